Source: an optimization exercise on an open RTL-to-GDS flow (aim: small area). Production flows keep margins and buffers that such runs may drop.
At most, simulation tests tie the RTL to the original design; equivalence was not proved.
Runs are listed by start time; runs that overlapped did not see each other's results, and the first one shown may already differ from the original design.
The series may have gaps, and a smaller design here may also do less where the tests do not look.
For run 2, only the layout was checked, not whether the RTL still works.

## flow/config.mk

```make
export PLATFORM = sky130hd
export DESIGN_NAME = rect_top
export DESIGN_NICKNAME = rect_top
export VERILOG_FILES = /design/flow/design.v
export SDC_FILE = /design/flow/constraint.sdc
export NUM_CORES = 4
export LEC_CHECK = 0
export CAP_MARGIN = 20
export CORE_MARGIN = 2
export CORE_UTILIZATION = 40
export SLEW_MARGIN = 20
```

## flow/constraint.sdc

```tcl
create_clock -name core_clock -period 10.0 [get_ports {clk}]
set_input_delay 2.0000 -clock core_clock [delete_from_list [all_inputs] [get_ports {clk}]]
set_output_delay 2.0000 -clock core_clock [all_outputs]
set_load 0.01 [all_outputs]
```

## flow/design.v

```verilog
package rect_pkg;
    localparam int coord_w = 16;
    localparam int area_w = 2 * coord_w + 2;
    typedef struct packed {
        logic [coord_w-1:0] x;
        logic [coord_w-1:0] y;
    } point_t;
    typedef logic [area_w-1:0] area_t;
    typedef enum logic [1:0] {
        idle,
        fetch_i,    
        issue,      
        finish
    } sched_state_e;
endpackage
`timescale 1ns/1ps
module point_store (
    input  logic        clk,
    input  logic        rst,
    input  logic        load_en,
    input  logic [5:0]  load_addr,
    input  logic [31:0] load_point,
    input  logic [1:0]  rd_bank,
    output logic [3:0]  phase,
    output logic [31:0] rd_point
);
    logic [3:0]          phase_q;
    logic [63:0][31:0]   ring_q;     
    logic [3:0]          wslot;
    logic [63:0]         wsel_q;     
    logic [63:0]         wkeep_q;    
    logic [31:0]         wdata_q;
    always_ff @(posedge clk) begin
        if (rst) phase_q <= 4'd0;
        else     phase_q <= phase_q + 4'd1;
    end
    assign wslot = load_addr[3:0] - phase_q - 4'd2;
    always_ff @(posedge clk) begin
        wdata_q <= load_point;
        for (int k = 0; k < 64; k++) begin
            wsel_q[k]  <=   load_en && (load_addr[5:4] == 2'(k / 16)) && (wslot == 4'(k % 16));
            wkeep_q[k] <= !(load_en && (load_addr[5:4] == 2'(k / 16)) && (wslot == 4'(k % 16)));
        end
    end
    for (genvar b = 0; b < 4; b++) begin : g_bank
        for (genvar s = 0; s < 16; s++) begin : g_slot
            localparam int K = b * 16 + s;
            localparam int N = b * 16 + (s + 1) % 16;
            logic [31:0] wd_n;
            assign wd_n = (s % 2 == 1) ? wdata_q : ~wdata_q;
            always_ff @(posedge clk)
                ring_q[K] <= ~(({32{wkeep_q[K]}} | wd_n) & ({32{wsel_q[K]}} | ring_q[N]));
        end
    end
    assign phase = phase_q;
    always_comb begin
        case (rd_bank)
            2'd0:    rd_point = ring_q[0];
            2'd1:    rd_point = ring_q[16];
            2'd2:    rd_point = ring_q[32];
            default: rd_point = ring_q[48];
        endcase
    end
endmodule
`timescale 1ns/1ps
module pair_scheduler (
    input  logic       clk,
    input  logic       rst,
    input  logic       start,
    input  logic [6:0] num_points,
    input  logic [3:0] phase,
    output logic [1:0] rd_bank,
    output logic       fetch,
    output logic       pvalid,
    output logic       plast
);
    typedef enum logic [1:0] {
        S_IDLE,
        S_WAIT,    
        S_PAIR,    
        S_EMPTY    
    } state_e;
    state_e     state;
    logic [5:0] nm1_q;     
    logic [5:0] i_q;
    logic [5:0] j_q;
    logic       first_q;   
    logic       end_row;
    assign end_row = (j_q == nm1_q);
    assign fetch   = (state == S_WAIT) && (phase == i_q[3:0]);
    assign pvalid  = (state == S_PAIR);
    assign plast   = ((state == S_PAIR) && end_row && first_q) || (state == S_EMPTY);
    assign rd_bank = (state == S_PAIR) ? j_q[5:4] : i_q[5:4];
    always_ff @(posedge clk) begin
        if (rst) begin
            state <= S_IDLE;
        end else begin
            case (state)
                S_IDLE: if (start) state <= (num_points < 7'd2) ? S_EMPTY : S_WAIT;
                S_WAIT: if (fetch) state <= S_PAIR;
                S_PAIR: if (end_row) state <= first_q ? S_IDLE : S_WAIT;
                default: state <= S_IDLE;
            endcase
        end
    end
    always_ff @(posedge clk) begin
        case (state)
            S_IDLE: begin
                nm1_q <= 6'(num_points - 7'd1);
                i_q   <= 6'd0;
            end
            S_WAIT: begin
                j_q     <= i_q + 6'd1;
                first_q <= 1'b1;
            end
            S_PAIR: begin
                first_q <= 1'b0;
                j_q     <= j_q + 6'd1;
                if (end_row) i_q <= i_q + 6'd1;
            end
            default: ;
        endcase
    end
endmodule
`timescale 1ns/1ps
module area_pipeline (
    input  logic        clk,
    input  logic        rst,
    input  logic        start,
    input  logic        fetch,
    input  logic        pvalid,
    input  logic        plast,
    input  logic [31:0] tap,
    output logic [33:0] max_area,
    output logic        done
);
    logic [15:0] hx_q, hy_q;    
    logic [15:0] dx1, dy1;
    logic        v1, l1;
    logic [16:0] w, h;
    logic [32:0] prod;
    logic [32:0] max_q;
    logic        done_q;
    logic [15:0] tx, ty;
    assign tx = tap[31:16];
    assign ty = tap[15:0];
    always_ff @(posedge clk) begin
        if (fetch) begin
            hx_q <= tx;
            hy_q <= ty;
        end
    end
    always_ff @(posedge clk) begin
        dx1 <= (hx_q > tx) ? hx_q - tx : tx - hx_q;
        dy1 <= (hy_q > ty) ? hy_q - ty : ty - hy_q;
    end
    always_ff @(posedge clk) begin
        if (rst) begin
            v1 <= 1'b0;
            l1 <= 1'b0;
        end else begin
            v1 <= pvalid;
            l1 <= plast;
        end
    end
    assign w    = {1'b0, dx1} + 17'd1;
    assign h    = {1'b0, dy1} + 17'd1;
    assign prod = 33'(w) * 33'(h);
    always_ff @(posedge clk) begin
        if (start) begin
            max_q <= '0;
        end else if (v1 && prod > max_q) begin
            max_q <= prod;
        end
    end
    always_ff @(posedge clk) begin
        if (rst || start) done_q <= 1'b0;
        else if (l1)      done_q <= 1'b1;
    end
    assign max_area = {1'b0, max_q};
    assign done     = done_q;
endmodule
`timescale 1ns/1ps
module rect_top #(
    parameter int  MAX_POINTS = 64,
    localparam int IDX_W      = $clog2(MAX_POINTS)
) (
    input  logic                         clk,
    input  logic                         rst,
    input  logic                         load_en,
    input  logic [IDX_W-1:0]             load_addr,
    input  logic [rect_pkg::coord_w-1:0] load_x,
    input  logic [rect_pkg::coord_w-1:0] load_y,
    input  logic [IDX_W:0]               num_points,
    input  logic                         start,
    output logic [rect_pkg::area_w-1:0]  max_area,
    output logic                         done
);
    logic [3:0]  phase;
    logic [1:0]  rd_bank;
    logic [31:0] tap;
    logic        fetch;
    logic        pvalid;
    logic        plast;
    point_store u_store (
        .clk        (clk),
        .rst        (rst),
        .load_en    (load_en),
        .load_addr  (load_addr),
        .load_point ({load_x, load_y}),
        .rd_bank    (rd_bank),
        .phase      (phase),
        .rd_point   (tap)
    );
    pair_scheduler u_sched (
        .clk        (clk),
        .rst        (rst),
        .start      (start),
        .num_points (num_points),
        .phase      (phase),
        .rd_bank    (rd_bank),
        .fetch      (fetch),
        .pvalid     (pvalid),
        .plast      (plast)
    );
    area_pipeline u_pipe (
        .clk      (clk),
        .rst      (rst),
        .start    (start),
        .fetch    (fetch),
        .pvalid   (pvalid),
        .plast    (plast),
        .tap      (tap),
        .max_area (max_area),
        .done     (done)
    );
endmodule
```

## flow/run.sh

```bash
#!/bin/bash
# synth_recipe.tcl (not shown) runs the flow's synth.tcl, then flattens the netlist and writes it again
# the make line also repeats each setting of config.mk as NAME=value (left out here)
make -C /OpenROAD-flow-scripts/flow DESIGN_CONFIG=/design/flow/config.mk WORK_HOME=/design/flow/orfs CLKGATE_MAP_FILE= SYNTH_SCRIPT=/design/flow/synth_recipe.tcl finish
```

==> results.sh, run 1 <==
export IMPL_final_layout_size_suffix_gt1_share_pct=10.19
export IMPL_die_h_um=449.4
export IMPL_rsz0062_at_grt="false"
export IMPL_routed_wl_mm=273.9
export IMPL_critPathLaunchType="register"
export IMPL_min_path_type="register to register"
export IMPL_synth_top_cell_area_share_pct=57.57
export IMPL_multi_input_area_um2=27690
export IMPL_r2r_end="u_pipe.max_q[1]$_SDFFE_PP0P_"
export IMPL_synth_area_per_cell_um2=10.97
export IMPL_io_buffers=82
export IMPL_period_minus_slack_ns=9.419
export IMPL_cts_tree="done"
export IMPL_clock_latency_ns=0.89
export IMPL_slowest_stage="fa_1"
export IMPL_critPathMaxFanout=25
export IMPL_grt_pass1_wl_mm=394.0
export IMPL_synth_enable_flop_cells=51
export IMPL_grt_antenna_before_repair=13
export IMPL_fin_nets=7503
export IMPL_timing_fmax_mhz=106.2
export IMPL_ant_nets=0
export IMPL_cts_sinks=2333
export IMPL_fin_setup_tns_ns=0
export IMPL_synthesis_area_um2=79350
export IMPL_async_reset_ff_share_pct=0
export IMPL_floorplan_initialDensity_pct=40.24
export IMPL_cts_buffers=220
export IMPL_worst_slew_pin_slew_ns=1.287
export IMPL_ys_flop_type="dfxtp_1"
export IMPL_regToRegSetupSlack_ns=0.58
export IMPL_reg2reg_depth=34
export IMPL_htree_levels=4
export IMPL_setup_viol=0
export IMPL_dr_total_vias=58270
export IMPL_track_usage_pct=26.21
export IMPL_worstSetupPathType="register to register"
export IMPL_rr_startpoint="u_pipe.dx1[4]$_DFF_P_"
export IMPL_dieArea_um2=202000
export IMPL_status="timing/DRC/antenna clean"
export IMPL_viasPerCell=5.920
export IMPL_post_route_drc_count=0
export IMPL_register_area_um2=47360
export IMPL_cp_required_ns=10.69
export IMPL_holdBufCountCts=0
export IMPL_yosys_area_top_type="dfxtp_1"
export IMPL_grt_overflow=0
export IMPL_slew_violations=0
export IMPL_synth_common_cells="dfxtp_1 (2282), o22ai_1 (2052), clkbuf_1 (651)"
export IMPL_clk_pin_slew_ns=0.07
export IMPL_max_cap_violations=0
export IMPL_gp_congestion=0.9266
export IMPL_io_pin_count=84
export IMPL_cts_path_max_buffers=3
export IMPL_synthTopCellsByArea="dfxtp_1 (58%), o22ai_1 (16%), fa_1 (5.8%), ha_1 (3.4%), clkbuf_1 (3.1%)"
export IMPL_synthCells=7234
export IMPL_rows=163
export IMPL_cp_slowest_stage_delay_ns=0.58
export IMPL_skew_ns=0.09672
export IMPL_arrival_ns=10.11
export IMPL_area_growth_synth_to_final_pct=13.34
export IMPL_end_kind="register"
export IMPL_ys_ff_latch=2333
export IMPL_place_hpwl_mm=167.8
export IMPL_yosysMostFrequentCell="dfxtp_1"
export IMPL_cts_root_buf="clkbuf_16"
export IMPL_firstDrtPassIters=7
export IMPL_yosys_warnings=3
export IMPL_crit_path_end="u_pipe.max_q[1]$_SDFFE_PP0P_"
export IMPL_wl_per_cell_um=27.83
export IMPL_grt_pass1_vias=56580
export IMPL_crit_start="u_pipe.dx1[4]$_DFF_P_"
export IMPL_yosysUniqueCellTypes=84
export IMPL_grt_max_degree=38
export IMPL_die_x_um=449.4
export IMPL_slew_headroom_pct=13.86
export IMPL_finalHoldViolCount=0
export IMPL_synth_seq_area_share_pct=59.50
export IMPL_core_um2=197200
export IMPL_fillers=18020
export IMPL_cp_common_cell="fa_1"
export IMPL_drtIter0Drc=6530
export IMPL_finalCritPeriodShare_pct=94.19
[metal layers]
| metal | vias to the layer above | global-route usage (%) | wire [µm] |
|---|---|---|---|
| met2 | 2913 | 40.58 | 122300 |
| met4 | 6 | 12.82 | 14530 |
| li1 | 25610 | - | - |
| met3 | 632 | 5.293 | 23080 |
| met5 | - | 0 | 48 |
| met1 | 29110 | 34.93 | 114000 |
[how the worst min path moves through the flow]
| stage | start | end | slack, ns | cells after the start |
|---|---|---|---|---|
| 2_1_floorplan | u_store.ring_q[132]$_DFF_P_ | u_store.ring_q[100]$_DFF_P_ | 0.39 | 1 |
| 3_3_place_gp | u_store.ring_q[971]$_DFF_P_ | u_store.ring_q[939]$_DFF_P_ | 0.39 | 1 |
| 3_5_place_dp | u_store.ring_q[1851]$_DFF_P_ | u_store.ring_q[1819]$_DFF_P_ | 0.39 | 1 |
| 4_1_cts | u_store.ring_q[504]$_DFF_P_ | u_store.ring_q[472]$_DFF_P_ | 0.38 | 1 |
| 5_1_grt | u_store.ring_q[500]$_DFF_P_ | u_store.ring_q[468]$_DFF_P_ | 0.40 | 1 |
| 6_report | u_store.ring_q[504]$_DFF_P_ | u_store.ring_q[472]$_DFF_P_ | 0.37 | 1 |
[cell families (layout without fill, tap and decap cells)]
family,count (synthesis),after routing,share of synthesized area [%]
DFF,2333,2333,59.50
adders and majority gates,441,441,9.110
muxes,78,78,1.499
xor gates and xnor gates,132,132,1.457
and+or+nand+nor,707,707,4.008
AOI/OAI and AO/OA,2334,2334,18.66
other,1,11,0.004726
buffers and inverters,1208,1167,5.766
[stage by stage]
stage	cell area, µm²	std cells	hold slack [ns]	worst slack (ns)	utilization, %
3_5_place_dp	82280	9431	0.3940	0.3062	41.72
4_1_cts	89830	9833	0.3751	0.2842	45.55
2_1_floorplan	79350	7234	0.3881	1.200	-
3_3_place_gp	82140	9427	0.3887	0.4551	41.65
5_1_grt	89920	9833	0.3964	0.01189	45.59
6_report	89940	9843	0.3734	0.5807	45.61
[area by class of cell]
type / instances / area share, %
repair buffers: 235 / 2.248
inverters: 530 / 2.212
multi-input cells: 3693 / 30.79
clock buffers: 313 / 6.999
well taps: 2640 / 3.672
diodes: 10 / 0.02782
flip-flops and latches: 2333 / 52.65
clock inverters: 89 / 1.404
[layout by cell type, fill, tap and decap left out, types with 113 or more instances in the layout]
cell | netlist | layout
inv_1 | 529 | 497
nor2_1 | 201 | 196
o22ai_1 | 2052 | 2052
buf_4 | 3 | 148
dfxtp_1 | 2282 | 2169
nand2_1 | 292 | 292
clkbuf_16 | 0 | 220
ha_1 | 213 | 213
fa_1 | 228 | 228
dfxtp_2 | 0 | 113
[critical path, delay by kind of cell, from the launching register on]
| kind | cells | cell delay (ns) |
|---|---|---|
| flops | 1 | 0.41 |
| xor+xnor | 1 | 0.17 |
| buf+inv | 6 | 0.73 |
| simple gates | 11 | 2.03 |
| compound gates | 7 | 2.07 |
| fa+ha+maj | 8 | 3.66 |
| mux | 1 | 0.21 |
[sequential cells by signal, indices dropped and copies added, names as in the netlist]
register / cells
u_sched.state: 2
u_pipe.l1: 1
u_pipe.dx1: 16
u_sched.j_q: 6
u_pipe.done_q: 1
u_sched.nm1_q: 6
u_sched.first_q: 1
u_store.wsel_q: 64
u_store.wdata_q: 32
u_pipe.dy1: 16
u_pipe.v1: 1
u_store.wkeep_q: 64
u_sched.i_q: 6
u_pipe.hy_q: 16
u_store.ring_q: 2048
u_pipe.max_q: 33
u_store.phase_q: 4
u_pipe.hx_q: 16
[repair_timing]
action	in CTS	in global routing
setup endpoints to repair	0	32
gates resized for setup	0	8
setup buffers	0	0
Power of run 1 is left out: the tool's default activity adds up to more than one toggle a clock period on the data nets, which glitch-free logic cannot reach.
==> inputs of run 2 (changes only) <==
--- a/flow/design.v
+++ b/flow/design.v
@@ -136,8 +136,7 @@
 );
     logic [15:0] hx_q, hy_q;    
-    logic [15:0] dx1, dy1;
+    logic [15:0] dx1, dy1;      
     logic        v1, l1;
-    logic [16:0] w, h;
-    logic [32:0] prod;
+    logic [32:0] prod;          
     logic [32:0] max_q;
     logic        done_q;
@@ -151,7 +150,10 @@
         end
     end
+    logic [16:0] sx, sy;
+    assign sx = {1'b0, hx_q} - {1'b0, tx};
+    assign sy = {1'b0, hy_q} - {1'b0, ty};
     always_ff @(posedge clk) begin
-        dx1 <= (hx_q > tx) ? hx_q - tx : tx - hx_q;
-        dy1 <= (hy_q > ty) ? hy_q - ty : ty - hy_q;
+        dx1 <= sx[16] ? 16'(-sx[15:0]) : sx[15:0];
+        dy1 <= sy[16] ? 16'(-sy[15:0]) : sy[15:0];
     end
     always_ff @(posedge clk) begin
@@ -164,7 +166,785 @@
         end
     end
-    assign w    = {1'b0, dx1} + 17'd1;
-    assign h    = {1'b0, dy1} + 17'd1;
-    assign prod = 33'(w) * 33'(h);
+    logic [15:0] pp [16];
+    for (genvar i = 0; i < 16; i++) begin : g_pp
+        for (genvar j = 0; j < 16; j++) begin : g_ppj
+            assign pp[i][j] = dx1[i] & dy1[j];
+        end
+    end
+    logic ha0_s, ha0_c;
+    logic fa0_s, fa0_c;
+    logic ha1_s, ha1_c;
+    logic fa1_s, fa1_c;
+    logic fa2_s, fa2_c;
+    logic ha2_s, ha2_c;
+    logic fa3_s, fa3_c;
+    logic fa4_s, fa4_c;
+    logic fa5_s, fa5_c;
+    logic ha3_s, ha3_c;
+    logic fa6_s, fa6_c;
+    logic fa7_s, fa7_c;
+    logic fa8_s, fa8_c;
+    logic fa9_s, fa9_c;
+    logic ha4_s, ha4_c;
+    logic fa10_s, fa10_c;
+    logic fa11_s, fa11_c;
+    logic fa12_s, fa12_c;
+    logic ha5_s, ha5_c;
+    logic fa13_s, fa13_c;
+    logic fa14_s, fa14_c;
+    logic ha6_s, ha6_c;
+    logic fa15_s, fa15_c;
+    logic ha7_s, ha7_c;
+    logic ha8_s, ha8_c;
+    logic ha9_s, ha9_c;
+    logic fa16_s, fa16_c;
+    logic ha10_s, ha10_c;
+    logic fa17_s, fa17_c;
+    logic fa18_s, fa18_c;
+    logic ha11_s, ha11_c;
+    logic fa19_s, fa19_c;
+    logic fa20_s, fa20_c;
+    logic fa21_s, fa21_c;
+    logic ha12_s, ha12_c;
+    logic fa22_s, fa22_c;
+    logic fa23_s, fa23_c;
+    logic fa24_s, fa24_c;
+    logic fa25_s, fa25_c;
+    logic fa26_s, fa26_c;
+    logic fa27_s, fa27_c;
+    logic fa28_s, fa28_c;
+    logic fa29_s, fa29_c;
+    logic fa30_s, fa30_c;
+    logic fa31_s, fa31_c;
+    logic fa32_s, fa32_c;
+    logic fa33_s, fa33_c;
+    logic fa34_s, fa34_c;
+    logic fa35_s, fa35_c;
+    logic fa36_s, fa36_c;
+    logic fa37_s, fa37_c;
+    logic fa38_s, fa38_c;
+    logic fa39_s, fa39_c;
+    logic fa40_s, fa40_c;
+    logic fa41_s, fa41_c;
+    logic fa42_s, fa42_c;
+    logic fa43_s, fa43_c;
+    logic fa44_s, fa44_c;
+    logic fa45_s, fa45_c;
+    logic fa46_s, fa46_c;
+    logic fa47_s, fa47_c;
+    logic fa48_s, fa48_c;
+    logic fa49_s, fa49_c;
+    logic fa50_s, fa50_c;
+    logic fa51_s, fa51_c;
+    logic fa52_s, fa52_c;
+    logic fa53_s, fa53_c;
+    logic fa54_s, fa54_c;
+    logic fa55_s, fa55_c;
+    logic fa56_s, fa56_c;
+    logic fa57_s, fa57_c;
+    logic fa58_s, fa58_c;
+    logic fa59_s, fa59_c;
+    logic fa60_s, fa60_c;
+    logic ha13_s, ha13_c;
+    logic fa61_s, fa61_c;
+    logic fa62_s, fa62_c;
+    logic ha14_s, ha14_c;
+    logic fa63_s, fa63_c;
+    logic ha15_s, ha15_c;
+    logic ha16_s, ha16_c;
+    logic ha17_s, ha17_c;
+    logic fa64_s, fa64_c;
+    logic ha18_s, ha18_c;
+    logic fa65_s, fa65_c;
+    logic fa66_s, fa66_c;
+    logic ha19_s, ha19_c;
+    logic fa67_s, fa67_c;
+    logic fa68_s, fa68_c;
+    logic fa69_s, fa69_c;
+    logic fa70_s, fa70_c;
+    logic fa71_s, fa71_c;
+    logic fa72_s, fa72_c;
+    logic fa73_s, fa73_c;
+    logic fa74_s, fa74_c;
+    logic fa75_s, fa75_c;
+    logic fa76_s, fa76_c;
+    logic fa77_s, fa77_c;
+    logic fa78_s, fa78_c;
+    logic fa79_s, fa79_c;
+    logic fa80_s, fa80_c;
+    logic fa81_s, fa81_c;
+    logic fa82_s, fa82_c;
+    logic fa83_s, fa83_c;
+    logic fa84_s, fa84_c;
+    logic fa85_s, fa85_c;
+    logic fa86_s, fa86_c;
+    logic fa87_s, fa87_c;
+    logic fa88_s, fa88_c;
+    logic fa89_s, fa89_c;
+    logic fa90_s, fa90_c;
+    logic fa91_s, fa91_c;
+    logic fa92_s, fa92_c;
+    logic fa93_s, fa93_c;
+    logic fa94_s, fa94_c;
+    logic fa95_s, fa95_c;
+    logic fa96_s, fa96_c;
+    logic fa97_s, fa97_c;
+    logic fa98_s, fa98_c;
+    logic fa99_s, fa99_c;
+    logic fa100_s, fa100_c;
+    logic fa101_s, fa101_c;
+    logic fa102_s, fa102_c;
+    logic fa103_s, fa103_c;
+    logic fa104_s, fa104_c;
+    logic fa105_s, fa105_c;
+    logic fa106_s, fa106_c;
+    logic fa107_s, fa107_c;
+    logic fa108_s, fa108_c;
+    logic fa109_s, fa109_c;
+    logic fa110_s, fa110_c;
+    logic fa111_s, fa111_c;
+    logic fa112_s, fa112_c;
+    logic fa113_s, fa113_c;
+    logic fa114_s, fa114_c;
+    logic fa115_s, fa115_c;
+    logic fa116_s, fa116_c;
+    logic fa117_s, fa117_c;
+    logic fa118_s, fa118_c;
+    logic fa119_s, fa119_c;
+    logic ha20_s, ha20_c;
+    logic fa120_s, fa120_c;
+    logic ha21_s, ha21_c;
+    logic ha22_s, ha22_c;
+    logic ha23_s, ha23_c;
+    logic fa121_s, fa121_c;
+    logic ha24_s, ha24_c;
+    logic fa122_s, fa122_c;
+    logic fa123_s, fa123_c;
+    logic fa124_s, fa124_c;
+    logic fa125_s, fa125_c;
+    logic fa126_s, fa126_c;
+    logic fa127_s, fa127_c;
+    logic fa128_s, fa128_c;
+    logic fa129_s, fa129_c;
+    logic fa130_s, fa130_c;
+    logic fa131_s, fa131_c;
+    logic fa132_s, fa132_c;
+    logic fa133_s, fa133_c;
+    logic fa134_s, fa134_c;
+    logic fa135_s, fa135_c;
+    logic fa136_s, fa136_c;
+    logic fa137_s, fa137_c;
+    logic fa138_s, fa138_c;
+    logic fa139_s, fa139_c;
+    logic fa140_s, fa140_c;
+    logic fa141_s, fa141_c;
+    logic fa142_s, fa142_c;
+    logic fa143_s, fa143_c;
+    logic fa144_s, fa144_c;
+    logic fa145_s, fa145_c;
+    logic fa146_s, fa146_c;
+    logic fa147_s, fa147_c;
+    logic fa148_s, fa148_c;
+    logic fa149_s, fa149_c;
+    logic fa150_s, fa150_c;
+    logic fa151_s, fa151_c;
+    logic fa152_s, fa152_c;
+    logic fa153_s, fa153_c;
+    logic fa154_s, fa154_c;
+    logic fa155_s, fa155_c;
+    logic fa156_s, fa156_c;
+    logic fa157_s, fa157_c;
+    logic fa158_s, fa158_c;
+    logic fa159_s, fa159_c;
+    logic fa160_s, fa160_c;
+    logic fa161_s, fa161_c;
+    logic fa162_s, fa162_c;
+    logic fa163_s, fa163_c;
+    logic fa164_s, fa164_c;
+    logic fa165_s, fa165_c;
+    logic fa166_s, fa166_c;
+    logic fa167_s, fa167_c;
+    logic fa168_s, fa168_c;
+    logic ha25_s, ha25_c;
+    logic ha26_s, ha26_c;
+    logic ha27_s, ha27_c;
+    logic fa169_s, fa169_c;
+    logic fa170_s, fa170_c;
+    logic fa171_s, fa171_c;
+    logic fa172_s, fa172_c;
+    logic fa173_s, fa173_c;
+    logic fa174_s, fa174_c;
+    logic fa175_s, fa175_c;
+    logic fa176_s, fa176_c;
+    logic fa177_s, fa177_c;
+    logic fa178_s, fa178_c;
+    logic fa179_s, fa179_c;
+    logic fa180_s, fa180_c;
+    logic fa181_s, fa181_c;
+    logic fa182_s, fa182_c;
+    logic fa183_s, fa183_c;
+    logic fa184_s, fa184_c;
+    logic fa185_s, fa185_c;
+    logic fa186_s, fa186_c;
+    logic fa187_s, fa187_c;
+    logic fa188_s, fa188_c;
+    logic fa189_s, fa189_c;
+    logic fa190_s, fa190_c;
+    logic fa191_s, fa191_c;
+    logic fa192_s, fa192_c;
+    logic fa193_s, fa193_c;
+    logic fa194_s, fa194_c;
+    logic fa195_s, fa195_c;
+    logic fa196_s, fa196_c;
+    logic ha28_s, ha28_c;
+    logic ha29_s, ha29_c;
+    logic fa197_s, fa197_c;
+    logic fa198_s, fa198_c;
+    logic fa199_s, fa199_c;
+    logic fa200_s, fa200_c;
+    logic fa201_s, fa201_c;
+    logic fa202_s, fa202_c;
+    logic fa203_s, fa203_c;
+    logic fa204_s, fa204_c;
+    logic fa205_s, fa205_c;
+    logic fa206_s, fa206_c;
+    logic fa207_s, fa207_c;
+    logic fa208_s, fa208_c;
+    logic fa209_s, fa209_c;
+    logic fa210_s, fa210_c;
+    logic fa211_s, fa211_c;
+    logic fa212_s, fa212_c;
+    logic fa213_s, fa213_c;
+    logic fa214_s, fa214_c;
+    logic fa215_s, fa215_c;
+    logic fa216_s, fa216_c;
+    logic fa217_s, fa217_c;
+    logic fa218_s, fa218_c;
+    logic fa219_s, fa219_c;
+    logic fa220_s, fa220_c;
+    logic fa221_s, fa221_c;
+    logic fa222_s, fa222_c;
+    logic fa223_s, fa223_c;
+    logic fa224_s, fa224_c;
+    logic fa225_s, fa225_c;
+    logic ha30_s, ha30_c;
+    assign ha0_s = pp[0][11] ^ pp[1][10];
+    assign ha0_c = pp[0][11] & pp[1][10];
+    assign fa0_s = pp[0][12] ^ pp[1][11] ^ pp[2][10];
+    assign fa0_c = (pp[0][12] & pp[1][11]) | (pp[0][12] & pp[2][10]) | (pp[1][11] & pp[2][10]);
+    assign ha1_s = pp[3][9] ^ pp[4][8];
+    assign ha1_c = pp[3][9] & pp[4][8];
+    assign fa1_s = pp[0][13] ^ pp[1][12] ^ pp[2][11];
+    assign fa1_c = (pp[0][13] & pp[1][12]) | (pp[0][13] & pp[2][11]) | (pp[1][12] & pp[2][11]);
+    assign fa2_s = pp[3][10] ^ pp[4][9] ^ pp[5][8];
+    assign fa2_c = (pp[3][10] & pp[4][9]) | (pp[3][10] & pp[5][8]) | (pp[4][9] & pp[5][8]);
+    assign ha2_s = pp[6][7] ^ pp[7][6];
+    assign ha2_c = pp[6][7] & pp[7][6];
+    assign fa3_s = pp[0][14] ^ pp[1][13] ^ pp[2][12];
+    assign fa3_c = (pp[0][14] & pp[1][13]) | (pp[0][14] & pp[2][12]) | (pp[1][13] & pp[2][12]);
+    assign fa4_s = pp[3][11] ^ pp[4][10] ^ pp[5][9];
+    assign fa4_c = (pp[3][11] & pp[4][10]) | (pp[3][11] & pp[5][9]) | (pp[4][10] & pp[5][9]);
+    assign fa5_s = pp[6][8] ^ pp[7][7] ^ pp[8][6];
+    assign fa5_c = (pp[6][8] & pp[7][7]) | (pp[6][8] & pp[8][6]) | (pp[7][7] & pp[8][6]);
+    assign ha3_s = pp[9][5] ^ pp[10][4];
+    assign ha3_c = pp[9][5] & pp[10][4];
+    assign fa6_s = pp[0][15] ^ pp[1][14] ^ pp[2][13];
+    assign fa6_c = (pp[0][15] & pp[1][14]) | (pp[0][15] & pp[2][13]) | (pp[1][14] & pp[2][13]);
+    assign fa7_s = pp[3][12] ^ pp[4][11] ^ pp[5][10];
+    assign fa7_c = (pp[3][12] & pp[4][11]) | (pp[3][12] & pp[5][10]) | (pp[4][11] & pp[5][10]);
+    assign fa8_s = pp[6][9] ^ pp[7][8] ^ pp[8][7];
+    assign fa8_c = (pp[6][9] & pp[7][8]) | (pp[6][9] & pp[8][7]) | (pp[7][8] & pp[8][7]);
+    assign fa9_s = pp[9][6] ^ pp[10][5] ^ pp[11][4];
+    assign fa9_c = (pp[9][6] & pp[10][5]) | (pp[9][6] & pp[11][4]) | (pp[10][5] & pp[11][4]);
+    assign ha4_s = pp[12][3] ^ pp[13][2];
+    assign ha4_c = pp[12][3] & pp[13][2];
+    assign fa10_s = pp[1][15] ^ pp[2][14] ^ pp[3][13];
+    assign fa10_c = (pp[1][15] & pp[2][14]) | (pp[1][15] & pp[3][13]) | (pp[2][14] & pp[3][13]);
+    assign fa11_s = pp[4][12] ^ pp[5][11] ^ pp[6][10];
+    assign fa11_c = (pp[4][12] & pp[5][11]) | (pp[4][12] & pp[6][10]) | (pp[5][11] & pp[6][10]);
+    assign fa12_s = pp[7][9] ^ pp[8][8] ^ pp[9][7];
+    assign fa12_c = (pp[7][9] & pp[8][8]) | (pp[7][9] & pp[9][7]) | (pp[8][8] & pp[9][7]);
+    assign ha5_s = pp[10][6] ^ pp[11][5];
+    assign ha5_c = pp[10][6] & pp[11][5];
+    assign fa13_s = pp[2][15] ^ pp[3][14] ^ pp[4][13];
+    assign fa13_c = (pp[2][15] & pp[3][14]) | (pp[2][15] & pp[4][13]) | (pp[3][14] & pp[4][13]);
+    assign fa14_s = pp[5][12] ^ pp[6][11] ^ pp[7][10];
+    assign fa14_c = (pp[5][12] & pp[6][11]) | (pp[5][12] & pp[7][10]) | (pp[6][11] & pp[7][10]);
+    assign ha6_s = pp[8][9] ^ pp[9][8];
+    assign ha6_c = pp[8][9] & pp[9][8];
+    assign fa15_s = pp[3][15] ^ pp[4][14] ^ pp[5][13];
+    assign fa15_c = (pp[3][15] & pp[4][14]) | (pp[3][15] & pp[5][13]) | (pp[4][14] & pp[5][13]);
+    assign ha7_s = pp[6][12] ^ pp[7][11];
+    assign ha7_c = pp[6][12] & pp[7][11];
+    assign ha8_s = pp[4][15] ^ pp[5][14];
+    assign ha8_c = pp[4][15] & pp[5][14];
+    assign ha9_s = pp[0][7] ^ pp[1][6];
+    assign ha9_c = pp[0][7] & pp[1][6];
+    assign fa16_s = pp[0][8] ^ pp[1][7] ^ pp[2][6];
+    assign fa16_c = (pp[0][8] & pp[1][7]) | (pp[0][8] & pp[2][6]) | (pp[1][7] & pp[2][6]);
+    assign ha10_s = pp[3][5] ^ pp[4][4];
+    assign ha10_c = pp[3][5] & pp[4][4];
+    assign fa17_s = pp[0][9] ^ pp[1][8] ^ pp[2][7];
+    assign fa17_c = (pp[0][9] & pp[1][8]) | (pp[0][9] & pp[2][7]) | (pp[1][8] & pp[2][7]);
+    assign fa18_s = pp[3][6] ^ pp[4][5] ^ pp[5][4];
+    assign fa18_c = (pp[3][6] & pp[4][5]) | (pp[3][6] & pp[5][4]) | (pp[4][5] & pp[5][4]);
+    assign ha11_s = pp[6][3] ^ pp[7][2];
+    assign ha11_c = pp[6][3] & pp[7][2];
+    assign fa19_s = pp[0][10] ^ pp[1][9] ^ pp[2][8];
+    assign fa19_c = (pp[0][10] & pp[1][9]) | (pp[0][10] & pp[2][8]) | (pp[1][9] & pp[2][8]);
+    assign fa20_s = pp[3][7] ^ pp[4][6] ^ pp[5][5];
+    assign fa20_c = (pp[3][7] & pp[4][6]) | (pp[3][7] & pp[5][5]) | (pp[4][6] & pp[5][5]);
+    assign fa21_s = pp[6][4] ^ pp[7][3] ^ pp[8][2];
+    assign fa21_c = (pp[6][4] & pp[7][3]) | (pp[6][4] & pp[8][2]) | (pp[7][3] & pp[8][2]);
+    assign ha12_s = pp[9][1] ^ pp[10][0];
+    assign ha12_c = pp[9][1] & pp[10][0];
+    assign fa22_s = ha0_s ^ pp[2][9] ^ pp[3][8];
+    assign fa22_c = (ha0_s & pp[2][9]) | (ha0_s & pp[3][8]) | (pp[2][9] & pp[3][8]);
+    assign fa23_s = pp[4][7] ^ pp[5][6] ^ pp[6][5];
+    assign fa23_c = (pp[4][7] & pp[5][6]) | (pp[4][7] & pp[6][5]) | (pp[5][6] & pp[6][5]);
+    assign fa24_s = pp[7][4] ^ pp[8][3] ^ pp[9][2];
+    assign fa24_c = (pp[7][4] & pp[8][3]) | (pp[7][4] & pp[9][2]) | (pp[8][3] & pp[9][2]);
+    assign fa25_s = pp[10][1] ^ pp[11][0] ^ dx1[11];
+    assign fa25_c = (pp[10][1] & pp[11][0]) | (pp[10][1] & dx1[11]) | (pp[11][0] & dx1[11]);
+    assign fa26_s = ha0_c ^ fa0_s ^ ha1_s;
+    assign fa26_c = (ha0_c & fa0_s) | (ha0_c & ha1_s) | (fa0_s & ha1_s);
+    assign fa27_s = pp[5][7] ^ pp[6][6] ^ pp[7][5];
+    assign fa27_c = (pp[5][7] & pp[6][6]) | (pp[5][7] & pp[7][5]) | (pp[6][6] & pp[7][5]);
+    assign fa28_s = pp[8][4] ^ pp[9][3] ^ pp[10][2];
+    assign fa28_c = (pp[8][4] & pp[9][3]) | (pp[8][4] & pp[10][2]) | (pp[9][3] & pp[10][2]);
+    assign fa29_s = pp[11][1] ^ pp[12][0] ^ dx1[12];
+    assign fa29_c = (pp[11][1] & pp[12][0]) | (pp[11][1] & dx1[12]) | (pp[12][0] & dx1[12]);
+    assign fa30_s = fa0_c ^ ha1_c ^ fa1_s;
+    assign fa30_c = (fa0_c & ha1_c) | (fa0_c & fa1_s) | (ha1_c & fa1_s);
+    assign fa31_s = fa2_s ^ ha2_s ^ pp[8][5];
+    assign fa31_c = (fa2_s & ha2_s) | (fa2_s & pp[8][5]) | (ha2_s & pp[8][5]);
+    assign fa32_s = pp[9][4] ^ pp[10][3] ^ pp[11][2];
+    assign fa32_c = (pp[9][4] & pp[10][3]) | (pp[9][4] & pp[11][2]) | (pp[10][3] & pp[11][2]);
+    assign fa33_s = pp[12][1] ^ pp[13][0] ^ dx1[13];
+    assign fa33_c = (pp[12][1] & pp[13][0]) | (pp[12][1] & dx1[13]) | (pp[13][0] & dx1[13]);
+    assign fa34_s = fa1_c ^ fa2_c ^ ha2_c;
+    assign fa34_c = (fa1_c & fa2_c) | (fa1_c & ha2_c) | (fa2_c & ha2_c);
+    assign fa35_s = fa3_s ^ fa4_s ^ fa5_s;
+    assign fa35_c = (fa3_s & fa4_s) | (fa3_s & fa5_s) | (fa4_s & fa5_s);
+    assign fa36_s = ha3_s ^ pp[11][3] ^ pp[12][2];
+    assign fa36_c = (ha3_s & pp[11][3]) | (ha3_s & pp[12][2]) | (pp[11][3] & pp[12][2]);
+    assign fa37_s = pp[13][1] ^ pp[14][0] ^ dx1[14];
+    assign fa37_c = (pp[13][1] & pp[14][0]) | (pp[13][1] & dx1[14]) | (pp[14][0] & dx1[14]);
+    assign fa38_s = fa3_c ^ fa4_c ^ fa5_c;
+    assign fa38_c = (fa3_c & fa4_c) | (fa3_c & fa5_c) | (fa4_c & fa5_c);
+    assign fa39_s = ha3_c ^ fa6_s ^ fa7_s;
+    assign fa39_c = (ha3_c & fa6_s) | (ha3_c & fa7_s) | (fa6_s & fa7_s);
+    assign fa40_s = fa8_s ^ fa9_s ^ ha4_s;
+    assign fa40_c = (fa8_s & fa9_s) | (fa8_s & ha4_s) | (fa9_s & ha4_s);
+    assign fa41_s = pp[14][1] ^ pp[15][0] ^ dx1[15];
+    assign fa41_c = (pp[14][1] & pp[15][0]) | (pp[14][1] & dx1[15]) | (pp[15][0] & dx1[15]);
+    assign fa42_s = fa6_c ^ fa7_c ^ fa8_c;
+    assign fa42_c = (fa6_c & fa7_c) | (fa6_c & fa8_c) | (fa7_c & fa8_c);
+    assign fa43_s = fa9_c ^ ha4_c ^ fa10_s;
+    assign fa43_c = (fa9_c & ha4_c) | (fa9_c & fa10_s) | (ha4_c & fa10_s);
+    assign fa44_s = fa11_s ^ fa12_s ^ ha5_s;
+    assign fa44_c = (fa11_s & fa12_s) | (fa11_s & ha5_s) | (fa12_s & ha5_s);
+    assign fa45_s = pp[12][4] ^ pp[13][3] ^ pp[14][2];
+    assign fa45_c = (pp[12][4] & pp[13][3]) | (pp[12][4] & pp[14][2]) | (pp[13][3] & pp[14][2]);
+    assign fa46_s = fa10_c ^ fa11_c ^ fa12_c;
+    assign fa46_c = (fa10_c & fa11_c) | (fa10_c & fa12_c) | (fa11_c & fa12_c);
+    assign fa47_s = ha5_c ^ fa13_s ^ fa14_s;
+    assign fa47_c = (ha5_c & fa13_s) | (ha5_c & fa14_s) | (fa13_s & fa14_s);
+    assign fa48_s = ha6_s ^ pp[10][7] ^ pp[11][6];
+    assign fa48_c = (ha6_s & pp[10][7]) | (ha6_s & pp[11][6]) | (pp[10][7] & pp[11][6]);
+    assign fa49_s = pp[12][5] ^ pp[13][4] ^ pp[14][3];
+    assign fa49_c = (pp[12][5] & pp[13][4]) | (pp[12][5] & pp[14][3]) | (pp[13][4] & pp[14][3]);
+    assign fa50_s = fa13_c ^ fa14_c ^ ha6_c;
+    assign fa50_c = (fa13_c & fa14_c) | (fa13_c & ha6_c) | (fa14_c & ha6_c);
+    assign fa51_s = fa15_s ^ ha7_s ^ pp[8][10];
+    assign fa51_c = (fa15_s & ha7_s) | (fa15_s & pp[8][10]) | (ha7_s & pp[8][10]);
+    assign fa52_s = pp[9][9] ^ pp[10][8] ^ pp[11][7];
+    assign fa52_c = (pp[9][9] & pp[10][8]) | (pp[9][9] & pp[11][7]) | (pp[10][8] & pp[11][7]);
+    assign fa53_s = pp[12][6] ^ pp[13][5] ^ pp[14][4];
+    assign fa53_c = (pp[12][6] & pp[13][5]) | (pp[12][6] & pp[14][4]) | (pp[13][5] & pp[14][4]);
+    assign fa54_s = fa15_c ^ ha7_c ^ ha8_s;
+    assign fa54_c = (fa15_c & ha7_c) | (fa15_c & ha8_s) | (ha7_c & ha8_s);
+    assign fa55_s = pp[6][13] ^ pp[7][12] ^ pp[8][11];
+    assign fa55_c = (pp[6][13] & pp[7][12]) | (pp[6][13] & pp[8][11]) | (pp[7][12] & pp[8][11]);
+    assign fa56_s = pp[9][10] ^ pp[10][9] ^ pp[11][8];
+    assign fa56_c = (pp[9][10] & pp[10][9]) | (pp[9][10] & pp[11][8]) | (pp[10][9] & pp[11][8]);
+    assign fa57_s = pp[12][7] ^ pp[13][6] ^ pp[14][5];
+    assign fa57_c = (pp[12][7] & pp[13][6]) | (pp[12][7] & pp[14][5]) | (pp[13][6] & pp[14][5]);
+    assign fa58_s = ha8_c ^ pp[5][15] ^ pp[6][14];
+    assign fa58_c = (ha8_c & pp[5][15]) | (ha8_c & pp[6][14]) | (pp[5][15] & pp[6][14]);
+    assign fa59_s = pp[7][13] ^ pp[8][12] ^ pp[9][11];
+    assign fa59_c = (pp[7][13] & pp[8][12]) | (pp[7][13] & pp[9][11]) | (pp[8][12] & pp[9][11]);
+    assign fa60_s = pp[10][10] ^ pp[11][9] ^ pp[12][8];
+    assign fa60_c = (pp[10][10] & pp[11][9]) | (pp[10][10] & pp[12][8]) | (pp[11][9] & pp[12][8]);
+    assign ha13_s = pp[13][7] ^ pp[14][6];
+    assign ha13_c = pp[13][7] & pp[14][6];
+    assign fa61_s = pp[6][15] ^ pp[7][14] ^ pp[8][13];
+    assign fa61_c = (pp[6][15] & pp[7][14]) | (pp[6][15] & pp[8][13]) | (pp[7][14] & pp[8][13]);
+    assign fa62_s = pp[9][12] ^ pp[10][11] ^ pp[11][10];
+    assign fa62_c = (pp[9][12] & pp[10][11]) | (pp[9][12] & pp[11][10]) | (pp[10][11] & pp[11][10]);
+    assign ha14_s = pp[12][9] ^ pp[13][8];
+    assign ha14_c = pp[12][9] & pp[13][8];
+    assign fa63_s = pp[7][15] ^ pp[8][14] ^ pp[9][13];
+    assign fa63_c = (pp[7][15] & pp[8][14]) | (pp[7][15] & pp[9][13]) | (pp[8][14] & pp[9][13]);
+    assign ha15_s = pp[10][12] ^ pp[11][11];
+    assign ha15_c = pp[10][12] & pp[11][11];
+    assign ha16_s = pp[8][15] ^ pp[9][14];
+    assign ha16_c = pp[8][15] & pp[9][14];
+    assign ha17_s = pp[0][4] ^ pp[1][3];
+    assign ha17_c = pp[0][4] & pp[1][3];
+    assign fa64_s = pp[0][5] ^ pp[1][4] ^ pp[2][3];
+    assign fa64_c = (pp[0][5] & pp[1][4]) | (pp[0][5] & pp[2][3]) | (pp[1][4] & pp[2][3]);
+    assign ha18_s = pp[3][2] ^ pp[4][1];
+    assign ha18_c = pp[3][2] & pp[4][1];
+    assign fa65_s = pp[0][6] ^ pp[1][5] ^ pp[2][4];
+    assign fa65_c = (pp[0][6] & pp[1][5]) | (pp[0][6] & pp[2][4]) | (pp[1][5] & pp[2][4]);
+    assign fa66_s = pp[3][3] ^ pp[4][2] ^ pp[5][1];
+    assign fa66_c = (pp[3][3] & pp[4][2]) | (pp[3][3] & pp[5][1]) | (pp[4][2] & pp[5][1]);
+    assign ha19_s = pp[6][0] ^ dx1[6];
+    assign ha19_c = pp[6][0] & dx1[6];
+    assign fa67_s = ha9_s ^ pp[2][5] ^ pp[3][4];
+    assign fa67_c = (ha9_s & pp[2][5]) | (ha9_s & pp[3][4]) | (pp[2][5] & pp[3][4]);
+    assign fa68_s = pp[4][3] ^ pp[5][2] ^ pp[6][1];
+    assign fa68_c = (pp[4][3] & pp[5][2]) | (pp[4][3] & pp[6][1]) | (pp[5][2] & pp[6][1]);
+    assign fa69_s = pp[7][0] ^ dx1[7] ^ dy1[7];
+    assign fa69_c = (pp[7][0] & dx1[7]) | (pp[7][0] & dy1[7]) | (dx1[7] & dy1[7]);
+    assign fa70_s = ha9_c ^ fa16_s ^ ha10_s;
+    assign fa70_c = (ha9_c & fa16_s) | (ha9_c & ha10_s) | (fa16_s & ha10_s);
+    assign fa71_s = pp[5][3] ^ pp[6][2] ^ pp[7][1];
+    assign fa71_c = (pp[5][3] & pp[6][2]) | (pp[5][3] & pp[7][1]) | (pp[6][2] & pp[7][1]);
+    assign fa72_s = pp[8][0] ^ dx1[8] ^ dy1[8];
+    assign fa72_c = (pp[8][0] & dx1[8]) | (pp[8][0] & dy1[8]) | (dx1[8] & dy1[8]);
+    assign fa73_s = fa16_c ^ ha10_c ^ fa17_s;
+    assign fa73_c = (fa16_c & ha10_c) | (fa16_c & fa17_s) | (ha10_c & fa17_s);
+    assign fa74_s = fa18_s ^ ha11_s ^ pp[8][1];
+    assign fa74_c = (fa18_s & ha11_s) | (fa18_s & pp[8][1]) | (ha11_s & pp[8][1]);
+    assign fa75_s = pp[9][0] ^ dx1[9] ^ dy1[9];
+    assign fa75_c = (pp[9][0] & dx1[9]) | (pp[9][0] & dy1[9]) | (dx1[9] & dy1[9]);
+    assign fa76_s = fa17_c ^ fa18_c ^ ha11_c;
+    assign fa76_c = (fa17_c & fa18_c) | (fa17_c & ha11_c) | (fa18_c & ha11_c);
+    assign fa77_s = fa19_s ^ fa20_s ^ fa21_s;
+    assign fa77_c = (fa19_s & fa20_s) | (fa19_s & fa21_s) | (fa20_s & fa21_s);
+    assign fa78_s = ha12_s ^ dx1[10] ^ dy1[10];
+    assign fa78_c = (ha12_s & dx1[10]) | (ha12_s & dy1[10]) | (dx1[10] & dy1[10]);
+    assign fa79_s = fa19_c ^ fa20_c ^ fa21_c;
+    assign fa79_c = (fa19_c & fa20_c) | (fa19_c & fa21_c) | (fa20_c & fa21_c);
+    assign fa80_s = ha12_c ^ fa22_s ^ fa23_s;
+    assign fa80_c = (ha12_c & fa22_s) | (ha12_c & fa23_s) | (fa22_s & fa23_s);
+    assign fa81_s = fa24_s ^ fa25_s ^ dy1[11];
+    assign fa81_c = (fa24_s & fa25_s) | (fa24_s & dy1[11]) | (fa25_s & dy1[11]);
+    assign fa82_s = fa22_c ^ fa23_c ^ fa24_c;
+    assign fa82_c = (fa22_c & fa23_c) | (fa22_c & fa24_c) | (fa23_c & fa24_c);
+    assign fa83_s = fa25_c ^ fa26_s ^ fa27_s;
+    assign fa83_c = (fa25_c & fa26_s) | (fa25_c & fa27_s) | (fa26_s & fa27_s);
+    assign fa84_s = fa28_s ^ fa29_s ^ dy1[12];
+    assign fa84_c = (fa28_s & fa29_s) | (fa28_s & dy1[12]) | (fa29_s & dy1[12]);
+    assign fa85_s = fa26_c ^ fa27_c ^ fa28_c;
+    assign fa85_c = (fa26_c & fa27_c) | (fa26_c & fa28_c) | (fa27_c & fa28_c);
+    assign fa86_s = fa29_c ^ fa30_s ^ fa31_s;
+    assign fa86_c = (fa29_c & fa30_s) | (fa29_c & fa31_s) | (fa30_s & fa31_s);
+    assign fa87_s = fa32_s ^ fa33_s ^ dy1[13];
+    assign fa87_c = (fa32_s & fa33_s) | (fa32_s & dy1[13]) | (fa33_s & dy1[13]);
+    assign fa88_s = fa30_c ^ fa31_c ^ fa32_c;
+    assign fa88_c = (fa30_c & fa31_c) | (fa30_c & fa32_c) | (fa31_c & fa32_c);
+    assign fa89_s = fa33_c ^ fa34_s ^ fa35_s;
+    assign fa89_c = (fa33_c & fa34_s) | (fa33_c & fa35_s) | (fa34_s & fa35_s);
+    assign fa90_s = fa36_s ^ fa37_s ^ dy1[14];
+    assign fa90_c = (fa36_s & fa37_s) | (fa36_s & dy1[14]) | (fa37_s & dy1[14]);
+    assign fa91_s = fa34_c ^ fa35_c ^ fa36_c;
+    assign fa91_c = (fa34_c & fa35_c) | (fa34_c & fa36_c) | (fa35_c & fa36_c);
+    assign fa92_s = fa37_c ^ fa38_s ^ fa39_s;
+    assign fa92_c = (fa37_c & fa38_s) | (fa37_c & fa39_s) | (fa38_s & fa39_s);
+    assign fa93_s = fa40_s ^ fa41_s ^ dy1[15];
+    assign fa93_c = (fa40_s & fa41_s) | (fa40_s & dy1[15]) | (fa41_s & dy1[15]);
+    assign fa94_s = fa38_c ^ fa39_c ^ fa40_c;
+    assign fa94_c = (fa38_c & fa39_c) | (fa38_c & fa40_c) | (fa39_c & fa40_c);
+    assign fa95_s = fa41_c ^ fa42_s ^ fa43_s;
+    assign fa95_c = (fa41_c & fa42_s) | (fa41_c & fa43_s) | (fa42_s & fa43_s);
+    assign fa96_s = fa44_s ^ fa45_s ^ pp[15][1];
+    assign fa96_c = (fa44_s & fa45_s) | (fa44_s & pp[15][1]) | (fa45_s & pp[15][1]);
+    assign fa97_s = fa42_c ^ fa43_c ^ fa44_c;
+    assign fa97_c = (fa42_c & fa43_c) | (fa42_c & fa44_c) | (fa43_c & fa44_c);
+    assign fa98_s = fa45_c ^ fa46_s ^ fa47_s;
+    assign fa98_c = (fa45_c & fa46_s) | (fa45_c & fa47_s) | (fa46_s & fa47_s);
+    assign fa99_s = fa48_s ^ fa49_s ^ pp[15][2];
+    assign fa99_c = (fa48_s & fa49_s) | (fa48_s & pp[15][2]) | (fa49_s & pp[15][2]);
+    assign fa100_s = fa46_c ^ fa47_c ^ fa48_c;
+    assign fa100_c = (fa46_c & fa47_c) | (fa46_c & fa48_c) | (fa47_c & fa48_c);
+    assign fa101_s = fa49_c ^ fa50_s ^ fa51_s;
+    assign fa101_c = (fa49_c & fa50_s) | (fa49_c & fa51_s) | (fa50_s & fa51_s);
+    assign fa102_s = fa52_s ^ fa53_s ^ pp[15][3];
+    assign fa102_c = (fa52_s & fa53_s) | (fa52_s & pp[15][3]) | (fa53_s & pp[15][3]);
+    assign fa103_s = fa50_c ^ fa51_c ^ fa52_c;
+    assign fa103_c = (fa50_c & fa51_c) | (fa50_c & fa52_c) | (fa51_c & fa52_c);
+    assign fa104_s = fa53_c ^ fa54_s ^ fa55_s;
+    assign fa104_c = (fa53_c & fa54_s) | (fa53_c & fa55_s) | (fa54_s & fa55_s);
+    assign fa105_s = fa56_s ^ fa57_s ^ pp[15][4];
+    assign fa105_c = (fa56_s & fa57_s) | (fa56_s & pp[15][4]) | (fa57_s & pp[15][4]);
+    assign fa106_s = fa54_c ^ fa55_c ^ fa56_c;
+    assign fa106_c = (fa54_c & fa55_c) | (fa54_c & fa56_c) | (fa55_c & fa56_c);
+    assign fa107_s = fa57_c ^ fa58_s ^ fa59_s;
+    assign fa107_c = (fa57_c & fa58_s) | (fa57_c & fa59_s) | (fa58_s & fa59_s);
+    assign fa108_s = fa60_s ^ ha13_s ^ pp[15][5];
+    assign fa108_c = (fa60_s & ha13_s) | (fa60_s & pp[15][5]) | (ha13_s & pp[15][5]);
+    assign fa109_s = fa58_c ^ fa59_c ^ fa60_c;
+    assign fa109_c = (fa58_c & fa59_c) | (fa58_c & fa60_c) | (fa59_c & fa60_c);
+    assign fa110_s = ha13_c ^ fa61_s ^ fa62_s;
+    assign fa110_c = (ha13_c & fa61_s) | (ha13_c & fa62_s) | (fa61_s & fa62_s);
+    assign fa111_s = ha14_s ^ pp[14][7] ^ pp[15][6];
+    assign fa111_c = (ha14_s & pp[14][7]) | (ha14_s & pp[15][6]) | (pp[14][7] & pp[15][6]);
+    assign fa112_s = fa61_c ^ fa62_c ^ ha14_c;
+    assign fa112_c = (fa61_c & fa62_c) | (fa61_c & ha14_c) | (fa62_c & ha14_c);
+    assign fa113_s = fa63_s ^ ha15_s ^ pp[12][10];
+    assign fa113_c = (fa63_s & ha15_s) | (fa63_s & pp[12][10]) | (ha15_s & pp[12][10]);
+    assign fa114_s = pp[13][9] ^ pp[14][8] ^ pp[15][7];
+    assign fa114_c = (pp[13][9] & pp[14][8]) | (pp[13][9] & pp[15][7]) | (pp[14][8] & pp[15][7]);
+    assign fa115_s = fa63_c ^ ha15_c ^ ha16_s;
+    assign fa115_c = (fa63_c & ha15_c) | (fa63_c & ha16_s) | (ha15_c & ha16_s);
+    assign fa116_s = pp[10][13] ^ pp[11][12] ^ pp[12][11];
+    assign fa116_c = (pp[10][13] & pp[11][12]) | (pp[10][13] & pp[12][11]) | (pp[11][12] & pp[12][11]);
+    assign fa117_s = pp[13][10] ^ pp[14][9] ^ pp[15][8];
+    assign fa117_c = (pp[13][10] & pp[14][9]) | (pp[13][10] & pp[15][8]) | (pp[14][9] & pp[15][8]);
+    assign fa118_s = ha16_c ^ pp[9][15] ^ pp[10][14];
+    assign fa118_c = (ha16_c & pp[9][15]) | (ha16_c & pp[10][14]) | (pp[9][15] & pp[10][14]);
+    assign fa119_s = pp[11][13] ^ pp[12][12] ^ pp[13][11];
+    assign fa119_c = (pp[11][13] & pp[12][12]) | (pp[11][13] & pp[13][11]) | (pp[12][12] & pp[13][11]);
+    assign ha20_s = pp[14][10] ^ pp[15][9];
+    assign ha20_c = pp[14][10] & pp[15][9];
+    assign fa120_s = pp[10][15] ^ pp[11][14] ^ pp[12][13];
+    assign fa120_c = (pp[10][15] & pp[11][14]) | (pp[10][15] & pp[12][13]) | (pp[11][14] & pp[12][13]);
+    assign ha21_s = pp[13][12] ^ pp[14][11];
+    assign ha21_c = pp[13][12] & pp[14][11];
+    assign ha22_s = pp[11][15] ^ pp[12][14];
+    assign ha22_c = pp[11][15] & pp[12][14];
+    assign ha23_s = pp[0][2] ^ pp[1][1];
+    assign ha23_c = pp[0][2] & pp[1][1];
+    assign fa121_s = pp[0][3] ^ pp[1][2] ^ pp[2][1];
+    assign fa121_c = (pp[0][3] & pp[1][2]) | (pp[0][3] & pp[2][1]) | (pp[1][2] & pp[2][1]);
+    assign ha24_s = pp[3][0] ^ dx1[3];
+    assign ha24_c = pp[3][0] & dx1[3];
+    assign fa122_s = ha17_s ^ pp[2][2] ^ pp[3][1];
+    assign fa122_c = (ha17_s & pp[2][2]) | (ha17_s & pp[3][1]) | (pp[2][2] & pp[3][1]);
+    assign fa123_s = pp[4][0] ^ dx1[4] ^ dy1[4];
+    assign fa123_c = (pp[4][0] & dx1[4]) | (pp[4][0] & dy1[4]) | (dx1[4] & dy1[4]);
+    assign fa124_s = ha17_c ^ fa64_s ^ ha18_s;
+    assign fa124_c = (ha17_c & fa64_s) | (ha17_c & ha18_s) | (fa64_s & ha18_s);
+    assign fa125_s = pp[5][0] ^ dx1[5] ^ dy1[5];
+    assign fa125_c = (pp[5][0] & dx1[5]) | (pp[5][0] & dy1[5]) | (dx1[5] & dy1[5]);
+    assign fa126_s = fa64_c ^ ha18_c ^ fa65_s;
+    assign fa126_c = (fa64_c & ha18_c) | (fa64_c & fa65_s) | (ha18_c & fa65_s);
+    assign fa127_s = fa66_s ^ ha19_s ^ dy1[6];
+    assign fa127_c = (fa66_s & ha19_s) | (fa66_s & dy1[6]) | (ha19_s & dy1[6]);
+    assign fa128_s = fa65_c ^ fa66_c ^ ha19_c;
+    assign fa128_c = (fa65_c & fa66_c) | (fa65_c & ha19_c) | (fa66_c & ha19_c);
+    assign fa129_s = fa67_s ^ fa68_s ^ fa69_s;
+    assign fa129_c = (fa67_s & fa68_s) | (fa67_s & fa69_s) | (fa68_s & fa69_s);
+    assign fa130_s = fa67_c ^ fa68_c ^ fa69_c;
+    assign fa130_c = (fa67_c & fa68_c) | (fa67_c & fa69_c) | (fa68_c & fa69_c);
+    assign fa131_s = fa70_s ^ fa71_s ^ fa72_s;
+    assign fa131_c = (fa70_s & fa71_s) | (fa70_s & fa72_s) | (fa71_s & fa72_s);
+    assign fa132_s = fa70_c ^ fa71_c ^ fa72_c;
+    assign fa132_c = (fa70_c & fa71_c) | (fa70_c & fa72_c) | (fa71_c & fa72_c);
+    assign fa133_s = fa73_s ^ fa74_s ^ fa75_s;
+    assign fa133_c = (fa73_s & fa74_s) | (fa73_s & fa75_s) | (fa74_s & fa75_s);
+    assign fa134_s = fa73_c ^ fa74_c ^ fa75_c;
+    assign fa134_c = (fa73_c & fa74_c) | (fa73_c & fa75_c) | (fa74_c & fa75_c);
+    assign fa135_s = fa76_s ^ fa77_s ^ fa78_s;
+    assign fa135_c = (fa76_s & fa77_s) | (fa76_s & fa78_s) | (fa77_s & fa78_s);
+    assign fa136_s = fa76_c ^ fa77_c ^ fa78_c;
+    assign fa136_c = (fa76_c & fa77_c) | (fa76_c & fa78_c) | (fa77_c & fa78_c);
+    assign fa137_s = fa79_s ^ fa80_s ^ fa81_s;
+    assign fa137_c = (fa79_s & fa80_s) | (fa79_s & fa81_s) | (fa80_s & fa81_s);
+    assign fa138_s = fa79_c ^ fa80_c ^ fa81_c;
+    assign fa138_c = (fa79_c & fa80_c) | (fa79_c & fa81_c) | (fa80_c & fa81_c);
+    assign fa139_s = fa82_s ^ fa83_s ^ fa84_s;
+    assign fa139_c = (fa82_s & fa83_s) | (fa82_s & fa84_s) | (fa83_s & fa84_s);
+    assign fa140_s = fa82_c ^ fa83_c ^ fa84_c;
+    assign fa140_c = (fa82_c & fa83_c) | (fa82_c & fa84_c) | (fa83_c & fa84_c);
+    assign fa141_s = fa85_s ^ fa86_s ^ fa87_s;
+    assign fa141_c = (fa85_s & fa86_s) | (fa85_s & fa87_s) | (fa86_s & fa87_s);
+    assign fa142_s = fa85_c ^ fa86_c ^ fa87_c;
+    assign fa142_c = (fa85_c & fa86_c) | (fa85_c & fa87_c) | (fa86_c & fa87_c);
+    assign fa143_s = fa88_s ^ fa89_s ^ fa90_s;
+    assign fa143_c = (fa88_s & fa89_s) | (fa88_s & fa90_s) | (fa89_s & fa90_s);
+    assign fa144_s = fa88_c ^ fa89_c ^ fa90_c;
+    assign fa144_c = (fa88_c & fa89_c) | (fa88_c & fa90_c) | (fa89_c & fa90_c);
+    assign fa145_s = fa91_s ^ fa92_s ^ fa93_s;
+    assign fa145_c = (fa91_s & fa92_s) | (fa91_s & fa93_s) | (fa92_s & fa93_s);
+    assign fa146_s = fa91_c ^ fa92_c ^ fa93_c;
+    assign fa146_c = (fa91_c & fa92_c) | (fa91_c & fa93_c) | (fa92_c & fa93_c);
+    assign fa147_s = fa94_s ^ fa95_s ^ fa96_s;
+    assign fa147_c = (fa94_s & fa95_s) | (fa94_s & fa96_s) | (fa95_s & fa96_s);
+    assign fa148_s = fa94_c ^ fa95_c ^ fa96_c;
+    assign fa148_c = (fa94_c & fa95_c) | (fa94_c & fa96_c) | (fa95_c & fa96_c);
+    assign fa149_s = fa97_s ^ fa98_s ^ fa99_s;
+    assign fa149_c = (fa97_s & fa98_s) | (fa97_s & fa99_s) | (fa98_s & fa99_s);
+    assign fa150_s = fa97_c ^ fa98_c ^ fa99_c;
+    assign fa150_c = (fa97_c & fa98_c) | (fa97_c & fa99_c) | (fa98_c & fa99_c);
+    assign fa151_s = fa100_s ^ fa101_s ^ fa102_s;
+    assign fa151_c = (fa100_s & fa101_s) | (fa100_s & fa102_s) | (fa101_s & fa102_s);
+    assign fa152_s = fa100_c ^ fa101_c ^ fa102_c;
+    assign fa152_c = (fa100_c & fa101_c) | (fa100_c & fa102_c) | (fa101_c & fa102_c);
+    assign fa153_s = fa103_s ^ fa104_s ^ fa105_s;
+    assign fa153_c = (fa103_s & fa104_s) | (fa103_s & fa105_s) | (fa104_s & fa105_s);
+    assign fa154_s = fa103_c ^ fa104_c ^ fa105_c;
+    assign fa154_c = (fa103_c & fa104_c) | (fa103_c & fa105_c) | (fa104_c & fa105_c);
+    assign fa155_s = fa106_s ^ fa107_s ^ fa108_s;
+    assign fa155_c = (fa106_s & fa107_s) | (fa106_s & fa108_s) | (fa107_s & fa108_s);
+    assign fa156_s = fa106_c ^ fa107_c ^ fa108_c;
+    assign fa156_c = (fa106_c & fa107_c) | (fa106_c & fa108_c) | (fa107_c & fa108_c);
+    assign fa157_s = fa109_s ^ fa110_s ^ fa111_s;
+    assign fa157_c = (fa109_s & fa110_s) | (fa109_s & fa111_s) | (fa110_s & fa111_s);
+    assign fa158_s = fa109_c ^ fa110_c ^ fa111_c;
+    assign fa158_c = (fa109_c & fa110_c) | (fa109_c & fa111_c) | (fa110_c & fa111_c);
+    assign fa159_s = fa112_s ^ fa113_s ^ fa114_s;
+    assign fa159_c = (fa112_s & fa113_s) | (fa112_s & fa114_s) | (fa113_s & fa114_s);
+    assign fa160_s = fa112_c ^ fa113_c ^ fa114_c;
+    assign fa160_c = (fa112_c & fa113_c) | (fa112_c & fa114_c) | (fa113_c & fa114_c);
+    assign fa161_s = fa115_s ^ fa116_s ^ fa117_s;
+    assign fa161_c = (fa115_s & fa116_s) | (fa115_s & fa117_s) | (fa116_s & fa117_s);
+    assign fa162_s = fa115_c ^ fa116_c ^ fa117_c;
+    assign fa162_c = (fa115_c & fa116_c) | (fa115_c & fa117_c) | (fa116_c & fa117_c);
+    assign fa163_s = fa118_s ^ fa119_s ^ ha20_s;
+    assign fa163_c = (fa118_s & fa119_s) | (fa118_s & ha20_s) | (fa119_s & ha20_s);
+    assign fa164_s = fa118_c ^ fa119_c ^ ha20_c;
+    assign fa164_c = (fa118_c & fa119_c) | (fa118_c & ha20_c) | (fa119_c & ha20_c);
+    assign fa165_s = fa120_s ^ ha21_s ^ pp[15][10];
+    assign fa165_c = (fa120_s & ha21_s) | (fa120_s & pp[15][10]) | (ha21_s & pp[15][10]);
+    assign fa166_s = fa120_c ^ ha21_c ^ ha22_s;
+    assign fa166_c = (fa120_c & ha21_c) | (fa120_c & ha22_s) | (ha21_c & ha22_s);
+    assign fa167_s = pp[13][13] ^ pp[14][12] ^ pp[15][11];
+    assign fa167_c = (pp[13][13] & pp[14][12]) | (pp[13][13] & pp[15][11]) | (pp[14][12] & pp[15][11]);
+    assign fa168_s = ha22_c ^ pp[12][15] ^ pp[13][14];
+    assign fa168_c = (ha22_c & pp[12][15]) | (ha22_c & pp[13][14]) | (pp[12][15] & pp[13][14]);
+    assign ha25_s = pp[14][13] ^ pp[15][12];
+    assign ha25_c = pp[14][13] & pp[15][12];
+    assign ha26_s = pp[13][15] ^ pp[14][14];
+    assign ha26_c = pp[13][15] & pp[14][14];
+    assign ha27_s = pp[0][0] ^ dx1[0];
+    assign ha27_c = pp[0][0] & dx1[0];
+    assign fa169_s = pp[0][1] ^ pp[1][0] ^ dx1[1];
+    assign fa169_c = (pp[0][1] & pp[1][0]) | (pp[0][1] & dx1[1]) | (pp[1][0] & dx1[1]);
+    assign fa170_s = ha23_s ^ pp[2][0] ^ dx1[2];
+    assign fa170_c = (ha23_s & pp[2][0]) | (ha23_s & dx1[2]) | (pp[2][0] & dx1[2]);
+    assign fa171_s = ha23_c ^ fa121_s ^ ha24_s;
+    assign fa171_c = (ha23_c & fa121_s) | (ha23_c & ha24_s) | (fa121_s & ha24_s);
+    assign fa172_s = fa121_c ^ ha24_c ^ fa122_s;
+    assign fa172_c = (fa121_c & ha24_c) | (fa121_c & fa122_s) | (ha24_c & fa122_s);
+    assign fa173_s = fa122_c ^ fa123_c ^ fa124_s;
+    assign fa173_c = (fa122_c & fa123_c) | (fa122_c & fa124_s) | (fa123_c & fa124_s);
+    assign fa174_s = fa124_c ^ fa125_c ^ fa126_s;
+    assign fa174_c = (fa124_c & fa125_c) | (fa124_c & fa126_s) | (fa125_c & fa126_s);
+    assign fa175_s = fa126_c ^ fa127_c ^ fa128_s;
+    assign fa175_c = (fa126_c & fa127_c) | (fa126_c & fa128_s) | (fa127_c & fa128_s);
+    assign fa176_s = fa128_c ^ fa129_c ^ fa130_s;
+    assign fa176_c = (fa128_c & fa129_c) | (fa128_c & fa130_s) | (fa129_c & fa130_s);
+    assign fa177_s = fa130_c ^ fa131_c ^ fa132_s;
+    assign fa177_c = (fa130_c & fa131_c) | (fa130_c & fa132_s) | (fa131_c & fa132_s);
+    assign fa178_s = fa132_c ^ fa133_c ^ fa134_s;
+    assign fa178_c = (fa132_c & fa133_c) | (fa132_c & fa134_s) | (fa133_c & fa134_s);
+    assign fa179_s = fa134_c ^ fa135_c ^ fa136_s;
+    assign fa179_c = (fa134_c & fa135_c) | (fa134_c & fa136_s) | (fa135_c & fa136_s);
+    assign fa180_s = fa136_c ^ fa137_c ^ fa138_s;
+    assign fa180_c = (fa136_c & fa137_c) | (fa136_c & fa138_s) | (fa137_c & fa138_s);
+    assign fa181_s = fa138_c ^ fa139_c ^ fa140_s;
+    assign fa181_c = (fa138_c & fa139_c) | (fa138_c & fa140_s) | (fa139_c & fa140_s);
+    assign fa182_s = fa140_c ^ fa141_c ^ fa142_s;
+    assign fa182_c = (fa140_c & fa141_c) | (fa140_c & fa142_s) | (fa141_c & fa142_s);
+    assign fa183_s = fa142_c ^ fa143_c ^ fa144_s;
+    assign fa183_c = (fa142_c & fa143_c) | (fa142_c & fa144_s) | (fa143_c & fa144_s);
+    assign fa184_s = fa144_c ^ fa145_c ^ fa146_s;
+    assign fa184_c = (fa144_c & fa145_c) | (fa144_c & fa146_s) | (fa145_c & fa146_s);
+    assign fa185_s = fa146_c ^ fa147_c ^ fa148_s;
+    assign fa185_c = (fa146_c & fa147_c) | (fa146_c & fa148_s) | (fa147_c & fa148_s);
+    assign fa186_s = fa148_c ^ fa149_c ^ fa150_s;
+    assign fa186_c = (fa148_c & fa149_c) | (fa148_c & fa150_s) | (fa149_c & fa150_s);
+    assign fa187_s = fa150_c ^ fa151_c ^ fa152_s;
+    assign fa187_c = (fa150_c & fa151_c) | (fa150_c & fa152_s) | (fa151_c & fa152_s);
+    assign fa188_s = fa152_c ^ fa153_c ^ fa154_s;
+    assign fa188_c = (fa152_c & fa153_c) | (fa152_c & fa154_s) | (fa153_c & fa154_s);
+    assign fa189_s = fa154_c ^ fa155_c ^ fa156_s;
+    assign fa189_c = (fa154_c & fa155_c) | (fa154_c & fa156_s) | (fa155_c & fa156_s);
+    assign fa190_s = fa156_c ^ fa157_c ^ fa158_s;
+    assign fa190_c = (fa156_c & fa157_c) | (fa156_c & fa158_s) | (fa157_c & fa158_s);
+    assign fa191_s = fa158_c ^ fa159_c ^ fa160_s;
+    assign fa191_c = (fa158_c & fa159_c) | (fa158_c & fa160_s) | (fa159_c & fa160_s);
+    assign fa192_s = fa160_c ^ fa161_c ^ fa162_s;
+    assign fa192_c = (fa160_c & fa161_c) | (fa160_c & fa162_s) | (fa161_c & fa162_s);
+    assign fa193_s = fa162_c ^ fa163_c ^ fa164_s;
+    assign fa193_c = (fa162_c & fa163_c) | (fa162_c & fa164_s) | (fa163_c & fa164_s);
+    assign fa194_s = fa164_c ^ fa165_c ^ fa166_s;
+    assign fa194_c = (fa164_c & fa165_c) | (fa164_c & fa166_s) | (fa165_c & fa166_s);
+    assign fa195_s = fa166_c ^ fa167_c ^ fa168_s;
+    assign fa195_c = (fa166_c & fa167_c) | (fa166_c & fa168_s) | (fa167_c & fa168_s);
+    assign fa196_s = fa168_c ^ ha25_c ^ ha26_s;
+    assign fa196_c = (fa168_c & ha25_c) | (fa168_c & ha26_s) | (ha25_c & ha26_s);
+    assign ha28_s = ha26_c ^ pp[14][15];
+    assign ha28_c = ha26_c & pp[14][15];
+    assign ha29_s = ha27_s ^ dy1[0];
+    assign ha29_c = ha27_s & dy1[0];
+    assign fa197_s = ha27_c ^ fa169_s ^ dy1[1];
+    assign fa197_c = (ha27_c & fa169_s) | (ha27_c & dy1[1]) | (fa169_s & dy1[1]);
+    assign fa198_s = fa169_c ^ fa170_s ^ dy1[2];
+    assign fa198_c = (fa169_c & fa170_s) | (fa169_c & dy1[2]) | (fa170_s & dy1[2]);
+    assign fa199_s = fa170_c ^ fa171_s ^ dy1[3];
+    assign fa199_c = (fa170_c & fa171_s) | (fa170_c & dy1[3]) | (fa171_s & dy1[3]);
+    assign fa200_s = fa171_c ^ fa172_s ^ fa123_s;
+    assign fa200_c = (fa171_c & fa172_s) | (fa171_c & fa123_s) | (fa172_s & fa123_s);
+    assign fa201_s = fa172_c ^ fa173_s ^ fa125_s;
+    assign fa201_c = (fa172_c & fa173_s) | (fa172_c & fa125_s) | (fa173_s & fa125_s);
+    assign fa202_s = fa173_c ^ fa174_s ^ fa127_s;
+    assign fa202_c = (fa173_c & fa174_s) | (fa173_c & fa127_s) | (fa174_s & fa127_s);
+    assign fa203_s = fa174_c ^ fa175_s ^ fa129_s;
+    assign fa203_c = (fa174_c & fa175_s) | (fa174_c & fa129_s) | (fa175_s & fa129_s);
+    assign fa204_s = fa175_c ^ fa176_s ^ fa131_s;
+    assign fa204_c = (fa175_c & fa176_s) | (fa175_c & fa131_s) | (fa176_s & fa131_s);
+    assign fa205_s = fa176_c ^ fa177_s ^ fa133_s;
+    assign fa205_c = (fa176_c & fa177_s) | (fa176_c & fa133_s) | (fa177_s & fa133_s);
+    assign fa206_s = fa177_c ^ fa178_s ^ fa135_s;
+    assign fa206_c = (fa177_c & fa178_s) | (fa177_c & fa135_s) | (fa178_s & fa135_s);
+    assign fa207_s = fa178_c ^ fa179_s ^ fa137_s;
+    assign fa207_c = (fa178_c & fa179_s) | (fa178_c & fa137_s) | (fa179_s & fa137_s);
+    assign fa208_s = fa179_c ^ fa180_s ^ fa139_s;
+    assign fa208_c = (fa179_c & fa180_s) | (fa179_c & fa139_s) | (fa180_s & fa139_s);
+    assign fa209_s = fa180_c ^ fa181_s ^ fa141_s;
+    assign fa209_c = (fa180_c & fa181_s) | (fa180_c & fa141_s) | (fa181_s & fa141_s);
+    assign fa210_s = fa181_c ^ fa182_s ^ fa143_s;
+    assign fa210_c = (fa181_c & fa182_s) | (fa181_c & fa143_s) | (fa182_s & fa143_s);
+    assign fa211_s = fa182_c ^ fa183_s ^ fa145_s;
+    assign fa211_c = (fa182_c & fa183_s) | (fa182_c & fa145_s) | (fa183_s & fa145_s);
+    assign fa212_s = fa183_c ^ fa184_s ^ fa147_s;
+    assign fa212_c = (fa183_c & fa184_s) | (fa183_c & fa147_s) | (fa184_s & fa147_s);
+    assign fa213_s = fa184_c ^ fa185_s ^ fa149_s;
+    assign fa213_c = (fa184_c & fa185_s) | (fa184_c & fa149_s) | (fa185_s & fa149_s);
+    assign fa214_s = fa185_c ^ fa186_s ^ fa151_s;
+    assign fa214_c = (fa185_c & fa186_s) | (fa185_c & fa151_s) | (fa186_s & fa151_s);
+    assign fa215_s = fa186_c ^ fa187_s ^ fa153_s;
+    assign fa215_c = (fa186_c & fa187_s) | (fa186_c & fa153_s) | (fa187_s & fa153_s);
+    assign fa216_s = fa187_c ^ fa188_s ^ fa155_s;
+    assign fa216_c = (fa187_c & fa188_s) | (fa187_c & fa155_s) | (fa188_s & fa155_s);
+    assign fa217_s = fa188_c ^ fa189_s ^ fa157_s;
+    assign fa217_c = (fa188_c & fa189_s) | (fa188_c & fa157_s) | (fa189_s & fa157_s);
+    assign fa218_s = fa189_c ^ fa190_s ^ fa159_s;
+    assign fa218_c = (fa189_c & fa190_s) | (fa189_c & fa159_s) | (fa190_s & fa159_s);
+    assign fa219_s = fa190_c ^ fa191_s ^ fa161_s;
+    assign fa219_c = (fa190_c & fa191_s) | (fa190_c & fa161_s) | (fa191_s & fa161_s);
+    assign fa220_s = fa191_c ^ fa192_s ^ fa163_s;
+    assign fa220_c = (fa191_c & fa192_s) | (fa191_c & fa163_s) | (fa192_s & fa163_s);
+    assign fa221_s = fa192_c ^ fa193_s ^ fa165_s;
+    assign fa221_c = (fa192_c & fa193_s) | (fa192_c & fa165_s) | (fa193_s & fa165_s);
+    assign fa222_s = fa193_c ^ fa194_s ^ fa167_s;
+    assign fa222_c = (fa193_c & fa194_s) | (fa193_c & fa167_s) | (fa194_s & fa167_s);
+    assign fa223_s = fa194_c ^ fa195_s ^ ha25_s;
+    assign fa223_c = (fa194_c & fa195_s) | (fa194_c & ha25_s) | (fa195_s & ha25_s);
+    assign fa224_s = fa195_c ^ fa196_s ^ pp[15][13];
+    assign fa224_c = (fa195_c & fa196_s) | (fa195_c & pp[15][13]) | (fa196_s & pp[15][13]);
+    assign fa225_s = fa196_c ^ ha28_s ^ pp[15][14];
+    assign fa225_c = (fa196_c & ha28_s) | (fa196_c & pp[15][14]) | (ha28_s & pp[15][14]);
+    assign ha30_s = ha28_c ^ pp[15][15];
+    assign ha30_c = ha28_c & pp[15][15];
+    logic [32:0] row_a, row_b;
+    assign row_a = {1'b0, ha30_c, fa225_c, fa224_c, fa223_c, fa222_c, fa221_c, fa220_c, fa219_c, fa218_c, fa217_c, fa216_c, fa215_c, fa214_c, fa213_c, fa212_c, fa211_c, fa210_c, fa209_c, fa208_c, fa207_c, fa206_c, fa205_c, fa204_c, fa203_c, fa202_c, fa201_c, fa200_c, fa199_c, fa198_c, fa197_c, ha29_c, ha29_s};
+    assign row_b = {1'b0, 1'b0, ha30_s, fa225_s, fa224_s, fa223_s, fa222_s, fa221_s, fa220_s, fa219_s, fa218_s, fa217_s, fa216_s, fa215_s, fa214_s, fa213_s, fa212_s, fa211_s, fa210_s, fa209_s, fa208_s, fa207_s, fa206_s, fa205_s, fa204_s, fa203_s, fa202_s, fa201_s, fa200_s, fa199_s, fa198_s, fa197_s, 1'b1};
+    assign prod = row_a + row_b;
     always_ff @(posedge clk) begin
         if (start) begin
--- a/flow/config.mk
+++ b/flow/config.mk
@@ -8,4 +8,6 @@
 export CAP_MARGIN = 20
 export CORE_MARGIN = 2
-export CORE_UTILIZATION = 40
+export CORE_UTILIZATION = 60
+export CTS_CLUSTER_SIZE = 30
+export PLACE_DENSITY = 0.72
 export SLEW_MARGIN = 20
==> run 2 against run 1 <==
Non-clock buffer count shrank 45. Synthesized area shrank 1.9%. Worst hold slack lost 0.031 ns. Largest cell class unchanged. Synthesized cell count shrank 2.7%. Critical path depth shrank 7. First-iteration DRC count grew 34%. Critical path type unchanged. Utilization grew 21 points.
==> results.sh, run 2 <==
export IMPL_largest_register_ffs=2048
export IMPL_worst_slew_pin_slew_ns=1.343
export IMPL_setup_viol=0
export IMPL_cp_top_family="adder cells"
export IMPL_critPathMaxFanout=36
export IMPL_cp_required_ns=10.64
export IMPL_grt_pass1_wl_mm=374.2
export IMPL_die_h_um=364.2
export IMPL_synth_enable_flop_cells=51
export IMPL_cts_tree="done"
export IMPL_post_route_drc_count=0
export IMPL_clk_pin_slew_ns=0.06
export IMPL_firstDrtPassIters=10
export IMPL_track_usage_pct=38.62
export IMPL_path_buf_inv=3
export IMPL_drtIter0Drc=8765
export IMPL_r2r_end="u_pipe.max_q[28]$_SDFFE_PP0P_"
export IMPL_wl_met3_mm=31.39
export IMPL_grt_overflow=0
export IMPL_reg2reg_depth=27
export IMPL_worstSetupPathType="register to register"
export IMPL_ys_ff_latch=2333
export IMPL_slew_violations=0
export IMPL_clock_latency_ns=0.88
export IMPL_area_growth_synth_to_final_pct=10.90
export IMPL_dr_total_vias=57900
export IMPL_io_pin_count=84
export IMPL_post_cts_resized=0
export IMPL_grt_antenna_before_repair=23
export IMPL_max_cap_violations=0
export IMPL_wl_met2_mm=109.6
export IMPL_floorplan_initialDensity_pct=60.28
export IMPL_wl_per_cell_um=30.08
export IMPL_final_layout_size_suffix_gt1_share_pct=9.406
export IMPL_dieArea_um2=132700
export IMPL_grt_max_degree=41
export IMPL_timing_fmax_mhz=110.5
export IMPL_fin_nets=7164
export IMPL_min_to="u_store.ring_q[1958]$_DFF_P_"
export IMPL_synth_area_per_cell_um2=11.06
export IMPL_setup_slack_ns=0.9543
export IMPL_synth_common_cells="dfxtp_1 (2282), o22ai_1 (2049), clkbuf_1 (676)"
export IMPL_hp_start="u_store.ring_q[1990]$_DFF_P_"
export IMPL_reg_largest_list="u_store.ring_q (2048), u_store.wkeep_q (64), u_store.wsel_q (64)"
export IMPL_cts_root_buf="clkbuf_16"
export IMPL_htree_levels=4
export IMPL_synthCells=7040
export IMPL_final_common_cell="dfxtp_1"
export IMPL_cts_sinks=2333
export IMPL_die_x_um=364.2
export IMPL_critPathLaunchType="register"
export IMPL_yosys_warnings=4
export IMPL_cp_slowest_stage_delay_ns=0.79
export IMPL_min_path_cells=1
export IMPL_post_cts_buffers=0
export IMPL_holdBufCountCts=0
export IMPL_slowest_stage="dfxtp_1"
export IMPL_regToRegSetupSlack_ns=0.95
export IMPL_slew_headroom_pct=10.36
export IMPL_fillers=9581
export IMPL_top_layer="met5"
export IMPL_skew_ns=0.09407
export IMPL_rsz0062_at_grt="false"
export IMPL_io_buffers=82
export IMPL_yosysUniqueCellTypes=85
export IMPL_synth_seq_area_share_pct=60.64
export IMPL_rr_startpoint="u_pipe.dy1[7]$_DFF_P_"
export IMPL_viasPerCell=6.674
export IMPL_regMostFlops="u_store.ring_q"
export IMPL_yosys_area_top_type="dfxtp_1"
export IMPL_core_um2=129200
export IMPL_min_path_type="register to register"
export IMPL_synth_top_cell_area_share_pct=58.68
export IMPL_gp_congestion=0.9782
export IMPL_fin_setup_tns_ns=0
export IMPL_cts_path_max_buffers=3
export IMPL_synthesis_area_um2=77860
export IMPL_drt_met1_wl_mm=103.6
export IMPL_rows=132
export IMPL_period_minus_slack_ns=9.046
export IMPL_status="timing/DRC/antenna clean"
export IMPL_synthTopCellsByArea="dfxtp_1 (59%), o22ai_1 (16%), fa_1 (5.6%), clkbuf_1 (3.3%), ha_1 (2.3%)"
export IMPL_yosysMostFrequentCell="dfxtp_1"
export IMPL_cp_common_cell="fa_1"
export IMPL_finalHoldViolCount=0
export IMPL_ant_nets=0
export IMPL_end_kind="register"
export IMPL_finalCritPeriodShare_pct=90.46
export IMPL_layout_common_cells="dfxtp_1 (2174), o22ai_1 (2049), inv_1 (437)"
export IMPL_grt_pass1_vias=54990
export IMPL_worst_path_stages=27
export IMPL_arrival_ns=9.69
export IMPL_async_reset_ff_share_pct=0
export IMPL_pre_cts_ws_ns=1.100
export IMPL_cts_buffers=209
export IMPL_place_hpwl_mm=157.8
export IMPL_ys_flop_type="dfxtp_1"
export IMPL_routed_wl_mm=261.0
export IMPL_whs_ns=0.3426
[run 2: changes by cell type after synthesis, moves of 15 or more]
cell / previous run / this run
ha_1: 213 / 144
buf_2: 18 / 3
and2_1: 30 / 183
clkbuf_1: 651 / 676
nor2_1: 201 / 98
nand2_1: 292 / 224
inv_1: 529 / 469
mux2i_1: 39 / 8
[run 2: how the worst max path moves through the flow]
stage	startpoint	end	slack, ns
floorplan	u_pipe.dy1[7]$_DFF_P_	u_pipe.max_q[16]$_SDFFE_PP0P_	2.43
global placement	u_pipe.dy1[8]$_DFF_P_	u_pipe.max_q[19]$_SDFFE_PP0P_	1.29
detailed placement	u_pipe.dy1[8]$_DFF_P_	u_pipe.max_q[19]$_SDFFE_PP0P_	1.10
CTS	u_pipe.dy1[8]$_DFF_P_	u_pipe.max_q[28]$_SDFFE_PP0P_	1.08
global route	u_pipe.dy1[7]$_DFF_P_	u_pipe.max_q[26]$_SDFFE_PP0P_	0.55
finish	u_pipe.dy1[7]$_DFF_P_	u_pipe.max_q[28]$_SDFFE_PP0P_	0.95
[run 2: area by class of cell]
cell class	instances	area [µm²]	share of cell area, %
clock buffer	309	6107	7.073
inverter	469	1760	2.039
tap	1742	2180	2.524
antenna	13	32.53	0.03768
multi-input combinational	3551	26350	30.52
timing repair buffer	190	1650	1.911
sequential	2333	47350	54.84
clock inverter	69	910.9	1.055
[run 2: logic make-up after synthesis]
| logic type | synth area share (%) |
|---|---|
| adders and majority gates | 7.894 |
| AOI/OAI and AO/OA | 19.07 |
| DFF | 60.64 |
| buffers and inverters | 5.610 |
| muxes | 1.057 |
| and+or+nand+nor | 4.477 |
| other | 0.009646 |
| xor gates and xnor gates | 1.237 |
[run 2: routing by layer]
layer  global-route usage [%]  vias to the layer above
met2                    55.87                     4007
met3                    11.12                      867
li1                         -                    24870
met1                    52.45                    28150
met4                    20.64                        6
met5                        0                        -
[run 2: per-stage QoR]
step                      area, µm²  cells  utilization, %
final                         86340   8676           66.85
after global routing          86310   8663           66.83
after CTS                     86220   8660           66.75
after detailed placement      79200   8282           61.32
after global placement        79140   8282           61.27
after floorplan               77860   7041               -
[run 2: worst register-to-register path: cells and delay by family, from the launching register on]
kind,cells,cell delay [ns]
AOI/OAI and AO/OA,9,2.51
xor gates and xnor gates,1,0.14
adders and majority gates,8,3.69
buffers and inverters,3,0.17
DFF,1,0.79
and+or+nand+nor,6,1.62
Power of run 2 is left out for the same reason.
==> inputs of run 3 (changes only) <==
==> flow/design.v (replaced) <==
package rect_pkg;
    localparam int coord_w = 16;
    localparam int area_w = 2 * coord_w + 2;
    typedef struct packed {
        logic [coord_w-1:0] x;
        logic [coord_w-1:0] y;
    } point_t;
    typedef logic [area_w-1:0] area_t;
    typedef enum logic [1:0] {
        idle,
        fetch_i,    
        issue,      
        finish
    } sched_state_e;
endpackage
`timescale 1ns/1ps
module point_store (
    input  logic        clk,
    input  logic        rst,
    input  logic        load_en,
    input  logic [5:0]  load_addr,
    input  logic [31:0] load_point,
    input  logic [1:0]  rd_bank,
    output logic [3:0]  phase,
    output logic [31:0] rd_point
);
    logic [3:0]          phase_q;
    logic [31:0]         wdata_q;     
    logic                late_q;      
    logic [5:0]          laddr_q;     
    logic [3:0]          lslot_q;     
    logic [3:0]          slot_now;    
    logic                now_even;
    logic                same;        
    logic                en_now;
    logic [31:0]         late_data;
    logic [31:0]         now_sel;     
    logic [31:0]         late_sel;
    logic [31:0]         keep;
    always_ff @(posedge clk) begin
        if (rst) phase_q <= 4'd0;
        else     phase_q <= phase_q + 4'd1;
    end
    assign slot_now = load_addr[3:0] - phase_q - 4'd1;
    assign now_even = !slot_now[0];
    assign same      = load_en && late_q && (load_addr == laddr_q);
    assign en_now    = load_en && now_even && !same;
    assign late_data = same ? load_point : wdata_q;
    always_ff @(posedge clk) begin
        wdata_q <= load_point;
        laddr_q <= load_addr;
        lslot_q <= slot_now - 4'd1;
        late_q  <= load_en && !now_even;
    end
    always_comb begin
        for (int k = 0; k < 32; k++) begin
            now_sel[k]  = en_now && (load_addr[5:4] == 2'(k / 8)) && (slot_now[3:1] == 3'(k % 8));
            late_sel[k] = late_q && (laddr_q[5:4] == 2'(k / 8)) && (lslot_q[3:1] == 3'(k % 8));
            keep[k]     = !(now_sel[k] || late_sel[k]);
        end
    end
    ring_array u_ring (
        .clk      (clk),
        .keep     (keep),
        .now_sel  (now_sel),
        .late_sel (late_sel),
        .now_data (load_point),
        .late_data(late_data),
        .rd_bank  (rd_bank),
        .rd_point (rd_point)
    );
    assign phase = phase_q;
endmodule
module ring_array (
    input  logic        clk,
    input  logic [31:0] keep,
    input  logic [31:0] now_sel,
    input  logic [31:0] late_sel,
    input  logic [31:0] now_data,
    input  logic [31:0] late_data,
    input  logic [1:0]  rd_bank,
    output logic [31:0] rd_point
);
    logic [63:0][31:0] ring_q;      
    for (genvar b = 0; b < 4; b++) begin : g_bank
        for (genvar s = 0; s < 16; s++) begin : g_slot
            localparam int K = b * 16 + s;
            localparam int N = b * 16 + (s + 1) % 16;
            if (s % 2 == 1) begin : g_pass
                always_ff @(posedge clk) ring_q[K] <= ring_q[N];
            end else begin : g_write
                localparam int R = b * 8 + s / 2;
                localparam bit POL = (s % 4 == 2);
                logic [31:0] dn_n, dl_n;
                assign dn_n = POL ? now_data  : ~now_data;
                assign dl_n = POL ? late_data : ~late_data;
                always_ff @(posedge clk)
                    ring_q[K] <= ~(({32{keep[R]}} & ring_q[N])
                                 | ({32{now_sel[R]}} & dn_n)
                                 | ({32{late_sel[R]}} & dl_n));
            end
        end
    end
    always_comb begin
        case (rd_bank)
            2'd0:    rd_point = ring_q[0];
            2'd1:    rd_point = ring_q[16];
            2'd2:    rd_point = ring_q[32];
            default: rd_point = ring_q[48];
        endcase
    end
endmodule
`timescale 1ns/1ps
module pair_scheduler (
    input  logic       clk,
    input  logic       rst,
    input  logic       start,
    input  logic [6:0] num_points,
    input  logic [3:0] phase,
    output logic [1:0] rd_bank,
    output logic       fetch,
    output logic       pvalid,
    output logic       plast
);
    typedef enum logic [1:0] {
        S_IDLE,
        S_WAIT,    
        S_PAIR,    
        S_EMPTY    
    } state_e;
    state_e     state;
    logic [5:0] nm1_q;     
    logic [5:0] i_q;
    logic [1:0] bank_q;    
    logic [5:0] i_inc;
    logic [5:0] j;
    logic       first_q;   
    logic       end_row;
    assign i_inc   = i_q + 6'd1;
    assign j       = {bank_q, phase};
    assign end_row = (j == nm1_q);
    assign fetch   = (state == S_WAIT) && (phase == i_q[3:0]);
    assign pvalid  = (state == S_PAIR);
    assign plast   = ((state == S_PAIR) && end_row && first_q) || (state == S_EMPTY);
    assign rd_bank = bank_q;
    always_ff @(posedge clk) begin
        if (rst) begin
            state <= S_IDLE;
        end else begin
            case (state)
                S_IDLE: if (start) state <= (num_points < 7'd2) ? S_EMPTY : S_WAIT;
                S_WAIT: if (fetch) state <= S_PAIR;
                S_PAIR: if (end_row) state <= first_q ? S_IDLE : S_WAIT;
                default: state <= S_IDLE;
            endcase
        end
    end
    always_ff @(posedge clk) begin
        case (state)
            S_IDLE: begin
                nm1_q  <= 6'(num_points - 7'd1);
                i_q    <= 6'd0;
                bank_q <= 2'd0;
            end
            S_WAIT: begin
                bank_q  <= fetch ? i_inc[5:4] : i_q[5:4];
                first_q <= 1'b1;
            end
            S_PAIR: begin
                first_q <= 1'b0;
                if (end_row) begin
                    i_q    <= i_inc;
                    bank_q <= i_inc[5:4];
                end else if (phase == 4'd15) begin
                    bank_q <= bank_q + 2'd1;
                end
            end
            default: ;
        endcase
    end
endmodule
`timescale 1ns/1ps
module area_pipeline (
    input  logic        clk,
    input  logic        rst,
    input  logic        start,
    input  logic        fetch,
    input  logic        pvalid,
    input  logic        plast,
    input  logic [31:0] tap,
    output logic [33:0] max_area,
    output logic        done
);
    logic [15:0] hx_q, hy_q;    
    logic [15:0] fx_q, fy_q;    
    logic        cx_q, cy_q;    
    logic        v1, l1;
    logic [32:0] prod;          
    logic [32:0] max_q;
    logic        done_q;
    logic [15:0] tx, ty;
    assign tx = tap[31:16];
    assign ty = tap[15:0];
    always_ff @(posedge clk) begin
        if (fetch) begin
            hx_q <= tx;
            hy_q <= ty;
        end
    end
    logic [16:0] kx, ky;        
    logic [15:0] ex, ey;
    assign kx[0] = 1'b0;
    assign ky[0] = 1'b0;
    logic [15:0] ntx, nty;
    assign ntx = ~tx;
    assign nty = ~ty;
    for (genvar i = 0; i < 16; i++) begin : g_sub
        fa_cell u_fx (.a(hx_q[i]), .b(ntx[i]), .c(kx[i]), .s(ex[i]), .co(kx[i+1]));
        fa_cell u_fy (.a(hy_q[i]), .b(nty[i]), .c(ky[i]), .s(ey[i]), .co(ky[i+1]));
    end
    logic [15:0] ex_q, ey_q;
    always_ff @(posedge clk) begin
        ex_q <= ex;
        ey_q <= ey;
        cx_q <= kx[16];
        cy_q <= ky[16];
    end
    assign fx_q = ex_q ^ {16{~cx_q}};
    assign fy_q = ey_q ^ {16{~cy_q}};
    always_ff @(posedge clk) begin
        if (rst) begin
            v1 <= 1'b0;
            l1 <= 1'b0;
        end else begin
            v1 <= pvalid;
            l1 <= plast;
        end
    end
    logic [15:0] pp [16];
    logic [16:0] fr, gr;
    logic [2:0]  kc;
    for (genvar i = 0; i < 16; i++) begin : g_pp
        for (genvar j = 0; j < 16; j++) begin : g_ppj
            assign pp[i][j] = fx_q[i] & fy_q[j];
        end
    end
    assign fr = cy_q ? {fx_q, 1'b0} : {1'b0, fx_q};
    assign gr = cx_q ? {fy_q, 1'b0} : {1'b0, fy_q};
    assign kc = {cx_q & cy_q, cx_q ^ cy_q, !(cx_q | cy_q)};
    logic [15:0] n_pp [16];
    logic [16:0] n_fr, n_gr;
    logic [2:0]  n_kc;
    for (genvar i = 0; i < 16; i++) begin : g_npp
        assign n_pp[i] = ~pp[i];
    end
    assign n_fr = ~fr;
    assign n_gr = ~gr;
    assign n_kc = ~kc;
    logic one;
    assign one = 1'b1;
    logic ha0_s, ha0_c;
    logic fa0_s, fa0_c;
    logic ha1_s, ha1_c;
    logic fa1_s, fa1_c;
    logic fa2_s, fa2_c;
    logic ha2_s, ha2_c;
    logic fa3_s, fa3_c;
    logic fa4_s, fa4_c;
    logic fa5_s, fa5_c;
    logic ha3_s, ha3_c;
    logic fa6_s, fa6_c;
    logic fa7_s, fa7_c;
    logic fa8_s, fa8_c;
    logic fa9_s, fa9_c;
    logic ha4_s, ha4_c;
    logic fa10_s, fa10_c;
    logic fa11_s, fa11_c;
    logic fa12_s, fa12_c;
    logic fa13_s, fa13_c;
    logic ha5_s, ha5_c;
    logic fa14_s, fa14_c;
    logic fa15_s, fa15_c;
    logic fa16_s, fa16_c;
    logic fa17_s, fa17_c;
    logic ha6_s, ha6_c;
    logic ha7_s, ha7_c;
    logic ha8_s, ha8_c;
    logic fa18_s, fa18_c;
    logic ha9_s, ha9_c;
    logic fa19_s, fa19_c;
    logic fa20_s, fa20_c;
    logic ha10_s, ha10_c;
    logic fa21_s, fa21_c;
    logic fa22_s, fa22_c;
    logic fa23_s, fa23_c;
    logic ha11_s, ha11_c;
    logic fa24_s, fa24_c;
    logic fa25_s, fa25_c;
    logic fa26_s, fa26_c;
    logic fa27_s, fa27_c;
    logic fa28_s, fa28_c;
    logic fa29_s, fa29_c;
    logic fa30_s, fa30_c;
    logic fa31_s, fa31_c;
    logic fa32_s, fa32_c;
    logic fa33_s, fa33_c;
    logic fa34_s, fa34_c;
    logic fa35_s, fa35_c;
    logic fa36_s, fa36_c;
    logic fa37_s, fa37_c;
    logic fa38_s, fa38_c;
    logic fa39_s, fa39_c;
    logic fa40_s, fa40_c;
    logic fa41_s, fa41_c;
    logic fa42_s, fa42_c;
    logic fa43_s, fa43_c;
    logic fa44_s, fa44_c;
    logic fa45_s, fa45_c;
    logic fa46_s, fa46_c;
    logic fa47_s, fa47_c;
    logic fa48_s, fa48_c;
    logic fa49_s, fa49_c;
    logic fa50_s, fa50_c;
    logic fa51_s, fa51_c;
    logic fa52_s, fa52_c;
    logic fa53_s, fa53_c;
    logic fa54_s, fa54_c;
    logic fa55_s, fa55_c;
    logic fa56_s, fa56_c;
    logic fa57_s, fa57_c;
    logic fa58_s, fa58_c;
    logic fa59_s, fa59_c;
    logic fa60_s, fa60_c;
    logic fa61_s, fa61_c;
    logic fa62_s, fa62_c;
    logic ha12_s, ha12_c;
    logic fa63_s, fa63_c;
    logic fa64_s, fa64_c;
    logic ha13_s, ha13_c;
    logic fa65_s, fa65_c;
    logic ha14_s, ha14_c;
    logic ha15_s, ha15_c;
    logic ha16_s, ha16_c;
    logic fa66_s, fa66_c;
    logic ha17_s, ha17_c;
    logic fa67_s, fa67_c;
    logic fa68_s, fa68_c;
    logic ha18_s, ha18_c;
    logic fa69_s, fa69_c;
    logic fa70_s, fa70_c;
    logic fa71_s, fa71_c;
    logic fa72_s, fa72_c;
    logic fa73_s, fa73_c;
    logic fa74_s, fa74_c;
    logic fa75_s, fa75_c;
    logic fa76_s, fa76_c;
    logic fa77_s, fa77_c;
    logic fa78_s, fa78_c;
    logic fa79_s, fa79_c;
    logic fa80_s, fa80_c;
    logic fa81_s, fa81_c;
    logic fa82_s, fa82_c;
    logic fa83_s, fa83_c;
    logic fa84_s, fa84_c;
    logic fa85_s, fa85_c;
    logic fa86_s, fa86_c;
    logic fa87_s, fa87_c;
    logic fa88_s, fa88_c;
    logic fa89_s, fa89_c;
    logic fa90_s, fa90_c;
    logic fa91_s, fa91_c;
    logic fa92_s, fa92_c;
    logic fa93_s, fa93_c;
    logic fa94_s, fa94_c;
    logic fa95_s, fa95_c;
    logic fa96_s, fa96_c;
    logic fa97_s, fa97_c;
    logic fa98_s, fa98_c;
    logic fa99_s, fa99_c;
    logic fa100_s, fa100_c;
    logic fa101_s, fa101_c;
    logic fa102_s, fa102_c;
    logic fa103_s, fa103_c;
    logic fa104_s, fa104_c;
    logic fa105_s, fa105_c;
    logic fa106_s, fa106_c;
    logic fa107_s, fa107_c;
    logic fa108_s, fa108_c;
    logic fa109_s, fa109_c;
    logic fa110_s, fa110_c;
    logic fa111_s, fa111_c;
    logic fa112_s, fa112_c;
    logic fa113_s, fa113_c;
    logic fa114_s, fa114_c;
    logic fa115_s, fa115_c;
    logic fa116_s, fa116_c;
    logic fa117_s, fa117_c;
    logic fa118_s, fa118_c;
    logic fa119_s, fa119_c;
    logic fa120_s, fa120_c;
    logic fa121_s, fa121_c;
    logic ha19_s, ha19_c;
    logic fa122_s, fa122_c;
    logic ha20_s, ha20_c;
    logic ha21_s, ha21_c;
    logic ha22_s, ha22_c;
    logic fa123_s, fa123_c;
    logic ha23_s, ha23_c;
    logic fa124_s, fa124_c;
    logic fa125_s, fa125_c;
    logic fa126_s, fa126_c;
    logic fa127_s, fa127_c;
    logic fa128_s, fa128_c;
    logic fa129_s, fa129_c;
    logic fa130_s, fa130_c;
    logic fa131_s, fa131_c;
    logic fa132_s, fa132_c;
    logic fa133_s, fa133_c;
    logic fa134_s, fa134_c;
    logic fa135_s, fa135_c;
    logic fa136_s, fa136_c;
    logic fa137_s, fa137_c;
    logic fa138_s, fa138_c;
    logic fa139_s, fa139_c;
    logic fa140_s, fa140_c;
    logic fa141_s, fa141_c;
    logic fa142_s, fa142_c;
    logic fa143_s, fa143_c;
    logic fa144_s, fa144_c;
    logic fa145_s, fa145_c;
    logic fa146_s, fa146_c;
    logic fa147_s, fa147_c;
    logic fa148_s, fa148_c;
    logic fa149_s, fa149_c;
    logic fa150_s, fa150_c;
    logic fa151_s, fa151_c;
    logic fa152_s, fa152_c;
    logic fa153_s, fa153_c;
    logic fa154_s, fa154_c;
    logic fa155_s, fa155_c;
    logic fa156_s, fa156_c;
    logic fa157_s, fa157_c;
    logic fa158_s, fa158_c;
    logic fa159_s, fa159_c;
    logic fa160_s, fa160_c;
    logic fa161_s, fa161_c;
    logic fa162_s, fa162_c;
    logic fa163_s, fa163_c;
    logic fa164_s, fa164_c;
    logic fa165_s, fa165_c;
    logic fa166_s, fa166_c;
    logic fa167_s, fa167_c;
    logic fa168_s, fa168_c;
    logic fa169_s, fa169_c;
    logic fa170_s, fa170_c;
    logic fa171_s, fa171_c;
    logic fa172_s, fa172_c;
    logic ha24_s, ha24_c;
    logic ha25_s, ha25_c;
    logic ha26_s, ha26_c;
    logic fa173_s, fa173_c;
    logic fa174_s, fa174_c;
    logic fa175_s, fa175_c;
    logic fa176_s, fa176_c;
    logic fa177_s, fa177_c;
    logic fa178_s, fa178_c;
    logic fa179_s, fa179_c;
    logic fa180_s, fa180_c;
    logic fa181_s, fa181_c;
    logic fa182_s, fa182_c;
    logic fa183_s, fa183_c;
    logic fa184_s, fa184_c;
    logic fa185_s, fa185_c;
    logic fa186_s, fa186_c;
    logic fa187_s, fa187_c;
    logic fa188_s, fa188_c;
    logic fa189_s, fa189_c;
    logic fa190_s, fa190_c;
    logic fa191_s, fa191_c;
    logic fa192_s, fa192_c;
    logic fa193_s, fa193_c;
    logic fa194_s, fa194_c;
    logic fa195_s, fa195_c;
    logic fa196_s, fa196_c;
    logic fa197_s, fa197_c;
    logic fa198_s, fa198_c;
    logic fa199_s, fa199_c;
    logic fa200_s, fa200_c;
    logic ha27_s, ha27_c;
    logic ha28_s, ha28_c;
    logic fa201_s, fa201_c;
    logic fa202_s, fa202_c;
    logic fa203_s, fa203_c;
    logic fa204_s, fa204_c;
    logic fa205_s, fa205_c;
    logic fa206_s, fa206_c;
    logic fa207_s, fa207_c;
    logic fa208_s, fa208_c;
    logic fa209_s, fa209_c;
    logic fa210_s, fa210_c;
    logic fa211_s, fa211_c;
    logic fa212_s, fa212_c;
    logic fa213_s, fa213_c;
    logic fa214_s, fa214_c;
    logic fa215_s, fa215_c;
    logic fa216_s, fa216_c;
    logic fa217_s, fa217_c;
    logic fa218_s, fa218_c;
    logic fa219_s, fa219_c;
    logic fa220_s, fa220_c;
    logic fa221_s, fa221_c;
    logic fa222_s, fa222_c;
    logic fa223_s, fa223_c;
    logic fa224_s, fa224_c;
    logic fa225_s, fa225_c;
    logic fa226_s, fa226_c;
    logic fa227_s, fa227_c;
    logic fa228_s, fa228_c;
    logic fa229_s, fa229_c;
    logic ha29_s, ha29_c;
    fa_cell u_ha0 (.a(n_pp[0][11]), .b(n_pp[1][10]), .c(one), .s(ha0_s), .co(ha0_c));
    fa_cell u_fa0 (.a(n_pp[0][12]), .b(n_pp[1][11]), .c(n_pp[2][10]), .s(fa0_s), .co(fa0_c));
    fa_cell u_ha1 (.a(n_pp[3][9]), .b(n_pp[4][8]), .c(one), .s(ha1_s), .co(ha1_c));
    fa_cell u_fa1 (.a(n_pp[0][13]), .b(n_pp[1][12]), .c(n_pp[2][11]), .s(fa1_s), .co(fa1_c));
    fa_cell u_fa2 (.a(n_pp[3][10]), .b(n_pp[4][9]), .c(n_pp[5][8]), .s(fa2_s), .co(fa2_c));
    fa_cell u_ha2 (.a(n_pp[6][7]), .b(n_pp[7][6]), .c(one), .s(ha2_s), .co(ha2_c));
    fa_cell u_fa3 (.a(n_pp[0][14]), .b(n_pp[1][13]), .c(n_pp[2][12]), .s(fa3_s), .co(fa3_c));
    fa_cell u_fa4 (.a(n_pp[3][11]), .b(n_pp[4][10]), .c(n_pp[5][9]), .s(fa4_s), .co(fa4_c));
    fa_cell u_fa5 (.a(n_pp[6][8]), .b(n_pp[7][7]), .c(n_pp[8][6]), .s(fa5_s), .co(fa5_c));
    fa_cell u_ha3 (.a(n_pp[9][5]), .b(n_pp[10][4]), .c(one), .s(ha3_s), .co(ha3_c));
    fa_cell u_fa6 (.a(n_pp[0][15]), .b(n_pp[1][14]), .c(n_pp[2][13]), .s(fa6_s), .co(fa6_c));
    fa_cell u_fa7 (.a(n_pp[3][12]), .b(n_pp[4][11]), .c(n_pp[5][10]), .s(fa7_s), .co(fa7_c));
    fa_cell u_fa8 (.a(n_pp[6][9]), .b(n_pp[7][8]), .c(n_pp[8][7]), .s(fa8_s), .co(fa8_c));
    fa_cell u_fa9 (.a(n_pp[9][6]), .b(n_pp[10][5]), .c(n_pp[11][4]), .s(fa9_s), .co(fa9_c));
    fa_cell u_ha4 (.a(n_pp[12][3]), .b(n_pp[13][2]), .c(one), .s(ha4_s), .co(ha4_c));
    fa_cell u_fa10 (.a(n_pp[1][15]), .b(n_pp[2][14]), .c(n_pp[3][13]), .s(fa10_s), .co(fa10_c));
    fa_cell u_fa11 (.a(n_pp[4][12]), .b(n_pp[5][11]), .c(n_pp[6][10]), .s(fa11_s), .co(fa11_c));
    fa_cell u_fa12 (.a(n_pp[7][9]), .b(n_pp[8][8]), .c(n_pp[9][7]), .s(fa12_s), .co(fa12_c));
    fa_cell u_fa13 (.a(n_pp[10][6]), .b(n_pp[11][5]), .c(n_pp[12][4]), .s(fa13_s), .co(fa13_c));
    fa_cell u_ha5 (.a(n_pp[13][3]), .b(n_pp[14][2]), .c(one), .s(ha5_s), .co(ha5_c));
    fa_cell u_fa14 (.a(n_pp[2][15]), .b(n_pp[3][14]), .c(n_pp[4][13]), .s(fa14_s), .co(fa14_c));
    fa_cell u_fa15 (.a(n_pp[5][12]), .b(n_pp[6][11]), .c(n_pp[7][10]), .s(fa15_s), .co(fa15_c));
    fa_cell u_fa16 (.a(n_pp[8][9]), .b(n_pp[9][8]), .c(n_pp[10][7]), .s(fa16_s), .co(fa16_c));
    fa_cell u_fa17 (.a(n_pp[3][15]), .b(n_pp[4][14]), .c(n_pp[5][13]), .s(fa17_s), .co(fa17_c));
    fa_cell u_ha6 (.a(n_pp[6][12]), .b(n_pp[7][11]), .c(one), .s(ha6_s), .co(ha6_c));
    fa_cell u_ha7 (.a(n_pp[4][15]), .b(n_pp[5][14]), .c(one), .s(ha7_s), .co(ha7_c));
    fa_cell u_ha8 (.a(n_pp[0][7]), .b(n_pp[1][6]), .c(one), .s(ha8_s), .co(ha8_c));
    fa_cell u_fa18 (.a(n_pp[0][8]), .b(n_pp[1][7]), .c(n_pp[2][6]), .s(fa18_s), .co(fa18_c));
    fa_cell u_ha9 (.a(n_pp[3][5]), .b(n_pp[4][4]), .c(one), .s(ha9_s), .co(ha9_c));
    fa_cell u_fa19 (.a(n_pp[0][9]), .b(n_pp[1][8]), .c(n_pp[2][7]), .s(fa19_s), .co(fa19_c));
    fa_cell u_fa20 (.a(n_pp[3][6]), .b(n_pp[4][5]), .c(n_pp[5][4]), .s(fa20_s), .co(fa20_c));
    fa_cell u_ha10 (.a(n_pp[6][3]), .b(n_pp[7][2]), .c(one), .s(ha10_s), .co(ha10_c));
    fa_cell u_fa21 (.a(n_pp[0][10]), .b(n_pp[1][9]), .c(n_pp[2][8]), .s(fa21_s), .co(fa21_c));
    fa_cell u_fa22 (.a(n_pp[3][7]), .b(n_pp[4][6]), .c(n_pp[5][5]), .s(fa22_s), .co(fa22_c));
    fa_cell u_fa23 (.a(n_pp[6][4]), .b(n_pp[7][3]), .c(n_pp[8][2]), .s(fa23_s), .co(fa23_c));
    fa_cell u_ha11 (.a(n_pp[9][1]), .b(n_pp[10][0]), .c(one), .s(ha11_s), .co(ha11_c));
    fa_cell u_fa24 (.a(ha0_s), .b(n_pp[2][9]), .c(n_pp[3][8]), .s(fa24_s), .co(fa24_c));
    fa_cell u_fa25 (.a(n_pp[4][7]), .b(n_pp[5][6]), .c(n_pp[6][5]), .s(fa25_s), .co(fa25_c));
    fa_cell u_fa26 (.a(n_pp[7][4]), .b(n_pp[8][3]), .c(n_pp[9][2]), .s(fa26_s), .co(fa26_c));
    fa_cell u_fa27 (.a(n_pp[10][1]), .b(n_pp[11][0]), .c(n_fr[11]), .s(fa27_s), .co(fa27_c));
    fa_cell u_fa28 (.a(ha0_c), .b(fa0_s), .c(ha1_s), .s(fa28_s), .co(fa28_c));
    fa_cell u_fa29 (.a(n_pp[5][7]), .b(n_pp[6][6]), .c(n_pp[7][5]), .s(fa29_s), .co(fa29_c));
    fa_cell u_fa30 (.a(n_pp[8][4]), .b(n_pp[9][3]), .c(n_pp[10][2]), .s(fa30_s), .co(fa30_c));
    fa_cell u_fa31 (.a(n_pp[11][1]), .b(n_pp[12][0]), .c(n_fr[12]), .s(fa31_s), .co(fa31_c));
    fa_cell u_fa32 (.a(fa0_c), .b(ha1_c), .c(fa1_s), .s(fa32_s), .co(fa32_c));
    fa_cell u_fa33 (.a(fa2_s), .b(ha2_s), .c(n_pp[8][5]), .s(fa33_s), .co(fa33_c));
    fa_cell u_fa34 (.a(n_pp[9][4]), .b(n_pp[10][3]), .c(n_pp[11][2]), .s(fa34_s), .co(fa34_c));
    fa_cell u_fa35 (.a(n_pp[12][1]), .b(n_pp[13][0]), .c(n_fr[13]), .s(fa35_s), .co(fa35_c));
    fa_cell u_fa36 (.a(fa1_c), .b(fa2_c), .c(ha2_c), .s(fa36_s), .co(fa36_c));
    fa_cell u_fa37 (.a(fa3_s), .b(fa4_s), .c(fa5_s), .s(fa37_s), .co(fa37_c));
    fa_cell u_fa38 (.a(ha3_s), .b(n_pp[11][3]), .c(n_pp[12][2]), .s(fa38_s), .co(fa38_c));
    fa_cell u_fa39 (.a(n_pp[13][1]), .b(n_pp[14][0]), .c(n_fr[14]), .s(fa39_s), .co(fa39_c));
    fa_cell u_fa40 (.a(fa3_c), .b(fa4_c), .c(fa5_c), .s(fa40_s), .co(fa40_c));
    fa_cell u_fa41 (.a(ha3_c), .b(fa6_s), .c(fa7_s), .s(fa41_s), .co(fa41_c));
    fa_cell u_fa42 (.a(fa8_s), .b(fa9_s), .c(ha4_s), .s(fa42_s), .co(fa42_c));
    fa_cell u_fa43 (.a(n_pp[14][1]), .b(n_pp[15][0]), .c(n_fr[15]), .s(fa43_s), .co(fa43_c));
    fa_cell u_fa44 (.a(fa6_c), .b(fa7_c), .c(fa8_c), .s(fa44_s), .co(fa44_c));
    fa_cell u_fa45 (.a(fa9_c), .b(ha4_c), .c(fa10_s), .s(fa45_s), .co(fa45_c));
    fa_cell u_fa46 (.a(fa11_s), .b(fa12_s), .c(fa13_s), .s(fa46_s), .co(fa46_c));
    fa_cell u_fa47 (.a(ha5_s), .b(n_pp[15][1]), .c(n_fr[16]), .s(fa47_s), .co(fa47_c));
    fa_cell u_fa48 (.a(fa10_c), .b(fa11_c), .c(fa12_c), .s(fa48_s), .co(fa48_c));
    fa_cell u_fa49 (.a(fa13_c), .b(ha5_c), .c(fa14_s), .s(fa49_s), .co(fa49_c));
    fa_cell u_fa50 (.a(fa15_s), .b(fa16_s), .c(n_pp[11][6]), .s(fa50_s), .co(fa50_c));
    fa_cell u_fa51 (.a(n_pp[12][5]), .b(n_pp[13][4]), .c(n_pp[14][3]), .s(fa51_s), .co(fa51_c));
    fa_cell u_fa52 (.a(fa14_c), .b(fa15_c), .c(fa16_c), .s(fa52_s), .co(fa52_c));
    fa_cell u_fa53 (.a(fa17_s), .b(ha6_s), .c(n_pp[8][10]), .s(fa53_s), .co(fa53_c));
    fa_cell u_fa54 (.a(n_pp[9][9]), .b(n_pp[10][8]), .c(n_pp[11][7]), .s(fa54_s), .co(fa54_c));
    fa_cell u_fa55 (.a(n_pp[12][6]), .b(n_pp[13][5]), .c(n_pp[14][4]), .s(fa55_s), .co(fa55_c));
    fa_cell u_fa56 (.a(fa17_c), .b(ha6_c), .c(ha7_s), .s(fa56_s), .co(fa56_c));
    fa_cell u_fa57 (.a(n_pp[6][13]), .b(n_pp[7][12]), .c(n_pp[8][11]), .s(fa57_s), .co(fa57_c));
    fa_cell u_fa58 (.a(n_pp[9][10]), .b(n_pp[10][9]), .c(n_pp[11][8]), .s(fa58_s), .co(fa58_c));
    fa_cell u_fa59 (.a(n_pp[12][7]), .b(n_pp[13][6]), .c(n_pp[14][5]), .s(fa59_s), .co(fa59_c));
    fa_cell u_fa60 (.a(ha7_c), .b(n_pp[5][15]), .c(n_pp[6][14]), .s(fa60_s), .co(fa60_c));
    fa_cell u_fa61 (.a(n_pp[7][13]), .b(n_pp[8][12]), .c(n_pp[9][11]), .s(fa61_s), .co(fa61_c));
    fa_cell u_fa62 (.a(n_pp[10][10]), .b(n_pp[11][9]), .c(n_pp[12][8]), .s(fa62_s), .co(fa62_c));
    fa_cell u_ha12 (.a(n_pp[13][7]), .b(n_pp[14][6]), .c(one), .s(ha12_s), .co(ha12_c));
    fa_cell u_fa63 (.a(n_pp[6][15]), .b(n_pp[7][14]), .c(n_pp[8][13]), .s(fa63_s), .co(fa63_c));
    fa_cell u_fa64 (.a(n_pp[9][12]), .b(n_pp[10][11]), .c(n_pp[11][10]), .s(fa64_s), .co(fa64_c));
    fa_cell u_ha13 (.a(n_pp[12][9]), .b(n_pp[13][8]), .c(one), .s(ha13_s), .co(ha13_c));
    fa_cell u_fa65 (.a(n_pp[7][15]), .b(n_pp[8][14]), .c(n_pp[9][13]), .s(fa65_s), .co(fa65_c));
    fa_cell u_ha14 (.a(n_pp[10][12]), .b(n_pp[11][11]), .c(one), .s(ha14_s), .co(ha14_c));
    fa_cell u_ha15 (.a(n_pp[8][15]), .b(n_pp[9][14]), .c(one), .s(ha15_s), .co(ha15_c));
    fa_cell u_ha16 (.a(n_pp[0][4]), .b(n_pp[1][3]), .c(one), .s(ha16_s), .co(ha16_c));
    fa_cell u_fa66 (.a(n_pp[0][5]), .b(n_pp[1][4]), .c(n_pp[2][3]), .s(fa66_s), .co(fa66_c));
    fa_cell u_ha17 (.a(n_pp[3][2]), .b(n_pp[4][1]), .c(one), .s(ha17_s), .co(ha17_c));
    fa_cell u_fa67 (.a(n_pp[0][6]), .b(n_pp[1][5]), .c(n_pp[2][4]), .s(fa67_s), .co(fa67_c));
    fa_cell u_fa68 (.a(n_pp[3][3]), .b(n_pp[4][2]), .c(n_pp[5][1]), .s(fa68_s), .co(fa68_c));
    fa_cell u_ha18 (.a(n_pp[6][0]), .b(n_fr[6]), .c(one), .s(ha18_s), .co(ha18_c));
    fa_cell u_fa69 (.a(ha8_s), .b(n_pp[2][5]), .c(n_pp[3][4]), .s(fa69_s), .co(fa69_c));
    fa_cell u_fa70 (.a(n_pp[4][3]), .b(n_pp[5][2]), .c(n_pp[6][1]), .s(fa70_s), .co(fa70_c));
    fa_cell u_fa71 (.a(n_pp[7][0]), .b(n_fr[7]), .c(n_gr[7]), .s(fa71_s), .co(fa71_c));
    fa_cell u_fa72 (.a(ha8_c), .b(fa18_s), .c(ha9_s), .s(fa72_s), .co(fa72_c));
    fa_cell u_fa73 (.a(n_pp[5][3]), .b(n_pp[6][2]), .c(n_pp[7][1]), .s(fa73_s), .co(fa73_c));
    fa_cell u_fa74 (.a(n_pp[8][0]), .b(n_fr[8]), .c(n_gr[8]), .s(fa74_s), .co(fa74_c));
    fa_cell u_fa75 (.a(fa18_c), .b(ha9_c), .c(fa19_s), .s(fa75_s), .co(fa75_c));
    fa_cell u_fa76 (.a(fa20_s), .b(ha10_s), .c(n_pp[8][1]), .s(fa76_s), .co(fa76_c));
    fa_cell u_fa77 (.a(n_pp[9][0]), .b(n_fr[9]), .c(n_gr[9]), .s(fa77_s), .co(fa77_c));
    fa_cell u_fa78 (.a(fa19_c), .b(fa20_c), .c(ha10_c), .s(fa78_s), .co(fa78_c));
    fa_cell u_fa79 (.a(fa21_s), .b(fa22_s), .c(fa23_s), .s(fa79_s), .co(fa79_c));
    fa_cell u_fa80 (.a(ha11_s), .b(n_fr[10]), .c(n_gr[10]), .s(fa80_s), .co(fa80_c));
    fa_cell u_fa81 (.a(fa21_c), .b(fa22_c), .c(fa23_c), .s(fa81_s), .co(fa81_c));
    fa_cell u_fa82 (.a(ha11_c), .b(fa24_s), .c(fa25_s), .s(fa82_s), .co(fa82_c));
    fa_cell u_fa83 (.a(fa26_s), .b(fa27_s), .c(n_gr[11]), .s(fa83_s), .co(fa83_c));
    fa_cell u_fa84 (.a(fa24_c), .b(fa25_c), .c(fa26_c), .s(fa84_s), .co(fa84_c));
    fa_cell u_fa85 (.a(fa27_c), .b(fa28_s), .c(fa29_s), .s(fa85_s), .co(fa85_c));
    fa_cell u_fa86 (.a(fa30_s), .b(fa31_s), .c(n_gr[12]), .s(fa86_s), .co(fa86_c));
    fa_cell u_fa87 (.a(fa28_c), .b(fa29_c), .c(fa30_c), .s(fa87_s), .co(fa87_c));
    fa_cell u_fa88 (.a(fa31_c), .b(fa32_s), .c(fa33_s), .s(fa88_s), .co(fa88_c));
    fa_cell u_fa89 (.a(fa34_s), .b(fa35_s), .c(n_gr[13]), .s(fa89_s), .co(fa89_c));
    fa_cell u_fa90 (.a(fa32_c), .b(fa33_c), .c(fa34_c), .s(fa90_s), .co(fa90_c));
    fa_cell u_fa91 (.a(fa35_c), .b(fa36_s), .c(fa37_s), .s(fa91_s), .co(fa91_c));
    fa_cell u_fa92 (.a(fa38_s), .b(fa39_s), .c(n_gr[14]), .s(fa92_s), .co(fa92_c));
    fa_cell u_fa93 (.a(fa36_c), .b(fa37_c), .c(fa38_c), .s(fa93_s), .co(fa93_c));
    fa_cell u_fa94 (.a(fa39_c), .b(fa40_s), .c(fa41_s), .s(fa94_s), .co(fa94_c));
    fa_cell u_fa95 (.a(fa42_s), .b(fa43_s), .c(n_gr[15]), .s(fa95_s), .co(fa95_c));
    fa_cell u_fa96 (.a(fa40_c), .b(fa41_c), .c(fa42_c), .s(fa96_s), .co(fa96_c));
    fa_cell u_fa97 (.a(fa43_c), .b(fa44_s), .c(fa45_s), .s(fa97_s), .co(fa97_c));
    fa_cell u_fa98 (.a(fa46_s), .b(fa47_s), .c(n_gr[16]), .s(fa98_s), .co(fa98_c));
    fa_cell u_fa99 (.a(fa44_c), .b(fa45_c), .c(fa46_c), .s(fa99_s), .co(fa99_c));
    fa_cell u_fa100 (.a(fa47_c), .b(fa48_s), .c(fa49_s), .s(fa100_s), .co(fa100_c));
    fa_cell u_fa101 (.a(fa50_s), .b(fa51_s), .c(n_pp[15][2]), .s(fa101_s), .co(fa101_c));
    fa_cell u_fa102 (.a(fa48_c), .b(fa49_c), .c(fa50_c), .s(fa102_s), .co(fa102_c));
    fa_cell u_fa103 (.a(fa51_c), .b(fa52_s), .c(fa53_s), .s(fa103_s), .co(fa103_c));
    fa_cell u_fa104 (.a(fa54_s), .b(fa55_s), .c(n_pp[15][3]), .s(fa104_s), .co(fa104_c));
    fa_cell u_fa105 (.a(fa52_c), .b(fa53_c), .c(fa54_c), .s(fa105_s), .co(fa105_c));
    fa_cell u_fa106 (.a(fa55_c), .b(fa56_s), .c(fa57_s), .s(fa106_s), .co(fa106_c));
    fa_cell u_fa107 (.a(fa58_s), .b(fa59_s), .c(n_pp[15][4]), .s(fa107_s), .co(fa107_c));
    fa_cell u_fa108 (.a(fa56_c), .b(fa57_c), .c(fa58_c), .s(fa108_s), .co(fa108_c));
    fa_cell u_fa109 (.a(fa59_c), .b(fa60_s), .c(fa61_s), .s(fa109_s), .co(fa109_c));
    fa_cell u_fa110 (.a(fa62_s), .b(ha12_s), .c(n_pp[15][5]), .s(fa110_s), .co(fa110_c));
    fa_cell u_fa111 (.a(fa60_c), .b(fa61_c), .c(fa62_c), .s(fa111_s), .co(fa111_c));
    fa_cell u_fa112 (.a(ha12_c), .b(fa63_s), .c(fa64_s), .s(fa112_s), .co(fa112_c));
    fa_cell u_fa113 (.a(ha13_s), .b(n_pp[14][7]), .c(n_pp[15][6]), .s(fa113_s), .co(fa113_c));
    fa_cell u_fa114 (.a(fa63_c), .b(fa64_c), .c(ha13_c), .s(fa114_s), .co(fa114_c));
    fa_cell u_fa115 (.a(fa65_s), .b(ha14_s), .c(n_pp[12][10]), .s(fa115_s), .co(fa115_c));
    fa_cell u_fa116 (.a(n_pp[13][9]), .b(n_pp[14][8]), .c(n_pp[15][7]), .s(fa116_s), .co(fa116_c));
    fa_cell u_fa117 (.a(fa65_c), .b(ha14_c), .c(ha15_s), .s(fa117_s), .co(fa117_c));
    fa_cell u_fa118 (.a(n_pp[10][13]), .b(n_pp[11][12]), .c(n_pp[12][11]), .s(fa118_s), .co(fa118_c));
    fa_cell u_fa119 (.a(n_pp[13][10]), .b(n_pp[14][9]), .c(n_pp[15][8]), .s(fa119_s), .co(fa119_c));
    fa_cell u_fa120 (.a(ha15_c), .b(n_pp[9][15]), .c(n_pp[10][14]), .s(fa120_s), .co(fa120_c));
    fa_cell u_fa121 (.a(n_pp[11][13]), .b(n_pp[12][12]), .c(n_pp[13][11]), .s(fa121_s), .co(fa121_c));
    fa_cell u_ha19 (.a(n_pp[14][10]), .b(n_pp[15][9]), .c(one), .s(ha19_s), .co(ha19_c));
    fa_cell u_fa122 (.a(n_pp[10][15]), .b(n_pp[11][14]), .c(n_pp[12][13]), .s(fa122_s), .co(fa122_c));
    fa_cell u_ha20 (.a(n_pp[13][12]), .b(n_pp[14][11]), .c(one), .s(ha20_s), .co(ha20_c));
    fa_cell u_ha21 (.a(n_pp[11][15]), .b(n_pp[12][14]), .c(one), .s(ha21_s), .co(ha21_c));
    fa_cell u_ha22 (.a(n_pp[0][1]), .b(n_pp[1][0]), .c(one), .s(ha22_s), .co(ha22_c));
    fa_cell u_fa123 (.a(n_pp[0][2]), .b(n_pp[1][1]), .c(n_pp[2][0]), .s(fa123_s), .co(fa123_c));
    fa_cell u_ha23 (.a(n_fr[2]), .b(n_gr[2]), .c(one), .s(ha23_s), .co(ha23_c));
    fa_cell u_fa124 (.a(n_pp[0][3]), .b(n_pp[1][2]), .c(n_pp[2][1]), .s(fa124_s), .co(fa124_c));
    fa_cell u_fa125 (.a(n_pp[3][0]), .b(n_fr[3]), .c(n_gr[3]), .s(fa125_s), .co(fa125_c));
    fa_cell u_fa126 (.a(ha16_s), .b(n_pp[2][2]), .c(n_pp[3][1]), .s(fa126_s), .co(fa126_c));
    fa_cell u_fa127 (.a(n_pp[4][0]), .b(n_fr[4]), .c(n_gr[4]), .s(fa127_s), .co(fa127_c));
    fa_cell u_fa128 (.a(ha16_c), .b(fa66_s), .c(ha17_s), .s(fa128_s), .co(fa128_c));
    fa_cell u_fa129 (.a(n_pp[5][0]), .b(n_fr[5]), .c(n_gr[5]), .s(fa129_s), .co(fa129_c));
    fa_cell u_fa130 (.a(fa66_c), .b(ha17_c), .c(fa67_s), .s(fa130_s), .co(fa130_c));
    fa_cell u_fa131 (.a(fa68_s), .b(ha18_s), .c(n_gr[6]), .s(fa131_s), .co(fa131_c));
    fa_cell u_fa132 (.a(fa67_c), .b(fa68_c), .c(ha18_c), .s(fa132_s), .co(fa132_c));
    fa_cell u_fa133 (.a(fa69_s), .b(fa70_s), .c(fa71_s), .s(fa133_s), .co(fa133_c));
    fa_cell u_fa134 (.a(fa69_c), .b(fa70_c), .c(fa71_c), .s(fa134_s), .co(fa134_c));
    fa_cell u_fa135 (.a(fa72_s), .b(fa73_s), .c(fa74_s), .s(fa135_s), .co(fa135_c));
    fa_cell u_fa136 (.a(fa72_c), .b(fa73_c), .c(fa74_c), .s(fa136_s), .co(fa136_c));
    fa_cell u_fa137 (.a(fa75_s), .b(fa76_s), .c(fa77_s), .s(fa137_s), .co(fa137_c));
    fa_cell u_fa138 (.a(fa75_c), .b(fa76_c), .c(fa77_c), .s(fa138_s), .co(fa138_c));
    fa_cell u_fa139 (.a(fa78_s), .b(fa79_s), .c(fa80_s), .s(fa139_s), .co(fa139_c));
    fa_cell u_fa140 (.a(fa78_c), .b(fa79_c), .c(fa80_c), .s(fa140_s), .co(fa140_c));
    fa_cell u_fa141 (.a(fa81_s), .b(fa82_s), .c(fa83_s), .s(fa141_s), .co(fa141_c));
    fa_cell u_fa142 (.a(fa81_c), .b(fa82_c), .c(fa83_c), .s(fa142_s), .co(fa142_c));
    fa_cell u_fa143 (.a(fa84_s), .b(fa85_s), .c(fa86_s), .s(fa143_s), .co(fa143_c));
    fa_cell u_fa144 (.a(fa84_c), .b(fa85_c), .c(fa86_c), .s(fa144_s), .co(fa144_c));
    fa_cell u_fa145 (.a(fa87_s), .b(fa88_s), .c(fa89_s), .s(fa145_s), .co(fa145_c));
    fa_cell u_fa146 (.a(fa87_c), .b(fa88_c), .c(fa89_c), .s(fa146_s), .co(fa146_c));
    fa_cell u_fa147 (.a(fa90_s), .b(fa91_s), .c(fa92_s), .s(fa147_s), .co(fa147_c));
    fa_cell u_fa148 (.a(fa90_c), .b(fa91_c), .c(fa92_c), .s(fa148_s), .co(fa148_c));
    fa_cell u_fa149 (.a(fa93_s), .b(fa94_s), .c(fa95_s), .s(fa149_s), .co(fa149_c));
    fa_cell u_fa150 (.a(fa93_c), .b(fa94_c), .c(fa95_c), .s(fa150_s), .co(fa150_c));
    fa_cell u_fa151 (.a(fa96_s), .b(fa97_s), .c(fa98_s), .s(fa151_s), .co(fa151_c));
    fa_cell u_fa152 (.a(fa96_c), .b(fa97_c), .c(fa98_c), .s(fa152_s), .co(fa152_c));
    fa_cell u_fa153 (.a(fa99_s), .b(fa100_s), .c(fa101_s), .s(fa153_s), .co(fa153_c));
    fa_cell u_fa154 (.a(fa99_c), .b(fa100_c), .c(fa101_c), .s(fa154_s), .co(fa154_c));
    fa_cell u_fa155 (.a(fa102_s), .b(fa103_s), .c(fa104_s), .s(fa155_s), .co(fa155_c));
    fa_cell u_fa156 (.a(fa102_c), .b(fa103_c), .c(fa104_c), .s(fa156_s), .co(fa156_c));
    fa_cell u_fa157 (.a(fa105_s), .b(fa106_s), .c(fa107_s), .s(fa157_s), .co(fa157_c));
    fa_cell u_fa158 (.a(fa105_c), .b(fa106_c), .c(fa107_c), .s(fa158_s), .co(fa158_c));
    fa_cell u_fa159 (.a(fa108_s), .b(fa109_s), .c(fa110_s), .s(fa159_s), .co(fa159_c));
    fa_cell u_fa160 (.a(fa108_c), .b(fa109_c), .c(fa110_c), .s(fa160_s), .co(fa160_c));
    fa_cell u_fa161 (.a(fa111_s), .b(fa112_s), .c(fa113_s), .s(fa161_s), .co(fa161_c));
    fa_cell u_fa162 (.a(fa111_c), .b(fa112_c), .c(fa113_c), .s(fa162_s), .co(fa162_c));
    fa_cell u_fa163 (.a(fa114_s), .b(fa115_s), .c(fa116_s), .s(fa163_s), .co(fa163_c));
    fa_cell u_fa164 (.a(fa114_c), .b(fa115_c), .c(fa116_c), .s(fa164_s), .co(fa164_c));
    fa_cell u_fa165 (.a(fa117_s), .b(fa118_s), .c(fa119_s), .s(fa165_s), .co(fa165_c));
    fa_cell u_fa166 (.a(fa117_c), .b(fa118_c), .c(fa119_c), .s(fa166_s), .co(fa166_c));
    fa_cell u_fa167 (.a(fa120_s), .b(fa121_s), .c(ha19_s), .s(fa167_s), .co(fa167_c));
    fa_cell u_fa168 (.a(fa120_c), .b(fa121_c), .c(ha19_c), .s(fa168_s), .co(fa168_c));
    fa_cell u_fa169 (.a(fa122_s), .b(ha20_s), .c(n_pp[15][10]), .s(fa169_s), .co(fa169_c));
    fa_cell u_fa170 (.a(fa122_c), .b(ha20_c), .c(ha21_s), .s(fa170_s), .co(fa170_c));
    fa_cell u_fa171 (.a(n_pp[13][13]), .b(n_pp[14][12]), .c(n_pp[15][11]), .s(fa171_s), .co(fa171_c));
    fa_cell u_fa172 (.a(ha21_c), .b(n_pp[12][15]), .c(n_pp[13][14]), .s(fa172_s), .co(fa172_c));
    fa_cell u_ha24 (.a(n_pp[14][13]), .b(n_pp[15][12]), .c(one), .s(ha24_s), .co(ha24_c));
    fa_cell u_ha25 (.a(n_pp[13][15]), .b(n_pp[14][14]), .c(one), .s(ha25_s), .co(ha25_c));
    fa_cell u_ha26 (.a(n_pp[0][0]), .b(n_fr[0]), .c(one), .s(ha26_s), .co(ha26_c));
    fa_cell u_fa173 (.a(ha22_s), .b(n_fr[1]), .c(n_gr[1]), .s(fa173_s), .co(fa173_c));
    fa_cell u_fa174 (.a(ha22_c), .b(fa123_s), .c(ha23_s), .s(fa174_s), .co(fa174_c));
    fa_cell u_fa175 (.a(fa123_c), .b(ha23_c), .c(fa124_s), .s(fa175_s), .co(fa175_c));
    fa_cell u_fa176 (.a(fa124_c), .b(fa125_c), .c(fa126_s), .s(fa176_s), .co(fa176_c));
    fa_cell u_fa177 (.a(fa126_c), .b(fa127_c), .c(fa128_s), .s(fa177_s), .co(fa177_c));
    fa_cell u_fa178 (.a(fa128_c), .b(fa129_c), .c(fa130_s), .s(fa178_s), .co(fa178_c));
    fa_cell u_fa179 (.a(fa130_c), .b(fa131_c), .c(fa132_s), .s(fa179_s), .co(fa179_c));
    fa_cell u_fa180 (.a(fa132_c), .b(fa133_c), .c(fa134_s), .s(fa180_s), .co(fa180_c));
    fa_cell u_fa181 (.a(fa134_c), .b(fa135_c), .c(fa136_s), .s(fa181_s), .co(fa181_c));
    fa_cell u_fa182 (.a(fa136_c), .b(fa137_c), .c(fa138_s), .s(fa182_s), .co(fa182_c));
    fa_cell u_fa183 (.a(fa138_c), .b(fa139_c), .c(fa140_s), .s(fa183_s), .co(fa183_c));
    fa_cell u_fa184 (.a(fa140_c), .b(fa141_c), .c(fa142_s), .s(fa184_s), .co(fa184_c));
    fa_cell u_fa185 (.a(fa142_c), .b(fa143_c), .c(fa144_s), .s(fa185_s), .co(fa185_c));
    fa_cell u_fa186 (.a(fa144_c), .b(fa145_c), .c(fa146_s), .s(fa186_s), .co(fa186_c));
    fa_cell u_fa187 (.a(fa146_c), .b(fa147_c), .c(fa148_s), .s(fa187_s), .co(fa187_c));
    fa_cell u_fa188 (.a(fa148_c), .b(fa149_c), .c(fa150_s), .s(fa188_s), .co(fa188_c));
    fa_cell u_fa189 (.a(fa150_c), .b(fa151_c), .c(fa152_s), .s(fa189_s), .co(fa189_c));
    fa_cell u_fa190 (.a(fa152_c), .b(fa153_c), .c(fa154_s), .s(fa190_s), .co(fa190_c));
    fa_cell u_fa191 (.a(fa154_c), .b(fa155_c), .c(fa156_s), .s(fa191_s), .co(fa191_c));
    fa_cell u_fa192 (.a(fa156_c), .b(fa157_c), .c(fa158_s), .s(fa192_s), .co(fa192_c));
    fa_cell u_fa193 (.a(fa158_c), .b(fa159_c), .c(fa160_s), .s(fa193_s), .co(fa193_c));
    fa_cell u_fa194 (.a(fa160_c), .b(fa161_c), .c(fa162_s), .s(fa194_s), .co(fa194_c));
    fa_cell u_fa195 (.a(fa162_c), .b(fa163_c), .c(fa164_s), .s(fa195_s), .co(fa195_c));
    fa_cell u_fa196 (.a(fa164_c), .b(fa165_c), .c(fa166_s), .s(fa196_s), .co(fa196_c));
    fa_cell u_fa197 (.a(fa166_c), .b(fa167_c), .c(fa168_s), .s(fa197_s), .co(fa197_c));
    fa_cell u_fa198 (.a(fa168_c), .b(fa169_c), .c(fa170_s), .s(fa198_s), .co(fa198_c));
    fa_cell u_fa199 (.a(fa170_c), .b(fa171_c), .c(fa172_s), .s(fa199_s), .co(fa199_c));
    fa_cell u_fa200 (.a(fa172_c), .b(ha24_c), .c(ha25_s), .s(fa200_s), .co(fa200_c));
    fa_cell u_ha27 (.a(ha25_c), .b(n_pp[14][15]), .c(one), .s(ha27_s), .co(ha27_c));
    fa_cell u_ha28 (.a(ha26_s), .b(n_gr[0]), .c(one), .s(ha28_s), .co(ha28_c));
    fa_cell u_fa201 (.a(ha26_c), .b(fa173_s), .c(n_kc[1]), .s(fa201_s), .co(fa201_c));
    fa_cell u_fa202 (.a(fa173_c), .b(fa174_s), .c(n_kc[2]), .s(fa202_s), .co(fa202_c));
    fa_cell u_fa203 (.a(fa174_c), .b(fa175_s), .c(fa125_s), .s(fa203_s), .co(fa203_c));
    fa_cell u_fa204 (.a(fa175_c), .b(fa176_s), .c(fa127_s), .s(fa204_s), .co(fa204_c));
    fa_cell u_fa205 (.a(fa176_c), .b(fa177_s), .c(fa129_s), .s(fa205_s), .co(fa205_c));
    fa_cell u_fa206 (.a(fa177_c), .b(fa178_s), .c(fa131_s), .s(fa206_s), .co(fa206_c));
    fa_cell u_fa207 (.a(fa178_c), .b(fa179_s), .c(fa133_s), .s(fa207_s), .co(fa207_c));
    fa_cell u_fa208 (.a(fa179_c), .b(fa180_s), .c(fa135_s), .s(fa208_s), .co(fa208_c));
    fa_cell u_fa209 (.a(fa180_c), .b(fa181_s), .c(fa137_s), .s(fa209_s), .co(fa209_c));
    fa_cell u_fa210 (.a(fa181_c), .b(fa182_s), .c(fa139_s), .s(fa210_s), .co(fa210_c));
    fa_cell u_fa211 (.a(fa182_c), .b(fa183_s), .c(fa141_s), .s(fa211_s), .co(fa211_c));
    fa_cell u_fa212 (.a(fa183_c), .b(fa184_s), .c(fa143_s), .s(fa212_s), .co(fa212_c));
    fa_cell u_fa213 (.a(fa184_c), .b(fa185_s), .c(fa145_s), .s(fa213_s), .co(fa213_c));
    fa_cell u_fa214 (.a(fa185_c), .b(fa186_s), .c(fa147_s), .s(fa214_s), .co(fa214_c));
    fa_cell u_fa215 (.a(fa186_c), .b(fa187_s), .c(fa149_s), .s(fa215_s), .co(fa215_c));
    fa_cell u_fa216 (.a(fa187_c), .b(fa188_s), .c(fa151_s), .s(fa216_s), .co(fa216_c));
    fa_cell u_fa217 (.a(fa188_c), .b(fa189_s), .c(fa153_s), .s(fa217_s), .co(fa217_c));
    fa_cell u_fa218 (.a(fa189_c), .b(fa190_s), .c(fa155_s), .s(fa218_s), .co(fa218_c));
    fa_cell u_fa219 (.a(fa190_c), .b(fa191_s), .c(fa157_s), .s(fa219_s), .co(fa219_c));
    fa_cell u_fa220 (.a(fa191_c), .b(fa192_s), .c(fa159_s), .s(fa220_s), .co(fa220_c));
    fa_cell u_fa221 (.a(fa192_c), .b(fa193_s), .c(fa161_s), .s(fa221_s), .co(fa221_c));
    fa_cell u_fa222 (.a(fa193_c), .b(fa194_s), .c(fa163_s), .s(fa222_s), .co(fa222_c));
    fa_cell u_fa223 (.a(fa194_c), .b(fa195_s), .c(fa165_s), .s(fa223_s), .co(fa223_c));
    fa_cell u_fa224 (.a(fa195_c), .b(fa196_s), .c(fa167_s), .s(fa224_s), .co(fa224_c));
    fa_cell u_fa225 (.a(fa196_c), .b(fa197_s), .c(fa169_s), .s(fa225_s), .co(fa225_c));
    fa_cell u_fa226 (.a(fa197_c), .b(fa198_s), .c(fa171_s), .s(fa226_s), .co(fa226_c));
    fa_cell u_fa227 (.a(fa198_c), .b(fa199_s), .c(ha24_s), .s(fa227_s), .co(fa227_c));
    fa_cell u_fa228 (.a(fa199_c), .b(fa200_s), .c(n_pp[15][13]), .s(fa228_s), .co(fa228_c));
    fa_cell u_fa229 (.a(fa200_c), .b(ha27_s), .c(n_pp[15][14]), .s(fa229_s), .co(fa229_c));
    fa_cell u_ha29 (.a(ha27_c), .b(n_pp[15][15]), .c(one), .s(ha29_s), .co(ha29_c));
    logic [32:0] row_a, row_b;
    assign row_a = {1'b1, ha29_c, fa229_c, fa228_c, fa227_c, fa226_c, fa225_c, fa224_c, fa223_c, fa222_c, fa221_c, fa220_c, fa219_c, fa218_c, fa217_c, fa216_c, fa215_c, fa214_c, fa213_c, fa212_c, fa211_c, fa210_c, fa209_c, fa208_c, fa207_c, fa206_c, fa205_c, fa204_c, fa203_c, fa202_c, fa201_c, ha28_c, ha28_s};
    assign row_b = {1'b1, 1'b1, ha29_s, fa229_s, fa228_s, fa227_s, fa226_s, fa225_s, fa224_s, fa223_s, fa222_s, fa221_s, fa220_s, fa219_s, fa218_s, fa217_s, fa216_s, fa215_s, fa214_s, fa213_s, fa212_s, fa211_s, fa210_s, fa209_s, fa208_s, fa207_s, fa206_s, fa205_s, fa204_s, fa203_s, fa202_s, fa201_s, n_kc[0]};
    assign prod = ~(row_a + row_b + 33'd1);
    logic bigger;
    assign bigger = prod > max_q;
    always_ff @(posedge clk) begin
        if (start) begin
            max_q <= '0;
        end else if (v1 && bigger) begin
            max_q <= prod;
        end
    end
    always_ff @(posedge clk) begin
        if (rst || start) done_q <= 1'b0;
        else if (l1)      done_q <= 1'b1;
    end
    assign max_area = {1'b0, max_q};
    assign done     = done_q;
endmodule
module fa_cell (
    input  logic a,
    input  logic b,
    input  logic c,
    output logic s,
    output logic co
);
    assign s  = a ^ b ^ c;
    assign co = (a & b) | (a & c) | (b & c);
endmodule
module ha_cell (
    input  logic a,
    input  logic b,
    output logic s,
    output logic co
);
    assign s  = a ^ b;
    assign co = a & b;
endmodule
`timescale 1ns/1ps
module rect_top #(
    parameter int  MAX_POINTS = 64,
    localparam int IDX_W      = $clog2(MAX_POINTS)
) (
    input  logic                         clk,
    input  logic                         rst,
    input  logic                         load_en,
    input  logic [IDX_W-1:0]             load_addr,
    input  logic [rect_pkg::coord_w-1:0] load_x,
    input  logic [rect_pkg::coord_w-1:0] load_y,
    input  logic [IDX_W:0]               num_points,
    input  logic                         start,
    output logic [rect_pkg::area_w-1:0]  max_area,
    output logic                         done
);
    logic [3:0]  phase;
    logic [1:0]  rd_bank;
    logic [31:0] tap;
    logic        fetch;
    logic        pvalid;
    logic        plast;
    point_store u_store (
        .clk        (clk),
        .rst        (rst),
        .load_en    (load_en),
        .load_addr  (load_addr),
        .load_point ({load_x, load_y}),
        .rd_bank    (rd_bank),
        .phase      (phase),
        .rd_point   (tap)
    );
    pair_scheduler u_sched (
        .clk        (clk),
        .rst        (rst),
        .start      (start),
        .num_points (num_points),
        .phase      (phase),
        .rd_bank    (rd_bank),
        .fetch      (fetch),
        .pvalid     (pvalid),
        .plast      (plast)
    );
    area_pipeline u_pipe (
        .clk      (clk),
        .rst      (rst),
        .start    (start),
        .fetch    (fetch),
        .pvalid   (pvalid),
        .plast    (plast),
        .tap      (tap),
        .max_area (max_area),
        .done     (done)
    );
endmodule
==> flow/flow/run.sh (new file) <==
#!/bin/bash
# The standard layout (standard.sh), with two changes to how it is made:
#  - clock tree synthesis without dummy loads at the leaves and with leaf
#    clusters of up to 25 registers within 100 um (CTS_ARGS);
#  - the port buffers are the smallest buffer, buf_1 (BUFFER_PORTS_ARGS).
# standard.sh's own output goes to standard.log here; each ORFS step keeps
# its full log under orfs/logs/.
set -euo pipefail
export CTS_ARGS="-sink_clustering_enable -repair_clock_nets -dont_use_dummy_load -sink_clustering_size 25 -sink_clustering_max_diameter 100"
export BUFFER_PORTS_ARGS="-buffer_cell sky130_fd_sc_hd__buf_1"
bash standard.sh > standard.log 2>&1
==> flow/standard.sh (new file) <==
#!/bin/bash
# synth_recipe.tcl (not shown) runs the flow's synth.tcl, then flattens the netlist and writes it again
# the make line also repeats each setting of config.mk as NAME=value (left out here)
make -C /OpenROAD-flow-scripts/flow DESIGN_CONFIG=/design/flow/config.mk WORK_HOME=/design/flow/orfs CLKGATE_MAP_FILE= SYNTH_SCRIPT=/design/flow/synth_recipe.tcl "${@:-finish}"
--- a/flow/config.mk
+++ b/flow/config.mk
@@ -7,7 +7,9 @@
 export LEC_CHECK = 0
 export CAP_MARGIN = 20
+export CELL_PAD_IN_SITES_DETAIL_PLACEMENT = 1
+export CELL_PAD_IN_SITES_GLOBAL_PLACEMENT = 1
 export CORE_MARGIN = 2
-export CORE_UTILIZATION = 60
-export CTS_CLUSTER_SIZE = 30
-export PLACE_DENSITY = 0.72
+export CORE_UTILIZATION = 50
+export PLACE_DENSITY = 0.65
 export SLEW_MARGIN = 20
+export SYNTH_HIERARCHICAL = 1
removed: flow/run.sh
==> run 3 against run 2 <==
Count of clock-buffer cells in the layout down 207. Worst setup slack got worse by 0.17 ns. Maximum frequency decreased by 1.9%. Still clean on timing, DRC and antenna. Critical endpoint unchanged. Die area rose by 9.9%. Register-to-register slack worse by 0.17 ns. Worst hold slack got worse by 0.049 ns.
==> results.sh, run 3 <==
export IMPL_cp_common_cell="fa_1"
export IMPL_clk_pin_slew_ns=0.10
export IMPL_cp_slowest_stage_delay_ns=0.97
export IMPL_reg_largest_list="u_store.u_ring.ring_q (2048), u_pipe.max_q (33), u_store.wdata_q (32)"
export IMPL_fillers=13720
export IMPL_status="timing/DRC/antenna clean"
export IMPL_synth_xor_area_share_pct=1.093
export IMPL_slew_headroom_pct=22.13
export IMPL_critPathLaunchType="register"
export IMPL_cts_sinks=2213
export IMPL_fin_area_um2=76630
export IMPL_holdBufCountCts=0
export IMPL_dpl_cell_area_um2=74040
export IMPL_worstSetupPathType="register to register"
export IMPL_final_layout_size_suffix_gt1_share_pct=9.513
export IMPL_worst_slew_pin_slew_ns=1.164
export IMPL_synth_common_cells="dfxtp_1 (2166), a222oi_1 (1024), clkbuf_1 (401)"
export IMPL_cts_root_buf="clkbuf_16"
export IMPL_yosys_warnings=14
export IMPL_post_cts_buffers=0
export IMPL_yosysUniqueCellTypes=85
export IMPL_viasPerCell=7.049
export IMPL_largest_register_ffs=2048
export IMPL_synth_seq_area_share_pct=62.75
export IMPL_timing_fmax_mhz=108.5
export IMPL_yosysMostFrequentCell="dfxtp_1"
export IMPL_critPathMaxFanout=31
export IMPL_cts_tree="done"
export IMPL_layout_common_cells="dfxtp_1 (2164), a222oi_1 (1024), nand2_1 (305)"
export IMPL_setup_viol=0
export IMPL_area_growth_synth_to_final_pct=7.404
export IMPL_dr_total_vias=49400
export IMPL_cts_path_max_buffers=3
export IMPL_rows=138
export IMPL_max_cap_violations=0
export IMPL_io_buffers=82
export IMPL_core_um2=141600
export IMPL_die_x_um=381.8
export IMPL_min_path_type="register to register"
export IMPL_cp_required_ns=10.58
export IMPL_yosys_area_share_adder_pct=9.599
export IMPL_die_h_um=381.8
export IMPL_async_reset_ff_share_pct=0
export IMPL_synth_top_cell_area_share_pct=60.77
export IMPL_skew_ns=0.1138
export IMPL_synthSimpleGateAreaFrac_pct=3.474
export IMPL_routed_wl_mm=268.8
export IMPL_cp_cell_sequence="xnor2_2 > nand2_1 > fa_1 > fa_1 > fa_1 > fa_1 > fa_1 > fa_1 > ha_1 > nand4_1 > nor3_1 > o211ai_2 > a21oi_1 > o221ai_1 > xor2_1 > ha_1 > nand4_1 > nor3_1 > a221oi_1 > o21ai_0 > o311a_1 > inv_2 > a31oi_1 > a211oi_1"
export IMPL_synth_comb_area_leader="compound AO/OA/AOI/OAI gates"
export IMPL_hp_start="u_store.u_ring.ring_q[589]$_DFF_P_"
export IMPL_place_hpwl_mm=147.3
export IMPL_period_minus_slack_ns=9.221
export IMPL_finalHoldViolCount=0
export IMPL_synthesis_area_um2=71350
export IMPL_synth_area_per_cell_um2=13.51
export IMPL_crit_start="u_pipe.cx_q$_DFF_P_"
export IMPL_rr_startpoint="u_pipe.cx_q$_DFF_P_"
export IMPL_firstDrtPassIters=13
export IMPL_ys_flop_type="dfxtp_1"
export IMPL_clock_latency_ns=0.77
export IMPL_grt_max_degree=34
export IMPL_cts_buffers=102
export IMPL_fin_nets=5531
export IMPL_ant_nets=0
export IMPL_ys_ff_latch=2213
export IMPL_gp_congestion=0.8333
export IMPL_post_cts_resized=0
export IMPL_slew_violations=0
export IMPL_synthCells=5281
export IMPL_io_pin_count=84
export IMPL_finalCritPeriodShare_pct=92.21
export IMPL_grt_antenna_before_repair=22
export IMPL_final_common_cell="dfxtp_1"
export IMPL_htree_levels=3
export IMPL_post_route_drc_count=0
export IMPL_rsz0062_at_grt="false"
export IMPL_wl_per_cell_um=38.36
export IMPL_grt_overflow=0
export IMPL_track_usage_pct=35.90
export IMPL_grt_pass1_wl_mm=373.7
export IMPL_dieArea_um2=145700
export IMPL_arrival_ns=9.80
export IMPL_slowest_stage="xnor2_2"
export IMPL_synthMuxAreaShare_pct=2.150
export IMPL_yosys_area_top_type="dfxtp_1"
export IMPL_grt_pass1_vias=49670
export IMPL_fin_setup_tns_ns=0
export IMPL_synth_compound_area_share_pct=16.40
export IMPL_synth_enable_flop_cells=47
export IMPL_floorplan_initialDensity_pct=50.39
export IMPL_end_kind="register"
export IMPL_regMostFlops="u_store.u_ring.ring_q"
export IMPL_drtIter0Drc=10650
export IMPL_synthTopCellsByArea="dfxtp_1 (61%), a222oi_1 (14%), fa_1 (8.2%), clkbuf_1 (2.1%), edfxtp_1 (2.0%)"
## run 3: cell count changes after synthesis, sizes merged, moves of 31 or more
| cell | change |
|---|---|
| a41oi | +31 |
| dfxtp | -116 |
| o21ai | -34 |
| clkbuf | -276 |
| a222oi | +1023 |
| nor4 | +32 |
| inv | -308 |
| o22ai | -2048 |
| fa | +77 |
| buf | +160 |
| ha | -67 |
| nand2 | +81 |
| and2 | -177 |
## run 3: cell type report
type	count	area [µm²]	area share [%]
Antenna cell	9	22.52	0.02939
Clock buffer	102	2552	3.331
Inverter	161	604.3	0.7886
Multi-Input combinational cell	2366	24610	32.12
Sequential cell	2213	44780	58.43
Tap cell	1890	2365	3.086
Timing Repair Buffer	267	1700	2.219
## run 3: layer usage
| metal | global-route usage [%] | part of all wire [%] | vias up |
|---|---|---|---|
| met3 | 7.863 | 12 | 781 |
| met5 | 0 | 0.0089 | - |
| li1 | - | - | 19740 |
| met2 | 55.70 | 45 | 3377 |
| met4 | 19.22 | 6.0 | 4 |
| met1 | 46.97 | 38 | 25490 |
## run 3: worst max-delay path: cells and delay by family (launching register included)
kind | cells | cell delay, ns
DFF | 1 | 0.59
AOI/OAI and AO/OA | 8 | 2.21
buffers and inverters | 1 | 0.43
xor gates and xnor gates | 2 | 1.25
and+or+nand+nor | 5 | 0.93
adders and majority gates | 8 | 3.68
## run 3: worst paths after layout
check | endpoint | slack, ns | cells after the start
max | u_pipe.max_q[28]$_SDFFE_PP0P_ | 0.78 | 24
max reg2reg | u_pipe.max_q[28]$_SDFFE_PP0P_ | 0.78 | 24
min | u_store.u_ring.ring_q[557]$_DFF_P_ | 0.29 | 0
min reg2reg | u_store.u_ring.ring_q[557]$_DFF_P_ | 0.29 | 0
## run 3: logic make-up after synthesis
group | count (synthesis)
XOR/XNOR | 89
multiplexers | 98
flip-flops | 2213
AO/OA/AOI/OAI | 1226
other | 2
AND/OR/NAND/NOR | 549
buffers and inverters | 733
adder cells (fa/ha/maj) | 371
## run 3: metrics by stage
stage	instances	hold slack (ns)	setup slack [ns]	utilization [%]
global placement	6896	0.3096	0.9137	52.28
finish	7008	0.2933	0.7795	54.12
detailed placement	6897	0.3132	0.7622	52.29
CTS	6999	0.2920	0.7055	54.09
floorplan	5312	0.3096	1.927	-
global route	7004	0.3074	0.05206	54.12
## run 3: Yosys stat by module (local to each module, per instance), excerpt
module	times used	flops+latches
fa_cell	292	0
ring_array	1	2048
area_pipeline	1	102
pair_scheduler	1	17
point_store	1	46
Power of run 3 is left out for the same reason.
==> inputs of run 4 (changes only) <==
--- a/flow/design.v
+++ b/flow/design.v
@@ -25,37 +25,17 @@
     output logic [31:0] rd_point
 );
-    logic [3:0]          phase_q;
-    logic [31:0]         wdata_q;     
-    logic                late_q;      
-    logic [5:0]          laddr_q;     
-    logic [3:0]          lslot_q;     
-    logic [3:0]          slot_now;    
-    logic                now_even;
-    logic                same;        
-    logic                en_now;
-    logic [31:0]         late_data;
-    logic [31:0]         now_sel;     
-    logic [31:0]         late_sel;
-    logic [31:0]         keep;
+    logic [3:0]  phase_q;
+    logic [3:0]  wslot;      
+    logic [63:0] sel;        
+    logic [63:0] keep;
     always_ff @(posedge clk) begin
         if (rst) phase_q <= 4'd0;
         else     phase_q <= phase_q + 4'd1;
     end
-    assign slot_now = load_addr[3:0] - phase_q - 4'd1;
-    assign now_even = !slot_now[0];
-    assign same      = load_en && late_q && (load_addr == laddr_q);
-    assign en_now    = load_en && now_even && !same;
-    assign late_data = same ? load_point : wdata_q;
-    always_ff @(posedge clk) begin
-        wdata_q <= load_point;
-        laddr_q <= load_addr;
-        lslot_q <= slot_now - 4'd1;
-        late_q  <= load_en && !now_even;
-    end
+    assign wslot = load_addr[3:0] - phase_q - 4'd1;
     always_comb begin
-        for (int k = 0; k < 32; k++) begin
-            now_sel[k]  = en_now && (load_addr[5:4] == 2'(k / 8)) && (slot_now[3:1] == 3'(k % 8));
-            late_sel[k] = late_q && (laddr_q[5:4] == 2'(k / 8)) && (lslot_q[3:1] == 3'(k % 8));
-            keep[k]     = !(now_sel[k] || late_sel[k]);
+        for (int k = 0; k < 64; k++) begin
+            sel[k]  = load_en && (load_addr[5:4] == 2'(k / 16)) && (wslot == 4'(k % 16));
+            keep[k] = !sel[k];
         end
     end
@@ -63,8 +43,6 @@
         .clk      (clk),
         .keep     (keep),
-        .now_sel  (now_sel),
-        .late_sel (late_sel),
-        .now_data (load_point),
-        .late_data(late_data),
+        .sel      (sel),
+        .data     (load_point),
         .rd_bank  (rd_bank),
         .rd_point (rd_point)
@@ -74,9 +52,7 @@
 module ring_array (
     input  logic        clk,
-    input  logic [31:0] keep,
-    input  logic [31:0] now_sel,
-    input  logic [31:0] late_sel,
-    input  logic [31:0] now_data,
-    input  logic [31:0] late_data,
+    input  logic [63:0] keep,
+    input  logic [63:0] sel,
+    input  logic [31:0] data,
     input  logic [1:0]  rd_bank,
     output logic [31:0] rd_point
@@ -87,17 +63,8 @@
             localparam int K = b * 16 + s;
             localparam int N = b * 16 + (s + 1) % 16;
-            if (s % 2 == 1) begin : g_pass
-                always_ff @(posedge clk) ring_q[K] <= ring_q[N];
-            end else begin : g_write
-                localparam int R = b * 8 + s / 2;
-                localparam bit POL = (s % 4 == 2);
-                logic [31:0] dn_n, dl_n;
-                assign dn_n = POL ? now_data  : ~now_data;
-                assign dl_n = POL ? late_data : ~late_data;
-                always_ff @(posedge clk)
-                    ring_q[K] <= ~(({32{keep[R]}} & ring_q[N])
-                                 | ({32{now_sel[R]}} & dn_n)
-                                 | ({32{late_sel[R]}} & dl_n));
-            end
+            logic [31:0] d_n;
+            assign d_n = (s % 2 == 1) ? data : ~data;
+            always_ff @(posedge clk)
+                ring_q[K] <= ~(({32{keep[K]}} | d_n) & ({32{sel[K]}} | ring_q[N]));
         end
     end
--- a/flow/config.mk
+++ b/flow/config.mk
@@ -7,8 +7,6 @@
 export LEC_CHECK = 0
 export CAP_MARGIN = 20
-export CELL_PAD_IN_SITES_DETAIL_PLACEMENT = 1
-export CELL_PAD_IN_SITES_GLOBAL_PLACEMENT = 1
 export CORE_MARGIN = 2
-export CORE_UTILIZATION = 50
+export CORE_UTILIZATION = 55
 export PLACE_DENSITY = 0.65
 export SLEW_MARGIN = 20
==> run 4 against run 3 <==
Still clean on timing, DRC and antenna. Sequential share of layout area shrank 2.0 points. Wire length shrank 4.5%. Synthesized area grew 2.4%. Maximum frequency shrank 0.56%. Worst setup slack lost 0.051 ns. Count of clock-buffer cells in the layout shrank 3. Clock skew shrank 0.0053 ns. Global-route usage grew 1.0 points. Highest routed layer unchanged.
==> results.sh, run 4 <==
export IMPL_status="timing/DRC/antenna clean"
export IMPL_wl_per_cell_um=32.55
export IMPL_wl_met3_mm=28.21
export IMPL_synthSimpleGateAreaFrac_pct=3.586
export IMPL_yosys_area_share_adder_pct=9.356
export IMPL_io_pin_count=84
export IMPL_synthCells=6384
export IMPL_final_common_cell="dfxtp_1"
export IMPL_layout_common_cells="dfxtp_1 (2122), o22ai_1 (2051), nand2_1 (303)"
export IMPL_path_buf_inv=3
export IMPL_skew_ns=0.1085
export IMPL_slew_violations=0
export IMPL_period_minus_slack_ns=9.272
export IMPL_synth_seq_area_share_pct=60.12
export IMPL_grt_pass1_vias=51510
export IMPL_yosysUniqueCellTypes=86
export IMPL_cp_required_ns=10.54
export IMPL_routed_wl_mm=256.6
export IMPL_die_x_um=368.5
export IMPL_synth_area_per_cell_um2=11.45
export IMPL_die_h_um=368.5
export IMPL_cp_slowest_stage_delay_ns=0.95
export IMPL_timing_fmax_mhz=107.9
export IMPL_rr_startpoint="u_pipe.cy_q$_DFF_P_"
export IMPL_max_cap_violations=0
export IMPL_worst_slew_pin_slew_ns=1.289
export IMPL_min_path_type="register to register"
export IMPL_arrival_ns=9.81
export IMPL_area_growth_synth_to_final_pct=6.507
export IMPL_fillers=10990
export IMPL_cts_sinks=2171
export IMPL_drtIter0Drc=7055
export IMPL_fin_cells=7883
export IMPL_synthMuxAreaShare_pct=1.462
export IMPL_grt_overflow=0
export IMPL_fin_setup_tns_ns=0
export IMPL_cts_path_max_buffers=3
export IMPL_io_buffers=82
export IMPL_place_hpwl_mm=153.5
export IMPL_setup_viol=0
export IMPL_synthesis_area_um2=73070
export IMPL_cp_common_cell="fa_1"
export IMPL_holdBufCountCts=0
export IMPL_cp_top_family="adder cells"
export IMPL_synth_common_cells="dfxtp_1 (2124), o22ai_1 (2051), clkbuf_1 (564)"
export IMPL_dr_total_vias=54110
export IMPL_cts_root_buf="clkbuf_16"
export IMPL_fin_nets=6541
export IMPL_clk_pin_slew_ns=0.10
export IMPL_hp_start="u_store.u_ring.ring_q[1523]$_DFF_P_"
export IMPL_dp_cells=7771
export IMPL_gp_congestion=1.011
export IMPL_yosys_warnings=14
export IMPL_multi_input_area_um2=26430
export IMPL_htree_levels=3
export IMPL_register_area_um2=43930
export IMPL_synth_compound_area_share_pct=19.75
export IMPL_ant_nets=0
export IMPL_worstSetupPathType="register to register"
export IMPL_grt_max_degree=53
export IMPL_crit_start="u_pipe.cy_q$_DFF_P_"
export IMPL_yosys_area_top_type="dfxtp_1"
export IMPL_post_cts_buffers=0
export IMPL_drt_met1_wl_mm=102.9
export IMPL_yosysMostFrequentCell="dfxtp_1"
export IMPL_post_route_drc_count=0
export IMPL_top_layer="met5"
export IMPL_ys_ff_latch=2171
export IMPL_regToRegSetupSlack_ns=0.73
export IMPL_regMostFlops="u_store.u_ring.ring_q"
export IMPL_clock_latency_ns=0.80
export IMPL_wl_met2_mm=109.7
export IMPL_cts_tree="done"
export IMPL_rsz0062_at_grt="false"
export IMPL_reg_largest_list="u_store.u_ring.ring_q (2048), u_pipe.max_q (33)"
export IMPL_finalHoldViolCount=0
export IMPL_grt_antenna_before_repair=22
export IMPL_firstDrtPassIters=7
export IMPL_critPathMaxFanout=29
export IMPL_synth_comb_area_leader="compound AO/OA/AOI/OAI gates"
export IMPL_core_um2=131600
export IMPL_viasPerCell=6.864
export IMPL_slew_headroom_pct=13.76
export IMPL_final_layout_size_suffix_gt1_share_pct=9.118
export IMPL_post_cts_resized=0
export IMPL_rows=133
export IMPL_slowest_stage="xnor2_1"
export IMPL_cts_buffers=99
export IMPL_ys_flop_type="dfxtp_1"
export IMPL_grt_pass1_wl_mm=367.1
export IMPL_track_usage_pct=36.91
export IMPL_async_reset_ff_share_pct=0
export IMPL_synth_top_cell_area_share_pct=58.19
export IMPL_synth_enable_flop_cells=47
export IMPL_final_util_pct=59.12
export IMPL_largest_register_ffs=2048
export IMPL_dieArea_um2=135800
export IMPL_critPathLaunchType="register"
export IMPL_floorplan_initialDensity_pct=55.51
export IMPL_finalCritPeriodShare_pct=92.72
export IMPL_synthTopCellsByArea="dfxtp_1 (58%), o22ai_1 (18%), fa_1 (8.1%), clkbuf_1 (2.9%), edfxtp_1 (1.9%)"
export IMPL_end_kind="register"
export IMPL_synth_xor_area_share_pct=0.9589
==> run 4: changes by cell type in the layout (fill, tap and decap cells not counted), moves of 28 or more <==
cell      previous run  this run
mux2_4              28         0
o22ai_1              1      2051
a222oi_1          1024         0
inv_1              159        94
a41oi_4             32         0
inv_2                2        33
buf_1               82        50
dfxtp_1           2164      2122
clkbuf_2             0        32
buf_4              184       224
nor2_4              32         0
==> run 4: final timing paths <==
kind / to / depth (start not counted)
setup / recovery: u_pipe.max_q[18]$_SDFFE_PP0P_ / 25
hold reg to reg: u_store.u_ring.ring_q[1491]$_DFF_P_ / 1
setup reg to reg: u_pipe.max_q[18]$_SDFFE_PP0P_ / 25
hold / removal: u_store.u_ring.ring_q[1491]$_DFF_P_ / 1
==> run 4: modules after synthesis, one instance, submodules excluded, a selection <==
module / cells / copies in the design / cell area (µm²) / flops+latches
point_store: 254 / 1 / 1607 / 4
ring_array: 4775 / 1 / 57150 / 2048
pair_scheduler: 97 / 1 / 1042 / 17
fa_cell: 1 / 292 / 20.02 / 0
area_pipeline: 966 / 1 / 7426 / 102
==> run 4: layout make-up <==
cell class / count / area share, %
Antenna cell: 8 / 0.02572
Sequential cell: 2171 / 56.45
Tap cell: 1755 / 2.822
Inverter: 128 / 0.6206
Timing Repair Buffer: 320 / 2.931
Multi-Input combinational cell: 3402 / 33.96
Clock buffer: 99 / 3.183
==> run 4: logic make-up (layout without fill, tap and decap cells) <==
| family | count (synthesis) | count (layout) |
|---|---|---|
| and+or+nand+nor | 570 | 570 |
| other | 2 | 41 |
| AOI/OAI and AO/OA | 2283 | 2283 |
| xor gates and xnor gates | 80 | 80 |
| buffers and inverters | 842 | 547 |
| adders and majority gates | 370 | 370 |
| DFF | 2171 | 2171 |
| muxes | 66 | 66 |
==> run 4: routing by layer <==
layer  GRT usage, %  vias up
li1               -    22930
met1          50.34    27190
met2          54.45     3284
met3          9.333      696
met4          18.92        8
met5              0        -
==> run 4: stage by stage <==
| stage | worst slack [ns] | cell area [µm²] | hold WS [ns] |
|---|---|---|---|
| after floorplan | 1.822 | 73190 | 0.3881 |
| after global placement | 1.022 | 75070 | 0.3886 |
| after detailed placement | 0.7782 | 75240 | 0.3942 |
| after CTS | 0.7273 | 77720 | 0.3484 |
| after global routing | 0.2359 | 77810 | 0.3680 |
| final | 0.7280 | 77820 | 0.3478 |
Power of run 4 is left out for the same reason.
==> inputs of run 5 (changes only) <==
--- a/flow/design.v
+++ b/flow/design.v
@@ -25,17 +25,37 @@
     output logic [31:0] rd_point
 );
-    logic [3:0]  phase_q;
-    logic [3:0]  wslot;      
-    logic [63:0] sel;        
-    logic [63:0] keep;
+    logic [3:0]          phase_q;
+    logic [31:0]         wdata_q;     
+    logic                late_q;      
+    logic [5:0]          laddr_q;     
+    logic [2:0]          lrow_q;      
+    logic [3:0]          slot_now;    
+    logic                now_even;
+    logic                same;        
+    logic                en_now;
+    logic                en_late;
+    logic [31:0]         now_sel;     
+    logic [31:0]         late_sel;
+    logic [31:0]         keep;
     always_ff @(posedge clk) begin
         if (rst) phase_q <= 4'd0;
         else     phase_q <= phase_q + 4'd1;
     end
-    assign wslot = load_addr[3:0] - phase_q - 4'd1;
+    assign slot_now = load_addr[3:0] - phase_q - 4'd1;
+    assign now_even = !slot_now[0];
+    assign same    = load_en && late_q && (load_addr == laddr_q);
+    assign en_now  = load_en && now_even;
+    assign en_late = late_q && !same;
+    always_ff @(posedge clk) begin
+        wdata_q <= load_point;
+        laddr_q <= load_addr;
+        lrow_q  <= slot_now[3:1];
+        late_q  <= load_en && !now_even;
+    end
     always_comb begin
-        for (int k = 0; k < 64; k++) begin
-            sel[k]  = load_en && (load_addr[5:4] == 2'(k / 16)) && (wslot == 4'(k % 16));
-            keep[k] = !sel[k];
+        for (int k = 0; k < 32; k++) begin
+            now_sel[k]  = en_now && (load_addr[5:4] == 2'(k / 8)) && (slot_now[3:1] == 3'(k % 8));
+            late_sel[k] = en_late && (laddr_q[5:4] == 2'(k / 8)) && (lrow_q == 3'(k % 8));
+            keep[k]     = !(now_sel[k] || late_sel[k]);
         end
     end
@@ -43,6 +63,8 @@
         .clk      (clk),
         .keep     (keep),
-        .sel      (sel),
-        .data     (load_point),
+        .now_sel  (now_sel),
+        .late_sel (late_sel),
+        .now_data (load_point),
+        .late_data(wdata_q),
         .rd_bank  (rd_bank),
         .rd_point (rd_point)
@@ -52,7 +74,9 @@
 module ring_array (
     input  logic        clk,
-    input  logic [63:0] keep,
-    input  logic [63:0] sel,
-    input  logic [31:0] data,
+    input  logic [31:0] keep,
+    input  logic [31:0] now_sel,
+    input  logic [31:0] late_sel,
+    input  logic [31:0] now_data,
+    input  logic [31:0] late_data,
     input  logic [1:0]  rd_bank,
     output logic [31:0] rd_point
@@ -63,8 +87,17 @@
             localparam int K = b * 16 + s;
             localparam int N = b * 16 + (s + 1) % 16;
-            logic [31:0] d_n;
-            assign d_n = (s % 2 == 1) ? data : ~data;
-            always_ff @(posedge clk)
-                ring_q[K] <= ~(({32{keep[K]}} | d_n) & ({32{sel[K]}} | ring_q[N]));
+            if (s % 2 == 1) begin : g_pass
+                always_ff @(posedge clk) ring_q[K] <= ring_q[N];
+            end else begin : g_write
+                localparam int R = b * 8 + s / 2;
+                localparam bit POL = (s % 4 == 2);
+                logic [31:0] dn_n, dl_n;
+                assign dn_n = POL ? now_data  : ~now_data;
+                assign dl_n = POL ? late_data : ~late_data;
+                always_ff @(posedge clk)
+                    ring_q[K] <= ~(({32{keep[R]}} & ring_q[N])
+                                 | ({32{now_sel[R]}} & dn_n)
+                                 | ({32{late_sel[R]}} & dl_n));
+            end
         end
     end
--- a/flow/config.mk
+++ b/flow/config.mk
@@ -7,6 +7,8 @@
 export LEC_CHECK = 0
 export CAP_MARGIN = 20
+export CELL_PAD_IN_SITES_DETAIL_PLACEMENT = 1
+export CELL_PAD_IN_SITES_GLOBAL_PLACEMENT = 1
 export CORE_MARGIN = 2
-export CORE_UTILIZATION = 55
+export CORE_UTILIZATION = 50
 export PLACE_DENSITY = 0.65
 export SLEW_MARGIN = 20
==> run 5 against run 4 <==
Utilization shrank 5.4 points. Critical path depth shrank 2. Count of clock-buffer cells in the layout is 1 higher. Wire length increased by 7.9%. Flip-flop and latch count increased by 42. First-iteration DRC count rose by 59%. Clock skew decreased by 0.018 ns. Maximum frequency down 0.45%. Sequential share of layout area is 2.6 points higher. Global-route usage about the same. Die area grew 6.8%. Worst hold slack worse by 0.10 ns.
==> results.sh, run 5 <==
export IMPL_cts_buffers=100
export IMPL_wl_per_cell_um=39.71
export IMPL_holdBufCountCts=0
export IMPL_dr_total_vias=49380
export IMPL_synthCells=5260
export IMPL_skew_ns=0.09048
export IMPL_clock_latency_ns=0.77
export IMPL_synth_area_per_cell_um2=13.49
export IMPL_min_path_type="register to register"
export IMPL_die_x_um=380.8
export IMPL_area_growth_synth_to_final_pct=6.863
export IMPL_arrival_ns=9.88
export IMPL_yosys_area_top_type="dfxtp_1"
export IMPL_synth_seq_area_share_pct=63.08
export IMPL_post_cts_resized=0
export IMPL_place_hpwl_mm=145.1
export IMPL_ys_flop_type="dfxtp_1"
export IMPL_post_route_drc_count=0
export IMPL_viasPerCell=7.079
export IMPL_fin_setup_tns_ns=0
export IMPL_grt_antenna_before_repair=16
export IMPL_layout_common_cells="dfxtp_1 (2164), a222oi_1 (1024), nand2_1 (313)"
export IMPL_timing_fmax_mhz=107.4
export IMPL_die_h_um=380.8
export IMPL_slew_violations=0
export IMPL_critPathMaxFanout=29
export IMPL_finalCritPeriodShare_pct=93.14
export IMPL_slew_headroom_pct=26.33
export IMPL_grt_overflow=0
export IMPL_worst_slew_pin_slew_ns=1.101
export IMPL_grt_pass1_vias=49070
export IMPL_fin_nets=5503
export IMPL_finalHoldViolCount=0
export IMPL_synth_top_cell_area_share_pct=61.09
export IMPL_worstSetupPathType="register to register"
export IMPL_htree_levels=3
export IMPL_io_pin_count=84
export IMPL_ant_nets=0
export IMPL_cts_sinks=2213
export IMPL_grt_pass1_wl_mm=379.9
export IMPL_largest_register_ffs=2048
export IMPL_rows=138
export IMPL_synthTopCellsByArea="dfxtp_1 (61%), a222oi_1 (14%), fa_1 (8.3%), clkbuf_1 (2.1%), edfxtp_1 (2.0%)"
export IMPL_gp_congestion=0.8904
export IMPL_cts_tree="done"
export IMPL_grt_max_degree=34
export IMPL_synth_enable_flop_cells=47
export IMPL_yosys_warnings=14
export IMPL_firstDrtPassIters=11
export IMPL_synth_common_cells="dfxtp_1 (2166), a222oi_1 (1024), clkbuf_1 (396)"
export IMPL_period_minus_slack_ns=9.314
export IMPL_track_usage_pct=36.94
export IMPL_post_cts_buffers=0
export IMPL_regMostFlops="u_store.u_ring.ring_q"
export IMPL_io_buffers=82
export IMPL_reg_largest_list="u_store.u_ring.ring_q (2048), u_pipe.max_q (33), u_store.wdata_q (32)"
export IMPL_final_layout_size_suffix_gt1_share_pct=8.717
export IMPL_synthesis_area_um2=70980
export IMPL_core_um2=141200
export IMPL_floorplan_initialDensity_pct=50.25
export IMPL_yosysUniqueCellTypes=92
export IMPL_rsz0062_at_grt="false"
export IMPL_critPathLaunchType="register"
export IMPL_ys_ff_latch=2213
export IMPL_yosysMostFrequentCell="dfxtp_1"
export IMPL_end_kind="register"
export IMPL_clk_pin_slew_ns=0.10
export IMPL_cp_required_ns=10.57
export IMPL_cts_root_buf="clkbuf_16"
export IMPL_max_cap_violations=0
export IMPL_cts_path_max_buffers=3
export IMPL_drtIter0Drc=11230
export IMPL_dieArea_um2=145000
export IMPL_status="timing/DRC/antenna clean"
export IMPL_setup_viol=0
export IMPL_final_common_cell="dfxtp_1"
export IMPL_routed_wl_mm=277.0
export IMPL_async_reset_ff_share_pct=0
==> run 5: changes by cell type in the layout (fill, tap and decap cells not counted), sizes merged, moves of 20 or more <==
cell	change
a222oi	+1024
clkbuf	-32
nor2	+28
a2bb2oi	+20
dfxtp	+42
buf	-38
o22ai	-2048
nand3	-23
inv	+37
==> run 5: path summary, 6_finish.rpt <==
kind | from | endpoint | slack (ns) | depth (start not counted)
hold reg to reg | u_store.u_ring.ring_q[1358]$_DFF_P_ | u_store.u_ring.ring_q[1326]$_DFF_P_ | 0.25 | 0
hold / removal | u_store.u_ring.ring_q[1358]$_DFF_P_ | u_store.u_ring.ring_q[1326]$_DFF_P_ | 0.25 | 0
setup reg to reg | u_pipe.cx_q$_DFF_P_ | u_pipe.max_q[0]$_SDFFE_PP0P_ | 0.69 | 23
setup / recovery | u_pipe.cx_q$_DFF_P_ | u_pipe.max_q[0]$_SDFFE_PP0P_ | 0.69 | 23
==> run 5: area by class of cell <==
| cell class | count | area (µm²) |
|---|---|---|
| fill | 13750 | 65390 |
| inverter | 165 | 621.8 |
| sequential | 2213 | 44780 |
| antenna | 4 | 10.01 |
| timing repair buffer | 249 | 1574 |
| tap | 1890 | 2365 |
| clock buffer | 100 | 2502 |
| multi-input combinational | 2355 | 24000 |
==> run 5: cells by family after synthesis <==
| logic type | share of synthesized area, % |
|---|---|
| buffers and inverters | 4.507 |
| xor gates and xnor gates | 1.061 |
| DFF | 63.08 |
| and+or+nand+nor | 3.566 |
| other | 0.01058 |
| adders and majority gates | 9.632 |
| AOI/OAI and AO/OA | 16.64 |
| muxes | 1.505 |
==> run 5: through the flow <==
step / utilization (%) / worst slack, ns / cells / hold WS, ns / cell area [µm²]
after floorplan: - / 1.822 / 5291 / 0.3096 / 71090
after CTS: 53.69 / 0.6954 / 6972 / 0.2488 / 75840
final: 53.70 / 0.6859 / 6976 / 0.2477 / 75850
after detailed placement: 51.92 / 0.7366 / 6872 / 0.3132 / 73340
after global routing: 53.70 / 0.2032 / 6973 / 0.2588 / 75840
after global placement: 51.91 / 1.046 / 6871 / 0.3096 / 73320
==> run 5: worst max-delay path, stage by stage, from the launching register on <==
cell and delay (ns):
dfxtp_2 0.63, xnor2_1 0.87, nand2_1 0.20, fa_1 0.55, fa_1 0.47, fa_1 0.47
fa_1 0.59, fa_1 0.45, fa_1 0.47, ha_1 0.41, a21oi_1 0.15, a21oi_1 0.20
o21ai_0 0.21, a32o_1 0.31, or4_4 0.53, and3_1 0.19, ha_1 0.31, nand4_1 0.16
nor4_1 0.53, nor4b_1 0.30, o311a_1 0.47, buf_4 0.38, mux2i_1 0.24, nor2_1 0.05
==> run 5: per-module statistics from Yosys (local to each module, per instance), a selection <==
| module | flops+latches | cell area [µm²] | cells |
|---|---|---|---|
| fa_cell | 0 | 20.02 | 1 |
| area_pipeline | 102 | 7426 | 966 |
| ring_array | 2048 | 54430 | 3655 |
| point_store | 46 | 2235 | 250 |
| pair_scheduler | 17 | 1042 | 97 |
==> run 5: metal layers <==
layer | part of all wire, % | GRT usage [%] | vias to the layer above
met3 | 13 | 11.42 | 768
met1 | 38 | 48.54 | 25290
met2 | 43 | 55.27 | 3740
met4 | 5.7 | 18.30 | 4
li1 | - | - | 19580
met5 | 0.0083 | 0 | -
Power of run 5 is left out for the same reason.
==> inputs of run 6 (changes only) <==
--- a/flow/config.mk
+++ b/flow/config.mk
@@ -10,6 +10,6 @@
 export CELL_PAD_IN_SITES_GLOBAL_PLACEMENT = 1
 export CORE_MARGIN = 2
-export CORE_UTILIZATION = 50
-export PLACE_DENSITY = 0.65
+export CORE_UTILIZATION = 58
+export PLACE_DENSITY = 0.72
 export SLEW_MARGIN = 20
 export SYNTH_HIERARCHICAL = 1
==> run 6 against run 5 <==
Flip-flop and latch count unchanged. Highest routed layer unchanged. Final cell count decreased by 3.8%. Synthesized area unchanged. Synthesized cell count unchanged. Register-to-register slack got worse by 0.096 ns. Die area decreased by 14%. Non-clock buffer count decreased by 1. Cell area decreased by 0.47%. Wire length decreased by 1.8%. Via count increased by 2.1%. Maximum frequency decreased by 1.0%.
==> results.sh, run 6 <==
export IMPL_status="timing/DRC/antenna clean"
export IMPL_setup_viol=0
export IMPL_regToRegSetupSlack_ns=0.59
export IMPL_synth_enable_flop_cells=47
export IMPL_wl_per_cell_um=40.52
export IMPL_dr_total_vias=50390
export IMPL_grt_antenna_before_repair=14
export IMPL_post_route_drc_count=0
export IMPL_synth_seq_area_share_pct=63.08
export IMPL_slew_headroom_pct=24.12
export IMPL_die_h_um=353.8
export IMPL_yosysMostFrequentCell="dfxtp_1"
export IMPL_reg2reg_depth=25
export IMPL_final_layout_size_suffix_gt1_share_pct=8.661
export IMPL_io_pin_count=84
export IMPL_grt_max_degree=34
export IMPL_cp_slowest_stage_delay_ns=0.75
export IMPL_post_cts_resized=0
export IMPL_worstSetupPathType="register to register"
export IMPL_rows=128
export IMPL_synthesis_area_um2=70980
export IMPL_dp_cells=6605
export IMPL_grt_pass1_vias=50490
export IMPL_synth_top_cell_area_share_pct=61.09
export IMPL_reg_largest_list="u_store.u_ring.ring_q (2048), u_pipe.max_q (33), u_store.wdata_q (32)"
export IMPL_arrival_ns=9.98
export IMPL_max_cap_violations=0
export IMPL_worst_path_stages=25
export IMPL_path_buf_inv=2
export IMPL_fin_cells=6714
export IMPL_synth_common_cells="dfxtp_1 (2166), a222oi_1 (1024), clkbuf_1 (396)"
export IMPL_firstDrtPassIters=12
export IMPL_holdBufCountCts=0
export IMPL_worst_slew_pin_slew_ns=1.135
export IMPL_period_minus_slack_ns=9.410
export IMPL_track_usage_pct=42.26
export IMPL_cts_buffers=99
export IMPL_critPathMaxFanout=21
export IMPL_synthCells=5260
export IMPL_grt_overflow=0
export IMPL_finalHoldViolCount=0
export IMPL_grt_pass1_wl_mm=375.8
export IMPL_core_um2=121600
export IMPL_cts_root_buf="clkbuf_16"
export IMPL_floorplan_initialDensity_pct=58.39
export IMPL_ant_nets=0
export IMPL_yosys_warnings=14
export IMPL_fin_nets=5501
export IMPL_die_x_um=353.8
export IMPL_yosys_area_top_type="dfxtp_1"
export IMPL_rr_startpoint="u_pipe.cx_q$_DFF_P_"
export IMPL_ys_ff_latch=2213
export IMPL_yosysUniqueCellTypes=92
export IMPL_critPathLaunchType="register"
export IMPL_slew_violations=0
export IMPL_async_reset_ff_share_pct=0
export IMPL_cp_top_family="adder cells"
export IMPL_gp_congestion=0.9317
export IMPL_io_buffers=82
export IMPL_htree_levels=3
export IMPL_regMostFlops="u_store.u_ring.ring_q"
export IMPL_fin_setup_tns_ns=0
export IMPL_place_hpwl_mm=140.8
export IMPL_fillers=11280
export IMPL_area_growth_synth_to_final_pct=6.366
export IMPL_cp_common_cell="fa_1"
export IMPL_crit_path_end="u_pipe.max_q[4]$_SDFFE_PP0P_"
export IMPL_routed_wl_mm=272.0
export IMPL_cts_sinks=2213
export IMPL_largest_register_ffs=2048
export IMPL_ys_flop_type="dfxtp_1"
export IMPL_clk_pin_slew_ns=0.10
export IMPL_synth_area_per_cell_um2=13.49
export IMPL_rsz0062_at_grt="false"
export IMPL_cp_required_ns=10.57
export IMPL_drtIter0Drc=12130
export IMPL_clock_latency_ns=0.80
export IMPL_min_path_type="register to register"
export IMPL_r2r_end="u_pipe.max_q[4]$_SDFFE_PP0P_"
export IMPL_cts_path_max_buffers=3
export IMPL_slowest_stage="dfxtp_2"
export IMPL_post_cts_buffers=0
export IMPL_crit_start="u_pipe.cx_q$_DFF_P_"
export IMPL_synthTopCellsByArea="dfxtp_1 (61%), a222oi_1 (14%), fa_1 (8.3%), clkbuf_1 (2.1%), edfxtp_1 (2.0%)"
export IMPL_viasPerCell=7.506
export IMPL_dieArea_um2=125200
export IMPL_final_common_cell="dfxtp_1"
export IMPL_finalCritPeriodShare_pct=94.10
export IMPL_layout_common_cells="dfxtp_1 (2164), a222oi_1 (1024), nand2_1 (313)"
export IMPL_end_kind="register"
export IMPL_cts_tree="done"
export IMPL_timing_fmax_mhz=106.3
export IMPL_skew_ns=0.1039
run 6: Yosys stat by module (local to each module, per instance), a selection:
module / flip-flops and latches / area, µm² / times used / cells inside
pair_scheduler: 17 / 1042 / 1 / 97
point_store: 46 / 2235 / 1 / 250
fa_cell: 0 / 20.02 / 292 / 1
area_pipeline: 102 / 7426 / 1 / 966
ring_array: 2048 / 54430 / 1 / 3655
run 6: per-layer routing:
metal  share of wire, %  track usage, %
met1                 36           55.56
met2                 42           60.04
met3                 15           15.44
met4                6.4           24.52
met5              0.039          0.3396
run 6: area by class of cell:
class | instances | area, µm² | area share (%)
antenna | 9 | 22.52 | 0.02983
inverter | 165 | 621.8 | 0.8237
sequential | 2213 | 44780 | 59.31
clock buffer | 99 | 2477 | 3.281
tap | 1625 | 2033 | 2.693
timing repair buffer | 248 | 1567 | 2.075
multi-input combinational | 2355 | 24000 | 31.79
run 6: worst min path at each step:
stage / startpoint / endpoint / cells after the start
global placement: u_store.u_ring.ring_q[771]$_DFF_P_ / u_store.u_ring.ring_q[739]$_DFF_P_ / 0
detailed placement: u_store.u_ring.ring_q[142]$_DFF_P_ / u_store.u_ring.ring_q[110]$_DFF_P_ / 0
floorplan: u_store.u_ring.ring_q[132]$_DFF_P_ / u_store.u_ring.ring_q[100]$_DFF_P_ / 0
global route: u_store.u_ring.ring_q[1230]$_DFF_P_ / u_store.u_ring.ring_q[1198]$_DFF_P_ / 0
finish: u_store.u_ring.ring_q[1230]$_DFF_P_ / u_store.u_ring.ring_q[1198]$_DFF_P_ / 0
CTS: u_store.u_ring.ring_q[1230]$_DFF_P_ / u_store.u_ring.ring_q[1198]$_DFF_P_ / 0
run 6: cells by family after synthesis:
logic type,share of synthesized area (%)
simple gates,3.566
xor+xnor,1.061
buf+inv,4.507
mux,1.505
fa+ha+maj,9.632
compound gates,16.64
flops,63.08
other cells,0.01058
run 6: per-stage QoR:
step / cell area, µm² / setup slack [ns] / util [%] / hold WS, ns
2_1_floorplan: 71090 / 1.822 / - / 0.3096
3_3_place_gp: 72970 / 0.9053 / 60.03 / 0.3096
3_5_place_dp: 72970 / 0.6939 / 60.03 / 0.3132
4_1_cts: 75450 / 0.6450 / 62.07 / 0.2392
5_1_grt: 75480 / 0.1727 / 62.09 / 0.2568
6_report: 75500 / 0.5903 / 62.11 / 0.2383
Power of run 6 is left out for the same reason.
==> inputs of run 7 (changes only) <==
==> flow/flow/run.sh (replaced) <==
#!/bin/bash
# The standard layout (standard.sh), with two changes to how it is made:
#  - clock tree synthesis without dummy loads at the leaves and with leaf
#    clusters of up to 28 registers within 100 um (CTS_ARGS);
#  - the port buffers are the smallest buffer, buf_1 (BUFFER_PORTS_ARGS).
# standard.sh's own output goes to standard.log here; each ORFS step keeps
# its full log under orfs/logs/.
set -euo pipefail
export CTS_ARGS="-sink_clustering_enable -repair_clock_nets -dont_use_dummy_load -sink_clustering_size 28 -sink_clustering_max_diameter 100"
export BUFFER_PORTS_ARGS="-buffer_cell sky130_fd_sc_hd__buf_1"
bash standard.sh > standard.log 2>&1
--- a/flow/config.mk
+++ b/flow/config.mk
@@ -10,6 +10,6 @@
 export CELL_PAD_IN_SITES_GLOBAL_PLACEMENT = 1
 export CORE_MARGIN = 2
-export CORE_UTILIZATION = 58
-export PLACE_DENSITY = 0.72
+export CORE_UTILIZATION = 50
+export PLACE_DENSITY = 0.65
 export SLEW_MARGIN = 20
 export SYNTH_HIERARCHICAL = 1
==> run 7 against run 6 <==
Cell area increased by 0.14%. Count of clock-buffer cells in the layout shrank 9. Die area up 16%. Flip-flop and latch count unchanged. Final cell count rose by 3.8%. Utilization is 8.6 points lower. Clock skew down 0.043 ns. Worst setup slack better by 0.10 ns. Global-route usage fell by 5.3 points.
==> results.sh, run 7 <==
export IMPL_async_reset_ff_share_pct=0
export IMPL_routed_wl_mm=277.0
export IMPL_cts_tree="done"
export IMPL_io_pin_count=84
export IMPL_rsz0062_at_grt="false"
export IMPL_firstDrtPassIters=14
export IMPL_place_hpwl_mm=145.1
export IMPL_pre_cts_ws_ns=0.7366
export IMPL_area_growth_synth_to_final_pct=6.517
export IMPL_cp_cell_sequence="xnor2_2 > nand2_1 > fa_1 > fa_1 > fa_1 > fa_1 > fa_1 > fa_1 > ha_1 > a21oi_2 > nor2_1 > nor2_1 > and3_1 > nor3b_1 > o2111ai_1 > and3_1 > ha_1 > nand4_1 > nor4_1 > nor4b_1 > o311a_1 > buf_4 > mux2i_1 > nor2_1"
export IMPL_register_area_um2=44780
export IMPL_drtIter0Drc=11650
export IMPL_cts_buffers=90
export IMPL_finalCritPeriodShare_pct=93.05
export IMPL_synth_common_cells="dfxtp_1 (2166), a222oi_1 (1024), clkbuf_1 (396)"
export IMPL_wl_met2_mm=119.2
export IMPL_post_route_drc_count=0
export IMPL_critPathLaunchType="register"
export IMPL_whs_ns=0.2803
export IMPL_grt_pass1_wl_mm=380.5
export IMPL_io_buffers=82
export IMPL_grt_max_degree=34
export IMPL_worstSetupPathType="register to register"
export IMPL_fin_setup_tns_ns=0
export IMPL_htree_levels=3
export IMPL_ys_ff_latch=2213
export IMPL_regMostFlops="u_store.u_ring.ring_q"
export IMPL_period_minus_slack_ns=9.305
export IMPL_crit_start="u_pipe.cx_q$_DFF_P_"
export IMPL_cts_sinks=2213
export IMPL_synthesis_area_um2=70980
export IMPL_dr_total_vias=49540
export IMPL_reg_largest_list="u_store.u_ring.ring_q (2048), u_pipe.max_q (33), u_store.wdata_q (32)"
export IMPL_ant_nets=0
export IMPL_status="timing/DRC/antenna clean"
export IMPL_dieArea_um2=145000
export IMPL_clk_pin_slew_ns=0.10
export IMPL_grt_overflow=0
export IMPL_path_buf_inv=1
export IMPL_final_common_cell="dfxtp_1"
export IMPL_cp_slowest_stage_delay_ns=0.97
export IMPL_core_um2=141200
export IMPL_setup_slack_ns=0.6946
export IMPL_cp_top_family="adder cells"
export IMPL_grt_antenna_before_repair=18
export IMPL_worst_slew_pin_slew_ns=1.091
export IMPL_cp_required_ns=10.59
export IMPL_reg2reg_depth=24
export IMPL_floorplan_initialDensity_pct=50.25
export IMPL_synth_seq_area_share_pct=63.08
export IMPL_cp_common_cell="fa_1"
export IMPL_finalHoldViolCount=0
export IMPL_worst_path_stages=24
export IMPL_r2r_end="u_pipe.max_q[0]$_SDFFE_PP0P_"
export IMPL_post_cts_buffers=0
export IMPL_slowest_stage="xnor2_2"
export IMPL_layout_common_cells="dfxtp_1 (2164), a222oi_1 (1024), nand2_1 (313)"
export IMPL_min_path_type="register to register"
export IMPL_critPathMaxFanout=29
export IMPL_fin_nets=5493
export IMPL_multi_input_area_um2=24000
export IMPL_holdBufCountCts=0
export IMPL_skew_ns=0.06080
export IMPL_top_layer="met5"
export IMPL_ys_flop_type="dfxtp_1"
export IMPL_viasPerCell=7.109
export IMPL_drt_met1_wl_mm=104.4
export IMPL_rows=138
export IMPL_final_layout_size_suffix_gt1_share_pct=8.537
export IMPL_synth_top_cell_area_share_pct=61.09
export IMPL_synthCells=5260
export IMPL_slew_headroom_pct=27.29
export IMPL_wl_met3_mm=37.00
export IMPL_rr_startpoint="u_pipe.cx_q$_DFF_P_"
export IMPL_end_kind="register"
export IMPL_slew_violations=0
export IMPL_synth_enable_flop_cells=47
export IMPL_wl_per_cell_um=39.75
export IMPL_fillers=13750
export IMPL_grt_pass1_vias=49070
export IMPL_clock_latency_ns=0.75
export IMPL_crit_path_end="u_pipe.max_q[0]$_SDFFE_PP0P_"
export IMPL_post_cts_resized=0
export IMPL_regToRegSetupSlack_ns=0.69
export IMPL_gp_congestion=0.8904
export IMPL_setup_viol=0
export IMPL_max_cap_violations=0
export IMPL_cts_root_buf="clkbuf_16"
export IMPL_timing_fmax_mhz=107.5
export IMPL_synthTopCellsByArea="dfxtp_1 (61%), a222oi_1 (14%), fa_1 (8.3%), clkbuf_1 (2.1%), edfxtp_1 (2.0%)"
export IMPL_yosys_area_top_type="dfxtp_1"
export IMPL_yosysUniqueCellTypes=92
export IMPL_arrival_ns=9.90
export IMPL_die_x_um=380.8
export IMPL_cts_path_max_buffers=3
export IMPL_min_path_cells=0
export IMPL_largest_register_ffs=2048
export IMPL_die_h_um=380.8
export IMPL_yosys_warnings=14
export IMPL_synth_area_per_cell_um2=13.49
export IMPL_yosysMostFrequentCell="dfxtp_1"
export IMPL_track_usage_pct=36.98
-- run 7: layout make-up --
class	instances	area share (%)
flip-flops and latches	2213	59.22
multi-input cells	2355	31.75
well taps	1890	3.128
clock buffers	90	2.979
repair buffers	249	2.082
inverters	165	0.8225
diodes	6	0.01986
-- run 7: through the flow --
| step | instances | utilization (%) | area [µm²] |
|---|---|---|---|
| floorplan | 5291 | - | 71090 |
| global placement | 6871 | 51.91 | 73320 |
| detailed placement | 6872 | 51.92 | 73340 |
| CTS | 6962 | 53.52 | 75590 |
| global route | 6963 | 53.52 | 75590 |
| finish | 6968 | 53.53 | 75600 |
-- run 7: cells by family (layout without fill, tap and decap cells) --
kind of cell    after synthesis  in the layout  synth area share (%)
compound gates             1230           1230                 16.64
xor+xnor                     86             86                 1.061
fa+ha+maj                   370            370                 9.632
buf+inv                     723            504                 4.507
flops                      2213           2213                 63.08
mux                          66             66                 1.505
other cells                   2             39               0.01058
simple gates                570            570                 3.566
-- run 7: worst min path at each step --
stage | startpoint | to
2_1_floorplan | u_store.u_ring.ring_q[132]$_DFF_P_ | u_store.u_ring.ring_q[100]$_DFF_P_
3_3_place_gp | u_store.u_ring.ring_q[917]$_DFF_P_ | u_store.u_ring.ring_q[885]$_DFF_P_
3_5_place_dp | u_store.u_ring.ring_q[1424]$_DFF_P_ | u_store.u_ring.ring_q[1392]$_DFF_P_
4_1_cts | u_store.u_ring.ring_q[1358]$_DFF_P_ | u_store.u_ring.ring_q[1326]$_DFF_P_
5_1_grt | u_store.u_ring.ring_q[1358]$_DFF_P_ | u_store.u_ring.ring_q[1326]$_DFF_P_
6_report | u_store.u_ring.ring_q[1358]$_DFF_P_ | u_store.u_ring.ring_q[1326]$_DFF_P_
-- run 7: per-layer routing --
metal / up-vias / global-route usage (%)
li1: 19560 / -
met1: 25370 / 48.87
met2: 3798 / 54.86
met3: 801 / 11.23
met4: 8 / 19.02
met5: - / 0
-- run 7: modules after synthesis, one instance, submodules excluded, excerpt --
module	cells	flip-flops and latches
area_pipeline	966	102
fa_cell	1	0
pair_scheduler	97	17
point_store	250	46
ring_array	3655	2048
Power of run 7 is left out for the same reason.

what the ideal ports hide:
Ports are ideal in the flow. The routed layouts listed here were re-timed in OpenROAD. Step 1 assumes that a clkbuf_16 drives the clock port and a buf_2 every other input. Step 2 also shifts input and output timing later by t, the mid clock arrival at the registers, as if the neighbouring blocks saw the same clock. Three values: ideal ports, drivers, drivers and shift; two values: the first two.
run | t, ns | slack for setup (ns) | worst setup path at the end | worst data-port slew with drivers (ns) | pins driven straight from the clock port
run 1 | 0.928 | 0.581 / 0.581 / 0.581 | register to register | 0.06 | 1
run 2 | 0.916 | 0.954 / 0.954 / 0.954 | register to register | 0.06 | 1
run 3 | 0.793 | 0.779 / 0.779 / 0.779 | register to register | 0.26 | 1
run 4 | 0.800 | 0.728 / 0.728 / 0.728 | register to register | 0.10 | 1
run 5 | 0.807 | 0.686 / 0.686 / 0.686 | register to register | 0.23 | 1
run 6 | 0.821 | 0.590 / 0.590 / 0.590 | register to register | 0.19 | 1
run 7 | 0.806 | 0.695 / 0.695 / 0.695 | register to register | 0.22 | 1
After both steps every run listed still meets setup and hold.
